This design comes from an exercise in tuning for small area, a short achievable clock period and few clock cycles on the open sky130 flow, not from production work. The RTL was checked by simulation tests, not by an equivalence proof against the original design. Runs are listed by start time; runs that overlapped did not see each other's results, and the first one shown may already differ from the original design. Some runs may be left out. An edit can pass the tests and still lose a function that they never use. Power figures rest on the tool's default switching activity, not on a simulated workload.

--- flow/constraint.sdc ---
create_clock -name core_clock -period 5.0 [get_ports {clk}]
set_input_delay 1.0000 -clock core_clock [delete_from_list [all_inputs] [get_ports {clk}]]
set_output_delay 1.0000 -clock core_clock [all_outputs]
set_load 0.01 [all_outputs]
--- flow/config.mk ---
export PLATFORM = sky130hd
export DESIGN_NAME = array_insert_delete_at_position_unit
export DESIGN_NICKNAME = array_insert_delete_at_position_unit
export VERILOG_FILES = /design/flow/design.v
export SDC_FILE = /design/flow/constraint.sdc
export NUM_CORES = 4
export LEC_CHECK = 0
export CAP_MARGIN = 20
export CORE_MARGIN = 2
export CORE_UTILIZATION = 45
export PLACE_DENSITY = 0.6
export SLEW_MARGIN = 20
--- flow/run.sh ---
#!/bin/bash
# synth_recipe.tcl (not shown) runs the flow's synth.tcl, then flattens the netlist and writes it again
# the make line also repeats each setting of config.mk as NAME=value (left out here)
make -C /OpenROAD-flow-scripts/flow DESIGN_CONFIG=/design/flow/config.mk WORK_HOME=/design/flow/orfs CLKGATE_MAP_FILE= SYNTH_SCRIPT=/design/flow/synth_recipe.tcl finish
--- flow/design.v ---
package aidp_pkg;
  localparam int CAPACITY = 32;
  localparam int POS_W    = 6;
  localparam int DATA_W   = 32;
  localparam int STAT_W   = 3;
  localparam int IDX_W    = 5;
  localparam int CNT_W    = 6;
  localparam logic OP_INSERT = 1'b0;
  localparam logic OP_DELETE = 1'b1;
  localparam logic [STAT_W-1:0] ST_ELEMENT    = 3'd0;
  localparam logic [STAT_W-1:0] ST_EMPTY      = 3'd1;
  localparam logic [STAT_W-1:0] ST_BAD_INSERT = 3'd2;
  localparam logic [STAT_W-1:0] ST_BAD_DELETE = 3'd3;
  localparam logic [STAT_W-1:0] ST_FULL       = 3'd4;
endpackage
module array_insert_delete_at_position_unit (
  input  logic                                clk,
  input  logic                                rst_n,
  input  logic                                in_valid,
  output logic                                in_ready,
  input  logic                                in_op,
  input  logic [aidp_pkg::POS_W-1:0]          in_position,
  input  logic signed [aidp_pkg::DATA_W-1:0]  in_value,
  output logic                                out_valid,
  input  logic                                out_ready,
  output logic [aidp_pkg::STAT_W-1:0]         out_status,
  output logic signed [aidp_pkg::DATA_W-1:0]  out_element,
  output logic                                out_last
);
  localparam logic [1:0] M_IDLE   = 2'd0;
  localparam logic [1:0] M_LIST   = 2'd1;
  localparam logic [1:0] M_SINGLE = 2'd2;
  logic [aidp_pkg::DATA_W-1:0] mem [aidp_pkg::CAPACITY];
  logic              cb_v;        
  logic              ins_pend;    
  logic              cb_op;
  logic [aidp_pkg::POS_W-1:0]  cb_pos;
  logic [aidp_pkg::DATA_W-1:0] cb_val;
  logic              in_ready_r;
  logic [aidp_pkg::CNT_W-1:0]  cnt;         
  logic [aidp_pkg::IDX_W-1:0]  head;        
  logic [aidp_pkg::IDX_W-1:0]  wr_ptr;      
  logic [1:0]        mode;
  logic [aidp_pkg::STAT_W-1:0] s_status;    
  logic [aidp_pkg::IDX_W-1:0]  rd_ptr;      
  logic [aidp_pkg::CNT_W-1:0]  rem;         
  logic [aidp_pkg::CNT_W-1:0]  sc;          
  logic              is_ins;
  logic              is_del;
  logic              wb_pend;
  logic [aidp_pkg::IDX_W-1:0]  wb_slot;
  logic              out_valid_r;
  logic [aidp_pkg::STAT_W-1:0] out_status_r;
  logic [aidp_pkg::DATA_W-1:0] out_element_r;
  logic              out_last_r;
  logic emit_val, hazard, out_free, produce, last, start;
  logic [aidp_pkg::DATA_W-1:0] rd_data;
  assign rd_data  = mem[rd_ptr];
  assign emit_val = is_ins && (sc == '0);
  assign hazard   = wb_pend && (wb_slot == rd_ptr) && !emit_val;
  assign out_free = !out_valid_r || out_ready;
  assign produce  = out_free && ((mode == M_SINGLE) || ((mode == M_LIST) && !hazard));
  assign last     = (mode == M_SINGLE) || (rem == aidp_pkg::CNT_W'(1));
  assign start    = cb_v && ((mode == M_IDLE) || (produce && last));
  logic bad_ins, bad_del, is_full;
  assign bad_ins = (cb_pos == '0) || ({1'b0, cb_pos} > {1'b0, cnt} + 7'd1);
  assign bad_del = (cb_pos == '0) || ({1'b0, cb_pos} > {1'b0, cnt});
  assign is_full = (cnt == aidp_pkg::CNT_W'(aidp_pkg::CAPACITY));
  logic take, start_ins, cb_v_n, ins_pend_n;
  assign take       = in_valid && in_ready_r;
  assign start_ins  = start && (cb_op == aidp_pkg::OP_INSERT) && !bad_ins && !is_full;
  assign cb_v_n     = take || (cb_v && !start);
  assign ins_pend_n = start_ins || (ins_pend && !(produce && (mode == M_LIST) && emit_val));
  always_ff @(posedge clk) begin
    if (!rst_n) begin
      cb_v        <= 1'b0;
      ins_pend    <= 1'b0;
      in_ready_r  <= 1'b1;
      cnt         <= '0;
      head        <= '0;
      wr_ptr      <= '0;
      mode        <= M_IDLE;
      is_ins      <= 1'b0;
      is_del      <= 1'b0;
      wb_pend     <= 1'b0;
      out_valid_r <= 1'b0;
    end else begin
      wb_pend <= 1'b0;
      if (produce) begin
        out_valid_r <= 1'b1;
        if (mode == M_LIST) begin
          wb_pend <= 1'b1;
          wr_ptr  <= wr_ptr + aidp_pkg::IDX_W'(1);
          rem     <= rem - aidp_pkg::CNT_W'(1);
          if (emit_val) begin
            is_ins <= 1'b0;
          end else begin
            rd_ptr <= rd_ptr + ((is_del && sc == aidp_pkg::CNT_W'(1)) ? aidp_pkg::IDX_W'(2) : aidp_pkg::IDX_W'(1));
            if (sc != '0) sc <= sc - aidp_pkg::CNT_W'(1);
          end
        end
        if (last) mode <= M_IDLE;
      end else if (out_ready) begin
        out_valid_r <= 1'b0;
      end
      if (start) begin
        sc     <= aidp_pkg::CNT_W'(cb_pos) - aidp_pkg::CNT_W'(1);
        is_ins <= 1'b0;
        is_del <= 1'b0;
        if (cb_op == aidp_pkg::OP_INSERT) begin
          if (bad_ins || is_full) begin
            mode     <= M_SINGLE;
            s_status <= bad_ins ? aidp_pkg::ST_BAD_INSERT : aidp_pkg::ST_FULL;
          end else begin
            mode       <= M_LIST;
            is_ins     <= 1'b1;
            rd_ptr     <= head;
            rem        <= cnt + aidp_pkg::CNT_W'(1);
            cnt        <= cnt + aidp_pkg::CNT_W'(1);
            head       <= wr_ptr + ((mode == M_LIST) ? aidp_pkg::IDX_W'(1) : aidp_pkg::IDX_W'(0));
          end
        end else begin
          if (bad_del) begin
            mode     <= M_SINGLE;
            s_status <= aidp_pkg::ST_BAD_DELETE;
          end else if (cnt == aidp_pkg::CNT_W'(1)) begin
            mode     <= M_SINGLE;
            s_status <= aidp_pkg::ST_EMPTY;
            cnt      <= '0;
          end else begin
            mode   <= M_LIST;
            is_del <= 1'b1;
            rd_ptr <= head + ((cb_pos == aidp_pkg::POS_W'(1)) ? aidp_pkg::IDX_W'(1) : aidp_pkg::IDX_W'(0));
            rem    <= cnt - aidp_pkg::CNT_W'(1);
            cnt    <= cnt - aidp_pkg::CNT_W'(1);
            head   <= wr_ptr + ((mode == M_LIST) ? aidp_pkg::IDX_W'(1) : aidp_pkg::IDX_W'(0));
          end
        end
      end
      cb_v       <= cb_v_n;
      ins_pend   <= ins_pend_n;
      in_ready_r <= !cb_v_n && !ins_pend_n;
    end
  end
  always_ff @(posedge clk) begin
    if (take) begin
      cb_op  <= in_op;
      cb_pos <= in_position;
      cb_val <= in_value;
    end
  end
  always_ff @(posedge clk) begin
    if (produce) begin
      if (mode == M_LIST) begin
        out_status_r  <= aidp_pkg::ST_ELEMENT;
        out_element_r <= emit_val ? cb_val : rd_data;
        out_last_r    <= (rem == aidp_pkg::CNT_W'(1));
        wb_slot       <= wr_ptr;
      end else begin
        out_status_r  <= s_status;
        out_element_r <= '0;
        out_last_r    <= 1'b1;
      end
    end
  end
  for (genvar i = 0; i < aidp_pkg::CAPACITY; i++) begin : g_entry
    always_ff @(posedge clk) begin
      if (wb_pend && wb_slot == aidp_pkg::IDX_W'(i)) begin
        mem[i] <= out_element_r;
      end
    end
  end
  assign in_ready    = in_ready_r;
  assign out_valid   = out_valid_r;
  assign out_status  = out_status_r;
  assign out_element = out_element_r;
  assign out_last    = out_last_r;
endmodule
==> results of run 1 <==
area by class of cell:
class	instances	area, um^2
multi-input cells	1247	8490
clock inverters	73	602
repair buffers	202	2100
flip-flops and latches	1149	34300
inverters	29	109
clock buffers	137	2960
well taps	1265	1580
fillers	7543	44600
Yosys cell counts, types with 30 or more instances:
library cell | instances | area share
nand3_1 | 45 | 0.0052
ha_1 | 30 | 0.0087
clkbuf_1 | 71 | 0.0062
nor3_1 | 46 | 0.0054
nand2_1 | 156 | 0.014
o21ai_0 | 61 | 0.0071
nand4_1 | 69 | 0.010
edfxtp_1 | 1124 | 0.79
a21oi_1 | 60 | 0.0070
nor2_1 | 97 | 0.0085
buf_2 | 48 | 0.0056
a22oi_1 | 451 | 0.079
stage by stage:
step	cell area (um^2)	hold WS, ps	utilization	instances	setup WS (ps)
after floorplan	42900	406	-	2561	2170
after global placement	46000	468	0.486	3867	1160
after detailed placement	46300	480	0.489	3880	1290
after CTS	49900	489	0.527	4090	1260
after global routing	50100	510	0.529	4102	1010
final	50100	487	0.529	4102	1120
state kept, by name, indices dropped and copies added (netlist names):
| name | count |
|---|---|
| rem | 6 |
| wb_pend | 1 |
| out_last_r | 1 |
| out_status_r | 3 |
| cb_pos | 6 |
| s_status | 3 |
| mem | 1024 |
| head | 5 |
| cb_v | 1 |
| out_element_r | 32 |
| wb_slot | 5 |
| cb_op | 1 |
| cb_val | 32 |
| rd_ptr | 5 |
| is_ins | 1 |
| ins_pend | 1 |
| cnt | 6 |
| sc | 6 |
| wr_ptr | 5 |
| mode | 2 |
| in_ready_r | 1 |
| is_del | 1 |
| out_valid_r | 1 |
per-layer routing:
layer / track usage / vias up
li1: - / 10800
met2: 0.451 / 1923
met3: 0.0590 / 350
met5: 0 / -
met1: 0.392 / 13500
met4: 0.109 / 0
worst max-delay path, delay by kind of cell, from the launching register on:
kind                   cells  cell delay, ps
AND/OR/NAND/NOR            4            1480
flip-flops                 1             960
buffers and inverters      1             300
AO/OA/AOI/OAI              3             850
cells by family (layout without fill, tap and decap cells):
logic type      after synthesis  count (layout)  synth area share
compound gates              667             667             0.111
xor+xnor                     35              35           0.00714
fa+ha+maj                    31              31           0.00921
buf+inv                     165             441            0.0163
flops                      1149            1149             0.798
mux                           7               7           0.00163
simple gates                507             507            0.0575
final timing paths:
path,end,depth (start not counted),startpoint
max reg2reg,out_element_r[7]$_SDFFCE_PN0N_,8,rd_ptr[4]$_DFFE_PP_
min,head[0]$_SDFFE_PN0P_,2,head[0]$_SDFFE_PN0P_
min reg2reg,head[0]$_SDFFE_PN0P_,2,head[0]$_SDFFE_PN0P_
max,out_element_r[7]$_SDFFCE_PN0N_,8,rd_ptr[4]$_DFFE_PP_
power by group through the flow:
stage          logic, mW  clock network, mW  registers [mW]
2_1_floorplan      0.477                  0            11.1
3_3_place_gp       0.929                  0            11.1
3_5_place_dp       0.948                  0            11.1
4_1_cts            0.953               8.33            10.9
5_1_grt             1.08               8.71            10.9
6_report            1.02               8.27            10.9
==> flow_metrics.py, run 1 <==
metrics = {
    "outcome": {
        "status": "finished clean",
    },
    "logic_synthesis": {
        "async_flop_share": 0,
        "synthFlopType": "edfxtp_1",
        "yosys_warnings": 2,
        "syn_area_per_cell_um2": 16.8,
        "syn-num-nets": 2635,
        "synth_edf_count": 1124,
        "syn_area_um2": 42900,
        "syn-instance-count": 2561,
        "yosysSeqAreaShare": 0.798,
        "synth_cell_types": 57,
        "synth_seq_cells": 1149,
    },
    "setup_path": {
        "critPathCaptureType": "flip-flop",
        "path_cells": "nand3b_1 > nor2_4 > buf_4 > a2111oi_0 > nand3_1 > or4_1 > o211ai_1 > a21oi_1",
        "worstSetupStartpointType": "flip-flop",
        "arrival_ps": 4320,
        "max_stage_delay_ps": 960,
        "critPathKind": "flip-flop to flip-flop",
        "crit_required_ps": 5430,
        "crit_path_top_delay_cell": "edfxtp_1",
        "rrSetupSlack_ps": 1120,
        "cp_max_fo": 25,
    },
    "finish": {
        "num_antenna_cells": 0,
        "areaGrowthSynthToFinish_pct": 16.6,
        "nets": 2816,
        "layout_commonest_cell": "edfxtp_1",
        "final_layout_size_suffix_gt1_frac": 0.127,
        "final_cell_mix": "edfxtp_1, a22oi_1, nand2_1, clkbuf_16, buf_4",
    },
    "die": {
        "die_area_um2": 97900,
        "io_pins": 81,
        "start_util": 0.453,
        "rows": 113,
        "coreArea_um2": 94700,
        "die_height_um": 313,
        "die_width_um": 313,
    },
    "cts": {
        "post-cts-setup-buffers": 0,
        "tritoncts": "done",
        "cts_root_buffer": "clkbuf_16",
        "clk_path_buf_depth": 3,
        "numCtsBuffers": 113,
        "htree_levels": 3,
        "clock_sinks": 1149,
        "cts.repair.resized": 0,
        "clk_latency_ps": 700,
        "ctsHoldBuffers": 0,
        "cts.clk_slew.worst_paths_ps": 60,
    },
    "power": {
        "peakVddDrop_uv": 315,
        "finalPower_mw": 20.2,
        "powerDensity_nw_per_um2": 403,
        "power_frac_comb": 0.051,
        "clkPwrFrac": 0.410,
        "leakagePower_nw": 16.0,
        "p_int_mw": 15.7,
        "switchingPower_mw": 4.50,
        "seqPwrFrac": 0.539,
        "p_sw_frac": 0.223,
    },
    "global_route": {
        "grt-ovfl-total": 0,
        "grt_pass1_wl_um": 196000,
        "grt_pass1_vias": 25600,
        "grt_max_degree": 41,
        "track_usage": 0.285,
        "antenna_found_initial": 1,
    },
    "sta": {
        "tightest_slew_ps": 1260,
        "maxSlewHeadroom": 0.158,
        "drv_slew": 0,
        "timing.final.crit_share": 0.777,
        "hold_viol": 0,
        "clock.fmax_mhz": 257,
        "skew_ps": 25.9,
        "rsz0062_at_grt": "no",
        "setup_viol": 0,
        "tns_ps": 0,
        "finalCriticalPeriod_ps": 3880,
    },
    "drt": {
        "drcViolationCount": 0,
        "vias": 26500,
        "ant_nets": 0,
        "met3_length_um": 16400,
        "vias_per_cell": 6.46,
        "wl_met1_um": 53400,
        "dr.max_layer_used": "met4",
        "dr.pass1.iters": 7,
        "met2WireLength_um": 65400,
        "drt-wirelength-per-cell_um": 34.5,
        "drt-total-wl_um": 141000,
        "drtIter0Drc": 4664,
    },
    "job": {
        "maxCapViolations": 0,
    },
    "hold_path": {
        "hp-class": "flip-flop to flip-flop",
    },
    "placed_design": {
        "io_buffers": 80,
        "dp_hpwl_um": 79600,
        "gp_congestion": 0.840,
    },
}
Testbench counts, summed over its fixed seeds: cycles 41,046.
==> run 2, diff against run 1 <==
==> flow/design.v (replaced) <==
package aidp_pkg;
  localparam int CAPACITY = 32;
  localparam int POS_W    = 6;
  localparam int DATA_W   = 32;
  localparam int STAT_W   = 3;
  localparam int IDX_W    = 5;
  localparam int CNT_W    = 6;
  localparam logic OP_INSERT = 1'b0;
  localparam logic OP_DELETE = 1'b1;
  localparam logic [STAT_W-1:0] ST_ELEMENT    = 3'd0;
  localparam logic [STAT_W-1:0] ST_EMPTY      = 3'd1;
  localparam logic [STAT_W-1:0] ST_BAD_INSERT = 3'd2;
  localparam logic [STAT_W-1:0] ST_BAD_DELETE = 3'd3;
  localparam logic [STAT_W-1:0] ST_FULL       = 3'd4;
endpackage
module array_insert_delete_at_position_unit (
  input  logic                                clk,
  input  logic                                rst_n,
  input  logic                                in_valid,
  output logic                                in_ready,
  input  logic                                in_op,
  input  logic [aidp_pkg::POS_W-1:0]          in_position,
  input  logic signed [aidp_pkg::DATA_W-1:0]  in_value,
  output logic                                out_valid,
  input  logic                                out_ready,
  output logic [aidp_pkg::STAT_W-1:0]         out_status,
  output logic signed [aidp_pkg::DATA_W-1:0]  out_element,
  output logic                                out_last
);
  localparam int W = aidp_pkg::DATA_W;
  logic [W-1:0] ring [aidp_pkg::CAPACITY];
  logic [W-1:0] hold_r;                
  logic [2:0]   lsel;                  
  logic [4:0]   pc;                    
  logic [5:0]   cnt;                   
  logic         ains, adel;            
  logic [5:0]   pp;                    
  logic [5:0]   ec;                    
  logic         owe;
  logic [4:0]   ko;                    
  logic         errp;
  logic [2:0]   errs;
  logic         cb_v, ins_pend, in_ready_r;
  logic         cb_op;
  logic [5:0]   cb_pos;
  logic [W-1:0] cb_val;
  logic         d_single, d_empty, d_p1;
  logic [2:0]   d_stat;
  logic         out_valid_r;
  logic [2:0]   out_status_r;
  logic [W-1:0] out_element_r;
  logic         out_last_r;
  logic bnd, can_start, start_ins, start_del, start;
  assign bnd       = (pc == 5'd0);
  assign can_start = cb_v && !d_single && !owe && !errp && bnd;
  assign start_ins = can_start && (cb_op == aidp_pkg::OP_INSERT);
  assign start_del = can_start && (cb_op == aidp_pkg::OP_DELETE);
  assign start     = can_start;
  logic       grow, shrink;
  logic [2:0] lsel_eff;
  assign grow   = start_ins && (cnt == {1'b0, lsel, 2'b11} + 6'd1);
  assign shrink = bnd && (cnt != 6'd0) && (lsel != 3'd0) && (cnt <= {1'b0, lsel, 2'b00})
                  && !(start_ins && (cnt == {1'b0, lsel, 2'b00}));
  always_comb begin
    if (start_ins && (cnt == 6'd0)) lsel_eff = 3'd0;
    else if (grow)                  lsel_eff = lsel + 3'd1;
    else if (shrink)                lsel_eff = lsel - 3'd1;
    else                            lsel_eff = lsel;
  end
  localparam logic [1:0] Y_S0 = 2'd0;
  localparam logic [1:0] Y_S1 = 2'd1;
  localparam logic [1:0] Y_H  = 2'd2;
  localparam logic [1:0] Y_V  = 2'd3;
  logic [1:0]   ysel;
  logic [W-1:0] y;
  logic [5:0]   pc6;
  assign pc6 = {1'b0, pc};
  always_comb begin
    if (start) begin
      if (d_p1) ysel = (cb_op == aidp_pkg::OP_INSERT) ? Y_V : Y_S1;
      else      ysel = Y_S0;
    end else if (ains) begin
      if (pc6 < pp)       ysel = Y_S0;
      else if (pc6 == pp) ysel = Y_V;
      else                ysel = Y_H;
    end else if (adel && pc6 >= pp) begin
      ysel = Y_S1;
    end else begin
      ysel = Y_S0;
    end
  end
  always_comb begin
    case (ysel)
      Y_S0:    y = ring[0];
      Y_S1:    y = ring[1];
      Y_H:     y = hold_r;
      default: y = cb_val;
    endcase
  end
  for (genvar i = 0; i < aidp_pkg::CAPACITY; i++) begin : g_ring
    if (i == aidp_pkg::CAPACITY - 1) begin : g_top
      always_ff @(posedge clk) ring[i] <= y;
    end else if ((i % 4) == 3) begin : g_entry
      always_ff @(posedge clk) ring[i] <= (lsel_eff == 3'(i / 4)) ? y : ring[i + 1];
    end else begin : g_shift
      always_ff @(posedge clk) ring[i] <= ring[i + 1];
    end
  end
  always_ff @(posedge clk) hold_r <= ring[0];
  logic out_free, prod_el, prod_err, el_last;
  logic [4:0] el_idx;
  logic [5:0] cnt_new;
  assign out_free = !out_valid_r || out_ready;
  assign cnt_new  = start_ins ? cnt + 6'd1 : (start_del ? cnt - 6'd1 : cnt);
  assign el_idx   = start ? 5'd0 : ko;
  assign el_last  = ({1'b0, el_idx} + 6'd1 == cnt_new);
  assign prod_el  = out_free && (start || (owe && (pc == ko)));
  assign prod_err = out_free && errp && !owe;
  logic take_single, take, cb_busy_n;
  assign take_single = cb_v && d_single && !errp && (!d_empty || !owe);
  assign take        = in_valid && in_ready_r;
  assign cb_busy_n   = take || (cb_v && !start && !take_single)
                       || (start_ins && !d_p1)
                       || (ins_pend && !(ains && pc6 == pp));
  always_ff @(posedge clk) begin
    if (!rst_n) begin
      lsel        <= 3'd0;
      pc          <= 5'd0;
      cnt         <= 6'd0;
      ains        <= 1'b0;
      adel        <= 1'b0;
      owe         <= 1'b0;
      errp        <= 1'b0;
      cb_v        <= 1'b0;
      ins_pend    <= 1'b0;
      in_ready_r  <= 1'b1;
      out_valid_r <= 1'b0;
    end else begin
      lsel <= lsel_eff;
      if (cnt_new == 6'd0 || (take_single && d_empty)) pc <= 5'd0;
      else if (pc == {lsel_eff, 2'b11})                 pc <= 5'd0;
      else                                              pc <= pc + 5'd1;
      if (ains && pc6 == ec) ains <= 1'b0;
      if (adel && pc6 == ec) adel <= 1'b0;
      if (start) begin
        pp  <= cb_pos - 6'd1;
        cnt <= cnt_new;
        if (start_ins) begin
          ec   <= cnt;
          ains <= (cnt != 6'd0);
        end else begin
          ec   <= cnt - 6'd2;
          adel <= (cnt > 6'd2);
        end
      end
      if (start) begin
        owe <= 1'b1;
        ko  <= 5'd0;
      end
      if (prod_el) begin
        owe <= !el_last;
        ko  <= el_idx + 5'd1;
      end
      if (prod_err) errp <= 1'b0;
      if (take_single) begin
        errp <= 1'b1;
        errs <= d_stat;
        if (d_empty) cnt <= 6'd0;
      end
      cb_v       <= take || (cb_v && !start && !take_single);
      ins_pend   <= (start_ins && !d_p1) || (ins_pend && !(ains && pc6 == pp));
      in_ready_r <= !cb_busy_n;
      if (prod_el || prod_err) out_valid_r <= 1'b1;
      else if (out_ready)      out_valid_r <= 1'b0;
    end
  end
  always_ff @(posedge clk) begin
    if (take) begin
      cb_op  <= in_op;
      cb_pos <= in_position;
      cb_val <= in_value;
      d_p1   <= (in_position == 6'd1);
      if (in_op == aidp_pkg::OP_INSERT) begin
        d_empty <= 1'b0;
        if (in_position == 6'd0 || {1'b0, in_position} > {1'b0, cnt} + 7'd1) begin
          d_single <= 1'b1;
          d_stat   <= aidp_pkg::ST_BAD_INSERT;
        end else if (cnt == 6'd32) begin
          d_single <= 1'b1;
          d_stat   <= aidp_pkg::ST_FULL;
        end else begin
          d_single <= 1'b0;
          d_stat   <= aidp_pkg::ST_FULL;
        end
      end else begin
        if (in_position == 6'd0 || in_position > cnt) begin
          d_single <= 1'b1;
          d_empty  <= 1'b0;
          d_stat   <= aidp_pkg::ST_BAD_DELETE;
        end else if (cnt == 6'd1) begin
          d_single <= 1'b1;
          d_empty  <= 1'b1;
          d_stat   <= aidp_pkg::ST_EMPTY;
        end else begin
          d_single <= 1'b0;
          d_empty  <= 1'b0;
          d_stat   <= aidp_pkg::ST_EMPTY;
        end
      end
    end
  end
  always_ff @(posedge clk) begin
    if (prod_el) begin
      out_status_r  <= aidp_pkg::ST_ELEMENT;
      out_element_r <= y;
      out_last_r    <= el_last;
    end else if (prod_err) begin
      out_status_r  <= errs;
      out_element_r <= '0;
      out_last_r    <= 1'b1;
    end
  end
  assign in_ready    = in_ready_r;
  assign out_valid   = out_valid_r;
  assign out_status  = out_status_r;
  assign out_element = out_element_r;
  assign out_last    = out_last_r;
endmodule
==> run 2 against run 1 <==
  * Critical path depth is 3 higher
  * Clock skew is 9.1 ps lower
  * Count of clock-buffer cells in the layout is 22 higher
  * Core utilization is 0.65 points higher
  * Still clean
  * Sequential share of layout area is 1.2 points lower
  * Global-route usage is 14 points lower
  * Worst setup slack worse by 380 ps
  * Hold slack worse by 170 ps
  * Cell count is 25% lower
  * Register-to-register slack worse by 380 ps
  * Via count is 47% lower
  * Die area is 28% lower
==> flow_metrics.py, run 2 <==
metrics = {
    "outcome": {
        "status": "finished clean",
    },
    "drt": {
        "vias": 14000,
        "drcViolationCount": 0,
        "dr.pass1.iters": 6,
        "vias_per_cell": 4.56,
        "ant_nets": 0,
        "drt-total-wl_um": 49900,
        "drt-wirelength-per-cell_um": 16.3,
        "drtIter0Drc": 638,
    },
    "sta": {
        "maxSlewHeadroom": 0.303,
        "rsz0062_at_grt": "no",
        "setup_viol": 0,
        "drv_slew": 0,
        "finalCriticalPeriod_ps": 4270,
        "timing.final.crit_share": 0.853,
        "clock.fmax_mhz": 234,
        "hold_viol": 0,
        "tightest_slew_ps": 1020,
        "finalHoldWorstSlack_ps": 317,
        "tns_ps": 0,
        "skew_ps": 16.8,
    },
    "die": {
        "start_util": 0.452,
        "coreArea_um2": 68200,
        "die_width_um": 266,
        "die_area_um2": 70700,
        "io_pins": 81,
        "rows": 96,
        "die_height_um": 266,
    },
    "cts": {
        "cts.clk_slew.worst_paths_ps": 70,
        "post-cts-setup-buffers": 0,
        "clock_sinks": 1178,
        "clk_path_buf_depth": 3,
        "htree_levels": 3,
        "cts.repair.resized": 0,
        "numCtsBuffers": 107,
        "clk_latency_ps": 650,
        "tritoncts": "done",
        "ctsHoldBuffers": 0,
        "cts_root_buffer": "clkbuf_16",
    },
    "finish": {
        "n_fill_cell": 5495,
        "areaGrowthSynthToFinish_pct": 18.4,
        "layout_commonest_cell": "dfxtp_1",
        "final_cell_mix": "dfxtp_1, mux2_2, clkbuf_16, mux2i_1, edfxtp_1",
        "regMostFlops": "ring",
        "final_layout_size_suffix_gt1_frac": 0.186,
        "largest_reg_flops": 1024,
        "nets": 2162,
        "final_area_um2": 36500,
        "instances_no_fill": 3058,
        "final_util": 0.535,
    },
    "logic_synthesis": {
        "synth_cell_types": 58,
        "syn-instance-count": 1918,
        "synth_edf_count": 97,
        "synth_seq_cells": 1178,
        "syn-num-nets": 1995,
        "syn_area_per_cell_um2": 16.1,
        "yosys_warnings": 2,
        "syn_area_um2": 30900,
        "yosys-top-cells-area": "dfxtp_1, edfxtp_1, mux2_2",
        "yosysTopAreaCell": "dfxtp_1",
        "yosysSeqAreaShare": 0.796,
        "async_flop_share": 0,
        "yosysTopAreaCellShare": 0.701,
        "synthTopCellsByCount": "dfxtp_1, mux2_2, mux2i_1",
        "synth_most_common_cell": "dfxtp_1",
        "synthFlopType": "dfxtp_1",
    },
    "placed_design": {
        "placed_area_um2": 32800,
        "io_buffers": 80,
        "dp_hpwl_um": 30000,
        "gp_congestion": 0.807,
        "placed_cells": 2858,
    },
    "power": {
        "powerDensity_nw_per_um2": 510,
        "leakagePower_nw": 15.0,
        "peakVddDrop_uv": 267,
    },
    "global_route": {
        "track_usage": 0.143,
        "grt_pass1_wl_um": 79100,
        "grt_pass1_vias": 14400,
        "antenna_found_initial": 0,
        "grt_max_degree": 37,
        "grt-ovfl-total": 0,
    },
    "setup_path": {
        "reg2reg_from": "cnt[0]$_SDFF_PN0_",
        "rrSetupSlack_ps": 730,
        "r2r_cells": 11,
        "crit_required_ps": 5530,
        "critPathCaptureType": "flip-flop",
        "critPathKind": "flip-flop to flip-flop",
        "worstSetupStartpointType": "flip-flop",
        "worstSetupEndpoint": "ring[27][23]$_DFF_P_",
        "critPathLaunch": "cnt[0]$_SDFF_PN0_",
        "timing.rr.end": "ring[27][23]$_DFF_P_",
        "arrival_ps": 4800,
        "cp_max_fo": 17,
    },
    "job": {
        "maxCapViolations": 0,
    },
    "hold_path": {
        "hp-class": "flip-flop to flip-flop",
    },
}
run 2: cells by family after synthesis:
group / synth area share
simple gates: 0.0351
flops: 0.796
mux: 0.116
xor+xnor: 0.0129
fa+ha+maj: 0.0138
compound gates: 0.0146
buf+inv: 0.0118
run 2: critical path: stages (launching register included):
cell     delay (ps)
dfxtp_1         550
inv_1           240
ha_1            300
nor2b_1         170
nand4_1         170
mux2_1          400
nor4_1          310
nor3_1          150
nor3_4          500
nand3_2         610
buf_4           410
mux2_1          330
run 2: worst min path at each step:
| stage | to | start | cells after the start |
|---|---|---|---|
| 2_1_floorplan | ring[10][0]$_DFF_P_ | ring[11][0]$_DFF_P_ | 0 |
| 3_3_place_gp | ring[24][26]$_DFF_P_ | ring[25][26]$_DFF_P_ | 0 |
| 3_5_place_dp | ring[10][0]$_DFF_P_ | ring[11][0]$_DFF_P_ | 0 |
| 4_1_cts | ring[22][12]$_DFF_P_ | ring[23][12]$_DFF_P_ | 0 |
| 5_1_grt | ring[18][13]$_DFF_P_ | ring[19][13]$_DFF_P_ | 0 |
| 6_report | ring[25][3]$_DFF_P_ | ring[26][3]$_DFF_P_ | 0 |
run 2: layer usage:
metal / vias up / routed length [um] / GRT usage
met2: 225 / 22400 / 0.227
met4: 0 / 1230 / 0.0486
met1: 6781 / 24300 / 0.196
li1: 6846 / - / -
met3: 107 / 1850 / 0.0299
met5: - / 0 / 0
run 2: power by group:
group          switching, mW  internal, mW  total (mW)
logic                  0.317         0.262       0.579
registers             0.0766          9.67        9.75
clock network           3.40          4.88        8.28
run 2: stage by stage:
stage,power [mW],worst slack [ps]
after floorplan,10.3,1780
after global placement,10.5,757
after detailed placement,10.5,678
after CTS,18.8,651
after global routing,19.3,400
final,18.6,733
run 2: layout make-up:
class                           count  area [um^2]  share of cell area
Tap cell                          882         1100              0.0302
Timing Repair Buffer              106         1010              0.0276
Sequential cell                  1178        24600               0.672
Antenna cell                        1         2.50           0.0000685
Clock inverter                     40          430              0.0118
Inverter                           33          124             0.00339
Clock buffer                      159         3280              0.0899
Multi-Input combinational cell    659         6020               0.165
Testbench counts for the RTL of run 2, summed over its fixed seeds: cycles 45,598.
==> run 3, diff against run 2 <==
--- a/flow/design.v
+++ b/flow/design.v
@@ -31,6 +31,7 @@
   logic [W-1:0] ring [aidp_pkg::CAPACITY];
   logic [W-1:0] hold_r;                
   logic [2:0]   lsel;                  
+  logic [7:0]   lsel_oh;               
   logic [4:0]   pc;                    
   logic [5:0]   cnt;                   
   logic         ains, adel;            
@@ -46,26 +47,45 @@
   logic [W-1:0] cb_val;
   logic         d_single, d_empty, d_p1;
   logic [2:0]   d_stat;
+  logic         f_bnd;                 
+  logic         f_wrap;                
+  logic         f_z, f_2;              
+  logic         f_grow;                
+  logic         f_shr;                 
+  logic         f_shr_eq;              
+  logic         f_lt, f_eq;            
+  logic         f_end;                 
+  logic         f_m;                   
+  logic         f_kl;                  
   logic         out_valid_r;
   logic [2:0]   out_status_r;
   logic [W-1:0] out_element_r;
   logic         out_last_r;
-  logic bnd, can_start, start_ins, start_del, start;
-  assign bnd       = (pc == 5'd0);
-  assign can_start = cb_v && !d_single && !owe && !errp && bnd;
+  logic can_start, start_ins, start_del, start;
+  assign can_start = cb_v && !d_single && !owe && !errp && f_bnd;
   assign start_ins = can_start && (cb_op == aidp_pkg::OP_INSERT);
   assign start_del = can_start && (cb_op == aidp_pkg::OP_DELETE);
   assign start     = can_start;
-  logic       grow, shrink;
+  logic       grow, shrink, reset_len;
   logic [2:0] lsel_eff;
-  assign grow   = start_ins && (cnt == {1'b0, lsel, 2'b11} + 6'd1);
-  assign shrink = bnd && (cnt != 6'd0) && (lsel != 3'd0) && (cnt <= {1'b0, lsel, 2'b00})
-                  && !(start_ins && (cnt == {1'b0, lsel, 2'b00}));
-  always_comb begin
-    if (start_ins && (cnt == 6'd0)) lsel_eff = 3'd0;
-    else if (grow)                  lsel_eff = lsel + 3'd1;
-    else if (shrink)                lsel_eff = lsel - 3'd1;
-    else                            lsel_eff = lsel;
+  logic [7:0] lsel_oh_eff;
+  assign reset_len = start_ins && f_z;
+  assign grow      = start_ins && f_grow;
+  assign shrink    = f_bnd && f_shr && !(start_ins && f_shr_eq);
+  always_comb begin
+    if (reset_len) begin
+      lsel_eff    = 3'd0;
+      lsel_oh_eff = 8'd1;
+    end else if (grow) begin
+      lsel_eff    = lsel + 3'd1;
+      lsel_oh_eff = {lsel_oh[6:0], 1'b0};
+    end else if (shrink) begin
+      lsel_eff    = lsel - 3'd1;
+      lsel_oh_eff = {1'b0, lsel_oh[7:1]};
+    end else begin
+      lsel_eff    = lsel;
+      lsel_oh_eff = lsel_oh;
+    end
   end
   localparam logic [1:0] Y_S0 = 2'd0;
   localparam logic [1:0] Y_S1 = 2'd1;
@@ -73,17 +93,15 @@
   localparam logic [1:0] Y_V  = 2'd3;
   logic [1:0]   ysel;
   logic [W-1:0] y;
-  logic [5:0]   pc6;
-  assign pc6 = {1'b0, pc};
   always_comb begin
     if (start) begin
       if (d_p1) ysel = (cb_op == aidp_pkg::OP_INSERT) ? Y_V : Y_S1;
       else      ysel = Y_S0;
     end else if (ains) begin
-      if (pc6 < pp)       ysel = Y_S0;
-      else if (pc6 == pp) ysel = Y_V;
-      else                ysel = Y_H;
-    end else if (adel && pc6 >= pp) begin
+      if (f_lt)      ysel = Y_S0;
+      else if (f_eq) ysel = Y_V;
+      else           ysel = Y_H;
+    end else if (adel && !f_lt) begin
       ysel = Y_S1;
     end else begin
       ysel = Y_S0;
@@ -101,30 +119,63 @@
     if (i == aidp_pkg::CAPACITY - 1) begin : g_top
       always_ff @(posedge clk) ring[i] <= y;
     end else if ((i % 4) == 3) begin : g_entry
-      always_ff @(posedge clk) ring[i] <= (lsel_eff == 3'(i / 4)) ? y : ring[i + 1];
+      always_ff @(posedge clk) ring[i] <= lsel_oh_eff[i / 4] ? y : ring[i + 1];
     end else begin : g_shift
       always_ff @(posedge clk) ring[i] <= ring[i + 1];
     end
   end
   always_ff @(posedge clk) hold_r <= ring[0];
-  logic out_free, prod_el, prod_err, el_last;
+  logic       out_free, prod_el, prod_err, el_last;
   logic [4:0] el_idx;
-  logic [5:0] cnt_new;
   assign out_free = !out_valid_r || out_ready;
-  assign cnt_new  = start_ins ? cnt + 6'd1 : (start_del ? cnt - 6'd1 : cnt);
   assign el_idx   = start ? 5'd0 : ko;
-  assign el_last  = ({1'b0, el_idx} + 6'd1 == cnt_new);
-  assign prod_el  = out_free && (start || (owe && (pc == ko)));
+  assign el_last  = start ? (start_ins ? f_z : f_2) : f_kl;
+  assign prod_el  = out_free && (start || (owe && f_m));
   assign prod_err = out_free && errp && !owe;
-  logic take_single, take, cb_busy_n;
+  logic take_single, take, v_done;
   assign take_single = cb_v && d_single && !errp && (!d_empty || !owe);
   assign take        = in_valid && in_ready_r;
-  assign cb_busy_n   = take || (cb_v && !start && !take_single)
-                       || (start_ins && !d_p1)
-                       || (ins_pend && !(ains && pc6 == pp));
+  assign v_done      = ains && f_eq;
+  logic [4:0] pc_n;
+  logic [5:0] cnt_n, pp_n, ec_n;
+  logic       ains_n, adel_n, cb_v_n, ins_pend_n;
+  logic [4:0] ko_keep, ko_prod;
+  always_comb begin
+    if ((f_z && !start_ins) || (take_single && d_empty)) pc_n = 5'd0;
+    else if (f_wrap)                                     pc_n = 5'd0;
+    else                                                 pc_n = pc + 5'd1;
+    cnt_n  = cnt;
+    pp_n   = pp;
+    ec_n   = ec;
+    ains_n = ains && !f_end;
+    adel_n = adel && !f_end;
+    if (start) begin
+      pp_n = cb_pos - 6'd1;
+      if (start_ins) begin
+        cnt_n  = cnt + 6'd1;
+        ec_n   = cnt;
+        ains_n = !f_z;
+      end else begin
+        cnt_n  = cnt - 6'd1;
+        ec_n   = cnt - 6'd2;
+        adel_n = !f_2;
+      end
+    end
+    if (take_single && d_empty) cnt_n = 6'd0;
+    cb_v_n     = take || (cb_v && !start && !take_single);
+    ins_pend_n = (start_ins && !d_p1) || (ins_pend && !v_done);
+    ko_keep = start ? 5'd0 : ko;
+    ko_prod = el_idx + 5'd1;
+  end
+  logic [4:0] lsel_x4p3;
+  logic [5:0] len_n, len4_n;
+  assign lsel_x4p3 = {lsel_eff, 2'b11};
+  assign len4_n    = {1'b0, lsel_eff, 2'b00};
+  assign len_n     = len4_n + 6'd4;
   always_ff @(posedge clk) begin
     if (!rst_n) begin
       lsel        <= 3'd0;
+      lsel_oh     <= 8'd1;
       pc          <= 5'd0;
       cnt         <= 6'd0;
       ains        <= 1'b0;
@@ -135,43 +186,55 @@
       ins_pend    <= 1'b0;
       in_ready_r  <= 1'b1;
       out_valid_r <= 1'b0;
-    end else begin
-      lsel <= lsel_eff;
-      if (cnt_new == 6'd0 || (take_single && d_empty)) pc <= 5'd0;
-      else if (pc == {lsel_eff, 2'b11})                 pc <= 5'd0;
-      else                                              pc <= pc + 5'd1;
-      if (ains && pc6 == ec) ains <= 1'b0;
-      if (adel && pc6 == ec) adel <= 1'b0;
-      if (start) begin
-        pp  <= cb_pos - 6'd1;
-        cnt <= cnt_new;
-        if (start_ins) begin
-          ec   <= cnt;
-          ains <= (cnt != 6'd0);
-        end else begin
-          ec   <= cnt - 6'd2;
-          adel <= (cnt > 6'd2);
-        end
-      end
-      if (start) begin
-        owe <= 1'b1;
-        ko  <= 5'd0;
-      end
-      if (prod_el) begin
-        owe <= !el_last;
-        ko  <= el_idx + 5'd1;
-      end
+      f_bnd       <= 1'b1;
+      f_wrap      <= 1'b0;
+      f_z         <= 1'b1;
+      f_2         <= 1'b0;
+      f_grow      <= 1'b0;
+      f_shr       <= 1'b0;
+      f_shr_eq    <= 1'b0;
+    end else begin
+      lsel     <= lsel_eff;
+      lsel_oh  <= lsel_oh_eff;
+      pc       <= pc_n;
+      cnt      <= cnt_n;
+      ains     <= ains_n;
+      adel     <= adel_n;
+      cb_v     <= cb_v_n;
+      ins_pend <= ins_pend_n;
+      in_ready_r <= !(cb_v_n || ins_pend_n);
+      f_bnd    <= (pc_n == 5'd0);
+      f_wrap   <= (pc_n == lsel_x4p3);
+      f_z      <= (cnt_n == 6'd0);
+      f_2      <= (cnt_n == 6'd2);
+      f_grow   <= (cnt_n == len_n);
+      f_shr    <= (cnt_n != 6'd0) && (lsel_eff != 3'd0) && (cnt_n <= len4_n);
+      f_shr_eq <= (cnt_n == len4_n);
+      if (prod_el)    owe <= !el_last;
+      else if (start) owe <= 1'b1;
       if (prod_err) errp <= 1'b0;
       if (take_single) begin
         errp <= 1'b1;
         errs <= d_stat;
-        if (d_empty) cnt <= 6'd0;
       end
-      cb_v       <= take || (cb_v && !start && !take_single);
-      ins_pend   <= (start_ins && !d_p1) || (ins_pend && !(ains && pc6 == pp));
-      in_ready_r <= !cb_busy_n;
       if (prod_el || prod_err) out_valid_r <= 1'b1;
       else if (out_ready)      out_valid_r <= 1'b0;
+    end
+  end
+  always_ff @(posedge clk) begin
+    pp    <= pp_n;
+    ec    <= ec_n;
+    f_lt  <= ({1'b0, pc_n} < pp_n);
+    f_eq  <= ({1'b0, pc_n} == pp_n);
+    f_end <= ({1'b0, pc_n} == ec_n);
+    if (prod_el) begin
+      ko   <= ko_prod;
+      f_m  <= (pc_n == ko_prod);
+      f_kl <= ({1'b0, ko_prod} + 6'd1 == cnt_n);
+    end else begin
+      ko   <= ko_keep;
+      f_m  <= (pc_n == ko_keep);
+      f_kl <= ({1'b0, ko_keep} + 6'd1 == cnt_n);
     end
   end
   always_ff @(posedge clk) begin
--- a/flow/config.mk
+++ b/flow/config.mk
@@ -9,4 +9,5 @@
 export CORE_MARGIN = 2
 export CORE_UTILIZATION = 45
 export PLACE_DENSITY = 0.6
+export SETUP_SLACK_MARGIN = 2.8
 export SLEW_MARGIN = 20
==> run 3 against run 2 <==
  * Largest power group unchanged
  * Count of clock-buffer cells in the layout shrank 10
  * Fmax grew 38%
  * First-iteration DRC count grew 110%
  * Via count grew 33%
  * Worst setup slack gained 1200 ps
  * Cell count grew 20%
  * Still clean on timing, DRC and antenna
  * Largest cell class unchanged
  * Global-route usage grew 8.1 points
  * Hold slack lost 17 ps
==> flow_metrics.py, run 3 <==
metrics = {
    "outcome": {
        "status": "finished clean",
    },
    "logic_synthesis": {
        "yosysSeqAreaShare": 0.776,
        "yosys_warnings": 2,
        "synthFlopType": "dfxtp_1",
        "async_flop_share": 0,
        "yosysTopAreaCell": "dfxtp_1",
        "syn_area_um2": 32000,
        "synth_seq_cells": 1198,
        "syn-instance-count": 2140,
        "synth_edf_count": 80,
        "synthTopCellsByCount": "dfxtp_1, mux2_2, nor2_1",
        "syn-num-nets": 2215,
        "synth_most_common_cell": "dfxtp_1",
        "syn_area_per_cell_um2": 14.9,
        "yosysTopAreaCellShare": 0.700,
        "yosys-top-cells-area": "dfxtp_1, edfxtp_1, mux2_2",
        "synth_cell_types": 76,
    },
    "placed_design": {
        "dp_slack_ps": 1160,
        "io_buffers": 80,
        "placed_area_um2": 33900,
        "gp_congestion": 0.828,
        "placed_cells": 3111,
        "dp_hpwl_um": 34100,
    },
    "finish": {
        "areaGrowthSynthToFinish_pct": 40.2,
        "largest_reg_flops": 1024,
        "final_cell_mix": "dfxtp_1, mux2_4, clkbuf_16, buf_6, buf_4",
        "nets": 2708,
        "final_area_um2": 44800,
        "final_util": 0.639,
        "final_layout_size_suffix_gt1_frac": 0.406,
        "regMostFlops": "ring",
        "layout_commonest_cell": "dfxtp_1",
        "instances_no_fill": 3666,
        "num_antenna_cells": 0,
    },
    "global_route": {
        "grt_max_degree": 38,
        "grt_pass1_vias": 18900,
        "antenna_found_initial": 1,
        "grt-ovfl-total": 0,
        "track_usage": 0.225,
        "grt_pass1_wl_um": 123000,
    },
    "sta": {
        "skew_ps": 35.3,
        "tns_ps": 0,
        "drv_slew": 0,
        "hold_viol": 0,
        "rsz0062_at_grt": "yes",
        "maxSlewHeadroom": 0.439,
        "timing.final.crit_share": 0.620,
        "finalHoldWorstSlack_ps": 300,
        "finalCriticalPeriod_ps": 3100,
        "setup_viol": 0,
        "clock.fmax_mhz": 323,
        "setup_slack_ps": 1900,
        "tightest_slew_ps": 841,
    },
    "cts": {
        "clk_path_buf_depth": 3,
        "numCtsBuffers": 107,
        "clock_sinks": 1198,
        "htree_levels": 3,
        "ctsHoldBuffers": 0,
        "clk_latency_ps": 670,
        "tritoncts": "done",
        "cts_root_buffer": "clkbuf_16",
        "cts.clk_slew.worst_paths_ps": 70,
    },
    "power": {
        "p_int_mw": 19.3,
        "finalPower_mw": 25.7,
        "p_sw_frac": 0.251,
        "power_frac_comb": 0.151,
        "switchingPower_mw": 6.45,
        "clkPwrFrac": 0.331,
        "leakagePower_nw": 18.0,
        "peakVddDrop_uv": 396,
        "seqPwrFrac": 0.518,
        "powerDensity_nw_per_um2": 575,
    },
    "setup_path": {
        "path_cells": "nand3b_1 > buf_6 > nor2_4 > buf_6 > nand3_4 > buf_6 > o32ai_4 > inv_2 > ha_4 > a311oi_2 > o21ai_1 > a211oi_1",
        "arrival_ps": 3670,
        "cpLargestDelayFamily": "compound AO/OA/AOI/OAI gates",
        "max_stage_delay_ps": 480,
        "crit_top_cell": "buf_6",
        "cp_num_buf_inv": 4,
        "worstSetupStartpointType": "flip-flop",
        "crit_required_ps": 5570,
        "critPathKind": "flip-flop to flip-flop",
        "cp_max_fo": 6,
        "crit_path_top_delay_cell": "edfxtp_1",
        "critPathCaptureType": "flip-flop",
    },
    "drt": {
        "drt-wirelength-per-cell_um": 24.4,
        "vias": 18600,
        "ant_nets": 0,
        "drt-total-wl_um": 89600,
        "vias_per_cell": 5.07,
        "drtIter0Drc": 1356,
        "drcViolationCount": 0,
        "dr.pass1.iters": 6,
    },
    "job": {
        "maxCapViolations": 0,
    },
    "die": {
        "die_height_um": 270,
        "coreArea_um2": 70100,
        "die_area_um2": 73200,
        "die_width_um": 270,
        "io_pins": 81,
        "start_util": 0.456,
        "rows": 97,
    },
    "hold_path": {
        "hp-class": "flip-flop to flip-flop",
    },
}
-- run 3: changes by cell type after synthesis, sizes merged, moves of 17 or more --
cell,change
mux2i,-89
nor2,+74
nand2,+71
dfxtp,+37
a21oi,+32
o21ai,+28
a221oi,+19
edfxtp,-17
-- run 3: final cells by class --
class / instances / area (um^2)
clock buffers: 149 / 3120
clock inverters: 53 / 594
fillers: 4765 / 25300
inverters: 35 / 143
multi-input cells: 861 / 9510
flip-flops and latches: 1198 / 24800
well taps: 940 / 1180
repair buffers: 429 / 5460
repair inverters: 1 / 5.00
-- run 3: timing repair --
item                                    CTS  global route
gates resized for setup                 709           246
cloned                                   58             5
setup buffers                           231            59
endpoints found under the setup margin  419           363
pin swaps                                94            87
-- run 3: routing by layer --
| metal | vias to the layer above | track usage | part of all wire |
|---|---|---|---|
| met4 | 0 | 0.0830 | 0.050 |
| met3 | 284 | 0.0411 | 0.064 |
| met5 | - | 0 | 0 |
| met1 | 9259 | 0.309 | 0.43 |
| met2 | 756 | 0.355 | 0.45 |
| li1 | 8305 | - | - |
-- run 3: path summary, 6_finish.rpt --
check                                            to                start  slack, ps  cells past startpoint
worst max-delay path               f_shr$_SDFF_PN0_   d_single$_DFFE_PP_       1900                     12
worst min-delay path            ring[5][20]$_DFF_P_  ring[6][20]$_DFF_P_        300                      0
worst max register to register     f_shr$_SDFF_PN0_   d_single$_DFFE_PP_       1900                     12
worst min register to register  ring[5][20]$_DFF_P_  ring[6][20]$_DFF_P_        300                      0
-- run 3: power groups by stage --
stage	combinational (mW)	sequential (mW)	clock, mW
after floorplan	1.36	13.0	0
after global placement	1.87	13.2	0
after detailed placement	1.93	13.3	0
after CTS	3.31	13.2	8.56
after global routing	4.07	13.5	9.01
final	3.88	13.3	8.53
-- run 3: cells by family (layout without fill, tap and decap cells) --
family	after synthesis	in the layout	synth area share
flip-flops	1198	1198	0.776
AND/OR/NAND/NOR	345	351	0.0544
multiplexers	225	225	0.0788
AO/OA/AOI/OAI	196	210	0.0494
buffers and inverters	101	667	0.0176
XOR/XNOR	43	43	0.0118
adder cells (fa/ha/maj)	32	32	0.0125
Testbench counts for the RTL of run 3, summed over its fixed seeds: cycles 45,598.
==> run 4, diff against run 3 <==
==> flow/design.v (replaced) <==
package aidp_pkg;
  localparam int CAPACITY = 32;
  localparam int POS_W    = 6;
  localparam int DATA_W   = 32;
  localparam int STAT_W   = 3;
  localparam int IDX_W    = 5;
  localparam int CNT_W    = 6;
  localparam logic OP_INSERT = 1'b0;
  localparam logic OP_DELETE = 1'b1;
  localparam logic [STAT_W-1:0] ST_ELEMENT    = 3'd0;
  localparam logic [STAT_W-1:0] ST_EMPTY      = 3'd1;
  localparam logic [STAT_W-1:0] ST_BAD_INSERT = 3'd2;
  localparam logic [STAT_W-1:0] ST_BAD_DELETE = 3'd3;
  localparam logic [STAT_W-1:0] ST_FULL       = 3'd4;
endpackage
module array_insert_delete_at_position_unit (
  input  logic                                clk,
  input  logic                                rst_n,
  input  logic                                in_valid,
  output logic                                in_ready,
  input  logic                                in_op,
  input  logic [aidp_pkg::POS_W-1:0]          in_position,
  input  logic signed [aidp_pkg::DATA_W-1:0]  in_value,
  output logic                                out_valid,
  input  logic                                out_ready,
  output logic [aidp_pkg::STAT_W-1:0]         out_status,
  output logic signed [aidp_pkg::DATA_W-1:0]  out_element,
  output logic                                out_last
);
  localparam int W = aidp_pkg::DATA_W;
  localparam logic [2:0] M_FRONT = 3'd0;    
  localparam logic [2:0] M_INS   = 3'd1;    
  localparam logic [2:0] M_DEL   = 3'd2;    
  localparam logic [2:0] M_ROT   = 3'd3;    
  logic [W-1:0] chain [aidp_pkg::CAPACITY];
  logic [4:0]   tap;
  logic [2:0]   mode;
  logic [5:0]   cnt;                   
  logic [4:0]   c;                     
  logic [5:0]   pp;                    
  logic         owe;
  logic [4:0]   ko;                    
  logic         errp;
  logic [2:0]   errs;
  logic         cb_v, ins_pend, in_ready_r;
  logic         cb_op;
  logic [5:0]   cb_pos;
  logic [W-1:0] cb_val;
  logic         d_single, d_empty, d_p1, d_p2;
  logic [2:0]   d_stat;
  logic         f_z, f_1, f_2;         
  logic         f_tlo;                 
  logic         f_eq;                  
  logic         f_skip;                
  logic         f_end;                 
  logic         f_m;                   
  logic         out_valid_r;
  logic [2:0]   out_status_r;
  logic [W-1:0] out_element_r;
  logic         out_last_r;
  logic front, can_start, start_ins, start_del, start;
  assign front     = (mode == M_FRONT);
  assign can_start = front && cb_v && !d_single && !owe && !errp;
  assign start_ins = can_start && (cb_op == aidp_pkg::OP_INSERT);
  assign start_del = can_start && (cb_op == aidp_pkg::OP_DELETE);
  assign start     = can_start;
  logic take_single, take;
  assign take_single = cb_v && d_single && !errp && (!d_empty || !owe);
  logic in_ins, in_del, in_rot, is_dskip, el, hold, skip, pass_end;
  logic [4:0] idx;
  assign in_ins   = start_ins || (mode == M_INS);
  assign in_del   = (start_del && !d_p1) || (mode == M_DEL);
  assign is_dskip = start_del && d_p1;    
  assign in_rot   = (mode == M_ROT) || (front && !start && (owe || (f_tlo && !f_z)));
  assign el       = in_ins || in_del || in_rot;         
  assign idx      = front ? 5'd0 : c;
  assign hold     = start ? (start_ins && d_p1) : ((mode == M_INS) && f_eq);
  assign skip     = start ? (start_del && d_p2) : ((mode == M_DEL) && f_skip);
  assign pass_end = start_ins ? f_z :
                    start_del ? (f_2 && !d_p1) :
                    front     ? (in_rot && f_1) :
                    f_end;
  logic [W-1:0] y;
  assign y = hold ? cb_val : chain[tap];
  always_ff @(posedge clk) chain[aidp_pkg::CAPACITY-1] <= y;
  for (genvar i = 0; i < aidp_pkg::CAPACITY - 1; i++) begin : g_chain
    always_ff @(posedge clk) chain[i] <= chain[i + 1];
  end
  logic out_free, prod_el, prod_err, el_last;
  logic [5:0] cnt_n;
  assign cnt_n    = start_ins ? cnt + 6'd1 :
                    start_del ? cnt - 6'd1 :
                    (take_single && d_empty) ? 6'd0 : cnt;
  assign out_free = !out_valid_r || out_ready;
  assign el_last  = pass_end;
  assign prod_el  = out_free && el && (start || (owe && (front ? (ko == 5'd0) : f_m)));
  assign prod_err = out_free && errp && !owe;
  logic cb_busy_n, ins_pend_n;
  assign take        = in_valid && in_ready_r;
  assign ins_pend_n  = (start_ins && !d_p1) || (ins_pend && !hold);
  assign cb_busy_n   = take || (cb_v && !start && !take_single) || ins_pend_n;
  logic [4:0] tap_n, c_n;
  logic [2:0] mode_n;
  logic [5:0] pp_n;
  logic [4:0] ko_n;
  logic       owe_n;
  always_comb begin
    if (pass_end)                                   tap_n = 5'(6'd32 - cnt_n);
    else if (hold)                                  tap_n = tap - 5'd1;
    else if (skip)                                  tap_n = tap + 5'd1;
    else if (front && !start && !in_rot && !f_z)    tap_n = tap - 5'd1;    
    else                                            tap_n = tap;
    c_n = idx + 5'd1;
    if (pass_end) begin
      mode_n = M_FRONT;
    end else if (front) begin
      if (start_ins)      mode_n = M_INS;
      else if (is_dskip)  begin
        mode_n = M_DEL;
        c_n    = 5'd0;
      end
      else if (start_del) mode_n = M_DEL;
      else if (in_rot)    mode_n = M_ROT;
      else                mode_n = M_FRONT;
    end else begin
      mode_n = mode;
    end
    if (start) pp_n = cb_pos - 6'd1;
    else       pp_n = pp;
    if (prod_el) begin
      owe_n = !el_last;
      ko_n  = idx + 5'd1;
    end else if (start) begin
      owe_n = 1'b1;
      ko_n  = 5'd0;
    end else begin
      owe_n = owe;
      ko_n  = ko;
    end
  end
  always_ff @(posedge clk) begin
    if (!rst_n) begin
      mode        <= M_FRONT;
      tap         <= 5'd31;
      cnt         <= 6'd0;
      owe         <= 1'b0;
      errp        <= 1'b0;
      cb_v        <= 1'b0;
      ins_pend    <= 1'b0;
      in_ready_r  <= 1'b1;
      out_valid_r <= 1'b0;
      f_z         <= 1'b1;
      f_1         <= 1'b0;
      f_2         <= 1'b0;
      f_tlo       <= 1'b0;
    end else begin
      mode       <= mode_n;
      tap        <= tap_n;
      cnt        <= cnt_n;
      owe        <= owe_n;
      cb_v       <= take || (cb_v && !start && !take_single);
      ins_pend   <= ins_pend_n;
      in_ready_r <= !cb_busy_n;
      f_z   <= (cnt_n == 6'd0);
      f_1   <= (cnt_n == 6'd1);
      f_2   <= (cnt_n == 6'd2);
      f_tlo <= (tap_n < 5'd2);
      if (prod_err) errp <= 1'b0;
      if (take_single) begin
        errp <= 1'b1;
        errs <= d_stat;
      end
      if (prod_el || prod_err) out_valid_r <= 1'b1;
      else if (out_ready)      out_valid_r <= 1'b0;
    end
  end
  always_ff @(posedge clk) begin
    c      <= c_n;
    pp     <= pp_n;
    ko     <= ko_n;
    f_eq   <= ({1'b0, c_n} == pp_n);
    f_skip <= ({1'b0, c_n} + 6'd1 == pp_n);
    f_end  <= ({1'b0, c_n} + 6'd1 == cnt_n);
    f_m    <= (c_n == ko_n);
  end
  always_ff @(posedge clk) begin
    if (take) begin
      cb_op  <= in_op;
      cb_pos <= in_position;
      cb_val <= in_value;
      d_p1   <= (in_position == 6'd1);
      d_p2   <= (in_position == 6'd2);
      if (in_op == aidp_pkg::OP_INSERT) begin
        d_empty <= 1'b0;
        if (in_position == 6'd0 || {1'b0, in_position} > {1'b0, cnt} + 7'd1) begin
          d_single <= 1'b1;
          d_stat   <= aidp_pkg::ST_BAD_INSERT;
        end else if (cnt == 6'd32) begin
          d_single <= 1'b1;
          d_stat   <= aidp_pkg::ST_FULL;
        end else begin
          d_single <= 1'b0;
          d_stat   <= aidp_pkg::ST_FULL;
        end
      end else begin
        if (in_position == 6'd0 || in_position > cnt) begin
          d_single <= 1'b1;
          d_empty  <= 1'b0;
          d_stat   <= aidp_pkg::ST_BAD_DELETE;
        end else if (cnt == 6'd1) begin
          d_single <= 1'b1;
          d_empty  <= 1'b1;
          d_stat   <= aidp_pkg::ST_EMPTY;
        end else begin
          d_single <= 1'b0;
          d_empty  <= 1'b0;
          d_stat   <= aidp_pkg::ST_EMPTY;
        end
      end
    end
  end
  always_ff @(posedge clk) begin
    if (prod_el) begin
      out_status_r  <= aidp_pkg::ST_ELEMENT;
      out_element_r <= y;
      out_last_r    <= el_last;
    end else if (prod_err) begin
      out_status_r  <= errs;
      out_element_r <= '0;
      out_last_r    <= 1'b1;
    end
  end
  assign in_ready    = in_ready_r;
  assign out_valid   = out_valid_r;
  assign out_status  = out_status_r;
  assign out_element = out_element_r;
  assign out_last    = out_last_r;
endmodule
==> run 4 against run 3 <==
  * Power grew 13%
  * Area after synthesis is 5.0% higher
  * Global-route usage grew 8.0 points
  * Sequential share of layout area down 1.1 points
  * Hold slack improved by 32 ps
  * Clock skew shrank 3.3 ps
  * Non-clock buffer count down 11
==> flow_metrics.py, run 4 <==
metrics = {
    "finish": {
        "final_layout_size_suffix_gt1_frac": 0.295,
        "nets": 2971,
        "n_fill_cell": 5573,
        "layout_commonest_cell": "dfxtp_1",
        "final_area_um2": 44100,
        "largest_reg_flops": 1024,
        "multiInputGateArea_um2": 10700,
        "regMostFlops": "chain",
        "seq_area_um2": 23900,
        "final_cell_mix": "dfxtp_1, buf_4, a22oi_1, clkbuf_16, edfxtp_1",
        "areaGrowthSynthToFinish_pct": 31.2,
        "reg_top3": "chain x1024, cb_val x32, out_element_r x32",
    },
    "logic_synthesis": {
        "syn_area_um2": 33600,
        "yosys_warnings": 2,
        "yosysSeqAreaShare": 0.711,
        "synth_most_common_cell": "dfxtp_1",
        "async_flop_share": 0,
        "yosysTopAreaCell": "dfxtp_1",
        "synth_cell_types": 98,
        "synthFlopType": "dfxtp_1",
        "yosys-top-cells-area": "dfxtp_1, edfxtp_1, a22oi_1",
        "synth_edf_count": 81,
        "synthTopCellsByCount": "dfxtp_1, a22oi_1, a221oi_1",
        "yosysTopAreaCellShare": 0.638,
        "syn-num-nets": 2590,
        "syn-instance-count": 2519,
        "syn_area_per_cell_um2": 13.3,
        "synth_seq_cells": 1151,
    },
    "die": {
        "die_area_um2": 76800,
        "die_width_um": 277,
        "coreArea_um2": 74200,
        "start_util": 0.452,
        "die_height_um": 277,
        "io_pins": 81,
        "rows": 100,
    },
    "placed_design": {
        "dp_hpwl_um": 66900,
        "io_buffers": 80,
        "placed_area_um2": 35900,
        "gp_congestion": 0.887,
    },
    "cts": {
        "clk_latency_ps": 680,
        "numCtsBuffers": 108,
        "tritoncts": "done",
        "clk_path_buf_depth": 3,
        "htree_levels": 3,
        "clock_sinks": 1151,
        "cts_root_buffer": "clkbuf_16",
        "cts.clk_slew.worst_paths_ps": 70,
    },
    "drt": {
        "dr.max_layer_used": "met5",
        "ant_nets": 0,
        "met3_length_um": 14100,
        "drt-wirelength-per-cell_um": 31.0,
        "vias": 24600,
        "vias_per_cell": 6.20,
        "drtIter0Drc": 2936,
        "drt-total-wl_um": 123000,
        "met2WireLength_um": 53500,
        "dr.pass1.iters": 9,
        "wl_met1_um": 48300,
        "drcViolationCount": 0,
    },
    "global_route": {
        "antenna_found_initial": 2,
        "grt_pass1_vias": 24300,
        "grt_pass1_wl_um": 171000,
        "track_usage": 0.305,
        "grt-ovfl-total": 0,
        "grt_max_degree": 31,
    },
    "setup_path": {
        "critPathCaptureType": "flip-flop",
        "arrival_ps": 3340,
        "worstSetupStartpointType": "flip-flop",
        "critPathKind": "flip-flop to flip-flop",
        "cp_max_fo": 6,
        "crit_required_ps": 5420,
    },
    "sta": {
        "hold_viol": 0,
        "tightest_slew_ps": 1210,
        "tns_ps": 0,
        "skew_ps": 32.1,
        "finalCriticalPeriod_ps": 2910,
        "setup_viol": 0,
        "rsz0062_at_grt": "yes",
        "maxSlewHeadroom": 0.187,
        "drv_slew": 0,
        "clock.fmax_mhz": 343,
        "timing.final.crit_share": 0.583,
    },
    "job": {
        "maxCapViolations": 0,
    },
    "power": {
        "p_int_mw": 20.2,
        "power_frac_comb": 0.214,
        "peakVddDrop_uv": 361,
        "switchingPower_mw": 8.95,
        "leakagePower_nw": 17.4,
        "powerDensity_nw_per_um2": 663,
        "seqPwrFrac": 0.490,
        "p_sw_frac": 0.307,
        "finalPower_mw": 29.2,
        "clkPwrFrac": 0.297,
    },
    "hold_path": {
        "hp-class": "flip-flop to flip-flop",
    },
    "outcome": {
        "status": "finished clean",
    },
}
## run 4: power by group through the flow
stage / logic (mW) / registers [mW] / clock network (mW)
floorplan: 2.56 / 13.5 / 0
global placement: 3.81 / 14.3 / 0
detailed placement: 3.85 / 14.3 / 0
CTS: 5.40 / 14.2 / 8.69
global route: 6.36 / 14.5 / 9.08
finish: 6.23 / 14.3 / 8.66
## run 4: cell type report
type | instances | area share
clock buffer | 160 | 0.0753
clock inverter | 43 | 0.0111
timing repair buffer | 418 | 0.0976
multi-input combinational | 1188 | 0.242
sequential | 1151 | 0.543
inverter | 33 | 0.00349
tap | 969 | 0.0275
antenna | 3 | 0.000170
## run 4: metrics by stage
stage	worst slack, ps	instances	utilization	hold WS [ps]
floorplan	2220	2519	-	324
global placement	1390	3481	0.484	330
detailed placement	1240	3481	0.484	335
CTS	2070	3874	0.572	334
global route	2000	3964	0.594	339
finish	2090	3965	0.594	332
## run 4: worst paths after layout
| kind | startpoint | endpoint | slack [ps] | cells after the start |
|---|---|---|---|---|
| max reg2reg | tap[1]$_SDFF_PN1_ | out_element_r[8]$_SDFFCE_PN0P_ | 2090 | 12 |
| max | tap[1]$_SDFF_PN1_ | out_element_r[8]$_SDFFCE_PN0P_ | 2090 | 12 |
| min reg2reg | chain[12][5]$_DFF_P_ | chain[11][5]$_DFF_P_ | 330 | 0 |
| min | chain[12][5]$_DFF_P_ | chain[11][5]$_DFF_P_ | 330 | 0 |
## run 4: repair_timing
action / in CTS / in global routing
gates cloned: 14 / 5
hold buffers: 0 / 0
hold endpoints to repair: 0 / 0
resized for setup: 389 / 173
pin swaps: 98 / 149
setup buffers: 176 / 83
setup endpoints to repair: 187 / 156
## run 4: kinds of logic after synthesis
group | Yosys count | synth area share
AO/OA/AOI/OAI | 625 | 0.149
flip-flops | 1151 | 0.711
buffers and inverters | 190 | 0.0263
multiplexers | 52 | 0.0173
AND/OR/NAND/NOR | 437 | 0.0769
adder cells (fa/ha/maj) | 28 | 0.0104
XOR/XNOR | 36 | 0.00962
## run 4: critical path: stages, from the launching register on
cell	delay [ps]
dfxtp_4	420
inv_6	60
ha_4	190
buf_12	140
nor4bb_4	150
buf_6	140
buf_6	120
a22o_1	210
a221oi_2	210
nand4_1	130
o41a_1	450
mux2_4	280
and2_4	150
## run 4: layer usage
| layer | vias up | track usage |
|---|---|---|
| li1 | 10300 | - |
| met1 | 12200 | 0.409 |
| met2 | 1612 | 0.462 |
| met3 | 441 | 0.0665 |
| met4 | 2 | 0.159 |
| met5 | - | 0.000625 |
Testbench counts for the RTL of run 4, summed over its fixed seeds: cycles 40,830.
==> run 5, diff against run 4 <==
--- a/flow/design.v
+++ b/flow/design.v
@@ -46,7 +46,7 @@
   logic         cb_op;
   logic [5:0]   cb_pos;
   logic [W-1:0] cb_val;
-  logic         d_single, d_empty, d_p1, d_p2;
+  logic         d_single, d_empty, d_p1, d_p2, d_p3;
   logic [2:0]   d_stat;
   logic         f_z, f_1, f_2;         
   logic         f_tlo;                 
@@ -65,13 +65,15 @@
   assign start_del = can_start && (cb_op == aidp_pkg::OP_DELETE);
   assign start     = can_start;
   logic take_single, take;
-  assign take_single = cb_v && d_single && !errp && (!d_empty || !owe);
+  logic take_empty;
+  assign take_single = cb_v && d_single && !errp && (!d_empty || (front && !owe));
+  assign take_empty  = take_single && d_empty;
   logic in_ins, in_del, in_rot, is_dskip, el, hold, skip, pass_end;
   logic [4:0] idx;
   assign in_ins   = start_ins || (mode == M_INS);
   assign in_del   = (start_del && !d_p1) || (mode == M_DEL);
   assign is_dskip = start_del && d_p1;    
-  assign in_rot   = (mode == M_ROT) || (front && !start && (owe || (f_tlo && !f_z)));
+  assign in_rot   = (mode == M_ROT) || (front && !start && (owe || (f_tlo && !f_z && !take_empty)));
   assign el       = in_ins || in_del || in_rot;         
   assign idx      = front ? 5'd0 : c;
   assign hold     = start ? (start_ins && d_p1) : ((mode == M_INS) && f_eq);
@@ -88,9 +90,9 @@
   end
   logic out_free, prod_el, prod_err, el_last;
   logic [5:0] cnt_n;
-  assign cnt_n    = start_ins ? cnt + 6'd1 :
-                    start_del ? cnt - 6'd1 :
-                    (take_single && d_empty) ? 6'd0 : cnt;
+  assign cnt_n    = start_ins  ? cnt + 6'd1 :
+                    start_del  ? cnt - 6'd1 :
+                    take_empty ? 6'd0 : cnt;
   assign out_free = !out_valid_r || out_ready;
   assign el_last  = pass_end;
   assign prod_el  = out_free && el && (start || (owe && (front ? (ko == 5'd0) : f_m)));
@@ -99,16 +101,55 @@
   assign take        = in_valid && in_ready_r;
   assign ins_pend_n  = (start_ins && !d_p1) || (ins_pend && !hold);
   assign cb_busy_n   = take || (cb_v && !start && !take_single) || ins_pend_n;
+  logic [4:0] tap_end;
+  logic       tlo_end;
+  always_comb begin
+    if (start_ins) begin
+      tap_end = 5'(6'd31 - cnt);
+      tlo_end = (cnt >= 6'd30);
+    end else if (start_del) begin
+      tap_end = 5'(6'd33 - cnt);
+      tlo_end = 1'b0;
+    end else begin
+      tap_end = 5'(6'd32 - cnt);
+      tlo_end = (cnt >= 6'd31);
+    end
+  end
+  logic f_z_n, f_1_n, f_2_n, tlo_n, f_eq_n, f_skip_n, f_end_n, f_m_n;
+  logic park;
+  logic [5:0] c2;
+  assign park = front && !start && !in_rot && !f_z;
+  assign c2   = {1'b0, c} + 6'd2;
+  always_comb begin
+    f_z_n = start_ins ? 1'b0 : (take_empty ? 1'b1 : f_z);
+    f_1_n = start_ins ? f_z : (start_del ? f_2 : (take_empty ? 1'b0 : f_1));
+    f_2_n = start_ins ? f_1 : (start_del ? (cnt == 6'd3) : (take_empty ? 1'b0 : f_2));
+    if (pass_end)        tlo_n = tlo_end;
+    else if (hold || park) tlo_n = (tap < 5'd3);
+    else if (skip)       tlo_n = (tap == 5'd0);
+    else                 tlo_n = f_tlo;
+    if (start_ins)      f_end_n = f_1;
+    else if (is_dskip)  f_end_n = f_2;
+    else if (start_del) f_end_n = (cnt == 6'd3);
+    else if (front)     f_end_n = f_2;
+    else                f_end_n = (c2 == cnt);
+    f_eq_n   = start ? d_p2 : (c2 == pp + 6'd1);
+    f_skip_n = start ? (start_del && !d_p1 && d_p3) : (c2 == pp);
+    if (prod_el)    f_m_n = 1'b1;
+    else if (start) f_m_n = is_dskip;
+    else if (front) f_m_n = (ko == 5'd1);
+    else            f_m_n = (ko == c + 5'd1);
+  end
   logic [4:0] tap_n, c_n;
   logic [2:0] mode_n;
   logic [5:0] pp_n;
   logic [4:0] ko_n;
   logic       owe_n;
   always_comb begin
-    if (pass_end)                                   tap_n = 5'(6'd32 - cnt_n);
+    if (pass_end)                                   tap_n = tap_end;
     else if (hold)                                  tap_n = tap - 5'd1;
     else if (skip)                                  tap_n = tap + 5'd1;
-    else if (front && !start && !in_rot && !f_z)    tap_n = tap - 5'd1;    
+    else if (park)                                  tap_n = tap - 5'd1;    
     else                                            tap_n = tap;
     c_n = idx + 5'd1;
     if (pass_end) begin
@@ -161,10 +202,10 @@
       cb_v       <= take || (cb_v && !start && !take_single);
       ins_pend   <= ins_pend_n;
       in_ready_r <= !cb_busy_n;
-      f_z   <= (cnt_n == 6'd0);
-      f_1   <= (cnt_n == 6'd1);
-      f_2   <= (cnt_n == 6'd2);
-      f_tlo <= (tap_n < 5'd2);
+      f_z   <= f_z_n;
+      f_1   <= f_1_n;
+      f_2   <= f_2_n;
+      f_tlo <= tlo_n;
       if (prod_err) errp <= 1'b0;
       if (take_single) begin
         errp <= 1'b1;
@@ -178,10 +219,10 @@
     c      <= c_n;
     pp     <= pp_n;
     ko     <= ko_n;
-    f_eq   <= ({1'b0, c_n} == pp_n);
-    f_skip <= ({1'b0, c_n} + 6'd1 == pp_n);
-    f_end  <= ({1'b0, c_n} + 6'd1 == cnt_n);
-    f_m    <= (c_n == ko_n);
+    f_eq   <= f_eq_n;
+    f_skip <= f_skip_n;
+    f_end  <= f_end_n;
+    f_m    <= f_m_n;
   end
   always_ff @(posedge clk) begin
     if (take) begin
@@ -190,6 +231,7 @@
       cb_val <= in_value;
       d_p1   <= (in_position == 6'd1);
       d_p2   <= (in_position == 6'd2);
+      d_p3   <= (in_position == 6'd3);
       if (in_op == aidp_pkg::OP_INSERT) begin
         d_empty <= 1'b0;
         if (in_position == 6'd0 || {1'b0, in_position} > {1'b0, cnt} + 7'd1) begin
==> run 5 against run 4 <==
  * Still clean on timing, DRC and antenna
  * Power increased by 5.2%
  * Combinational power increased by 3.5%
  * Routed wire length increased by 14%
  * Non-clock buffer count increased by 20
  * Sequential power increased by 9%
  * Synthesized cell count increased by 9.1%
  * Via count increased by 9.1%
  * Core utilization decreased by 0.094 points
  * First-iteration DRC count increased by 30%
  * Clock skew decreased by 3.5 ps
  * Register-to-register slack improved by 90 ps
  * Count of clock-buffer cells in the layout unchanged
==> flow_metrics.py, run 5 <==
metrics = {
    "finish": {
        "reg_top3": "chain x1024, cb_val x32, out_element_r x32",
        "areaGrowthSynthToFinish_pct": 30.7,
        "final_util": 0.593,
        "final_area_um2": 45800,
        "nets": 3208,
        "final_layout_size_suffix_gt1_frac": 0.268,
        "final_cell_mix": "dfxtp_1, buf_4, a22oi_1, mux2i_1, clkbuf_16",
        "instances_no_fill": 4279,
        "layout_commonest_cell": "dfxtp_1",
        "regMostFlops": "chain",
        "largest_reg_flops": 1024,
    },
    "logic_synthesis": {
        "yosys-top-cells-area": "dfxtp_1, edfxtp_1, mux2i_1",
        "yosysTopAreaCell": "dfxtp_1",
        "syn-num-nets": 2821,
        "syn_area_um2": 35000,
        "syn_area_per_cell_um2": 12.7,
        "async_flop_share": 0,
        "synth_most_common_cell": "dfxtp_1",
        "yosys_warnings": 2,
        "yosysSeqAreaShare": 0.685,
        "syn-instance-count": 2747,
        "synth_edf_count": 93,
        "yosysTopAreaCellShare": 0.605,
        "synth_cell_types": 82,
        "synth_seq_cells": 1152,
        "synthFlopType": "dfxtp_1",
        "synthTopCellsByCount": "dfxtp_1, a22oi_1, mux2i_1",
    },
    "global_route": {
        "antenna_found_initial": 14,
        "grt_max_degree": 48,
        "grt_pass1_wl_um": 194000,
        "grt_pass1_vias": 26400,
        "grt-ovfl-total": 0,
        "track_usage": 0.337,
    },
    "cts": {
        "cts.clk_slew.worst_paths_ps": 60,
        "clk_path_buf_depth": 3,
        "numCtsBuffers": 111,
        "clk_latency_ps": 700,
        "ctsHoldBuffers": 0,
        "tritoncts": "done",
        "clock_sinks": 1152,
        "cts_root_buffer": "clkbuf_16",
        "htree_levels": 3,
    },
    "drt": {
        "drtIter0Drc": 3824,
        "vias_per_cell": 6.27,
        "ant_nets": 0,
        "drt-wirelength-per-cell_um": 32.8,
        "dr.pass1.iters": 6,
        "drcViolationCount": 0,
        "vias": 26800,
        "drt-total-wl_um": 141000,
    },
    "die": {
        "die_area_um2": 80100,
        "start_util": 0.454,
        "io_pins": 81,
        "die_width_um": 283,
        "coreArea_um2": 77200,
        "die_height_um": 283,
        "rows": 102,
    },
    "setup_path": {
        "arrival_ps": 3380,
        "crit_required_ps": 5550,
        "critPathLaunch": "tap[3]$_SDFFE_PN1P_",
        "path_cells": "buf_4 > and3_4 > ha_4 > nor4_2 > nand2_2 > buf_4 > buf_4 > o221ai_1 > nor4_2 > o21ai_1 > and2_1",
        "max_stage_delay_ps": 410,
        "r2r_cells": 11,
        "rrSetupSlack_ps": 2180,
        "reg2reg_from": "tap[3]$_SDFFE_PN1P_",
        "crit_path_top_delay_cell": "dfxtp_4",
        "critPathKind": "flip-flop to flip-flop",
        "cp_max_fo": 6,
        "timing.rr.end": "out_element_r[17]$_SDFFCE_PN0P_",
        "crit_top_cell": "buf_4",
        "critPathCaptureType": "flip-flop",
        "worstSetupStartpointType": "flip-flop",
    },
    "placed_design": {
        "dp_slack_ps": 1380,
        "gp_congestion": 0.956,
        "io_buffers": 80,
        "placed_area_um2": 37400,
        "placed_cells": 3775,
        "dp_hpwl_um": 80600,
    },
    "sta": {
        "setup_viol": 0,
        "clock.fmax_mhz": 354,
        "finalHoldWorstSlack_ps": 334,
        "drv_slew": 0,
        "maxSlewHeadroom": 0.408,
        "rsz0062_at_grt": "yes",
        "setup_slack_ps": 2180,
        "tightest_slew_ps": 888,
        "skew_ps": 28.6,
        "finalCriticalPeriod_ps": 2820,
        "tns_ps": 0,
        "hold_viol": 0,
        "timing.final.crit_share": 0.565,
    },
    "power": {
        "leakagePower_nw": 18.9,
        "powerDensity_nw_per_um2": 671,
        "finalPower_mw": 30.7,
        "peakVddDrop_uv": 322,
    },
    "hold_path": {
        "min_path_cells": 0,
        "worstHoldStart": "chain[15][12]$_DFF_P_",
        "hp-class": "flip-flop to flip-flop",
        "hold_end": "chain[14][12]$_DFF_P_",
    },
    "outcome": {
        "status": "finished clean",
    },
    "job": {
        "maxCapViolations": 0,
    },
}
==> run 5: cell count changes after synthesis, sizes merged, moves of 33 or more <==
cell / previous run / this run
mux2i: 14 / 155
o22ai: 11 / 72
a221oi: 88 / 29
a22o: 78 / 19
nor2: 58 / 102
nand4: 54 / 21
==> run 5: power by group <==
group	switching, mW	internal [mW]
registers	2.34	13.3
logic	3.58	2.87
clock network	3.62	5.03
total	9.54	21.2
==> run 5: cell type report <==
class / count / area [um^2]
flip-flops and latches: 1152 / 24000
fillers: 5880 / 31400
clock inverters: 44 / 544
repair buffers: 438 / 4760
multi-input cells: 1400 / 11700
well taps: 1040 / 1300
diodes: 14 / 35.0
clock buffers: 160 / 3210
inverters: 31 / 144
==> run 5: cell families (layout without fill, tap and decap cells) <==
| group | Yosys count | after routing | synth area share |
|---|---|---|---|
| buffers and inverters | 201 | 673 | 0.0254 |
| other | 0 | 14 | 0 |
| adder cells (fa/ha/maj) | 31 | 31 | 0.0111 |
| XOR/XNOR | 39 | 39 | 0.00975 |
| multiplexers | 180 | 180 | 0.0536 |
| AND/OR/NAND/NOR | 497 | 502 | 0.0775 |
| flip-flops | 1152 | 1152 | 0.685 |
| AO/OA/AOI/OAI | 647 | 648 | 0.137 |
==> run 5: what timing repair did <==
item / in CTS / in global routing
endpoints found under the hold margin: 0 / 0
setup endpoints to repair: 185 / 164
setup buffers: 203 / 61
pin swaps: 69 / 69
gates cloned: 20 / 2
gates resized for setup: 492 / 105
==> run 5: worst max-delay path by stage <==
stage	to	slack, ps
floorplan	out_element_r[8]$_SDFFCE_PN0P_	2040
global placement	out_element_r[2]$_SDFFCE_PN0P_	1360
detailed placement	out_element_r[12]$_SDFFCE_PN0P_	1380
CTS	out_element_r[13]$_SDFFCE_PN0P_	2270
global route	out_element_r[13]$_SDFFCE_PN0P_	2170
finish	out_element_r[17]$_SDFFCE_PN0P_	2180
==> run 5: worst max-delay path, delay by kind of cell (launching register included) <==
family | cells | cell delay [ps]
AOI/OAI and AO/OA | 2 | 530
adders and majority gates | 1 | 210
buffers and inverters | 3 | 520
DFF | 1 | 410
and+or+nand+nor | 5 | 1010
==> run 5: layer usage <==
layer	GRT usage	wire, um	vias to the layer above
li1	-	-	11000
met1	0.427	52900	13100
met2	0.491	58900	2053
met3	0.111	17700	626
met4	0.221	10800	4
met5	0	189	-
Testbench counts for the RTL of run 5, summed over its fixed seeds: cycles 40,830.
==> run 6, diff against run 5 <==
--- a/flow/config.mk
+++ b/flow/config.mk
@@ -9,5 +9,5 @@
 export CORE_MARGIN = 2
 export CORE_UTILIZATION = 45
 export PLACE_DENSITY = 0.6
-export SETUP_SLACK_MARGIN = 2.8
+export SETUP_SLACK_MARGIN = 2.4
 export SLEW_MARGIN = 20
==> run 6 against run 5 <==
  * Still clean
  * Critical path depth shrank 4
  * Hold slack got worse by 3.7 ps
  * Core utilization shrank 3.0 points
  * Count of clock-buffer cells in the layout increased by 2
  * First-iteration DRC count down 20%
  * Die area unchanged
  * Clock skew is 11 ps higher
  * Fmax increased by 2.7%
  * Global-route usage is 2.2 points lower
  * Worst setup slack gained 76 ps
  * Largest cell class unchanged
==> flow_metrics.py, run 6 <==
metrics = {
    "outcome": {
        "status": "finished clean",
    },
    "logic_synthesis": {
        "yosysTopAreaCellShare": 0.605,
        "syn_area_um2": 35000,
        "yosysSeqAreaShare": 0.685,
        "yosys-top-cells-area": "dfxtp_1, edfxtp_1, mux2i_1",
        "syn_area_per_cell_um2": 12.7,
        "yosysTopAreaCell": "dfxtp_1",
        "synth_compound_area_frac": 0.137,
        "synth_cell_types": 82,
        "async_flop_share": 0,
        "syn-instance-count": 2747,
        "synthFlopType": "dfxtp_1",
        "synth_most_common_cell": "dfxtp_1",
        "synth_seq_cells": 1152,
        "synth-simple-area-share": 0.0775,
        "synthMuxAreaShare": 0.0536,
        "synth_xor_area_frac": 0.00975,
        "yosys_warnings": 2,
        "synth_edf_count": 93,
        "synth_comb_area_leader": "compound AO/OA/AOI/OAI gates",
        "synthTopCellsByCount": "dfxtp_1, a22oi_1, mux2i_1",
        "syn-num-nets": 2821,
        "synthAdderAreaFrac": 0.0111,
    },
    "global_route": {
        "grt_max_degree": 48,
        "grt_pass1_wl_um": 182000,
        "antenna_found_initial": 4,
        "track_usage": 0.315,
        "grt-ovfl-total": 0,
        "grt_pass1_vias": 25200,
    },
    "sta": {
        "rsz0062_at_grt": "yes",
        "clock.fmax_mhz": 364,
        "tns_ps": 0,
        "maxSlewHeadroom": 0.383,
        "finalCriticalPeriod_ps": 2750,
        "timing.final.crit_share": 0.549,
        "skew_ps": 39.2,
        "tightest_slew_ps": 925,
        "setup_viol": 0,
        "drv_slew": 0,
        "hold_viol": 0,
    },
    "setup_path": {
        "arrival_ps": 3190,
        "critPathLaunch": "tap[3]$_SDFFE_PN1P_",
        "crit_required_ps": 5440,
        "reg2reg_from": "tap[3]$_SDFFE_PN1P_",
        "worstSetupEndpoint": "out_element_r[13]$_SDFFCE_PN0P_",
        "rrSetupSlack_ps": 2250,
        "cp_max_fo": 24,
        "path_cells": "buf_8 > and4b_2 > a22o_1 > a221oi_1 > o2111ai_1 > nor4_4 > o22ai_1",
        "critPathKind": "flip-flop to flip-flop",
        "cp_num_buf_inv": 1,
        "r2r_cells": 7,
        "timing.rr.end": "out_element_r[13]$_SDFFCE_PN0P_",
        "crit_path_top_delay_cell": "dfxtp_4",
        "worstSetupStartpointType": "flip-flop",
        "max_stage_delay_ps": 500,
        "cp.depth": 7,
        "cpLargestDelayFamily": "compound AO/OA/AOI/OAI gates",
        "critPathCaptureType": "flip-flop",
    },
    "die": {
        "die_area_um2": 80100,
        "io_pins": 81,
        "rows": 102,
        "die_height_um": 283,
        "coreArea_um2": 77200,
        "die_width_um": 283,
        "start_util": 0.454,
    },
    "job": {
        "maxCapViolations": 0,
    },
    "cts": {
        "ctsHoldBuffers": 0,
        "cts_root_buffer": "clkbuf_16",
        "clk_latency_ps": 710,
        "numCtsBuffers": 111,
        "clk_path_buf_depth": 3,
        "cts.clk_slew.worst_paths_ps": 70,
        "clock_sinks": 1152,
        "tritoncts": "done",
        "htree_levels": 3,
    },
    "drt": {
        "dr.pass1.iters": 6,
        "vias_per_cell": 6.19,
        "drtIter0Drc": 3066,
        "drt-wirelength-per-cell_um": 31.8,
        "drt-total-wl_um": 131000,
        "drcViolationCount": 0,
        "ant_nets": 0,
        "vias": 25600,
    },
    "finish": {
        "largest_reg_flops": 1024,
        "final_layout_size_suffix_gt1_frac": 0.194,
        "reg_top3": "chain x1024, cb_val x32, out_element_r x32",
        "final_area_um2": 43500,
        "regMostFlops": "chain",
        "nets": 3066,
        "areaGrowthSynthToFinish_pct": 24.2,
        "layout_commonest_cell": "dfxtp_1",
        "instances_no_fill": 4131,
        "final_cell_mix": "dfxtp_1, a22oi_1, buf_4, mux2i_1, clkbuf_16",
    },
    "hold_path": {
        "hp-class": "flip-flop to flip-flop",
    },
    "placed_design": {
        "placed_area_um2": 37200,
        "placed_cells": 3772,
        "io_buffers": 80,
        "gp_congestion": 0.963,
        "dp_hpwl_um": 82900,
    },
    "power": {
        "peakVddDrop_uv": 319,
        "powerDensity_nw_per_um2": 692,
        "leakagePower_nw": 17.7,
    },
}
==> run 6: logic make-up (layout without fill, tap and decap cells) <==
logic type | count (synthesis) | after routing
buffers and inverters | 201 | 536
other | 0 | 5
muxes | 180 | 180
adders and majority gates | 31 | 31
DFF | 1152 | 1152
and+or+nand+nor | 497 | 500
AOI/OAI and AO/OA | 647 | 648
xor gates and xnor gates | 39 | 39
==> run 6: worst min-delay path by stage <==
stage | startpoint | to | slack [ps] | cells after the start
2_1_floorplan | chain[10][17]$_DFF_P_ | chain[9][17]$_DFF_P_ | 320 | 0
3_3_place_gp | chain[27][16]$_DFF_P_ | chain[26][16]$_DFF_P_ | 330 | 0
3_5_place_dp | chain[3][29]$_DFF_P_ | chain[2][29]$_DFF_P_ | 330 | 0
4_1_cts | chain[14][8]$_DFF_P_ | chain[13][8]$_DFF_P_ | 330 | 0
5_1_grt | chain[9][9]$_DFF_P_ | chain[8][9]$_DFF_P_ | 340 | 0
6_report | chain[16][4]$_DFF_P_ | chain[15][4]$_DFF_P_ | 330 | 0
==> run 6: area by class of cell <==
class | count | area [um^2]
Clock inverter | 45 | 520
Antenna cell | 5 | 12.5
Timing Repair Buffer | 298 | 2990
Sequential cell | 1152 | 24000
Clock buffer | 162 | 3300
Fill cell | 6198 | 33700
Tap cell | 1040 | 1300
Inverter | 31 | 124
Multi-Input combinational cell | 1398 | 11200
==> run 6: metal layers <==
layer | global-route usage | up-vias | routed length (um)
li1 | - | 10700 | -
met1 | 0.400 | 12600 | 50700
met2 | 0.475 | 1787 | 56700
met3 | 0.0825 | 479 | 14200
met4 | 0.203 | 4 | 9730
met5 | 0 | - | 22
==> run 6: report_power, final <==
part	switching, mW	total, mW	internal, mW
Sequential	2.39	15.7	13.3
Clock	3.63	8.69	5.06
Combinational	3.26	5.74	2.49
==> run 6: repair_timing <==
action	CTS	global route
gates cloned	3	5
pin swaps	39	42
gates resized for setup	186	96
setup buffers	92	47
endpoints found under the setup margin	146	83
==> run 6: worst register-to-register path: cells and delay by family, from the launching register on <==
| family | cells | cell delay (ps) |
|---|---|---|
| AO/OA/AOI/OAI | 4 | 900 |
| AND/OR/NAND/NOR | 2 | 800 |
| buffers and inverters | 1 | 300 |
| flip-flops | 1 | 500 |
==> run 6: stage by stage <==
stage	worst slack (ps)	utilization	hold slack [ps]	total power, mW
floorplan	2040	-	323	17.4
global placement	1360	0.482	328	20.0
detailed placement	1300	0.482	328	20.0
CTS	2250	0.551	332	29.3
global route	2190	0.563	344	31.0
finish	2250	0.563	331	30.1
==> run 7, diff against run 6 <==
--- a/flow/design.v
+++ b/flow/design.v
@@ -33,7 +33,7 @@
   localparam logic [2:0] M_DEL   = 3'd2;    
   localparam logic [2:0] M_ROT   = 3'd3;    
   logic [W-1:0] chain [aidp_pkg::CAPACITY];
-  logic [4:0]   tap;
+  logic [31:0]  tap;                  
   logic [2:0]   mode;
   logic [5:0]   cnt;                   
   logic [4:0]   c;                     
@@ -83,7 +83,12 @@
                     front     ? (in_rot && f_1) :
                     f_end;
   logic [W-1:0] y;
-  assign y = hold ? cb_val : chain[tap];
+  logic [W-1:0] x;
+  always_comb begin
+    x = '0;
+    for (int j = 0; j < aidp_pkg::CAPACITY; j++) x = x | (chain[j] & {W{tap[j]}});
+  end
+  assign y = hold ? cb_val : x;
   always_ff @(posedge clk) chain[aidp_pkg::CAPACITY-1] <= y;
   for (genvar i = 0; i < aidp_pkg::CAPACITY - 1; i++) begin : g_chain
     always_ff @(posedge clk) chain[i] <= chain[i + 1];
@@ -101,19 +106,17 @@
   assign take        = in_valid && in_ready_r;
   assign ins_pend_n  = (start_ins && !d_p1) || (ins_pend && !hold);
   assign cb_busy_n   = take || (cb_v && !start && !take_single) || ins_pend_n;
-  logic [4:0] tap_end;
-  logic       tlo_end;
-  always_comb begin
-    if (start_ins) begin
-      tap_end = 5'(6'd31 - cnt);
-      tlo_end = (cnt >= 6'd30);
-    end else if (start_del) begin
-      tap_end = 5'(6'd33 - cnt);
-      tlo_end = 1'b0;
-    end else begin
-      tap_end = 5'(6'd32 - cnt);
-      tlo_end = (cnt >= 6'd31);
-    end
+  logic [31:0] tap_end;
+  logic        tlo_end;
+  always_comb begin
+    for (int j = 0; j < 32; j++) begin
+      if (start_ins)      tap_end[j] = (cnt == 6'(31 - j));
+      else if (start_del) tap_end[j] = (cnt == 6'(33 - j));
+      else                tap_end[j] = (cnt == 6'(32 - j));
+    end
+    if (start_ins)      tlo_end = (cnt >= 6'd30);
+    else if (start_del) tlo_end = 1'b0;
+    else                tlo_end = (cnt >= 6'd31);
   end
   logic f_z_n, f_1_n, f_2_n, tlo_n, f_eq_n, f_skip_n, f_end_n, f_m_n;
   logic park;
@@ -125,8 +128,8 @@
     f_1_n = start_ins ? f_z : (start_del ? f_2 : (take_empty ? 1'b0 : f_1));
     f_2_n = start_ins ? f_1 : (start_del ? (cnt == 6'd3) : (take_empty ? 1'b0 : f_2));
     if (pass_end)        tlo_n = tlo_end;
-    else if (hold || park) tlo_n = (tap < 5'd3);
-    else if (skip)       tlo_n = (tap == 5'd0);
+    else if (hold || park) tlo_n = |tap[2:0];
+    else if (skip)       tlo_n = 1'b0;
     else                 tlo_n = f_tlo;
     if (start_ins)      f_end_n = f_1;
     else if (is_dskip)  f_end_n = f_2;
@@ -140,16 +143,17 @@
     else if (front) f_m_n = (ko == 5'd1);
     else            f_m_n = (ko == c + 5'd1);
   end
-  logic [4:0] tap_n, c_n;
+  logic [31:0] tap_n;
+  logic [4:0]  c_n;
   logic [2:0] mode_n;
   logic [5:0] pp_n;
   logic [4:0] ko_n;
   logic       owe_n;
   always_comb begin
     if (pass_end)                                   tap_n = tap_end;
-    else if (hold)                                  tap_n = tap - 5'd1;
-    else if (skip)                                  tap_n = tap + 5'd1;
-    else if (park)                                  tap_n = tap - 5'd1;    
+    else if (hold)                                  tap_n = {1'b0, tap[31:1]};
+    else if (skip)                                  tap_n = {tap[30:0], 1'b0};
+    else if (park)                                  tap_n = {1'b0, tap[31:1]};    
     else                                            tap_n = tap;
     c_n = idx + 5'd1;
     if (pass_end) begin
@@ -182,7 +186,7 @@
   always_ff @(posedge clk) begin
     if (!rst_n) begin
       mode        <= M_FRONT;
-      tap         <= 5'd31;
+      tap         <= 32'h8000_0000;
       cnt         <= 6'd0;
       owe         <= 1'b0;
       errp        <= 1'b0;
@@ -262,14 +266,16 @@
     end
   end
   always_ff @(posedge clk) begin
-    if (prod_el) begin
-      out_status_r  <= aidp_pkg::ST_ELEMENT;
-      out_element_r <= y;
-      out_last_r    <= el_last;
-    end else if (prod_err) begin
-      out_status_r  <= errs;
-      out_element_r <= '0;
-      out_last_r    <= 1'b1;
+    if (out_free) begin
+      if (prod_err) begin
+        out_status_r  <= errs;
+        out_element_r <= '0;
+        out_last_r    <= 1'b1;
+      end else begin
+        out_status_r  <= aidp_pkg::ST_ELEMENT;
+        out_element_r <= y;
+        out_last_r    <= el_last;
+      end
     end
   end
   assign in_ready    = in_ready_r;
--- a/flow/config.mk
+++ b/flow/config.mk
@@ -9,5 +9,5 @@
 export CORE_MARGIN = 2
 export CORE_UTILIZATION = 45
 export PLACE_DENSITY = 0.6
-export SETUP_SLACK_MARGIN = 2.4
+export SETUP_SLACK_MARGIN = 2.6
 export SLEW_MARGIN = 20
==> run 7 against run 6 <==
  * Largest cell class unchanged
  * Sequential power hardly changed
  * Critical endpoint is now out_element_r[30]$_SDFFCE_PP0N_
  * Core utilization is 2.6 points lower
  * Global-route usage is 6.0 points lower
  * First-iteration DRC count is 17% lower
  * Synthesized cell count is 3.6% lower
  * Routed wire length is 23% lower
  * Clock skew is 2.8 ps higher
  * Via count is 12% lower
  * Count of clock-buffer cells in the layout is 2 lower
  * Combinational power is 74% lower
  * Worst setup slack better by 290 ps
==> flow_metrics.py, run 7 <==
metrics = {
    "power": {
        "peakVddDrop_uv": 376,
        "power_frac_comb": 0.057,
        "clkPwrFrac": 0.336,
        "p_sw_frac": 0.255,
        "powerDensity_nw_per_um2": 643,
        "p_int_mw": 19.2,
        "seqPwrFrac": 0.607,
        "leakagePower_nw": 15.2,
        "switchingPower_mw": 6.57,
    },
    "placed_design": {
        "placed_area_um2": 35500,
        "dp_slack_ps": 1640,
        "dp_hpwl_um": 58200,
        "io_buffers": 80,
        "gp_congestion": 0.851,
    },
    "setup_path": {
        "cp_num_buf_inv": 1,
        "max_stage_delay_ps": 570,
        "worstSetupStartpointType": "flip-flop",
        "cp_max_fo": 19,
        "critPathKind": "flip-flop to flip-flop",
        "cpLargestDelayFamily": "simple AND/OR/NAND/NOR gates",
        "critPathCaptureType": "flip-flop",
        "crit_required_ps": 5420,
        "crit_path_top_delay_cell": "dfxtp_2",
        "arrival_ps": 2870,
        "path_cells": "buf_6 > a22oi_1 > nand4_1 > nor4_2 > a21oi_1 > nor2b_1",
        "rrSetupSlack_ps": 2550,
    },
    "drt": {
        "dr.pass1.iters": 6,
        "vias": 22600,
        "ant_nets": 0,
        "drt-total-wl_um": 101000,
        "drcViolationCount": 0,
        "vias_per_cell": 5.95,
        "drt-wirelength-per-cell_um": 26.6,
        "drtIter0Drc": 2557,
    },
    "die": {
        "die_height_um": 278,
        "coreArea_um2": 74400,
        "die_width_um": 278,
        "start_util": 0.455,
        "io_pins": 81,
        "die_area_um2": 77500,
        "rows": 100,
    },
    "sta": {
        "rsz0062_at_grt": "yes",
        "setup_slack_ps": 2550,
        "drv_slew": 0,
        "clock.fmax_mhz": 408,
        "setup_viol": 0,
        "skew_ps": 41.9,
        "tightest_slew_ps": 922,
        "maxSlewHeadroom": 0.385,
        "tns_ps": 0,
        "finalCriticalPeriod_ps": 2450,
        "hold_viol": 0,
        "timing.final.crit_share": 0.491,
    },
    "cts": {
        "numCtsBuffers": 110,
        "tritoncts": "done",
        "clock_sinks": 1179,
        "ctsHoldBuffers": 0,
        "clk_latency_ps": 700,
        "cts_root_buffer": "clkbuf_16",
        "cts.clk_slew.worst_paths_ps": 70,
        "clk_path_buf_depth": 3,
        "htree_levels": 3,
    },
    "finish": {
        "regMostFlops": "chain",
        "final_cell_mix": "dfxtp_1, a22oi_1, nand4_1, clkbuf_16, edfxtp_1",
        "multiInputGateArea_um2": 8750,
        "seq_area_um2": 24700,
        "n_fill_cell": 6108,
        "num_antenna_cells": 0,
        "final_area_um2": 40000,
        "largest_reg_flops": 1024,
        "areaGrowthSynthToFinish_pct": 18.1,
        "nets": 2801,
        "layout_commonest_cell": "dfxtp_1",
        "final_layout_size_suffix_gt1_frac": 0.122,
    },
    "global_route": {
        "grt_pass1_wl_um": 148000,
        "antenna_found_initial": 0,
        "track_usage": 0.254,
        "grt-ovfl-total": 0,
        "grt_max_degree": 38,
        "grt_pass1_vias": 22900,
    },
    "logic_synthesis": {
        "async_flop_share": 0,
        "synthFlopType": "dfxtp_1",
        "syn-num-nets": 2713,
        "syn_area_per_cell_um2": 12.8,
        "synth_most_common_cell": "dfxtp_1",
        "synth_seq_cells": 1179,
        "yosysTopAreaCell": "dfxtp_1",
        "yosysTopAreaCellShare": 0.640,
        "yosys-top-cells-area": "dfxtp_1, a22oi_1, edfxtp_1",
        "synth_edf_count": 96,
        "yosysSeqAreaShare": 0.725,
        "synthTopCellsByCount": "dfxtp_1, a22oi_1, clkbuf_1",
        "synth_cell_types": 68,
        "yosys_warnings": 2,
        "syn_area_um2": 33900,
        "syn-instance-count": 2648,
    },
    "outcome": {
        "status": "finished clean",
    },
    "job": {
        "maxCapViolations": 0,
    },
    "hold_path": {
        "hp-class": "flip-flop to flip-flop",
    },
}
## run 7: changes by cell type after synthesis, moves of 37 or more
cell,change
o22ai_1,-67
mux2i_1,-135
o21ai_0,-42
nand4_1,+125
a22oi_1,+336
buf_2,-37
clkbuf_1,+66
## run 7: timing repair
action | 4_1_cts | 5_1_grt
gates cloned | 1 | 3
setup buffers | 11 | 22
pin swaps | 4 | 6
setup endpoints to repair | 159 | 60
gates resized for setup | 112 | 40
endpoints found under the hold margin | 0 | 0
## run 7: cells by family after synthesis
kind of cell | synth area share
AO/OA/AOI/OAI | 0.152
XOR/XNOR | 0.00930
adder cells (fa/ha/maj) | 0.00812
buffers and inverters | 0.0250
flip-flops | 0.725
multiplexers | 0.00624
AND/OR/NAND/NOR | 0.0744
## run 7: final cells by class
cell class | instances | share of cell area
repair buffers | 160 | 0.0373
clock inverters | 42 | 0.0139
inverters | 19 | 0.00210
flip-flops and latches | 1179 | 0.616
clock buffers | 160 | 0.0815
well taps | 969 | 0.0303
multi-input cells | 1266 | 0.219
## run 7: worst paths after layout
check,startpoint,to,cells after the start
worst max-delay path,tap[27]$_SDFFE_PN0P_,out_element_r[30]$_SDFFCE_PP0N_,6
worst min-delay path,chain[23][0]$_DFF_P_,chain[22][0]$_DFF_P_,0
worst max register to register,tap[27]$_SDFFE_PN0P_,out_element_r[30]$_SDFFCE_PP0N_,6
worst min register to register,chain[23][0]$_DFF_P_,chain[22][0]$_DFF_P_,0
## run 7: per-layer routing
metal | global-route usage | vias up | part of all wire
li1 | - | 10000 | -
met1 | 0.347 | 11300 | 0.43
met2 | 0.412 | 1092 | 0.47
met3 | 0.0426 | 203 | 0.080
met4 | 0.0841 | 0 | 0.027
met5 | 0 | - | 0
## run 7: power groups by stage
stage               Clock, mW  Combinational (mW)  Sequential, mW
floorplan                   0               0.804            14.9
global placement            0                1.40            15.6
detailed placement          0                1.41            15.7
CTS                      8.69                1.41            15.6
global route             9.10                1.59            16.0
finish                   8.64                1.47            15.6
## run 7: worst register-to-register path: stages, from the launching register on
cell and delay (ps):
dfxtp_2 570, buf_6 350, a22oi_1 220, nand4_1 180
nor4_2 460, a21oi_1 240, nor2b_1 180
## run 7: per-stage QoR
| step | hold WS (ps) | utilization | power [mW] | instances |
|---|---|---|---|---|
| after floorplan | 331 | - | 15.7 | 2648 |
| after global placement | 334 | 0.477 | 17.0 | 3556 |
| after detailed placement | 336 | 0.477 | 17.1 | 3556 |
| after CTS | 319 | 0.533 | 25.7 | 3770 |
| after global routing | 334 | 0.537 | 26.7 | 3795 |
| final | 325 | 0.537 | 25.7 | 3795 |
Testbench counts for the RTL of run 7, summed over its fixed seeds: cycles 40,830.
==> run 8, diff against run 7 <==
--- a/flow/config.mk
+++ b/flow/config.mk
@@ -7,7 +7,9 @@
 export LEC_CHECK = 0
 export CAP_MARGIN = 20
 export CORE_MARGIN = 2
-export CORE_UTILIZATION = 45
-export PLACE_DENSITY = 0.6
-export SETUP_SLACK_MARGIN = 2.6
+export CORE_UTILIZATION = 60
+export CTS_CLUSTER_DIAMETER = 100
+export CTS_CLUSTER_SIZE = 30
+export PLACE_DENSITY = 0.7
+export SETUP_SLACK_MARGIN = 2.3
 export SLEW_MARGIN = 20
==> run 8 against run 7 <==
  * Largest power group unchanged
  * Cell count down 10%
  * Routed wire length down 8.5%
  * Clock power down 48%
  * Synthesized cell count unchanged
==> flow_metrics.py, run 8 <==
metrics = {
    "outcome": {
        "status": "finished clean",
    },
    "power": {
        "peakVddDrop_uv": 355,
        "leakagePower_nw": 13.6,
        "powerDensity_nw_per_um2": 586,
    },
    "sta": {
        "finalCriticalPeriod_ps": 2680,
        "hold_viol": 0,
        "drv_slew": 0,
        "maxSlewHeadroom": 0.272,
        "tightest_slew_ps": 1090,
        "tns_ps": 0,
        "setup_viol": 0,
        "clock.fmax_mhz": 374,
        "timing.final.crit_share": 0.535,
        "rsz0062_at_grt": "no",
        "skew_ps": 32.2,
    },
    "logic_synthesis": {
        "synth_cell_types": 68,
        "yosysSeqAreaShare": 0.725,
        "async_flop_share": 0,
        "synth_seq_cells": 1179,
        "syn-instance-count": 2648,
        "yosysTopAreaCellShare": 0.640,
        "yosysTopAreaCell": "dfxtp_1",
        "yosys-top-cells-area": "dfxtp_1, a22oi_1, edfxtp_1",
        "syn_area_um2": 33900,
        "synthFlopType": "dfxtp_1",
        "synthTopCellsByCount": "dfxtp_1, a22oi_1, clkbuf_1",
        "syn_area_per_cell_um2": 12.8,
        "syn-num-nets": 2713,
        "yosys_warnings": 2,
        "synth_most_common_cell": "dfxtp_1",
        "synth_edf_count": 96,
    },
    "cts": {
        "clock_sinks": 1179,
        "cts_root_buffer": "clkbuf_16",
        "numCtsBuffers": 45,
        "clk_path_buf_depth": 3,
        "tritoncts": "done",
        "clk_latency_ps": 650,
        "ctsHoldBuffers": 0,
        "cts.clk_slew.worst_paths_ps": 110,
        "htree_levels": 2,
    },
    "global_route": {
        "track_usage": 0.310,
        "grt_pass1_vias": 21900,
        "grt_pass1_wl_um": 138000,
        "grt-ovfl-total": 0,
        "grt_max_degree": 67,
        "antenna_found_initial": 0,
    },
    "placed_design": {
        "dp_hpwl_um": 54400,
        "gp_congestion": 0.885,
        "placed_area_um2": 35300,
        "io_buffers": 80,
    },
    "finish": {
        "regMostFlops": "chain",
        "nets": 2708,
        "final_area_um2": 36700,
        "areaGrowthSynthToFinish_pct": 8.32,
        "final_layout_size_suffix_gt1_frac": 0.0643,
        "final_cell_mix": "dfxtp_1, a22oi_1, nand4_1, edfxtp_1, clkdlybuf4s50_1",
        "final_util": 0.654,
        "layout_commonest_cell": "dfxtp_1",
        "num_antenna_cells": 0,
        "largest_reg_flops": 1024,
        "n_fill_cell": 4268,
    },
    "die": {
        "die_height_um": 242,
        "die_area_um2": 58400,
        "coreArea_um2": 56200,
        "start_util": 0.603,
        "rows": 87,
        "io_pins": 81,
        "die_width_um": 242,
    },
    "setup_path": {
        "crit_required_ps": 5370,
        "critPathCaptureType": "flip-flop",
        "reg2reg_from": "tap[5]$_SDFFE_PN0P_",
        "critPathKind": "flip-flop to flip-flop",
        "arrival_ps": 3050,
        "cp_max_fo": 22,
        "critPathLaunch": "tap[5]$_SDFFE_PN0P_",
        "worstSetupStartpointType": "flip-flop",
    },
    "drt": {
        "drcViolationCount": 0,
        "drt-total-wl_um": 92500,
        "drt-wirelength-per-cell_um": 27.1,
        "drtIter0Drc": 2393,
        "vias_per_cell": 6.46,
        "vias": 22100,
        "dr.pass1.iters": 7,
        "ant_nets": 0,
    },
    "hold_path": {
        "worstHoldStart": "chain[9][9]$_DFF_P_",
        "hp-class": "flip-flop to flip-flop",
    },
    "job": {
        "maxCapViolations": 0,
    },
}
## run 8: kinds of logic (layout without fill, tap and decap cells)
family,count (synthesis),after routing,share of synthesized area
buf+inv,206,218,0.0250
fa+ha+maj,22,22,0.00812
flops,1179,1179,0.725
xor+xnor,36,36,0.00930
mux,21,21,0.00624
simple gates,459,459,0.0744
compound gates,725,726,0.152
## run 8: area by class of cell
type                       instances  area, um^2  share of cell area
tap                              756         946              0.0258
sequential                      1179       24600               0.670
multi-input combinational       1264        8620               0.235
inverter                          19        75.1             0.00204
timing repair buffer             134        1210              0.0330
clock inverter                     3        41.3             0.00112
clock buffer                      62        1210              0.0330
## run 8: report_power, final
group	internal, mW	total, mW	switching (mW)
clock network	1.73	4.49	2.76
registers	13.5	15.6	2.15
logic	0.674	1.40	0.730
## run 8: worst paths after layout
kind	end	cells past startpoint	slack [ps]
worst max-delay path	out_element_r[31]$_SDFFCE_PP0N_	6	2320
worst min-delay path	chain[8][9]$_DFF_P_	0	330
worst max register to register	out_element_r[31]$_SDFFCE_PP0N_	6	2320
worst min register to register	chain[8][9]$_DFF_P_	0	330
## run 8: routing by layer
layer | global-route usage | vias up | wire [um]
met5 | 0 | - | 0
met3 | 0.0457 | 219 | 7740
met1 | 0.435 | 11000 | 39100
met4 | 0.106 | 0 | 3370
met2 | 0.495 | 1121 | 42300
li1 | - | 9760 | -
## run 8: worst max-delay path, cell delays in order, from the launching register on
cell	delay, ps
dfxtp_2	660
buf_4	400
a22oi_1	210
nand4_1	130
nor4_2	510
a21oi_1	270
nor2b_1	220
## run 8: per-stage QoR
step           setup WS [ps]  power, mW  hold slack (ps)  instances
2_1_floorplan           2450       15.7              331       2648
4_1_cts                 2320       21.5              338       3410
3_3_place_gp            1530       16.9              333       3341
6_report                2320       21.5              333       3417
5_1_grt                 2310       22.3              344       3417
3_5_place_dp            1520       17.1              336       3341
## run 8: repair_timing
action,in CTS,in global routing
gates cloned,1,0
gates resized for setup,19,8
setup buffers,3,7
endpoints found under the hold margin,0,0
pin swaps,3,2
setup endpoints to repair,70,34
==> run 9, diff against run 8 <==
--- a/flow/config.mk
+++ b/flow/config.mk
@@ -8,8 +8,6 @@
 export CAP_MARGIN = 20
 export CORE_MARGIN = 2
 export CORE_UTILIZATION = 60
-export CTS_CLUSTER_DIAMETER = 100
-export CTS_CLUSTER_SIZE = 30
 export PLACE_DENSITY = 0.7
-export SETUP_SLACK_MARGIN = 2.3
+export SETUP_SLACK_MARGIN = 2.6
 export SLEW_MARGIN = 20
==> run 9 against run 8 <==
  * Still clean
  * Register-to-register slack improved by 280 ps
  * Sequential power about the same
  * Power increased by 19%
  * Synthesized cell count unchanged
  * Largest power group unchanged
==> flow_metrics.py, run 9 <==
metrics = {
    "setup_path": {
        "cp_max_fo": 23,
        "critPathCaptureType": "flip-flop",
        "arrival_ps": 2790,
        "worstSetupStartpointType": "flip-flop",
        "crit_required_ps": 5400,
        "critPathKind": "flip-flop to flip-flop",
    },
    "power": {
        "p_int_mw": 19.1,
        "p_sw_frac": 0.254,
        "clkPwrFrac": 0.332,
        "peakVddDrop_uv": 349,
        "finalPower_mw": 25.6,
        "powerDensity_nw_per_um2": 644,
        "seqPwrFrac": 0.611,
        "power_frac_comb": 0.057,
        "switchingPower_mw": 6.50,
        "leakagePower_nw": 15.2,
    },
    "sta": {
        "drv_slew": 0,
        "timing.final.crit_share": 0.478,
        "setup_viol": 0,
        "skew_ps": 25.6,
        "rsz0062_at_grt": "yes",
        "clock.fmax_mhz": 418,
        "maxSlewHeadroom": 0.404,
        "hold_viol": 0,
        "finalCriticalPeriod_ps": 2390,
        "tightest_slew_ps": 890,
        "tns_ps": 0,
    },
    "global_route": {
        "grt_pass1_wl_um": 144000,
        "grt_pass1_vias": 23200,
        "grt_max_degree": 64,
        "antenna_found_initial": 1,
        "track_usage": 0.327,
        "grt-ovfl-total": 0,
    },
    "logic_synthesis": {
        "yosys_warnings": 2,
        "yosysSeqAreaShare": 0.725,
        "syn-instance-count": 2648,
        "synth_cell_types": 68,
        "yosys-top-cells-area": "dfxtp_1, a22oi_1, edfxtp_1",
        "syn-num-nets": 2713,
        "synth_seq_cells": 1179,
        "yosysTopAreaCellShare": 0.640,
        "synthTopCellsByCount": "dfxtp_1, a22oi_1, clkbuf_1",
        "synth_edf_count": 96,
        "syn_area_um2": 33900,
        "async_flop_share": 0,
        "yosysTopAreaCell": "dfxtp_1",
        "synth_most_common_cell": "dfxtp_1",
        "synthFlopType": "dfxtp_1",
        "syn_area_per_cell_um2": 12.8,
    },
    "die": {
        "die_width_um": 242,
        "die_height_um": 242,
        "die_area_um2": 58400,
        "io_pins": 81,
        "start_util": 0.603,
        "rows": 87,
        "coreArea_um2": 56200,
    },
    "finish": {
        "largest_reg_flops": 1024,
        "areaGrowthSynthToFinish_pct": 17.2,
        "final_util": 0.707,
        "regMostFlops": "chain",
        "layout_commonest_cell": "dfxtp_1",
        "num_antenna_cells": 0,
        "final_cell_mix": "dfxtp_1, a22oi_1, nand4_1, clkbuf_16, edfxtp_1",
        "nets": 2801,
        "final_layout_size_suffix_gt1_frac": 0.128,
    },
    "cts": {
        "cts.clk_slew.worst_paths_ps": 70,
        "htree_levels": 3,
        "clock_sinks": 1179,
        "ctsHoldBuffers": 0,
        "clk_path_buf_depth": 3,
        "cts_root_buffer": "clkbuf_16",
        "tritoncts": "done",
        "clk_latency_ps": 670,
        "numCtsBuffers": 106,
    },
    "drt": {
        "vias": 22900,
        "dr.pass1.iters": 6,
        "drt-wirelength-per-cell_um": 27.3,
        "ant_nets": 0,
        "drt-total-wl_um": 97900,
        "drcViolationCount": 0,
        "drtIter0Drc": 2521,
        "vias_per_cell": 6.38,
    },
    "outcome": {
        "status": "finished clean",
    },
    "placed_design": {
        "gp_congestion": 0.904,
        "dp_hpwl_um": 54700,
        "io_buffers": 80,
    },
    "job": {
        "maxCapViolations": 0,
    },
    "hold_path": {
        "hp-class": "flip-flop to flip-flop",
    },
}
==> run 9: cell count changes in the layout (fill, tap and decap cells not counted), moves of 18 or more <==
cell,change
clkbuf_16,+69
clkbuf_8,+29
clkdlybuf4s50_1,-39
clkinv_2,+24
dfxtp_2,-18
dfxtp_4,+21
dlygate4sd2_1,+34
==> run 9: power by group through the flow <==
stage                     Clock (mW)  Combinational (mW)  Sequential (mW)
after floorplan                    0               0.804             14.9
after global placement             0                1.36             15.6
after detailed placement           0                1.38             15.7
after CTS                       8.49                1.39             15.6
after global routing            8.88                1.57             16.0
final                           8.47                1.46             15.6
==> run 9: worst paths after layout <==
path,from,to,slack (ps),cells past startpoint
worst max register to register,tap[14]$_SDFFE_PN0P_,out_element_r[29]$_SDFFCE_PP0N_,2610,6
worst min-delay path,chain[23][10]$_DFF_P_,chain[22][10]$_DFF_P_,330,0
worst max-delay path,tap[14]$_SDFFE_PN0P_,out_element_r[29]$_SDFFCE_PP0N_,2610,6
worst min register to register,chain[23][10]$_DFF_P_,chain[22][10]$_DFF_P_,330,0
==> run 9: layout make-up <==
class / instances / area, um^2
clock buffers: 158 / 3290
clock inverters: 43 / 450
fillers: 3882 / 16500
inverters: 19 / 90.1
multi-input cells: 1264 / 8740
flip-flops and latches: 1179 / 24700
well taps: 756 / 946
repair buffers: 165 / 1520
repair inverters: 1 / 5.00
==> run 9: per-layer routing <==
layer	routed length [um]	share of wire	track usage	vias to the layer above
met3	9540	0.097	0.0645	316
met4	4360	0.044	0.146	0
met5	0	0	0	-
met1	39300	0.40	0.436	11300
li1	-	-	-	10000
met2	44700	0.46	0.521	1248
==> run 9: stage by stage <==
step	std cells	hold slack (ps)	setup slack [ps]	cell area, um^2
after floorplan	2648	331	2640	33900
after global routing	3585	341	2530	39700
final	3585	332	2610	39700
after global placement	3340	332	1820	35200
after CTS	3552	334	2590	39300
after detailed placement	3340	336	1610	35200
==> run 9: cells by family after synthesis <==
kind of cell / synth area share
multiplexers: 0.00624
buffers and inverters: 0.0250
AND/OR/NAND/NOR: 0.0744
adder cells (fa/ha/maj): 0.00812
flip-flops: 0.725
XOR/XNOR: 0.00930
AO/OA/AOI/OAI: 0.152
==> run 9: worst max-delay path, stage by stage, from the launching register on <==
cell	delay, ps
dfxtp_2	500
buf_4	400
a22oi_1	250
nand4_1	140
nor4_2	460
a21oi_1	210
nor2b_1	170
==> run 9: timing repair <==
item                                    4_1_cts  5_1_grt
resized for setup                            93       47
pin swaps                                     3        5
endpoints found under the setup margin      143      116
setup buffers                                 8       30
gates cloned                                  3        3
==> run 10, diff against run 9 <==
--- a/flow/config.mk
+++ b/flow/config.mk
@@ -8,6 +8,8 @@
 export CAP_MARGIN = 20
 export CORE_MARGIN = 2
 export CORE_UTILIZATION = 60
+export CTS_CLUSTER_DIAMETER = 80
+export CTS_CLUSTER_SIZE = 24
 export PLACE_DENSITY = 0.7
 export SETUP_SLACK_MARGIN = 2.6
 export SLEW_MARGIN = 20
==> run 10 against run 9 <==
  * Still clean
  * Synthesized cell count did not move
  * First-iteration DRC count fell by 5.1%
  * Worst setup slack got worse by 15 ps
  * Flip-flop and latch count did not move
  * Power fell by 14%
  * Sequential share of layout area rose by 3.5 points
  * Design area fell by 5.4%
  * Critical path depth did not move
  * Cell count fell by 3.4%
  * Register-to-register slack got worse by 20 ps
==> flow_metrics.py, run 10 <==
metrics = {
    "logic_synthesis": {
        "synth_cell_types": 68,
        "synth_most_common_cell": "dfxtp_1",
        "synth_edf_count": 96,
        "syn_area_um2": 33900,
        "async_flop_share": 0,
        "synthFlopType": "dfxtp_1",
        "yosys-top-cells-area": "dfxtp_1, a22oi_1, edfxtp_1",
        "synthTopCellsByCount": "dfxtp_1, a22oi_1, clkbuf_1",
        "yosysTopAreaCellShare": 0.640,
        "yosysSeqAreaShare": 0.725,
        "synth_seq_cells": 1179,
        "syn_area_per_cell_um2": 12.8,
        "syn-instance-count": 2648,
        "yosys_warnings": 2,
        "yosysTopAreaCell": "dfxtp_1",
        "syn-num-nets": 2713,
    },
    "setup_path": {
        "crit_path_top_delay_cell": "dfxtp_2",
        "arrival_ps": 2810,
        "cp_max_fo": 18,
        "max_stage_delay_ps": 570,
        "cp_num_buf_inv": 1,
        "cpLargestDelayFamily": "simple AND/OR/NAND/NOR gates",
        "crit_required_ps": 5410,
        "path_cells": "buf_4 > a22oi_1 > nand4_1 > nor4_2 > a21oi_1 > nor2b_1",
        "critPathCaptureType": "flip-flop",
        "critPathKind": "flip-flop to flip-flop",
        "worstSetupStartpointType": "flip-flop",
    },
    "placed_design": {
        "dp_slack_ps": 1610,
        "dp_hpwl_um": 54700,
        "io_buffers": 80,
        "placed_area_um2": 35200,
        "gp_congestion": 0.904,
    },
    "die": {
        "io_pins": 81,
        "start_util": 0.603,
        "die_width_um": 242,
        "rows": 87,
        "coreArea_um2": 56200,
        "die_height_um": 242,
        "die_area_um2": 58400,
    },
    "global_route": {
        "antenna_found_initial": 0,
        "grt_pass1_wl_um": 141000,
        "grt_max_degree": 40,
        "grt_use_met3": 0.0536,
        "grt_pass1_vias": 22500,
        "grt-ovfl-total": 0,
        "use_met1": 0.434,
        "top_usage_layer": "met2",
        "track_usage": 0.320,
        "gr-usage-met2": 0.512,
    },
    "sta": {
        "drv_slew": 0,
        "setup_slack_ps": 2590,
        "skew_ps": 26.2,
        "clock.fmax_mhz": 415,
        "finalCriticalPeriod_ps": 2410,
        "timing.final.crit_share": 0.481,
        "tns_ps": 0,
        "rsz0062_at_grt": "yes",
        "setup_viol": 0,
        "hold_viol": 0,
        "maxSlewHeadroom": 0.438,
        "tightest_slew_ps": 841,
    },
    "cts": {
        "numCtsBuffers": 55,
        "clk_latency_ps": 660,
        "tritoncts": "done",
        "cts_root_buffer": "clkbuf_16",
        "cts.clk_slew.worst_paths_ps": 90,
        "clk_path_buf_depth": 3,
        "htree_levels": 2,
        "clock_sinks": 1179,
        "ctsHoldBuffers": 0,
    },
    "drt": {
        "vias_per_cell": 6.45,
        "ant_nets": 0,
        "vias": 22300,
        "dr.pass1.iters": 6,
        "drtIter0Drc": 2392,
        "drcViolationCount": 0,
        "drt-total-wl_um": 95300,
        "drt-wirelength-per-cell_um": 27.5,
    },
    "outcome": {
        "status": "finished clean",
    },
    "power": {
        "leakagePower_nw": 14.2,
        "peakVddDrop_uv": 367,
        "powerDensity_nw_per_um2": 586,
    },
    "finish": {
        "layout_commonest_cell": "dfxtp_1",
        "final_layout_size_suffix_gt1_frac": 0.0865,
        "nets": 2746,
        "regMostFlops": "chain",
        "final_cell_mix": "dfxtp_1, a22oi_1, nand4_1, edfxtp_1, a21oi_1",
        "num_antenna_cells": 0,
        "final_util": 0.669,
        "final_area_um2": 37600,
        "areaGrowthSynthToFinish_pct": 10.9,
        "largest_reg_flops": 1024,
    },
    "hold_path": {
        "hp-class": "flip-flop to flip-flop",
    },
    "job": {
        "maxCapViolations": 0,
    },
}
[run 10: cell count changes in the layout (fill, tap and decap cells not counted), moves of 5 or more]
cell / before / now
bufinv_16: 7 / 0
clkinvlp_4: 10 / 5
clkbuf_16: 115 / 59
clkinv_2: 25 / 1
clkbuf_8: 29 / 0
clkbuf_1: 16 / 22
buf_4: 67 / 61
[run 10: area by class of cell]
cell class	instances	area, um^2
inverters	19	90.1
clock buffers	79	1510
repair inverters	1	5.00
flip-flops and latches	1179	24700
well taps	756	946
fillers	4110	18600
clock inverters	3	43.8
multi-input cells	1264	8750
repair buffers	161	1560
[run 10: where the power goes]
group	switching, mW	internal [mW]	leakage (nW)
clock	2.85	2.12	0.746
sequential	2.11	13.5	10.0
combinational	0.800	0.663	3.37
[run 10: path summary, 6_finish.rpt]
path                                       startpoint                        endpoint  slack [ps]  cells after the start
worst max-delay path              tap[7]$_SDFFE_PN0P_  out_element_r[5]$_SDFFCE_PP0N_        2590                      6
worst min-delay path            chain[29][14]$_DFF_P_           chain[28][14]$_DFF_P_         340                      0
worst max register to register    tap[7]$_SDFFE_PN0P_  out_element_r[5]$_SDFFCE_PP0N_        2590                      6
worst min register to register  chain[29][14]$_DFF_P_           chain[28][14]$_DFF_P_         340                      0
[run 10: metrics by stage]
step / std cells / total power, mW / hold slack [ps]
detailed placement: 3340 / 17.1 / 336
CTS: 3438 / 21.9 / 337
global route: 3462 / 22.8 / 344
floorplan: 2648 / 15.7 / 331
global placement: 3340 / 16.9 / 332
finish: 3462 / 22.0 / 336
[run 10: routing by layer]
metal,up-vias,share of wire
li1,9865,-
met1,11000,0.41
met2,1201,0.46
met3,248,0.095
met4,0,0.040
met5,-,0
[run 10: logic make-up after synthesis]
family                   synth area share
adder cells (fa/ha/maj)           0.00812
AND/OR/NAND/NOR                    0.0744
multiplexers                      0.00624
XOR/XNOR                          0.00930
flip-flops                          0.725
AO/OA/AOI/OAI                       0.152
buffers and inverters              0.0250
[run 10: repair_timing]
action                     CTS  global route
gates resized for setup    101            45
gates cloned                 6             2
pin swaps                    7             6
setup endpoints to repair  147           111
setup buffers               10            22
[run 10: worst register-to-register path, delay by kind of cell, from the launching register on]
kind / cells / cell delay [ps]
AOI/OAI and AO/OA: 2 / 430
DFF: 1 / 570
buffers and inverters: 1 / 390
and+or+nand+nor: 3 / 760
==> run 11, diff against run 10 <==
--- a/flow/design.v
+++ b/flow/design.v
@@ -33,7 +33,9 @@
   localparam logic [2:0] M_DEL   = 3'd2;    
   localparam logic [2:0] M_ROT   = 3'd3;    
   logic [W-1:0] chain [aidp_pkg::CAPACITY];
-  logic [31:0]  tap;                  
+  localparam int NT = 18;             
+  logic [NT-1:0] tap;                  
+  logic          e31;                  
   logic [2:0]   mode;
   logic [5:0]   cnt;                   
   logic [4:0]   c;                     
@@ -50,6 +52,7 @@
   logic [2:0]   d_stat;
   logic         f_z, f_1, f_2;         
   logic         f_tlo;                 
+  logic         f_15, f_16;            
   logic         f_eq;                  
   logic         f_skip;                
   logic         f_end;                 
@@ -73,7 +76,8 @@
   assign in_ins   = start_ins || (mode == M_INS);
   assign in_del   = (start_del && !d_p1) || (mode == M_DEL);
   assign is_dskip = start_del && d_p1;    
-  assign in_rot   = (mode == M_ROT) || (front && !start && (owe || (f_tlo && !f_z && !take_empty)));
+  assign in_rot   = (mode == M_ROT) ||
+                    (front && !start && (owe || ((f_tlo || (e31 && f_16)) && !f_z && !take_empty)));
   assign el       = in_ins || in_del || in_rot;         
   assign idx      = front ? 5'd0 : c;
   assign hold     = start ? (start_ins && d_p1) : ((mode == M_INS) && f_eq);
@@ -86,12 +90,20 @@
   logic [W-1:0] x;
   always_comb begin
     x = '0;
-    for (int j = 0; j < aidp_pkg::CAPACITY; j++) x = x | (chain[j] & {W{tap[j]}});
+    for (int j = 0; j < NT; j++) x = x | (chain[j] & {W{tap[j]}});
   end
   assign y = hold ? cb_val : x;
+  logic grow, shrink, e31_eff;
+  assign grow    = start_ins && !e31 && f_15;
+  assign shrink  = start_del && e31 && f_16;
+  assign e31_eff = grow ? 1'b1 : (shrink ? 1'b0 : e31);
   always_ff @(posedge clk) chain[aidp_pkg::CAPACITY-1] <= y;
   for (genvar i = 0; i < aidp_pkg::CAPACITY - 1; i++) begin : g_chain
-    always_ff @(posedge clk) chain[i] <= chain[i + 1];
+    if (i == 15) begin : g_entry
+      always_ff @(posedge clk) chain[i] <= e31_eff ? chain[i + 1] : y;
+    end else begin : g_shift
+      always_ff @(posedge clk) chain[i] <= chain[i + 1];
+    end
   end
   logic out_free, prod_el, prod_err, el_last;
   logic [5:0] cnt_n;
@@ -106,19 +118,19 @@
   assign take        = in_valid && in_ready_r;
   assign ins_pend_n  = (start_ins && !d_p1) || (ins_pend && !hold);
   assign cb_busy_n   = take || (cb_v && !start && !take_single) || ins_pend_n;
-  logic [31:0] tap_end;
-  logic        tlo_end;
+  logic [NT-1:0] tap_end;
+  logic          tlo_end;
   always_comb begin
-    for (int j = 0; j < 32; j++) begin
-      if (start_ins)      tap_end[j] = (cnt == 6'(31 - j));
-      else if (start_del) tap_end[j] = (cnt == 6'(33 - j));
-      else                tap_end[j] = (cnt == 6'(32 - j));
-    end
-    if (start_ins)      tlo_end = (cnt >= 6'd30);
-    else if (start_del) tlo_end = 1'b0;
-    else                tlo_end = (cnt >= 6'd31);
-  end
-  logic f_z_n, f_1_n, f_2_n, tlo_n, f_eq_n, f_skip_n, f_end_n, f_m_n;
+    for (int j = 0; j < NT; j++) begin
+      if (start_ins)      tap_end[j] = e31_eff ? (cnt == 6'(31 - j)) : (cnt == 6'(15 - j));
+      else if (start_del) tap_end[j] = e31_eff ? (cnt == 6'(33 - j)) : (cnt == 6'(17 - j));
+      else                tap_end[j] = e31_eff ? (cnt == 6'(32 - j)) : (cnt == 6'(16 - j));
+    end
+    if (start_ins)      tlo_end = e31_eff ? (cnt >= 6'd30) : (cnt >= 6'd14);
+    else if (start_del) tlo_end = e31_eff ? 1'b0 : (cnt >= 6'd16);
+    else                tlo_end = e31_eff ? (cnt >= 6'd31) : (cnt >= 6'd15);
+  end
+  logic f_z_n, f_1_n, f_2_n, f_15_n, f_16_n, tlo_n, f_eq_n, f_skip_n, f_end_n, f_m_n;
   logic park;
   logic [5:0] c2;
   assign park = front && !start && !in_rot && !f_z;
@@ -127,6 +139,8 @@
     f_z_n = start_ins ? 1'b0 : (take_empty ? 1'b1 : f_z);
     f_1_n = start_ins ? f_z : (start_del ? f_2 : (take_empty ? 1'b0 : f_1));
     f_2_n = start_ins ? f_1 : (start_del ? (cnt == 6'd3) : (take_empty ? 1'b0 : f_2));
+    f_15_n = start_ins ? (cnt == 6'd14) : (start_del ? f_16 : (take_empty ? 1'b0 : f_15));
+    f_16_n = start_ins ? f_15 : (start_del ? (cnt == 6'd17) : (take_empty ? 1'b0 : f_16));
     if (pass_end)        tlo_n = tlo_end;
     else if (hold || park) tlo_n = |tap[2:0];
     else if (skip)       tlo_n = 1'b0;
@@ -143,7 +157,7 @@
     else if (front) f_m_n = (ko == 5'd1);
     else            f_m_n = (ko == c + 5'd1);
   end
-  logic [31:0] tap_n;
+  logic [NT-1:0] tap_n;
   logic [4:0]  c_n;
   logic [2:0] mode_n;
   logic [5:0] pp_n;
@@ -151,9 +165,9 @@
   logic       owe_n;
   always_comb begin
     if (pass_end)                                   tap_n = tap_end;
-    else if (hold)                                  tap_n = {1'b0, tap[31:1]};
-    else if (skip)                                  tap_n = {tap[30:0], 1'b0};
-    else if (park)                                  tap_n = {1'b0, tap[31:1]};    
+    else if (hold)                                  tap_n = {1'b0, tap[NT-1:1]};
+    else if (skip)                                  tap_n = {tap[NT-2:0], 1'b0};
+    else if (park)                                  tap_n = {1'b0, tap[NT-1:1]};    
     else                                            tap_n = tap;
     c_n = idx + 5'd1;
     if (pass_end) begin
@@ -186,7 +200,10 @@
   always_ff @(posedge clk) begin
     if (!rst_n) begin
       mode        <= M_FRONT;
-      tap         <= 32'h8000_0000;
+      tap         <= NT'(1);
+      e31         <= 1'b0;
+      f_15        <= 1'b0;
+      f_16        <= 1'b0;
       cnt         <= 6'd0;
       owe         <= 1'b0;
       errp        <= 1'b0;
@@ -201,6 +218,9 @@
     end else begin
       mode       <= mode_n;
       tap        <= tap_n;
+      e31        <= e31_eff;
+      f_15       <= f_15_n;
+      f_16       <= f_16_n;
       cnt        <= cnt_n;
       owe        <= owe_n;
       cb_v       <= take || (cb_v && !start && !take_single);
==> run 11 against run 10 <==
  * Non-clock buffer count is 5 higher
  * Die area is 6.9% lower
  * Worst setup slack worse by 82 ps
  * Clock power is 4% lower
  * Combinational power is 67% higher
  * Count of clock-buffer cells in the layout is 2 higher
  * Synthesized cell count is 14% lower
  * Design area is 5.9% lower
  * Core utilization is 1.6 points higher
  * Power is 1.5% lower
  * Hold slack worse by 15 ps
  * Cell count is 11% lower
  * Critical path type unchanged
==> flow_metrics.py, run 11 <==
metrics = {
    "die": {
        "die_width_um": 233,
        "coreArea_um2": 51600,
        "start_util": 0.611,
        "die_area_um2": 54400,
        "io_pins": 81,
        "rows": 83,
        "die_height_um": 233,
    },
    "global_route": {
        "grt_pass1_vias": 18000,
        "grt_max_degree": 41,
        "grt_pass1_wl_um": 103000,
        "antenna_found_initial": 0,
        "grt-ovfl-total": 0,
        "track_usage": 0.249,
    },
    "logic_synthesis": {
        "synthTopCellsByCount": "dfxtp_1, a22oi_1, nor2_1",
        "syn_area_per_cell_um2": 13.8,
        "synthFlopType": "dfxtp_1",
        "syn_area_um2": 31500,
        "yosysSeqAreaShare": 0.772,
        "synth_most_common_cell": "dfxtp_1",
        "synth_edf_count": 96,
        "yosysTopAreaCell": "dfxtp_1",
        "yosys_warnings": 2,
        "synth_seq_cells": 1168,
        "syn-num-nets": 2349,
        "yosys-top-cells-area": "dfxtp_1, edfxtp_1, a22oi_1",
        "synth_cell_types": 69,
        "syn-instance-count": 2285,
        "async_flop_share": 0,
        "yosysTopAreaCellShare": 0.681,
    },
    "cts": {
        "numCtsBuffers": 54,
        "clock_sinks": 1168,
        "cts_root_buffer": "clkbuf_16",
        "cts.clk_slew.worst_paths_ps": 100,
        "htree_levels": 2,
        "clk_path_buf_depth": 3,
        "tritoncts": "done",
        "clk_latency_ps": 640,
    },
    "setup_path": {
        "timing.rr.end": "tap[1]$_SDFFE_PN0P_",
        "reg2reg_from": "errp$_SDFFE_PN0P_",
        "critPathKind": "flip-flop to flip-flop",
        "cp_max_fo": 6,
        "max_stage_delay_ps": 620,
        "path_cells": "or4b_4 > nor3_4 > buf_6 > a221o_4 > mux2i_4 > o22ai_1 > o221a_2",
        "r2r_cells": 7,
        "arrival_ps": 3020,
        "rrSetupSlack_ps": 2510,
        "critPathCaptureType": "flip-flop",
        "worstSetupStartpointType": "flip-flop",
        "crit_path_top_delay_cell": "or4b_4",
        "crit_required_ps": 5530,
    },
    "placed_design": {
        "dp_hpwl_um": 38000,
        "io_buffers": 80,
        "placed_area_um2": 33100,
        "dp_slack_ps": 1620,
        "gp_congestion": 0.911,
    },
    "sta": {
        "tns_ps": 0,
        "rsz0062_at_grt": "yes",
        "finalCriticalPeriod_ps": 2490,
        "timing.final.crit_share": 0.498,
        "tightest_slew_ps": 924,
        "maxSlewHeadroom": 0.382,
        "hold_viol": 0,
        "setup_viol": 0,
        "skew_ps": 26.5,
        "drv_slew": 0,
        "setup_slack_ps": 2510,
        "clock.fmax_mhz": 402,
    },
    "finish": {
        "largest_reg_flops": 1024,
        "final_area_um2": 35400,
        "areaGrowthSynthToFinish_pct": 12.2,
        "layout_commonest_cell": "dfxtp_1",
        "final_layout_size_suffix_gt1_frac": 0.112,
        "nets": 2449,
        "final_util": 0.685,
        "reg_top3": "chain x1024, cb_val x32, out_element_r x32",
        "final_cell_mix": "dfxtp_1, a22oi_1, nor2_1, edfxtp_1, buf_4",
        "regMostFlops": "chain",
    },
    "drt": {
        "drtIter0Drc": 1328,
        "met3_length_um": 4730,
        "drt-wirelength-per-cell_um": 21.9,
        "drt-total-wl_um": 67700,
        "dr.pass1.iters": 5,
        "dr.max_layer_used": "met4",
        "met2WireLength_um": 30700,
        "drcViolationCount": 0,
        "vias_per_cell": 5.83,
        "wl_met1_um": 29900,
        "vias": 18000,
        "ant_nets": 0,
    },
    "power": {
        "leakagePower_nw": 13.7,
        "finalPower_mw": 21.7,
        "peakVddDrop_uv": 362,
        "powerDensity_nw_per_um2": 613,
    },
    "outcome": {
        "status": "finished clean",
    },
    "job": {
        "maxCapViolations": 0,
    },
    "hold_path": {
        "min_path_cells": 0,
        "worstHoldStart": "chain[31][9]$_DFF_P_",
        "hp-class": "flip-flop to flip-flop",
        "hold_end": "chain[30][9]$_DFF_P_",
    },
}
==> run 11: kinds of logic after synthesis <==
kind of cell | count (synthesis) | synth area share
compound gates | 484 | 0.114
flops | 1168 | 0.772
fa+ha+maj | 21 | 0.00834
mux | 53 | 0.0182
simple gates | 382 | 0.0599
buf+inv | 145 | 0.0181
xor+xnor | 32 | 0.00889
==> run 11: repair_timing <==
action / 4_1_cts / 5_1_grt
hold buffers: 0 / 0
endpoints found under the hold margin: 0 / 0
setup buffers: 36 / 17
gates cloned: 2 / 1
pin swaps: 17 / 22
resized for setup: 104 / 45
endpoints found under the setup margin: 182 / 85
==> run 11: metrics by stage <==
stage	hold WS (ps)	instances
after floorplan	310	2285
after global placement	310	2952
after detailed placement	312	2953
after CTS	324	3075
after global routing	324	3093
final	321	3094
==> run 11: routing by layer <==
layer / vias to the layer above / GRT usage
met5: - / 0
met4: 0 / 0.0910
met3: 180 / 0.0375
met2: 701 / 0.395
met1: 8807 / 0.348
li1: 8338 / -
==> run 11: worst max-delay path by stage <==
stage                             from                  endpoint  slack, ps
detailed placement  d_single$_DFFE_PP_       tap[1]$_SDFFE_PN0P_       1620
CTS                 d_single$_DFFE_PP_       tap[0]$_SDFFE_PN1P_       2490
floorplan                    out_ready  out_last_r$_SDFFCE_PP1N_       2560
finish               errp$_SDFFE_PN0P_       tap[1]$_SDFFE_PN0P_       2510
global placement    d_single$_DFFE_PP_       tap[1]$_SDFFE_PN0P_       1660
global route        d_single$_DFFE_PP_        f_tlo$_SDFFE_PN0P_       2420
==> run 11: report_power, final <==
group	total [mW]	internal, mW	switching (mW)
logic	2.44	1.04	1.40
clock network	4.79	2.07	2.72
registers	14.4	13.0	1.46
==> run 11: layout make-up <==
cell class | instances | area, um^2
antenna | 1 | 2.50
clock buffer | 81 | 1480
clock inverter | 3 | 37.5
fill | 3573 | 16300
inverter | 20 | 97.6
multi-input combinational | 975 | 7030
sequential | 1168 | 24400
tap | 680 | 851
timing repair buffer | 166 | 1490
==> run 11: critical path: cells and delay by family, from the launching register on <==
family	cells	cell delay, ps
buffers and inverters	1	120
muxes	1	350
AOI/OAI and AO/OA	3	700
DFF	1	390
and+or+nand+nor	2	810
Testbench counts for the RTL of run 11, summed over its fixed seeds: cycles 41,175.
==> run 12, diff against run 11 <==
--- a/flow/config.mk
+++ b/flow/config.mk
@@ -11,5 +11,5 @@
 export CTS_CLUSTER_DIAMETER = 80
 export CTS_CLUSTER_SIZE = 24
 export PLACE_DENSITY = 0.7
-export SETUP_SLACK_MARGIN = 2.6
+export SETUP_SLACK_MARGIN = 2.45
 export SLEW_MARGIN = 20
==> run 12 against run 11 <==
  * Design area about the same
  * Largest cell class unchanged
  * Critical endpoint is now tap[0]$_SDFFE_PN1P_
  * Still clean
  * Area after synthesis unchanged
  * Sequential power about the same
==> flow_metrics.py, run 12 <==
metrics = {
    "power": {
        "powerDensity_nw_per_um2": 614,
        "peakVddDrop_uv": 375,
        "leakagePower_nw": 13.8,
    },
    "sta": {
        "setup_viol": 0,
        "maxSlewHeadroom": 0.340,
        "skew_ps": 25.1,
        "clock.fmax_mhz": 396,
        "tns_ps": 0,
        "drv_slew": 0,
        "hold_viol": 0,
        "finalHoldWorstSlack_ps": 317,
        "tightest_slew_ps": 987,
        "rsz0062_at_grt": "yes",
        "finalCriticalPeriod_ps": 2530,
        "timing.final.crit_share": 0.505,
    },
    "setup_path": {
        "crit_required_ps": 5490,
        "cp_max_fo": 21,
        "critPathCaptureType": "flip-flop",
        "worstSetupStartpointType": "flip-flop",
        "arrival_ps": 3020,
        "critPathKind": "flip-flop to flip-flop",
    },
    "cts": {
        "clk_path_buf_depth": 3,
        "cts.clk_slew.worst_paths_ps": 90,
        "clk_latency_ps": 650,
        "htree_levels": 2,
        "cts_root_buffer": "clkbuf_16",
        "tritoncts": "done",
        "numCtsBuffers": 55,
        "clock_sinks": 1168,
    },
    "logic_synthesis": {
        "yosysTopAreaCellShare": 0.681,
        "synthTopCellsByCount": "dfxtp_1, a22oi_1, nor2_1",
        "yosysTopAreaCell": "dfxtp_1",
        "synthFlopType": "dfxtp_1",
        "synth_seq_cells": 1168,
        "synth_edf_count": 96,
        "syn-instance-count": 2285,
        "yosys-top-cells-area": "dfxtp_1, edfxtp_1, a22oi_1",
        "yosysSeqAreaShare": 0.772,
        "syn-num-nets": 2349,
        "syn_area_um2": 31500,
        "synth_cell_types": 69,
        "syn_area_per_cell_um2": 13.8,
        "synth_most_common_cell": "dfxtp_1",
        "yosys_warnings": 2,
        "async_flop_share": 0,
    },
    "die": {
        "rows": 83,
        "die_width_um": 233,
        "die_area_um2": 54400,
        "coreArea_um2": 51600,
        "start_util": 0.611,
        "io_pins": 81,
        "die_height_um": 233,
    },
    "drt": {
        "vias_per_cell": 5.79,
        "drt-wirelength-per-cell_um": 22.1,
        "drt-total-wl_um": 68400,
        "drcViolationCount": 0,
        "dr.pass1.iters": 8,
        "ant_nets": 0,
        "drtIter0Drc": 1682,
        "vias": 17900,
    },
    "finish": {
        "reg_top3": "chain x1024, cb_val x32, out_element_r x32",
        "largest_reg_flops": 1024,
        "seq_area_um2": 24400,
        "final_util": 0.685,
        "nets": 2448,
        "regMostFlops": "chain",
        "final_cell_mix": "dfxtp_1, a22oi_1, nor2_1, edfxtp_1",
        "n_fill_cell": 3634,
        "final_area_um2": 35400,
        "layout_commonest_cell": "dfxtp_1",
        "num_antenna_cells": 0,
        "final_layout_size_suffix_gt1_frac": 0.0998,
        "multiInputGateArea_um2": 6900,
        "areaGrowthSynthToFinish_pct": 12.2,
    },
    "hold_path": {
        "hp-class": "flip-flop to flip-flop",
    },
    "job": {
        "maxCapViolations": 0,
    },
    "global_route": {
        "grt_pass1_vias": 17600,
        "grt-ovfl-total": 0,
        "grt_max_degree": 37,
        "grt_pass1_wl_um": 103000,
        "antenna_found_initial": 0,
        "track_usage": 0.249,
    },
    "placed_design": {
        "placed_area_um2": 33000,
        "gp_congestion": 0.897,
        "dp_hpwl_um": 39400,
        "io_buffers": 80,
    },
    "outcome": {
        "status": "finished clean",
    },
}
## run 12: cell counts after synthesis
Identical to the previous run, type by type.
## run 12: kinds of logic after synthesis
kind of cell	share of synthesized area
buffers and inverters	0.0181
and+or+nand+nor	0.0599
muxes	0.0182
DFF	0.772
adders and majority gates	0.00834
xor gates and xnor gates	0.00889
AOI/OAI and AO/OA	0.114
## run 12: area by class of cell
cell class,instances,share of cell area
flip-flops and latches,1168,0.689
clock buffers,82,0.0418
inverters,20,0.00258
clock inverters,6,0.00248
well taps,680,0.0241
multi-input cells,974,0.195
repair buffers,165,0.0451
## run 12: per-stage QoR
step	std cells	total power, mW	setup slack (ps)
after global routing	3095	22.7	2390
final	3095	21.7	2470
after CTS	3063	21.7	2420
after floorplan	2285	15.5	2370
after global placement	2959	16.8	1770
after detailed placement	2960	16.9	1740
## run 12: what timing repair did
action,4_1_cts,5_1_grt
hold endpoints to repair,0,0
setup buffers,14,29
hold buffers,0,0
gates cloned,1,3
endpoints found under the setup margin,139,50
gates resized for setup,64,57
pin swaps,4,14
## run 12: worst max-delay path, stage by stage (launching register included)
cell	delay, ps
edfxtp_1	420
buf_4	320
clkinv_1	110
buf_4	210
a221o_4	520
buf_12	160
buf_12	130
nand3_1	60
o21ai_0	110
a311oi_2	200
o211ai_1	130
## run 12: path summary, 6_finish.rpt
path / start / to / slack, ps / cells past startpoint
min reg2reg: chain[31][4]$_DFF_P_ / chain[30][4]$_DFF_P_ / 320 / 0
max: d_stat[0]$_DFFE_PP_ / tap[0]$_SDFFE_PN1P_ / 2470 / 10
min: chain[31][4]$_DFF_P_ / chain[30][4]$_DFF_P_ / 320 / 0
max reg2reg: d_stat[0]$_DFFE_PP_ / tap[0]$_SDFFE_PN1P_ / 2470 / 10
## run 12: report_power, final
part	switching, mW	leakage, nW	internal, mW
logic	1.40	3.22	1.03
clock network	2.78	0.744	2.08
registers	1.46	9.81	13.0
## run 12: per-layer routing
layer  global-route usage  vias to the layer above  wire [um]
met4               0.0663                        0       1440
met3               0.0387                      119       5100
met1                0.358                     8800      30700
li1                     -                     8337          -
met2                0.396                      651      31100
met5                    0                        -          0
==> run 13, diff against run 12 <==
--- a/flow/design.v
+++ b/flow/design.v
@@ -118,17 +118,34 @@
   assign take        = in_valid && in_ready_r;
   assign ins_pend_n  = (start_ins && !d_p1) || (ins_pend && !hold);
   assign cb_busy_n   = take || (cb_v && !start && !take_single) || ins_pend_n;
-  logic [NT-1:0] tap_end;
-  logic          tlo_end;
+  logic          in_rot_c, pe_c, hold_c, skip_c, park_c;
+  logic [NT-1:0] tap_si, tap_sd, tap_c, tap_end;
+  logic          tlo_si, tlo_sd, tlo_c, tlo_end;
+  assign in_rot_c = (mode == M_ROT) ||
+                    (front && (owe || ((f_tlo || (e31 && f_16)) && !f_z && !take_empty)));
+  assign pe_c     = front ? (in_rot_c && f_1) : f_end;
+  assign hold_c   = (mode == M_INS) && f_eq;
+  assign skip_c   = (mode == M_DEL) && f_skip;
+  assign park_c   = front && !in_rot_c && !f_z;
   always_comb begin
-    for (int j = 0; j < NT; j++) begin
-      if (start_ins)      tap_end[j] = e31_eff ? (cnt == 6'(31 - j)) : (cnt == 6'(15 - j));
-      else if (start_del) tap_end[j] = e31_eff ? (cnt == 6'(33 - j)) : (cnt == 6'(17 - j));
-      else                tap_end[j] = e31_eff ? (cnt == 6'(32 - j)) : (cnt == 6'(16 - j));
-    end
-    if (start_ins)      tlo_end = e31_eff ? (cnt >= 6'd30) : (cnt >= 6'd14);
-    else if (start_del) tlo_end = e31_eff ? 1'b0 : (cnt >= 6'd16);
-    else                tlo_end = e31_eff ? (cnt >= 6'd31) : (cnt >= 6'd15);
+    for (int j = 0; j < NT; j++) tap_end[j] = e31 ? (cnt == 6'(32 - j)) : (cnt == 6'(16 - j));
+    tlo_end = e31 ? (cnt >= 6'd31) : (cnt >= 6'd15);
+    if (f_z)       tap_si = NT'(1) << 15;
+    else if (d_p1) tap_si = {1'b0, tap[NT-1:1]};
+    else           tap_si = tap;
+    tlo_si = f_z ? 1'b0 : (d_p1 ? |tap[2:0] : f_tlo);
+    if (f_2 && !d_p1) tap_sd = NT'(1) << 15;
+    else if (d_p2)    tap_sd = {tap[NT-2:0], 1'b0};
+    else              tap_sd = tap;
+    tlo_sd = (f_2 && !d_p1) || d_p2 ? 1'b0 : f_tlo;
+    if (pe_c)                  tap_c = tap_end;
+    else if (hold_c || park_c) tap_c = {1'b0, tap[NT-1:1]};
+    else if (skip_c)           tap_c = {tap[NT-2:0], 1'b0};
+    else                       tap_c = tap;
+    if (pe_c)                  tlo_c = tlo_end;
+    else if (hold_c || park_c) tlo_c = |tap[2:0];
+    else if (skip_c)           tlo_c = 1'b0;
+    else                       tlo_c = f_tlo;
   end
   logic f_z_n, f_1_n, f_2_n, f_15_n, f_16_n, tlo_n, f_eq_n, f_skip_n, f_end_n, f_m_n;
   logic park;
@@ -141,10 +158,7 @@
     f_2_n = start_ins ? f_1 : (start_del ? (cnt == 6'd3) : (take_empty ? 1'b0 : f_2));
     f_15_n = start_ins ? (cnt == 6'd14) : (start_del ? f_16 : (take_empty ? 1'b0 : f_15));
     f_16_n = start_ins ? f_15 : (start_del ? (cnt == 6'd17) : (take_empty ? 1'b0 : f_16));
-    if (pass_end)        tlo_n = tlo_end;
-    else if (hold || park) tlo_n = |tap[2:0];
-    else if (skip)       tlo_n = 1'b0;
-    else                 tlo_n = f_tlo;
+    tlo_n = !start ? tlo_c : ((cb_op == aidp_pkg::OP_INSERT) ? tlo_si : tlo_sd);
     if (start_ins)      f_end_n = f_1;
     else if (is_dskip)  f_end_n = f_2;
     else if (start_del) f_end_n = (cnt == 6'd3);
@@ -164,11 +178,7 @@
   logic [4:0] ko_n;
   logic       owe_n;
   always_comb begin
-    if (pass_end)                                   tap_n = tap_end;
-    else if (hold)                                  tap_n = {1'b0, tap[NT-1:1]};
-    else if (skip)                                  tap_n = {tap[NT-2:0], 1'b0};
-    else if (park)                                  tap_n = {1'b0, tap[NT-1:1]};    
-    else                                            tap_n = tap;
+    tap_n = !start ? tap_c : ((cb_op == aidp_pkg::OP_INSERT) ? tap_si : tap_sd);
     c_n = idx + 5'd1;
     if (pass_end) begin
       mode_n = M_FRONT;
--- a/flow/config.mk
+++ b/flow/config.mk
@@ -11,5 +11,5 @@
 export CTS_CLUSTER_DIAMETER = 80
 export CTS_CLUSTER_SIZE = 24
 export PLACE_DENSITY = 0.7
-export SETUP_SLACK_MARGIN = 2.45
+export SETUP_SLACK_MARGIN = 2.6
 export SLEW_MARGIN = 20
==> run 13 against run 12 <==
  * Power increased by 5.5%
  * Critical path type is now flip-flop to output port
  * Global-route usage down 1.2 points
  * Still clean on timing, DRC and antenna
  * Fmax up 5.8%
  * Via count is 3.6% lower
  * Clock power decreased by 2%
==> flow_metrics.py, run 13 <==
metrics = {
    "drt": {
        "drcViolationCount": 0,
        "drt-total-wl_um": 64500,
        "drtIter0Drc": 1330,
        "wl_met1_um": 29000,
        "dr.pass1.iters": 6,
        "vias_per_cell": 5.74,
        "met2WireLength_um": 29400,
        "vias": 17300,
        "dr.max_layer_used": "met4",
        "drt-wirelength-per-cell_um": 21.4,
        "met3_length_um": 4130,
        "ant_nets": 0,
    },
    "global_route": {
        "track_usage": 0.237,
        "antenna_found_initial": 0,
        "grt_pass1_vias": 17100,
        "grt_max_degree": 40,
        "grt-ovfl-total": 0,
        "grt_pass1_wl_um": 98700,
    },
    "sta": {
        "setup_viol": 0,
        "setup_slack_ps": 2610,
        "finalHoldWorstSlack_ps": 320,
        "drv_slew": 0,
        "rsz0062_at_grt": "yes",
        "hold_viol": 0,
        "finalCriticalPeriod_ps": 2390,
        "maxSlewHeadroom": 0.375,
        "timing.final.crit_share": 0.478,
        "skew_ps": 23.4,
        "tightest_slew_ps": 934,
        "clock.fmax_mhz": 419,
        "tns_ps": 0,
    },
    "setup_path": {
        "critPathLaunch": "out_element_r[30]$_SDFFCE_PP0N_",
        "worstSetupStartpointType": "flip-flop",
        "reg2reg_from": "tap[10]$_SDFFE_PN0P_",
        "path_cells": "clkdlybuf4s15_1",
        "cp_max_fo": 1,
        "crit_path_top_delay_cell": "edfxtp_1",
        "crit_required_ps": 4000,
        "cpLargestDelayFamily": "flip-flops",
        "cp_num_buf_inv": 1,
        "critPathCaptureType": "output port",
        "arrival_ps": 1390,
        "max_stage_delay_ps": 480,
        "critPathKind": "flip-flop to output port",
    },
    "logic_synthesis": {
        "synth_seq_cells": 1168,
        "yosysSeqAreaShare": 0.775,
        "synth_most_common_cell": "dfxtp_1",
        "syn-instance-count": 2244,
        "synthFlopType": "dfxtp_1",
        "syn_area_um2": 31400,
        "syn_area_per_cell_um2": 14.0,
        "syn-num-nets": 2308,
        "yosysTopAreaCell": "dfxtp_1",
        "async_flop_share": 0,
        "yosys_warnings": 2,
        "yosysTopAreaCellShare": 0.683,
        "synth_cell_types": 66,
        "yosys-top-cells-area": "dfxtp_1, edfxtp_1, a22oi_1",
        "synth_edf_count": 96,
        "synthTopCellsByCount": "dfxtp_1, a22oi_1, nor2_1",
    },
    "cts": {
        "numCtsBuffers": 54,
        "tritoncts": "done",
        "ctsHoldBuffers": 0,
        "htree_levels": 2,
        "clk_path_buf_depth": 3,
        "cts.clk_slew.worst_paths_ps": 100,
        "clk_latency_ps": 640,
        "clock_sinks": 1168,
        "cts_root_buffer": "clkbuf_16",
    },
    "die": {
        "start_util": 0.610,
        "rows": 83,
        "die_height_um": 233,
        "die_area_um2": 54200,
        "die_width_um": 233,
        "io_pins": 81,
        "coreArea_um2": 51500,
    },
    "finish": {
        "final_area_um2": 34700,
        "areaGrowthSynthToFinish_pct": 10.4,
        "final_cell_mix": "dfxtp_1, a22oi_1, nor2_1, edfxtp_1",
        "largest_reg_flops": 1024,
        "instances_no_fill": 3006,
        "reg_top3": "chain x1024, cb_val x32, out_element_r x32",
        "regMostFlops": "chain",
        "final_layout_size_suffix_gt1_frac": 0.0925,
        "nets": 2361,
        "layout_commonest_cell": "dfxtp_1",
        "final_util": 0.673,
    },
    "placed_design": {
        "placed_cells": 2900,
        "placed_area_um2": 32800,
        "dp_hpwl_um": 37000,
        "dp_slack_ps": 1810,
        "io_buffers": 80,
        "gp_congestion": 0.871,
    },
    "outcome": {
        "status": "finished clean",
    },
    "power": {
        "peakVddDrop_uv": 443,
        "leakagePower_nw": 13.3,
        "powerDensity_nw_per_um2": 661,
        "finalPower_mw": 22.9,
    },
    "job": {
        "maxCapViolations": 0,
    },
    "hold_path": {
        "hp-class": "flip-flop to flip-flop",
        "worstHoldStart": "chain[26][2]$_DFF_P_",
    },
}
run 13: cell types whose count changed in the layout (fill, tap and decap cells not counted), moves of 11 or more:
cell           before   now
dfxtp_2             8    19
nor2_1            114    99
dfxtp_1          1060  1046
dlygate4sd2_1      25    36
o221a_2             2    14
nand2_1            58    37
a21oi_1            65    54
buf_4              65    35
a22oi_1           169   180
run 13: where the power goes:
part | total [mW] | switching (mW) | leakage, nW | internal, mW
clock network | 4.74 | 2.69 | 0.719 | 2.05
registers | 15.4 | 1.78 | 9.97 | 13.6
logic | 2.75 | 1.48 | 2.64 | 1.27
run 13: cell type report:
| class | instances | area, um^2 |
|---|---|---|
| sequential | 1168 | 24400 |
| fill | 3745 | 16900 |
| multi-input combinational | 928 | 6630 |
| clock buffer | 82 | 1480 |
| timing repair buffer | 126 | 1200 |
| tap | 680 | 851 |
| inverter | 19 | 85.1 |
| clock inverter | 2 | 17.5 |
| antenna | 1 | 2.50 |
run 13: worst paths after layout:
check	end	cells past startpoint	slack, ps
worst min register to register	chain[25][2]$_DFF_P_	0	320
worst max-delay path	out_element[30]	1	2610
worst min-delay path	chain[25][2]$_DFF_P_	0	320
worst max register to register	out_element_r[5]$_SDFFCE_PP0N_	7	2660
run 13: kinds of logic (layout without fill, tap and decap cells):
group	Yosys count	count (layout)	share of synthesized area
compound gates	476	477	0.113
xor+xnor	38	38	0.0106
fa+ha+maj	22	22	0.00869
buf+inv	149	229	0.0196
flops	1168	1168	0.775
mux	49	49	0.0169
other cells	0	1	0
simple gates	342	342	0.0558
run 13: per-layer routing:
layer	up-vias	GRT usage
met4	0	0.0798
met5	-	0
met1	8427	0.335
li1	8098	-
met2	588	0.379
met3	152	0.0342
run 13: timing repair:
item                       CTS  global route
pin swaps                    3             8
setup buffers                6            13
cloned                       1             1
gates resized for setup     63            36
setup endpoints to repair  156            91
Testbench counts for the RTL of run 13, summed over its fixed seeds: cycles 41,175.
==> run 14, diff against run 13 <==
--- a/flow/config.mk
+++ b/flow/config.mk
@@ -11,5 +11,5 @@
 export CTS_CLUSTER_DIAMETER = 80
 export CTS_CLUSTER_SIZE = 24
 export PLACE_DENSITY = 0.7
-export SETUP_SLACK_MARGIN = 2.6
+export SETUP_SLACK_MARGIN = 2.75
 export SLEW_MARGIN = 20
==> run 14 against run 13 <==
  * Count of clock-buffer cells in the layout shrank 1
  * Combinational power grew 4%
  * Routed wire length grew 1.7%
  * Synthesized cell count is the same
  * Area after synthesis is the same
  * Worst setup slack gained 110 ps
  * Sequential share of layout area shrank 0.89 points
  * Non-clock buffer count grew 18
  * Via count grew 0.82%
  * Clock power grew 3%
  * Sequential power is essentially flat
  * Critical path type is now flip-flop to flip-flop
  * Highest routed layer unchanged
==> flow_metrics.py, run 14 <==
metrics = {
    "power": {
        "switchingPower_mw": 6.07,
        "p_int_mw": 17.1,
        "clkPwrFrac": 0.210,
        "p_sw_frac": 0.262,
        "leakagePower_nw": 13.5,
        "powerDensity_nw_per_um2": 660,
        "peakVddDrop_uv": 450,
        "seqPwrFrac": 0.667,
        "power_frac_comb": 0.124,
    },
    "logic_synthesis": {
        "yosysSeqAreaShare": 0.775,
        "synth_comb_area_leader": "compound AO/OA/AOI/OAI gates",
        "synth_cell_types": 66,
        "yosysTopAreaCell": "dfxtp_1",
        "syn_area_per_cell_um2": 14.0,
        "synth_seq_cells": 1168,
        "syn-num-nets": 2308,
        "synthMuxAreaShare": 0.0169,
        "yosys-top-cells-area": "dfxtp_1, edfxtp_1, a22oi_1",
        "yosys_warnings": 2,
        "synthFlopType": "dfxtp_1",
        "synth-simple-area-share": 0.0558,
        "synth_compound_area_frac": 0.113,
        "yosysTopAreaCellShare": 0.683,
        "synth_edf_count": 96,
        "synth_most_common_cell": "dfxtp_1",
        "synthAdderAreaFrac": 0.00869,
        "synthTopCellsByCount": "dfxtp_1, a22oi_1, nor2_1",
        "async_flop_share": 0,
        "syn-instance-count": 2244,
        "synth_xor_area_frac": 0.0106,
        "syn_area_um2": 31400,
    },
    "drt": {
        "vias": 17400,
        "dr.pass1.iters": 5,
        "drcViolationCount": 0,
        "drtIter0Drc": 1513,
        "ant_nets": 0,
        "vias_per_cell": 5.75,
        "drt-total-wl_um": 65600,
        "drt-wirelength-per-cell_um": 21.7,
    },
    "cts": {
        "clock_sinks": 1168,
        "numCtsBuffers": 54,
        "clk_path_buf_depth": 3,
        "cts.clk_slew.worst_paths_ps": 100,
        "clk_latency_ps": 630,
        "htree_levels": 2,
        "ctsHoldBuffers": 0,
        "tritoncts": "done",
        "cts_root_buffer": "clkbuf_16",
    },
    "placed_design": {
        "io_buffers": 80,
        "placed_area_um2": 32800,
        "dp_slack_ps": 1770,
        "dp_hpwl_um": 37200,
        "gp_congestion": 0.863,
    },
    "sta": {
        "tns_ps": 0,
        "finalHoldWorstSlack_ps": 319,
        "setup_viol": 0,
        "finalCriticalPeriod_ps": 2270,
        "hold_viol": 0,
        "maxSlewHeadroom": 0.473,
        "clock.fmax_mhz": 440,
        "timing.final.crit_share": 0.455,
        "tightest_slew_ps": 784,
        "skew_ps": 19.7,
        "setup_slack_ps": 2730,
        "drv_slew": 0,
        "rsz0062_at_grt": "yes",
    },
    "finish": {
        "reg_top3": "chain x1024, cb_val x32, out_element_r x32",
        "final_layout_size_suffix_gt1_frac": 0.140,
        "multiInputGateArea_um2": 6930,
        "final_cell_mix": "dfxtp_1, a22oi_1, edfxtp_1, nor2_1",
        "largest_reg_flops": 1024,
        "nets": 2382,
        "num_antenna_cells": 0,
        "seq_area_um2": 24400,
        "final_area_um2": 35100,
        "n_fill_cell": 3663,
        "regMostFlops": "chain",
        "layout_commonest_cell": "dfxtp_1",
        "areaGrowthSynthToFinish_pct": 11.9,
        "final_util": 0.682,
    },
    "hold_path": {
        "hp-class": "flip-flop to flip-flop",
        "min_path_cells": 0,
        "hold_end": "chain[23][31]$_DFF_P_",
        "worstHoldStart": "chain[24][31]$_DFF_P_",
    },
    "setup_path": {
        "timing.rr.end": "out_element_r[23]$_SDFFCE_PP0N_",
        "critPathCaptureType": "flip-flop",
        "rrSetupSlack_ps": 2730,
        "cp_max_fo": 14,
        "crit_required_ps": 5510,
        "worstSetupStartpointType": "flip-flop",
        "reg2reg_from": "mode[0]$_SDFFE_PP0N_",
        "r2r_cells": 7,
        "arrival_ps": 2780,
        "critPathKind": "flip-flop to flip-flop",
    },
    "die": {
        "io_pins": 81,
        "coreArea_um2": 51500,
        "start_util": 0.610,
        "die_height_um": 233,
        "die_area_um2": 54200,
        "die_width_um": 233,
        "rows": 83,
    },
    "global_route": {
        "grt_pass1_wl_um": 100000,
        "grt_max_degree": 39,
        "track_usage": 0.241,
        "grt_pass1_vias": 17300,
        "antenna_found_initial": 0,
        "gr-usage-met2": 0.384,
        "grt_use_met3": 0.0308,
        "grt-ovfl-total": 0,
        "use_met1": 0.346,
        "top_usage_layer": "met2",
    },
    "job": {
        "maxCapViolations": 0,
    },
    "outcome": {
        "status": "finished clean",
    },
}
==> run 14: cell counts after synthesis <==
Identical to the previous run, type by type.
==> run 14: timing repair <==
| item | CTS | global route |
|---|---|---|
| setup endpoints to repair | 216 | 92 |
| pin swaps | 11 | 9 |
| gates resized for setup | 227 | 69 |
| hold endpoints to repair | 0 | 0 |
| setup buffers | 23 | 11 |
| cloned | 5 | 2 |
==> run 14: per-stage QoR <==
stage | std cells | power, mW
global placement | 2901 | 18.1
CTS | 3013 | 23.2
detailed placement | 2901 | 18.3
floorplan | 2244 | 16.7
finish | 3026 | 23.2
global route | 3026 | 24.3
==> run 14: logic make-up (layout without fill, tap and decap cells) <==
| family | Yosys count | in the layout |
|---|---|---|
| mux | 49 | 49 |
| compound gates | 476 | 479 |
| simple gates | 342 | 342 |
| xor+xnor | 38 | 38 |
| fa+ha+maj | 22 | 22 |
| flops | 1168 | 1168 |
| buf+inv | 149 | 248 |
==> run 14: power groups by stage <==
stage          Sequential (mW)  Clock, mW  Combinational, mW
6_report                  15.5       4.86               2.87
4_1_cts                   15.5       4.95               2.73
3_3_place_gp              15.5          0               2.64
3_5_place_dp              15.6          0               2.71
2_1_floorplan             14.8          0               1.84
5_1_grt                   15.9       5.27               3.12
==> run 14: per-layer routing <==
layer | up-vias | share of wire | routed length [um]
li1 | 8154 | - | -
met1 | 8562 | 0.46 | 29900
met2 | 560 | 0.46 | 30200
met3 | 130 | 0.058 | 3790
met4 | 0 | 0.025 | 1670
met5 | - | 0 | 0
==> run 14: how the worst max path moves through the flow <==
stage / start / cells after the start / endpoint
after floorplan: out_ready / 5 / out_last_r$_SDFFCE_PP1N_
after global placement: out_ready / 5 / out_last_r$_SDFFCE_PP1N_
after detailed placement: out_ready / 5 / out_last_r$_SDFFCE_PP1N_
after CTS: mode[1]$_SDFFE_PP0N_ / 8 / out_element_r[6]$_SDFFCE_PP0N_
after global routing: d_single$_DFFE_PP_ / 8 / out_element_r[8]$_SDFFCE_PP0N_
final: mode[0]$_SDFFE_PP0N_ / 7 / out_element_r[23]$_SDFFCE_PP0N_
==> run 14: worst max-delay path, stage by stage, from the launching register on <==
cell	delay, ps
dfxtp_4	380
buf_4	160
and3b_2	320
a21oi_4	460
bufbuf_16	410
nor2_1	50
a21oi_1	200
and2_1	170
==> run 14: final cells by class <==
type | instances | share of cell area
clock inverter | 3 | 0.00185
inverter | 19 | 0.00231
tap | 680 | 0.0242
sequential | 1168 | 0.695
timing repair inverter | 1 | 0.000142
timing repair buffer | 144 | 0.0367
clock buffer | 81 | 0.0426
multi-input combinational | 930 | 0.197
==> run 15, diff against run 14 <==
--- a/flow/config.mk
+++ b/flow/config.mk
@@ -11,5 +11,5 @@
 export CTS_CLUSTER_DIAMETER = 80
 export CTS_CLUSTER_SIZE = 24
 export PLACE_DENSITY = 0.7
-export SETUP_SLACK_MARGIN = 2.75
+export SETUP_SLACK_MARGIN = 2.95
 export SLEW_MARGIN = 20
==> run 15 against run 14 <==
  * Hold slack worse by 8.3 ps
  * Highest routed layer unchanged
  * Still clean on timing, DRC and antenna
  * Routed wire length is 5.6% higher
  * Count of clock-buffer cells in the layout is 2 lower
  * Largest cell class unchanged
  * Critical path type is now flip-flop to output port
  * Design area is 3.3% higher
  * First-iteration DRC count is 1.6% lower
  * Worst setup slack worse by 60 ps
  * Power is 1.7% higher
==> flow_metrics.py, run 15 <==
metrics = {
    "die": {
        "die_height_um": 233,
        "die_width_um": 233,
        "die_area_um2": 54200,
        "io_pins": 81,
        "coreArea_um2": 51500,
        "rows": 83,
        "start_util": 0.610,
    },
    "cts": {
        "ctsHoldBuffers": 0,
        "clock_sinks": 1168,
        "tritoncts": "done",
        "cts_root_buffer": "clkbuf_16",
        "clk_path_buf_depth": 3,
        "clk_latency_ps": 660,
        "cts.clk_slew.worst_paths_ps": 90,
        "htree_levels": 2,
        "numCtsBuffers": 55,
    },
    "setup_path": {
        "rrSetupSlack_ps": 2680,
        "path_cells": "buf_6",
        "cp.depth": 1,
        "arrival_ps": 1330,
        "critPathLaunch": "out_element_r[21]$_SDFFCE_PP0N_",
        "reg2reg_from": "d_single$_DFFE_PP_",
        "worstSetupEndpoint": "out_element[21]",
        "timing.rr.end": "chain[15][13]$_DFF_P_",
        "max_stage_delay_ps": 520,
        "cp_max_fo": 1,
        "cp_num_buf_inv": 1,
        "crit_required_ps": 4000,
        "r2r_cells": 13,
        "crit_path_top_delay_cell": "edfxtp_1",
        "cpLargestDelayFamily": "flip-flops",
        "worstSetupStartpointType": "flip-flop",
        "critPathKind": "flip-flop to output port",
        "critPathCaptureType": "output port",
    },
    "finish": {
        "areaGrowthSynthToFinish_pct": 15.7,
        "final_layout_size_suffix_gt1_frac": 0.181,
        "final_cell_mix": "dfxtp_1, a22oi_1, edfxtp_1, a22o_1, a221oi_1",
        "final_area_um2": 36300,
        "regMostFlops": "chain",
        "seq_area_um2": 24400,
        "n_fill_cell": 3474,
        "num_antenna_cells": 0,
        "instances_no_fill": 3062,
        "reg_top3": "chain x1024, cb_val x32, out_element_r x32",
        "layout_commonest_cell": "dfxtp_1",
        "multiInputGateArea_um2": 7460,
        "largest_reg_flops": 1024,
        "nets": 2418,
    },
    "power": {
        "finalPower_mw": 23.6,
        "leakagePower_nw": 13.9,
        "seqPwrFrac": 0.657,
        "p_sw_frac": 0.266,
        "p_int_mw": 17.3,
        "peakVddDrop_uv": 434,
        "power_frac_comb": 0.134,
        "switchingPower_mw": 6.28,
        "powerDensity_nw_per_um2": 650,
        "clkPwrFrac": 0.209,
    },
    "logic_synthesis": {
        "syn-instance-count": 2244,
        "yosys_warnings": 2,
        "yosysTopAreaCellShare": 0.683,
        "yosys-top-cells-area": "dfxtp_1, edfxtp_1, a22oi_1",
        "synth_most_common_cell": "dfxtp_1",
        "syn_area_um2": 31400,
        "synthFlopType": "dfxtp_1",
        "synth_cell_types": 66,
        "yosysSeqAreaShare": 0.775,
        "syn_area_per_cell_um2": 14.0,
        "yosysTopAreaCell": "dfxtp_1",
        "synthTopCellsByCount": "dfxtp_1, a22oi_1, nor2_1",
        "synth_seq_cells": 1168,
        "async_flop_share": 0,
        "syn-num-nets": 2308,
        "synth_edf_count": 96,
    },
    "drt": {
        "vias": 17900,
        "drtIter0Drc": 1489,
        "ant_nets": 0,
        "vias_per_cell": 5.86,
        "drt-wirelength-per-cell_um": 22.6,
        "dr.pass1.iters": 7,
        "drt-total-wl_um": 69200,
        "drcViolationCount": 0,
    },
    "sta": {
        "maxSlewHeadroom": 0.466,
        "rsz0062_at_grt": "yes",
        "clock.fmax_mhz": 428,
        "hold_viol": 0,
        "timing.final.crit_share": 0.467,
        "finalCriticalPeriod_ps": 2330,
        "tns_ps": 0,
        "finalHoldWorstSlack_ps": 311,
        "tightest_slew_ps": 794,
        "setup_viol": 0,
        "skew_ps": 39.8,
        "drv_slew": 0,
    },
    "global_route": {
        "track_usage": 0.257,
        "antenna_found_initial": 1,
        "top_usage_layer": "met2",
        "grt-ovfl-total": 0,
        "grt_pass1_vias": 18000,
        "use_met1": 0.359,
        "grt_pass1_wl_um": 106000,
        "grt_max_degree": 40,
        "grt_use_met3": 0.0398,
        "gr-usage-met2": 0.414,
    },
    "hold_path": {
        "hp-class": "flip-flop to flip-flop",
    },
    "placed_design": {
        "io_buffers": 80,
        "placed_area_um2": 32900,
        "gp_congestion": 0.888,
        "placed_cells": 2903,
        "dp_hpwl_um": 37200,
    },
    "outcome": {
        "status": "finished clean",
    },
    "job": {
        "maxCapViolations": 0,
    },
}
## run 15: power by group through the flow
stage	Sequential, mW	Combinational (mW)	Clock [mW]
6_report	15.5	3.16	4.94
5_1_grt	15.9	3.41	5.34
4_1_cts	15.5	3.03	5.02
3_5_place_dp	15.6	2.72	0
3_3_place_gp	15.5	2.66	0
2_1_floorplan	14.8	1.84	0
## run 15: worst min path at each step
stage	endpoint	startpoint	slack (ps)	cells past startpoint
2_1_floorplan	chain[17][0]$_DFF_P_	chain[18][0]$_DFF_P_	310	0
3_3_place_gp	chain[28][25]$_DFF_P_	chain[29][25]$_DFF_P_	310	0
3_5_place_dp	chain[17][17]$_DFF_P_	chain[18][17]$_DFF_P_	310	0
4_1_cts	chain[23][9]$_DFF_P_	chain[24][9]$_DFF_P_	310	0
5_1_grt	chain[29][3]$_DFF_P_	chain[30][3]$_DFF_P_	320	0
6_report	chain[23][9]$_DFF_P_	chain[24][9]$_DFF_P_	310	0
## run 15: logic make-up after synthesis
| family | Yosys count | share of synthesized area |
|---|---|---|
| and+or+nand+nor | 342 | 0.0558 |
| xor gates and xnor gates | 38 | 0.0106 |
| muxes | 49 | 0.0169 |
| DFF | 1168 | 0.775 |
| adders and majority gates | 22 | 0.00869 |
| buffers and inverters | 149 | 0.0196 |
| AOI/OAI and AO/OA | 476 | 0.113 |
## run 15: per-stage QoR
stage / utilization / setup slack, ps
finish: 0.705 / 2670
global route: 0.705 / 2630
CTS: 0.698 / 2640
detailed placement: 0.638 / 1810
global placement: 0.638 / 1840
floorplan: - / 2600
## run 15: repair_timing
action	in CTS	in global routing
setup buffers	35	22
cloned	17	0
pin swaps	21	22
endpoints found under the hold margin	0	0
setup endpoints to repair	218	185
gates resized for setup	416	54
## run 15: layer usage
metal  part of all wire  vias to the layer above  wire length [um]
met1               0.44                     8857             30200
met4              0.029                        0              1990
met5                  0                        -                 0
li1                   -                     8240                 -
met2               0.47                      700             32200
met3              0.068                      143              4740
## run 15: cell type report
| cell class | instances | area share |
|---|---|---|
| sequential | 1168 | 0.673 |
| multi-input combinational | 931 | 0.205 |
| timing repair buffer | 179 | 0.0521 |
| clock buffer | 79 | 0.0410 |
| tap | 680 | 0.0234 |
| clock inverter | 6 | 0.00296 |
| inverter | 19 | 0.00234 |
## run 15: worst reg2reg max path, stage by stage (launching register included)
cell	delay, ps
edfxtp_1	440
nor3b_2	280
nand2_2	130
buf_12	150
clkinvlp_4	90
buf_12	120
buf_6	90
nand2_2	50
nand2_2	90
o21ai_4	60
buf_12	160
buf_12	140
buf_16	140
mux2_2	260
==> run 16, diff against run 15 <==
--- a/flow/config.mk
+++ b/flow/config.mk
@@ -5,11 +5,12 @@
 export SDC_FILE = /design/flow/constraint.sdc
 export NUM_CORES = 4
 export LEC_CHECK = 0
+export ABC_AREA = 1
 export CAP_MARGIN = 20
 export CORE_MARGIN = 2
 export CORE_UTILIZATION = 60
 export CTS_CLUSTER_DIAMETER = 80
 export CTS_CLUSTER_SIZE = 24
 export PLACE_DENSITY = 0.7
-export SETUP_SLACK_MARGIN = 2.95
+export SETUP_SLACK_MARGIN = 2.75
 export SLEW_MARGIN = 20
==> run 16 against run 15 <==
  * Worst setup slack better by 89 ps
  * Count of clock-buffer cells in the layout rose by 2
  * Sequential share of layout area rose by 0.52 points
  * Fmax grew 4.0%
  * Area after synthesis grew 3.0%
  * Hold slack gained 0.74 ps
  * Core utilization decreased by 3.3 points
  * Design area fell by 0.87%
  * Power rose by 1.6%
  * Critical path depth increased by 8
  * Largest cell class unchanged
  * Largest power group unchanged
==> flow_metrics.py, run 16 <==
metrics = {
    "outcome": {
        "status": "finished clean",
    },
    "global_route": {
        "grt_pass1_vias": 19500,
        "grt_pass1_wl_um": 111000,
        "antenna_found_initial": 2,
        "grt-ovfl-total": 0,
        "track_usage": 0.258,
        "grt_max_degree": 37,
    },
    "finish": {
        "final_area_um2": 36000,
        "nets": 3048,
        "final_layout_size_suffix_gt1_frac": 0.0913,
        "final_cell_mix": "dfxtp_1, nand2_1, nor2_1, inv_1, nand4_1",
        "n_fill_cell": 4095,
        "instances_no_fill": 3710,
        "areaGrowthSynthToFinish_pct": 11.3,
        "layout_commonest_cell": "dfxtp_1",
        "regMostFlops": "chain",
        "reg_top3": "chain x1024, cb_val x32, out_element_r x32",
        "largest_reg_flops": 1024,
    },
    "logic_synthesis": {
        "synthTopCellsByCount": "dfxtp_1, nand2_1, nor2_1",
        "synth_edf_count": 96,
        "synth_seq_cells": 1168,
        "yosysTopAreaCellShare": 0.664,
        "syn_area_per_cell_um2": 11.2,
        "syn-instance-count": 2884,
        "synthFlopType": "dfxtp_1",
        "syn_area_um2": 32300,
        "yosys-top-cells-area": "dfxtp_1, nand2_1, edfxtp_1",
        "syn-num-nets": 2948,
        "synth_cell_types": 47,
        "yosysTopAreaCell": "dfxtp_1",
        "yosysSeqAreaShare": 0.753,
        "synth_most_common_cell": "dfxtp_1",
        "async_flop_share": 0,
        "yosys_warnings": 2,
    },
    "setup_path": {
        "arrival_ps": 2620,
        "critPathCaptureType": "flip-flop",
        "worstSetupStartpointType": "flip-flop",
        "critPathKind": "flip-flop to flip-flop",
        "max_stage_delay_ps": 370,
        "cp_num_buf_inv": 4,
        "crit_top_cell": "nand2_8",
        "crit_path_top_delay_cell": "dfxtp_4",
        "crit_required_ps": 5370,
        "path_cells": "inv_4 > nand2_8 > buf_4 > clkinv_1 > nand3_4 > nand2_8 > clkinv_8 > o21bai_2 > or2_2",
        "cpLargestDelayFamily": "simple AND/OR/NAND/NOR gates",
        "cp_max_fo": 19,
    },
    "power": {
        "power_frac_comb": 0.144,
        "seqPwrFrac": 0.652,
        "p_sw_frac": 0.281,
        "peakVddDrop_uv": 455,
        "powerDensity_nw_per_um2": 666,
        "leakagePower_nw": 15.0,
        "p_int_mw": 17.2,
        "clkPwrFrac": 0.203,
        "switchingPower_mw": 6.74,
    },
    "die": {
        "die_area_um2": 55800,
        "coreArea_um2": 53600,
        "start_util": 0.603,
        "io_pins": 81,
        "rows": 85,
        "die_height_um": 236,
        "die_width_um": 236,
    },
    "cts": {
        "numCtsBuffers": 55,
        "cts_root_buffer": "clkbuf_16",
        "htree_levels": 2,
        "cts.clk_slew.worst_paths_ps": 100,
        "tritoncts": "done",
        "clock_sinks": 1168,
        "clk_path_buf_depth": 3,
        "clk_latency_ps": 650,
    },
    "drt": {
        "drcViolationCount": 0,
        "vias": 19900,
        "vias_per_cell": 5.37,
        "drt-wirelength-per-cell_um": 19.3,
        "dr.pass1.iters": 8,
        "drt-total-wl_um": 71500,
        "ant_nets": 0,
        "dr.max_layer_used": "met4",
        "met3_length_um": 5330,
        "drtIter0Drc": 1714,
        "wl_met1_um": 32700,
        "met2WireLength_um": 31700,
    },
    "placed_design": {
        "dp_hpwl_um": 40600,
        "io_buffers": 80,
        "placed_cells": 3572,
        "placed_area_um2": 33800,
        "gp_congestion": 0.920,
    },
    "job": {
        "maxCapViolations": 0,
    },
    "sta": {
        "drv_slew": 0,
        "tightest_slew_ps": 712,
        "setup_viol": 0,
        "timing.final.crit_share": 0.449,
        "hold_viol": 0,
        "rsz0062_at_grt": "yes",
        "tns_ps": 0,
        "clock.fmax_mhz": 445,
        "skew_ps": 33.2,
        "maxSlewHeadroom": 0.526,
        "finalCriticalPeriod_ps": 2250,
    },
    "hold_path": {
        "hp-class": "flip-flop to flip-flop",
    },
}
## run 16: cell types whose count changed after synthesis, sizes merged, moves of 35 or more
| cell | before | now |
|---|---|---|
| nand3 | 59 | 98 |
| nand2 | 39 | 785 |
| inv | 17 | 132 |
| and2 | 41 | 6 |
| a22o | 65 | 14 |
| nand4 | 40 | 113 |
| a221oi | 65 | 25 |
| a22oi | 180 | 0 |
## run 16: per-stage QoR
stage	hold slack (ps)	util	power, mW	worst slack (ps)
finish	311	0.672	24.0	2750
global route	317	0.672	25.3	2690
CTS	324	0.665	24.0	2720
detailed placement	312	0.630	19.2	1830
global placement	310	0.630	19.0	1950
floorplan	310	-	17.3	2700
## run 16: what timing repair did
item                                   in CTS  in global routing
pin swaps                                  15                 15
setup buffers                              23                 21
cloned                                      6                  0
endpoints found under the hold margin       0                  0
setup endpoints to repair                 230                 77
hold buffers                                0                  0
resized for setup                         209                 43
## run 16: final timing paths
path,from,end,slack [ps],cells past startpoint
worst max-delay path,mode[0]$_SDFFE_PP0N_,out_last_r$_SDFFCE_PP1N_,2750,9
worst min-delay path,chain[28][16]$_DFF_P_,chain[27][16]$_DFF_P_,310,0
worst max register to register,mode[0]$_SDFFE_PP0N_,out_last_r$_SDFFCE_PP1N_,2750,9
worst min register to register,chain[28][16]$_DFF_P_,chain[27][16]$_DFF_P_,310,0
## run 16: routing by layer
| layer | vias up | global-route usage |
|---|---|---|
| met5 | - | 0 |
| met4 | 0 | 0.0738 |
| met3 | 144 | 0.0422 |
| met2 | 704 | 0.405 |
| met1 | 9566 | 0.372 |
| li1 | 9506 | - |
## run 16: cell type report
class | count | area [um^2] | share of cell area
clock buffers | 81 | 1510 | 0.0418
clock inverters | 5 | 68.8 | 0.00191
repair inverters | 3 | 26.3 | 0.000730
well taps | 696 | 871 | 0.0242
flip-flops and latches | 1168 | 24400 | 0.678
repair buffers | 152 | 1250 | 0.0348
multi-input cells | 1469 | 7270 | 0.202
diodes | 1 | 2.50 | 0.0000695
inverters | 135 | 601 | 0.0167
## run 16: power groups by stage
stage                     clock network, mW  registers, mW  logic (mW)
final                                  4.87           15.6        3.46
after global routing                   5.31           16.1        3.85
after CTS                              4.98           15.7        3.36
after detailed placement                  0           15.8        3.38
after global placement                    0           15.7        3.28
after floorplan                           0           15.1        2.18
## run 16: kinds of logic (layout without fill, tap and decap cells)
family                   after synthesis  after routing  share of synthesized area
AND/OR/NAND/NOR                     1235           1236                      0.166
flip-flops                          1168           1168                      0.753
buffers and inverters                248            376                     0.0308
AO/OA/AOI/OAI                        184            184                     0.0352
XOR/XNOR                              28             28                    0.00758
adder cells (fa/ha/maj)               21             21                    0.00813
other                                  0              1                          0
==> run 17, diff against run 16 <==
--- a/flow/design.v
+++ b/flow/design.v
@@ -57,6 +57,7 @@
   logic         f_skip;                
   logic         f_end;                 
   logic         f_m;                   
+  logic         h_ins;                 
   logic         out_valid_r;
   logic [2:0]   out_status_r;
   logic [W-1:0] out_element_r;
@@ -80,7 +81,7 @@
                     (front && !start && (owe || ((f_tlo || (e31 && f_16)) && !f_z && !take_empty)));
   assign el       = in_ins || in_del || in_rot;         
   assign idx      = front ? 5'd0 : c;
-  assign hold     = start ? (start_ins && d_p1) : ((mode == M_INS) && f_eq);
+  assign hold     = (start_ins && d_p1) || h_ins;
   assign skip     = start ? (start_del && d_p2) : ((mode == M_DEL) && f_skip);
   assign pass_end = start_ins ? f_z :
                     start_del ? (f_2 && !d_p1) :
@@ -124,7 +125,7 @@
   assign in_rot_c = (mode == M_ROT) ||
                     (front && (owe || ((f_tlo || (e31 && f_16)) && !f_z && !take_empty)));
   assign pe_c     = front ? (in_rot_c && f_1) : f_end;
-  assign hold_c   = (mode == M_INS) && f_eq;
+  assign hold_c   = h_ins;
   assign skip_c   = (mode == M_DEL) && f_skip;
   assign park_c   = front && !in_rot_c && !f_z;
   always_comb begin
@@ -257,6 +258,7 @@
     f_skip <= f_skip_n;
     f_end  <= f_end_n;
     f_m    <= f_m_n;
+    h_ins  <= (mode_n == M_INS) && f_eq_n && rst_n;
   end
   always_ff @(posedge clk) begin
     if (take) begin
@@ -297,7 +299,7 @@
   end
   always_ff @(posedge clk) begin
     if (out_free) begin
-      if (prod_err) begin
+      if (errp && !owe) begin
         out_status_r  <= errs;
         out_element_r <= '0;
         out_last_r    <= 1'b1;
--- a/flow/config.mk
+++ b/flow/config.mk
@@ -5,7 +5,6 @@
 export SDC_FILE = /design/flow/constraint.sdc
 export NUM_CORES = 4
 export LEC_CHECK = 0
-export ABC_AREA = 1
 export CAP_MARGIN = 20
 export CORE_MARGIN = 2
 export CORE_UTILIZATION = 60
==> run 17 against run 16 <==
  * Routed wire length is 4.8% lower
  * Via count is 10% lower
  * Critical path depth is 1 lower
  * Still clean
  * Cell count is 17% lower
  * Power is 0.67% lower
  * Sequential power hardly changed
  * Clock skew is 18 ps lower
  * Largest cell class unchanged
  * Worst setup slack worse by 200 ps
==> flow_metrics.py, run 17 <==
metrics = {
    "sta": {
        "setup_viol": 0,
        "rsz0062_at_grt": "yes",
        "clock.fmax_mhz": 409,
        "setup_slack_ps": 2550,
        "hold_viol": 0,
        "tns_ps": 0,
        "drv_slew": 0,
        "maxSlewHeadroom": 0.183,
        "tightest_slew_ps": 1230,
        "timing.final.crit_share": 0.489,
        "skew_ps": 14.9,
        "finalCriticalPeriod_ps": 2450,
    },
    "setup_path": {
        "cpLargestDelayFamily": "simple AND/OR/NAND/NOR gates",
        "critPathCaptureType": "flip-flop",
        "crit_path_top_delay_cell": "or4b_4",
        "worstSetupEndpoint": "tap[6]$_SDFFE_PN0P_",
        "cp_num_buf_inv": 2,
        "r2r_cells": 8,
        "max_stage_delay_ps": 520,
        "cp_max_fo": 10,
        "critPathKind": "flip-flop to flip-flop",
        "worstSetupStartpointType": "flip-flop",
        "rrSetupSlack_ps": 2550,
        "path_cells": "or4b_4 > or4_4 > and2_4 > a41oi_4 > buf_6 > buf_12 > o21ai_0 > a31oi_1",
        "reg2reg_from": "mode[1]$_SDFF_PN0_",
        "cp.depth": 8,
        "timing.rr.end": "tap[6]$_SDFFE_PN0P_",
        "arrival_ps": 3000,
        "critPathLaunch": "mode[1]$_SDFF_PN0_",
        "crit_required_ps": 5560,
    },
    "global_route": {
        "track_usage": 0.252,
        "grt_max_degree": 38,
        "grt_pass1_vias": 17900,
        "antenna_found_initial": 1,
        "grt-ovfl-total": 0,
        "grt_pass1_wl_um": 104000,
    },
    "finish": {
        "areaGrowthSynthToFinish_pct": 14.8,
        "final_layout_size_suffix_gt1_frac": 0.168,
        "instances_no_fill": 3091,
        "num_antenna_cells": 0,
        "largest_reg_flops": 1024,
        "nets": 2443,
        "regMostFlops": "chain",
        "layout_commonest_cell": "dfxtp_1",
        "n_fill_cell": 3470,
        "reg_top3": "chain x1024, cb_val x32, out_element_r x32",
        "final_cell_mix": "dfxtp_1, a22oi_1, edfxtp_1, nor2_1, buf_4",
    },
    "drt": {
        "ant_nets": 0,
        "drcViolationCount": 0,
        "drtIter0Drc": 1610,
        "vias": 17900,
        "vias_per_cell": 5.78,
        "drt-wirelength-per-cell_um": 22.0,
        "drt-total-wl_um": 68000,
        "dr.pass1.iters": 6,
    },
    "placed_design": {
        "gp_congestion": 0.867,
        "dp_slack_ps": 1930,
        "dp_hpwl_um": 37500,
        "placed_cells": 2918,
        "io_buffers": 80,
    },
    "power": {
        "p_int_mw": 17.5,
        "p_sw_frac": 0.264,
        "peakVddDrop_uv": 483,
        "power_frac_comb": 0.133,
        "seqPwrFrac": 0.663,
        "clkPwrFrac": 0.203,
        "leakagePower_nw": 13.9,
        "switchingPower_mw": 6.29,
        "powerDensity_nw_per_um2": 662,
    },
    "outcome": {
        "status": "finished clean",
    },
    "cts": {
        "clk_latency_ps": 640,
        "cts.clk_slew.worst_paths_ps": 90,
        "htree_levels": 2,
        "tritoncts": "done",
        "numCtsBuffers": 54,
        "clock_sinks": 1169,
        "clk_path_buf_depth": 3,
        "cts_root_buffer": "clkbuf_16",
    },
    "die": {
        "io_pins": 81,
        "start_util": 0.609,
        "coreArea_um2": 51400,
        "rows": 83,
        "die_height_um": 232,
        "die_area_um2": 54000,
        "die_width_um": 232,
    },
    "job": {
        "maxCapViolations": 0,
    },
    "logic_synthesis": {
        "yosys-top-cells-area": "dfxtp_1, edfxtp_1, a22oi_1",
        "yosysSeqAreaShare": 0.778,
        "yosysTopAreaCell": "dfxtp_1",
        "syn_area_um2": 31300,
        "yosys_warnings": 2,
        "yosysTopAreaCellShare": 0.686,
        "async_flop_share": 0,
        "syn-num-nets": 2314,
        "synth_edf_count": 96,
        "syn_area_per_cell_um2": 13.9,
        "synth_seq_cells": 1169,
        "syn-instance-count": 2250,
        "synthTopCellsByCount": "dfxtp_1, a22oi_1, nor2_1",
        "synth_most_common_cell": "dfxtp_1",
        "synthFlopType": "dfxtp_1",
        "synth_cell_types": 70,
    },
    "hold_path": {
        "hp-class": "flip-flop to flip-flop",
    },
}
## run 17: changes by cell type in the layout (fill, tap and decap cells not counted), sizes merged, moves of 26 or more
cell    before  now
mux2         0   32
nand2      786   63
and2         6   40
buf        107  140
a22o        14   64
nand3       98   50
inv        131   21
nor3        39   13
a221oi      25   65
nand4      113   35
o21ai       62   33
a31oi        5   39
or2         35    2
a22oi        0  164
## run 17: final cells by class
cell class                 instances  area [um^2]  area share
sequential                      1169        24400       0.680
multi-input combinational        941         7170       0.199
timing repair buffer             188         1820      0.0507
clock buffer                      85         1510      0.0420
tap                              680          851      0.0237
inverter                          25          109     0.00303
clock inverter                     3         40.0     0.00111
## run 17: worst min-delay path by stage
stage,startpoint,end,slack (ps),cells after the start
floorplan,chain[18][0]$_DFF_P_,chain[17][0]$_DFF_P_,310,0
global route,chain[23][13]$_DFF_P_,chain[22][13]$_DFF_P_,330,0
detailed placement,chain[19][24]$_DFF_P_,chain[18][24]$_DFF_P_,310,0
finish,chain[23][13]$_DFF_P_,chain[22][13]$_DFF_P_,320,0
global placement,chain[25][31]$_DFF_P_,chain[24][31]$_DFF_P_,310,0
CTS,chain[18][16]$_DFF_P_,chain[17][16]$_DFF_P_,330,0
## run 17: cell families after synthesis
group	share of synthesized area
adder cells (fa/ha/maj)	0.00839
buffers and inverters	0.0190
flip-flops	0.778
multiplexers	0.0134
XOR/XNOR	0.00895
AND/OR/NAND/NOR	0.0569
AO/OA/AOI/OAI	0.115
## run 17: timing repair
item	CTS	global route
pin swaps	16	27
cloned	9	5
resized for setup	297	97
hold buffers	0	0
endpoints found under the setup margin	195	137
setup buffers	38	33
## run 17: power groups by stage
stage / Combinational (mW) / Sequential [mW] / Clock [mW]
detailed placement: 2.71 / 15.9 / 0
floorplan: 1.86 / 15.1 / 0
CTS: 2.97 / 15.8 / 4.92
finish: 3.18 / 15.8 / 4.84
global route: 3.46 / 16.2 / 5.25
global placement: 2.65 / 15.8 / 0
## run 17: through the flow
step	utilization	hold WS, ps	cell area [um^2]	total power [mW]
2_1_floorplan	-	310	31400	16.9
3_3_place_gp	0.637	310	32800	18.4
3_5_place_dp	0.637	312	32800	18.6
4_1_cts	0.685	326	35200	23.7
5_1_grt	0.699	329	35900	24.9
6_report	0.699	325	35900	23.8
## run 17: routing by layer
layer / GRT usage / vias up / part of all wire
li1: - / 8275 / -
met1: 0.354 / 8760 / 0.44
met2: 0.400 / 669 / 0.46
met3: 0.0391 / 169 / 0.071
met4: 0.0859 / 0 / 0.030
met5: 0 / - / 0
## run 17: worst register-to-register path, cell delays in order (launching register included)
cell     delay [ps]
dfxtp_4         380
or4b_4          520
or4_4           460
and2_4          190
a41oi_4         290
buf_6           150
buf_12          120
o21ai_0          70
a31oi_1         190
Testbench counts for the RTL of run 17, summed over its fixed seeds: cycles 41,175.
==> run 18, diff against run 17 <==
--- a/flow/config.mk
+++ b/flow/config.mk
@@ -7,9 +7,9 @@
 export LEC_CHECK = 0
 export CAP_MARGIN = 20
 export CORE_MARGIN = 2
-export CORE_UTILIZATION = 60
+export CORE_UTILIZATION = 70
 export CTS_CLUSTER_DIAMETER = 80
 export CTS_CLUSTER_SIZE = 24
-export PLACE_DENSITY = 0.7
+export PLACE_DENSITY = 0.8
 export SETUP_SLACK_MARGIN = 2.75
 export SLEW_MARGIN = 20
==> run 18 against run 17 <==
  * Core utilization up 11 points
  * Critical path depth unchanged
  * Area after synthesis unchanged
  * Worst setup slack worse by 110 ps
  * Non-clock buffer count up 7
  * Combinational power up 8.5%
  * First-iteration DRC count up 30%
  * Register-to-register slack worse by 110 ps
  * Cell count down 2.8%
  * Fmax down 4.3%
  * Routed wire length up 6.9%
  * Via count up 4.6%
  * Largest power group unchanged
==> flow_metrics.py, run 18 <==
metrics = {
    "finish": {
        "instances_no_fill": 3004,
        "n_fill_cell": 2257,
        "seq_area_um2": 24400,
        "areaGrowthSynthToFinish_pct": 14.8,
        "num_antenna_cells": 0,
        "layout_commonest_cell": "dfxtp_1",
        "final_cell_mix": "dfxtp_1, a22oi_1, edfxtp_1, nor2_1, buf_4",
        "multiInputGateArea_um2": 7210,
        "nets": 2451,
        "reg_top3": "chain x1024, cb_val x32, out_element_r x32",
        "largest_reg_flops": 1024,
        "final_layout_size_suffix_gt1_frac": 0.165,
        "regMostFlops": "chain",
    },
    "logic_synthesis": {
        "yosysTopAreaCellShare": 0.686,
        "yosys_warnings": 2,
        "yosys-top-cells-area": "dfxtp_1, edfxtp_1, a22oi_1",
        "syn-num-nets": 2314,
        "synth_most_common_cell": "dfxtp_1",
        "syn_area_per_cell_um2": 13.9,
        "yosysSeqAreaShare": 0.778,
        "syn-instance-count": 2250,
        "synthTopCellsByCount": "dfxtp_1, a22oi_1, nor2_1",
        "synthFlopType": "dfxtp_1",
        "synth_seq_cells": 1169,
        "yosysTopAreaCell": "dfxtp_1",
        "async_flop_share": 0,
        "synth_cell_types": 70,
        "synth-simple-area-share": 0.0569,
        "synth_compound_area_frac": 0.115,
        "synth_xor_area_frac": 0.00895,
        "syn_area_um2": 31300,
        "synthAdderAreaFrac": 0.00839,
        "synthMuxAreaShare": 0.0134,
        "synth_edf_count": 96,
        "synth_comb_area_leader": "compound AO/OA/AOI/OAI gates",
    },
    "die": {
        "die_area_um2": 46400,
        "die_height_um": 215,
        "io_pins": 81,
        "rows": 77,
        "coreArea_um2": 44200,
        "start_util": 0.708,
        "die_width_um": 215,
    },
    "power": {
        "finalPower_mw": 24.0,
        "powerDensity_nw_per_um2": 669,
        "p_int_mw": 17.5,
        "p_sw_frac": 0.272,
        "clkPwrFrac": 0.198,
        "leakagePower_nw": 14.0,
        "seqPwrFrac": 0.658,
        "power_frac_comb": 0.144,
        "peakVddDrop_uv": 473,
        "switchingPower_mw": 6.53,
    },
    "setup_path": {
        "cpLargestDelayFamily": "simple AND/OR/NAND/NOR gates",
        "path_cells": "or4b_4 > or4_4 > and2_4 > a41oi_4 > buf_6 > clkbuf_16 > nor3_4 > a31oi_2",
        "worstSetupStartpointType": "flip-flop",
        "cp_max_fo": 5,
        "critPathCaptureType": "flip-flop",
        "cp_num_buf_inv": 2,
        "arrival_ps": 3070,
        "critPathKind": "flip-flop to flip-flop",
        "crit_path_top_delay_cell": "or4b_4",
        "max_stage_delay_ps": 500,
        "crit_required_ps": 5520,
    },
    "sta": {
        "skew_ps": 22.7,
        "rsz0062_at_grt": "yes",
        "finalCriticalPeriod_ps": 2550,
        "tns_ps": 0,
        "setup_viol": 0,
        "timing.final.crit_share": 0.511,
        "finalHoldWorstSlack_ps": 324,
        "maxSlewHeadroom": 0.470,
        "hold_viol": 0,
        "tightest_slew_ps": 793,
        "drv_slew": 0,
        "clock.fmax_mhz": 391,
    },
    "drt": {
        "drcViolationCount": 0,
        "drtIter0Drc": 2098,
        "drt-wirelength-per-cell_um": 24.2,
        "drt-total-wl_um": 72700,
        "vias": 18700,
        "dr.pass1.iters": 8,
        "vias_per_cell": 6.22,
        "ant_nets": 0,
    },
    "placed_design": {
        "placed_cells": 2834,
        "gp_congestion": 0.880,
        "io_buffers": 80,
        "dp_hpwl_um": 37900,
    },
    "cts": {
        "tritoncts": "done",
        "clk_path_buf_depth": 3,
        "clk_latency_ps": 640,
        "numCtsBuffers": 54,
        "cts.clk_slew.worst_paths_ps": 100,
        "clock_sinks": 1169,
        "htree_levels": 2,
        "cts_root_buffer": "clkbuf_16",
    },
    "global_route": {
        "track_usage": 0.304,
        "antenna_found_initial": 2,
        "grt_max_degree": 38,
        "grt_pass1_vias": 19000,
        "grt_pass1_wl_um": 109000,
        "grt-ovfl-total": 0,
    },
    "hold_path": {
        "hp-class": "flip-flop to flip-flop",
    },
    "job": {
        "maxCapViolations": 0,
    },
    "outcome": {
        "status": "finished clean",
    },
}
## run 18: path summary, 6_finish.rpt
check,cells past startpoint,startpoint,slack [ps],to
max,8,f_1$_SDFFE_PN0P_,2450,tap[0]$_SDFFE_PN1P_
min,0,chain[26][4]$_DFF_P_,320,chain[25][4]$_DFF_P_
max reg2reg,8,f_1$_SDFFE_PN0P_,2450,tap[0]$_SDFFE_PN1P_
min reg2reg,0,chain[26][4]$_DFF_P_,320,chain[25][4]$_DFF_P_
## run 18: logic make-up (layout without fill, tap and decap cells)
| group | Yosys count | in the layout |
|---|---|---|
| adder cells (fa/ha/maj) | 21 | 21 |
| flip-flops | 1169 | 1169 |
| XOR/XNOR | 32 | 32 |
| buffers and inverters | 143 | 301 |
| AND/OR/NAND/NOR | 359 | 360 |
| multiplexers | 38 | 38 |
| AO/OA/AOI/OAI | 488 | 491 |
## run 18: routing by layer
layer | up-vias | share of wire | GRT usage | wire, um
met5 | - | 0.00012 | 0 | 9
met4 | 2 | 0.039 | 0.112 | 2830
met3 | 261 | 0.081 | 0.0554 | 5870
met2 | 982 | 0.48 | 0.504 | 34600
met1 | 9158 | 0.40 | 0.404 | 29400
li1 | 8286 | - | - | -
## run 18: what timing repair did
action / in CTS / in global routing
cloned: 11 / 5
resized for setup: 337 / 78
hold endpoints to repair: 0 / 0
hold buffers: 0 / 0
setup endpoints to repair: 198 / 144
pin swaps: 18 / 25
setup buffers: 46 / 27
## run 18: area by class of cell
cell class / instances / area share
clock buffer: 79 / 0.0411
clock inverter: 2 / 0.000418
inverter: 25 / 0.00282
multi-input combinational: 942 / 0.201
sequential: 1169 / 0.680
tap: 592 / 0.0206
timing repair buffer: 195 / 0.0549
## run 18: power by group through the flow
| stage | Clock (mW) | Sequential, mW | Combinational [mW] |
|---|---|---|---|
| final | 4.76 | 15.8 | 3.45 |
| after global routing | 5.10 | 16.2 | 3.68 |
| after CTS | 4.79 | 15.8 | 3.21 |
| after detailed placement | 0 | 15.9 | 2.85 |
| after global placement | 0 | 15.6 | 2.74 |
| after floorplan | 0 | 15.1 | 1.86 |
## run 18: worst register-to-register path, delay by kind of cell, from the launching register on
family / cells / cell delay [ps]
compound gates: 2 / 520
simple gates: 4 / 1190
buf+inv: 2 / 320
flops: 1 / 420
## run 18: stage by stage
step           area [um^2]  worst slack [ps]  utilization
6_report             35900              2450        0.812
5_1_grt              35900              2360        0.812
4_1_cts              35400              2600        0.800
3_5_place_dp         32600              1420        0.738
3_3_place_gp         32600              1500        0.738
2_1_floorplan        31400              2730            -
==> run 19, diff against run 18 <==
--- a/flow/design.v
+++ b/flow/design.v
@@ -28,15 +28,16 @@
   output logic                                out_last
 );
   localparam int W = aidp_pkg::DATA_W;
-  localparam logic [2:0] M_FRONT = 3'd0;    
-  localparam logic [2:0] M_INS   = 3'd1;    
-  localparam logic [2:0] M_DEL   = 3'd2;    
-  localparam logic [2:0] M_ROT   = 3'd3;    
+  localparam int         B_FRONT = 0, B_INS = 1, B_DEL = 2, B_ROT = 3;
+  localparam logic [3:0] M_FRONT = 4'b0001;    
+  localparam logic [3:0] M_INS   = 4'b0010;    
+  localparam logic [3:0] M_DEL   = 4'b0100;    
+  localparam logic [3:0] M_ROT   = 4'b1000;    
   logic [W-1:0] chain [aidp_pkg::CAPACITY];
   localparam int NT = 18;             
   logic [NT-1:0] tap;                  
   logic          e31;                  
-  logic [2:0]   mode;
+  logic [3:0]   mode;
   logic [5:0]   cnt;                   
   logic [4:0]   c;                     
   logic [5:0]   pp;                    
@@ -63,7 +64,7 @@
   logic [W-1:0] out_element_r;
   logic         out_last_r;
   logic front, can_start, start_ins, start_del, start;
-  assign front     = (mode == M_FRONT);
+  assign front     = mode[B_FRONT];
   assign can_start = front && cb_v && !d_single && !owe && !errp;
   assign start_ins = can_start && (cb_op == aidp_pkg::OP_INSERT);
   assign start_del = can_start && (cb_op == aidp_pkg::OP_DELETE);
@@ -74,15 +75,15 @@
   assign take_empty  = take_single && d_empty;
   logic in_ins, in_del, in_rot, is_dskip, el, hold, skip, pass_end;
   logic [4:0] idx;
-  assign in_ins   = start_ins || (mode == M_INS);
-  assign in_del   = (start_del && !d_p1) || (mode == M_DEL);
+  assign in_ins   = start_ins || mode[B_INS];
+  assign in_del   = (start_del && !d_p1) || mode[B_DEL];
   assign is_dskip = start_del && d_p1;    
-  assign in_rot   = (mode == M_ROT) ||
+  assign in_rot   = mode[B_ROT] ||
                     (front && !start && (owe || ((f_tlo || (e31 && f_16)) && !f_z && !take_empty)));
   assign el       = in_ins || in_del || in_rot;         
   assign idx      = front ? 5'd0 : c;
   assign hold     = (start_ins && d_p1) || h_ins;
-  assign skip     = start ? (start_del && d_p2) : ((mode == M_DEL) && f_skip);
+  assign skip     = start ? (start_del && d_p2) : (mode[B_DEL] && f_skip);
   assign pass_end = start_ins ? f_z :
                     start_del ? (f_2 && !d_p1) :
                     front     ? (in_rot && f_1) :
@@ -122,11 +123,11 @@
   logic          in_rot_c, pe_c, hold_c, skip_c, park_c;
   logic [NT-1:0] tap_si, tap_sd, tap_c, tap_end;
   logic          tlo_si, tlo_sd, tlo_c, tlo_end;
-  assign in_rot_c = (mode == M_ROT) ||
+  assign in_rot_c = mode[B_ROT] ||
                     (front && (owe || ((f_tlo || (e31 && f_16)) && !f_z && !take_empty)));
   assign pe_c     = front ? (in_rot_c && f_1) : f_end;
   assign hold_c   = h_ins;
-  assign skip_c   = (mode == M_DEL) && f_skip;
+  assign skip_c   = mode[B_DEL] && f_skip;
   assign park_c   = front && !in_rot_c && !f_z;
   always_comb begin
     for (int j = 0; j < NT; j++) tap_end[j] = e31 ? (cnt == 6'(32 - j)) : (cnt == 6'(16 - j));
@@ -174,7 +175,7 @@
   end
   logic [NT-1:0] tap_n;
   logic [4:0]  c_n;
-  logic [2:0] mode_n;
+  logic [3:0] mode_n;
   logic [5:0] pp_n;
   logic [4:0] ko_n;
   logic       owe_n;
@@ -258,7 +259,7 @@
     f_skip <= f_skip_n;
     f_end  <= f_end_n;
     f_m    <= f_m_n;
-    h_ins  <= (mode_n == M_INS) && f_eq_n && rst_n;
+    h_ins  <= mode_n[B_INS] && f_eq_n && rst_n;
   end
   always_ff @(posedge clk) begin
     if (take) begin
--- a/flow/config.mk
+++ b/flow/config.mk
@@ -7,9 +7,9 @@
 export LEC_CHECK = 0
 export CAP_MARGIN = 20
 export CORE_MARGIN = 2
-export CORE_UTILIZATION = 70
+export CORE_UTILIZATION = 60
 export CTS_CLUSTER_DIAMETER = 80
 export CTS_CLUSTER_SIZE = 24
-export PLACE_DENSITY = 0.8
+export PLACE_DENSITY = 0.7
 export SETUP_SLACK_MARGIN = 2.75
 export SLEW_MARGIN = 20
==> run 19 against run 18 <==
  * Count of clock-buffer cells in the layout is 2 lower
  * Routed wire length down 2.5%
  * Clock power barely moved
  * Cell count rose by 3.1%
  * First-iteration DRC count fell by 23%
  * Synthesized cell count is 0.44% higher
  * Design area up 2.5%
  * Area after synthesis grew 0.51%
  * Combinational power is 56% higher
  * Non-clock buffer count is 1 higher
  * Via count fell by 2.9%
  * Hold slack better by 1.5 ps
==> flow_metrics.py, run 19 <==
metrics = {
    "drt": {
        "drt-wirelength-per-cell_um": 22.9,
        "drcViolationCount": 0,
        "drt-total-wl_um": 70900,
        "vias_per_cell": 5.86,
        "drtIter0Drc": 1622,
        "ant_nets": 0,
        "vias": 18100,
        "dr.pass1.iters": 6,
    },
    "sta": {
        "rsz0062_at_grt": "yes",
        "tns_ps": 0,
        "drv_slew": 0,
        "skew_ps": 23.5,
        "setup_viol": 0,
        "tightest_slew_ps": 1020,
        "timing.final.crit_share": 0.508,
        "clock.fmax_mhz": 394,
        "hold_viol": 0,
        "maxSlewHeadroom": 0.318,
        "finalCriticalPeriod_ps": 2540,
    },
    "power": {
        "powerDensity_nw_per_um2": 677,
        "finalPower_mw": 24.9,
        "peakVddDrop_uv": 394,
        "leakagePower_nw": 14.2,
    },
    "die": {
        "rows": 83,
        "start_util": 0.610,
        "die_width_um": 233,
        "die_area_um2": 54300,
        "coreArea_um2": 51600,
        "io_pins": 81,
        "die_height_um": 233,
    },
    "cts": {
        "tritoncts": "done",
        "htree_levels": 2,
        "clock_sinks": 1170,
        "clk_path_buf_depth": 3,
        "cts_root_buffer": "clkbuf_16",
        "clk_latency_ps": 640,
        "cts.clk_slew.worst_paths_ps": 100,
        "numCtsBuffers": 54,
    },
    "finish": {
        "final_util": 0.713,
        "largest_reg_flops": 1024,
        "final_layout_size_suffix_gt1_frac": 0.177,
        "reg_top3": "chain x1024, cb_val x32, out_element_r x32",
        "final_area_um2": 36800,
        "final_cell_mix": "dfxtp_1, a22oi_1, edfxtp_1, nor2_1, a22o_1",
        "instances_no_fill": 3097,
        "areaGrowthSynthToFinish_pct": 17.0,
        "layout_commonest_cell": "dfxtp_1",
        "num_antenna_cells": 0,
        "regMostFlops": "chain",
        "nets": 2456,
    },
    "logic_synthesis": {
        "synth_edf_count": 96,
        "yosysTopAreaCellShare": 0.683,
        "syn_area_per_cell_um2": 13.9,
        "syn-num-nets": 2324,
        "synth_comb_area_leader": "compound AO/OA/AOI/OAI gates",
        "synth-simple-area-share": 0.0573,
        "syn_area_um2": 31500,
        "yosys_warnings": 2,
        "synthAdderAreaFrac": 0.00867,
        "yosysTopAreaCell": "dfxtp_1",
        "synth_xor_area_frac": 0.00946,
        "synth_compound_area_frac": 0.113,
        "async_flop_share": 0,
        "synthTopCellsByCount": "dfxtp_1, a22oi_1, nor2_1",
        "synthMuxAreaShare": 0.0171,
        "synth_seq_cells": 1170,
        "syn-instance-count": 2260,
        "yosysSeqAreaShare": 0.775,
        "synthFlopType": "dfxtp_1",
        "synth_most_common_cell": "dfxtp_1",
        "synth_cell_types": 64,
        "yosys-top-cells-area": "dfxtp_1, edfxtp_1, a22oi_1",
    },
    "setup_path": {
        "cpLargestDelayFamily": "compound AO/OA/AOI/OAI gates",
        "worstSetupStartpointType": "flip-flop",
        "arrival_ps": 2940,
        "cp_max_fo": 5,
        "critPathCaptureType": "flip-flop",
        "critPathKind": "flip-flop to flip-flop",
        "crit_path_top_delay_cell": "dfxtp_4",
        "max_stage_delay_ps": 420,
        "cp_num_buf_inv": 1,
        "crit_required_ps": 5400,
        "path_cells": "ha_4 > and3_4 > xnor2_4 > ha_4 > and3_4 > o21ai_2 > nand3_1 > a311oi_2 > buf_4 > nor4_4 > a311o_1",
    },
    "hold_path": {
        "hp-class": "flip-flop to flip-flop",
    },
    "job": {
        "maxCapViolations": 0,
    },
    "global_route": {
        "antenna_found_initial": 0,
        "grt-ovfl-total": 0,
        "grt_max_degree": 34,
        "grt_pass1_vias": 18300,
        "track_usage": 0.261,
        "grt_pass1_wl_um": 108000,
    },
    "placed_design": {
        "dp_hpwl_um": 37600,
        "placed_area_um2": 33100,
        "io_buffers": 80,
        "placed_cells": 2929,
        "gp_congestion": 0.873,
    },
    "outcome": {
        "status": "finished clean",
    },
}
## run 19: cell count changes in the layout (fill, tap and decap cells not counted), sizes merged, moves of 10 or more
cell / delta
o31ai: -12
o21ai: -10
a21oi: -15
nor2: +14
a22oi: +11
a31oi: -20
nand2: -20
## run 19: repair_timing
action | 4_1_cts | 5_1_grt
gates cloned | 20 | 4
gates resized for setup | 361 | 103
setup buffers | 49 | 14
hold buffers | 0 | 0
pin swaps | 19 | 35
endpoints found under the setup margin | 215 | 136
## run 19: layout make-up
class	instances	area (um^2)
clock buffers	77	1450
repair buffers	196	2280
flip-flops and latches	1170	24400
well taps	680	851
clock inverters	4	61.3
multi-input cells	945	7630
inverters	24	108
repair inverters	1	7.51
fillers	3384	14800
## run 19: path summary, 6_finish.rpt
check,startpoint,endpoint,slack [ps],cells after the start
worst min-delay path,chain[18][30]$_DFF_P_,chain[17][30]$_DFF_P_,330,0
worst min register to register,chain[18][30]$_DFF_P_,chain[17][30]$_DFF_P_,330,0
worst max register to register,cnt[1]$_SDFFE_PN0P_,d_single$_DFFE_PP_,2460,11
worst max-delay path,cnt[1]$_SDFFE_PN0P_,d_single$_DFFE_PP_,2460,11
## run 19: per-layer routing
metal / GRT usage / routed length [um]
met5: 0 / 0
met4: 0.0874 / 2380
met3: 0.0453 / 5360
met2: 0.414 / 32700
met1: 0.364 / 30500
## run 19: report_power, final
| part | switching (mW) | total [mW] | internal, mW |
|---|---|---|---|
| Combinational | 2.89 | 5.37 | 2.48 |
| Sequential | 1.70 | 14.7 | 13.0 |
| Clock | 2.74 | 4.79 | 2.05 |
| Total | 7.33 | 24.9 | 17.6 |
## run 19: worst reg2reg max path, delay by kind of cell, from the launching register on
kind	cells	cell delay, ps
AND/OR/NAND/NOR	4	490
AO/OA/AOI/OAI	3	680
buffers and inverters	1	190
flip-flops	1	420
XOR/XNOR	1	130
adder cells (fa/ha/maj)	2	380
## run 19: metrics by stage
step / hold slack [ps] / setup slack, ps
after detailed placement: 312 / 1610
after CTS: 327 / 2530
final: 326 / 2460
after global routing: 332 / 2390
after floorplan: 310 / 2540
after global placement: 310 / 1620
## run 19: cells by family (layout without fill, tap and decap cells)
group	after synthesis	in the layout
AO/OA/AOI/OAI	469	469
buffers and inverters	147	302
multiplexers	49	49
AND/OR/NAND/NOR	369	371
adder cells (fa/ha/maj)	22	22
flip-flops	1170	1170
XOR/XNOR	34	34
Testbench counts for the RTL of run 19, summed over its fixed seeds: cycles 41,175.
==> run 20, diff against run 19 <==
==> flow/design.v: back to that of run 13 <==
--- a/flow/config.mk
+++ b/flow/config.mk
@@ -11,5 +11,5 @@
 export CTS_CLUSTER_DIAMETER = 80
 export CTS_CLUSTER_SIZE = 24
 export PLACE_DENSITY = 0.7
-export SETUP_SLACK_MARGIN = 2.75
+export SETUP_SLACK_MARGIN = 2.82
 export SLEW_MARGIN = 20
==> run 20 against run 19 <==
  * Still clean on timing, DRC and antenna
  * Count of clock-buffer cells in the layout increased by 4
  * Global-route usage is 1.5 points lower
  * Cell count fell by 1.3%
  * Worst setup slack gained 210 ps
  * Largest cell class unchanged
==> flow_metrics.py, run 20 <==
metrics = {
    "finish": {
        "regMostFlops": "chain",
        "n_fill_cell": 3552,
        "largest_reg_flops": 1024,
        "final_cell_mix": "dfxtp_1, a22oi_1, edfxtp_1, nor2_1",
        "final_layout_size_suffix_gt1_frac": 0.165,
        "num_antenna_cells": 0,
        "nets": 2413,
        "final_util": 0.697,
        "reg_top3": "chain x1024, cb_val x32, out_element_r x32",
        "areaGrowthSynthToFinish_pct": 14.4,
        "layout_commonest_cell": "dfxtp_1",
    },
    "global_route": {
        "grt-ovfl-total": 0,
        "use_met1": 0.352,
        "grt_pass1_vias": 17600,
        "grt_pass1_wl_um": 102000,
        "gr-usage-met2": 0.393,
        "grt_use_met3": 0.0360,
        "track_usage": 0.246,
        "top_usage_layer": "met2",
        "antenna_found_initial": 0,
        "grt_max_degree": 40,
    },
    "power": {
        "powerDensity_nw_per_um2": 651,
        "p_sw_frac": 0.263,
        "power_frac_comb": 0.136,
        "peakVddDrop_uv": 406,
        "switchingPower_mw": 6.15,
        "leakagePower_nw": 13.8,
        "seqPwrFrac": 0.661,
        "p_int_mw": 17.2,
        "clkPwrFrac": 0.203,
    },
    "logic_synthesis": {
        "yosysSeqAreaShare": 0.775,
        "syn-num-nets": 2308,
        "synth_cell_types": 66,
        "syn-instance-count": 2244,
        "yosys_warnings": 2,
        "synth_seq_cells": 1168,
        "async_flop_share": 0,
        "yosysTopAreaCellShare": 0.683,
        "synthTopCellsByCount": "dfxtp_1, a22oi_1, nor2_1",
        "synthFlopType": "dfxtp_1",
        "syn_area_um2": 31400,
        "yosys-top-cells-area": "dfxtp_1, edfxtp_1, a22oi_1",
        "synth_most_common_cell": "dfxtp_1",
        "synth_edf_count": 96,
        "syn_area_per_cell_um2": 14.0,
        "yosysTopAreaCell": "dfxtp_1",
    },
    "cts": {
        "cts.clk_slew.worst_paths_ps": 100,
        "clk_path_buf_depth": 3,
        "tritoncts": "done",
        "numCtsBuffers": 54,
        "htree_levels": 2,
        "cts_root_buffer": "clkbuf_16",
        "ctsHoldBuffers": 0,
        "clock_sinks": 1168,
        "clk_latency_ps": 640,
    },
    "drt": {
        "vias_per_cell": 5.80,
        "drcViolationCount": 0,
        "dr.pass1.iters": 5,
        "vias": 17700,
        "drt-total-wl_um": 67800,
        "drt-wirelength-per-cell_um": 22.2,
        "ant_nets": 0,
        "drtIter0Drc": 1469,
    },
    "die": {
        "die_height_um": 233,
        "die_width_um": 233,
        "die_area_um2": 54200,
        "start_util": 0.610,
        "rows": 83,
        "coreArea_um2": 51500,
        "io_pins": 81,
    },
    "setup_path": {
        "critPathLaunch": "out_last_r$_SDFFCE_PP1N_",
        "crit_required_ps": 4000,
        "cp.depth": 1,
        "critPathCaptureType": "output port",
        "cpLargestDelayFamily": "flip-flops",
        "worstSetupStartpointType": "flip-flop",
        "arrival_ps": 1330,
        "max_stage_delay_ps": 510,
        "crit_path_top_delay_cell": "edfxtp_1",
        "rrSetupSlack_ps": 2740,
        "cp_max_fo": 1,
        "worstSetupEndpoint": "out_last",
        "timing.rr.end": "tap[2]$_SDFFE_PN0P_",
        "path_cells": "buf_6",
        "critPathKind": "flip-flop to output port",
        "cp_num_buf_inv": 1,
        "r2r_cells": 7,
        "reg2reg_from": "d_single$_DFFE_PP_",
    },
    "sta": {
        "clock.fmax_mhz": 430,
        "tns_ps": 0,
        "tightest_slew_ps": 730,
        "hold_viol": 0,
        "finalCriticalPeriod_ps": 2330,
        "maxSlewHeadroom": 0.509,
        "drv_slew": 0,
        "finalHoldWorstSlack_ps": 325,
        "setup_viol": 0,
        "rsz0062_at_grt": "yes",
        "timing.final.crit_share": 0.465,
        "skew_ps": 28.8,
    },
    "job": {
        "maxCapViolations": 0,
    },
    "hold_path": {
        "worstHoldStart": "chain[21][18]$_DFF_P_",
        "hp-class": "flip-flop to flip-flop",
    },
    "outcome": {
        "status": "finished clean",
    },
    "placed_design": {
        "gp_congestion": 0.864,
        "dp_hpwl_um": 37000,
        "io_buffers": 80,
    },
}
-- run 20: cell types whose count changed in the layout (fill, tap and decap cells not counted), sizes merged, moves of 7 or more --
cell,change
buf,-19
nor2,-26
a31oi,-9
a311oi,-10
nor3,-9
nand2b,-8
o221a,+14
a21o,-7
o21ai,+13
a21oi,+12
-- run 20: worst reg2reg max path, delay by kind of cell, from the launching register on --
kind | cells | cell delay, ps
buf+inv | 2 | 290
compound gates | 2 | 640
flops | 1 | 450
simple gates | 3 | 800
-- run 20: what timing repair did --
item,in CTS,in global routing
cloned,7,7
endpoints found under the setup margin,185,119
gates resized for setup,272,148
pin swaps,15,13
setup buffers,34,22
-- run 20: area by class of cell --
class	count	area (um^2)	share of cell area
clock buffers	81	1460	0.0407
clock inverters	2	22.5	0.000627
inverters	19	81.3	0.00226
multi-input cells	930	7280	0.203
flip-flops and latches	1168	24400	0.680
well taps	680	851	0.0237
repair buffers	176	1790	0.0500
-- run 20: cells by family after synthesis --
group / count (synthesis) / synth area share
XOR/XNOR: 38 / 0.0106
flip-flops: 1168 / 0.775
buffers and inverters: 149 / 0.0196
AO/OA/AOI/OAI: 476 / 0.113
multiplexers: 49 / 0.0169
AND/OR/NAND/NOR: 342 / 0.0558
adder cells (fa/ha/maj): 22 / 0.00869
-- run 20: worst min path at each step --
stage / endpoint / slack, ps / cells past startpoint
6_report: chain[20][18]$_DFF_P_ / 330 / 0
5_1_grt: chain[20][28]$_DFF_P_ / 330 / 0
4_1_cts: chain[21][3]$_DFF_P_ / 330 / 0
3_5_place_dp: chain[23][10]$_DFF_P_ / 310 / 0
3_3_place_gp: chain[21][8]$_DFF_P_ / 310 / 0
2_1_floorplan: chain[17][0]$_DFF_P_ / 310 / 0
-- run 20: layer usage --
metal  wire (um)  vias up
met2       31300      589
li1            -     8207
met4        1660        0
met3        4600      123
met1       30300     8804
met5           0        -
-- run 20: power by group through the flow --
stage | combinational, mW | sequential [mW] | clock, mW
5_1_grt | 3.44 | 15.9 | 5.15
3_3_place_gp | 2.66 | 15.5 | 0
3_5_place_dp | 2.72 | 15.6 | 0
4_1_cts | 2.79 | 15.5 | 4.82
2_1_floorplan | 1.84 | 14.8 | 0
6_report | 3.19 | 15.4 | 4.75
-- run 20: per-stage QoR --
stage,cell area (um^2),power [mW],setup slack [ps],cells
after detailed placement,32800,18.3,1800,2903
after floorplan,31500,16.7,2600,2244
after global routing,35900,24.5,2640,3056
after CTS,34900,23.1,2630,3027
final,35900,23.4,2670,3056
after global placement,32800,18.1,1830,2903
Testbench counts for the RTL of run 20, summed over its fixed seeds: cycles 41,175.
==> run 21, diff against run 20 <==
--- a/flow/config.mk
+++ b/flow/config.mk
@@ -8,8 +8,8 @@
 export CAP_MARGIN = 20
 export CORE_MARGIN = 2
 export CORE_UTILIZATION = 60
-export CTS_CLUSTER_DIAMETER = 80
-export CTS_CLUSTER_SIZE = 24
+export CTS_CLUSTER_DIAMETER = 100
+export CTS_CLUSTER_SIZE = 30
 export PLACE_DENSITY = 0.7
-export SETUP_SLACK_MARGIN = 2.82
+export SETUP_SLACK_MARGIN = 2.75
 export SLEW_MARGIN = 20
==> run 21 against run 20 <==
  * Cell count decreased by 1.0%
  * Worst setup slack improved by 66 ps
  * Die area unchanged
  * Clock power decreased by 8.6%
  * Via count decreased by 1.3%
  * Clock skew decreased by 1.6 ps
  * Sequential share of layout area increased by 2.0 points
  * Hold slack improved by 1.5 ps
  * Largest power group unchanged
  * Highest routed layer unchanged
==> flow_metrics.py, run 21 <==
metrics = {
    "logic_synthesis": {
        "async_flop_share": 0,
        "yosysTopAreaCell": "dfxtp_1",
        "syn_area_um2": 31400,
        "syn_area_per_cell_um2": 14.0,
        "synth_comb_area_leader": "compound AO/OA/AOI/OAI gates",
        "yosysSeqAreaShare": 0.775,
        "synth_seq_cells": 1168,
        "synthFlopType": "dfxtp_1",
        "synthMuxAreaShare": 0.0169,
        "synth_most_common_cell": "dfxtp_1",
        "yosys-top-cells-area": "dfxtp_1, edfxtp_1, a22oi_1",
        "synth_xor_area_frac": 0.0106,
        "synth-simple-area-share": 0.0558,
        "synthTopCellsByCount": "dfxtp_1, a22oi_1, nor2_1",
        "synth_cell_types": 66,
        "syn-num-nets": 2308,
        "synth_edf_count": 96,
        "yosys_warnings": 2,
        "yosysTopAreaCellShare": 0.683,
        "synth_compound_area_frac": 0.113,
        "syn-instance-count": 2244,
        "synthAdderAreaFrac": 0.00869,
    },
    "setup_path": {
        "crit_required_ps": 5390,
        "critPathKind": "flip-flop to flip-flop",
        "max_stage_delay_ps": 390,
        "worstSetupStartpointType": "flip-flop",
        "path_cells": "clkinvlp_4 > ha_4 > inv_1 > ha_4 > nor2b_1 > o21a_1 > o211ai_1 > a21oi_1 > nor3_2 > a22oi_1",
        "crit_path_top_delay_cell": "dfxtp_4",
        "crit_top_cell": "ha_4",
        "timing.rr.end": "d_single$_DFFE_PP_",
        "r2r_cells": 10,
        "critPathCaptureType": "flip-flop",
        "reg2reg_from": "cnt[1]$_SDFFE_PN0P_",
        "arrival_ps": 2650,
        "cp_max_fo": 3,
        "rrSetupSlack_ps": 2740,
    },
    "cts": {
        "htree_levels": 2,
        "clock_sinks": 1168,
        "cts.clk_slew.worst_paths_ps": 120,
        "tritoncts": "done",
        "clk_path_buf_depth": 3,
        "numCtsBuffers": 44,
        "cts_root_buffer": "clkbuf_16",
        "ctsHoldBuffers": 0,
        "clk_latency_ps": 640,
    },
    "global_route": {
        "grt_pass1_wl_um": 99000,
        "grt_pass1_vias": 17000,
        "antenna_found_initial": 0,
        "track_usage": 0.239,
        "gr-usage-met2": 0.376,
        "grt_use_met3": 0.0279,
        "grt_max_degree": 39,
        "grt-ovfl-total": 0,
        "use_met1": 0.348,
        "top_usage_layer": "met2",
    },
    "drt": {
        "drtIter0Drc": 1622,
        "drt-total-wl_um": 66400,
        "vias": 17500,
        "ant_nets": 0,
        "drt-wirelength-per-cell_um": 21.9,
        "dr.pass1.iters": 5,
        "drcViolationCount": 0,
        "vias_per_cell": 5.78,
    },
    "die": {
        "start_util": 0.610,
        "die_height_um": 233,
        "rows": 83,
        "die_width_um": 233,
        "die_area_um2": 54200,
        "io_pins": 81,
        "coreArea_um2": 51500,
    },
    "finish": {
        "layout_commonest_cell": "dfxtp_1",
        "final_layout_size_suffix_gt1_frac": 0.132,
        "areaGrowthSynthToFinish_pct": 11.0,
        "reg_top3": "chain x1024, cb_val x32, out_element_r x32",
        "nets": 2386,
        "num_antenna_cells": 0,
        "final_area_um2": 34900,
        "final_cell_mix": "dfxtp_1, a22oi_1, edfxtp_1, nor2_1",
        "regMostFlops": "chain",
        "largest_reg_flops": 1024,
        "final_util": 0.677,
    },
    "sta": {
        "tns_ps": 0,
        "hold_viol": 0,
        "skew_ps": 27.2,
        "finalCriticalPeriod_ps": 2260,
        "clock.fmax_mhz": 442,
        "timing.final.crit_share": 0.452,
        "setup_viol": 0,
        "rsz0062_at_grt": "yes",
        "drv_slew": 0,
        "tightest_slew_ps": 868,
        "maxSlewHeadroom": 0.416,
    },
    "hold_path": {
        "worstHoldStart": "chain[19][0]$_DFF_P_",
        "min_path_cells": 0,
        "hp-class": "flip-flop to flip-flop",
        "hold_end": "chain[18][0]$_DFF_P_",
    },
    "power": {
        "peakVddDrop_uv": 435,
        "leakagePower_nw": 13.4,
        "powerDensity_nw_per_um2": 649,
    },
    "outcome": {
        "status": "finished clean",
    },
    "placed_design": {
        "dp_hpwl_um": 37200,
        "io_buffers": 80,
        "placed_area_um2": 32800,
        "gp_congestion": 0.863,
    },
    "job": {
        "maxCapViolations": 0,
    },
}
-- run 21: cell type report --
type | count | area (um^2)
Fill cell | 3689 | 16600
Clock inverter | 2 | 23.8
Multi-Input combinational cell | 931 | 6870
Sequential cell | 1168 | 24400
Inverter | 19 | 85.1
Timing Repair Buffer | 157 | 1400
Tap cell | 680 | 851
Clock buffer | 66 | 1200
Timing Repair inverter | 1 | 7.51
-- run 21: critical path, delay by kind of cell, from the launching register on --
| kind | cells | cell delay, ps |
|---|---|---|
| AND/OR/NAND/NOR | 2 | 320 |
| AO/OA/AOI/OAI | 4 | 650 |
| adder cells (fa/ha/maj) | 2 | 490 |
| flip-flops | 1 | 390 |
| buffers and inverters | 2 | 180 |
-- run 21: per-stage QoR --
| step | cells | hold slack, ps | setup WS [ps] | power, mW |
|---|---|---|---|---|
| floorplan | 2244 | 310 | 2600 | 16.7 |
| global placement | 2901 | 310 | 1890 | 18.1 |
| detailed placement | 2901 | 312 | 1770 | 18.3 |
| CTS | 2994 | 332 | 2660 | 22.6 |
| global route | 3024 | 325 | 2670 | 23.7 |
| finish | 3024 | 327 | 2740 | 22.6 |
-- run 21: worst max-delay path by stage --
stage                                   start                               to
final                     cnt[1]$_SDFFE_PN0P_               d_single$_DFFE_PP_
after detailed placement            out_ready         out_last_r$_SDFFCE_PP1N_
after CTS                           out_ready  out_element_r[23]$_SDFFCE_PP0N_
after floorplan                     out_ready         out_last_r$_SDFFCE_PP1N_
after global routing      cnt[1]$_SDFFE_PN0P_               d_single$_DFFE_PP_
after global placement              out_ready         out_last_r$_SDFFCE_PP1N_
-- run 21: cells by family after synthesis --
| group | after synthesis |
|---|---|
| DFF | 1168 |
| muxes | 49 |
| and+or+nand+nor | 342 |
| adders and majority gates | 22 |
| buffers and inverters | 149 |
| xor gates and xnor gates | 38 |
| AOI/OAI and AO/OA | 476 |
-- run 21: power breakdown --
part	internal (mW)	switching, mW
clock	1.70	2.64
combinational	1.32	1.52
sequential	13.6	1.81
total	16.7	5.97
-- run 21: repair_timing --
| item | CTS | global route |
|---|---|---|
| hold endpoints to repair | 0 | 0 |
| pin swaps | 8 | 17 |
| resized for setup | 216 | 60 |
| endpoints found under the setup margin | 216 | 93 |
| cloned | 4 | 5 |
| setup buffers | 21 | 25 |
-- run 21: layer usage --
metal	part of all wire	vias to the layer above
li1	-	8155
met1	0.45	8613
met2	0.46	600
met3	0.063	118
met4	0.025	0
met5	0	-
==> run 22, diff against run 21 <==
--- a/flow/config.mk
+++ b/flow/config.mk
@@ -7,9 +7,9 @@
 export LEC_CHECK = 0
 export CAP_MARGIN = 20
 export CORE_MARGIN = 2
-export CORE_UTILIZATION = 60
-export CTS_CLUSTER_DIAMETER = 100
-export CTS_CLUSTER_SIZE = 30
-export PLACE_DENSITY = 0.7
+export CORE_UTILIZATION = 55
+export CTS_CLUSTER_DIAMETER = 80
+export CTS_CLUSTER_SIZE = 24
+export PLACE_DENSITY = 0.65
 export SETUP_SLACK_MARGIN = 2.75
 export SLEW_MARGIN = 20
==> run 22 against run 21 <==
  * Still clean on timing, DRC and antenna
  * Fmax shrank 2.6%
  * Routed wire length shrank 3.2%
  * First-iteration DRC count shrank 13%
  * Area after synthesis is the same
  * Count of clock-buffer cells in the layout grew 17
  * Critical path type is now flip-flop to output port
  * Largest cell class unchanged
==> flow_metrics.py, run 22 <==
metrics = {
    "global_route": {
        "top_usage_layer": "met2",
        "antenna_found_initial": 1,
        "track_usage": 0.217,
        "grt_max_degree": 40,
        "gr-usage-met2": 0.349,
        "use_met1": 0.307,
        "grt_pass1_vias": 17400,
        "grt-ovfl-total": 0,
        "grt_use_met3": 0.0324,
        "grt_pass1_wl_um": 101000,
    },
    "die": {
        "die_area_um2": 59000,
        "coreArea_um2": 56400,
        "io_pins": 81,
        "die_height_um": 243,
        "die_width_um": 243,
        "rows": 87,
        "start_util": 0.557,
    },
    "drt": {
        "drt-total-wl_um": 64200,
        "drtIter0Drc": 1408,
        "ant_nets": 0,
        "dr.pass1.iters": 5,
        "drt-wirelength-per-cell_um": 20.7,
        "drcViolationCount": 0,
        "vias": 17200,
        "vias_per_cell": 5.54,
    },
    "logic_synthesis": {
        "yosysSeqAreaShare": 0.775,
        "syn_area_um2": 31400,
        "yosysTopAreaCellShare": 0.683,
        "yosys_warnings": 2,
        "yosys-top-cells-area": "dfxtp_1, edfxtp_1, a22oi_1",
        "syn-num-nets": 2308,
        "async_flop_share": 0,
        "syn_area_per_cell_um2": 14.0,
        "synth_seq_cells": 1168,
        "synth_cell_types": 66,
        "synth_edf_count": 96,
        "yosysTopAreaCell": "dfxtp_1",
        "synthFlopType": "dfxtp_1",
        "syn-instance-count": 2244,
        "synth_most_common_cell": "dfxtp_1",
        "synthTopCellsByCount": "dfxtp_1, a22oi_1, nor2_1",
    },
    "setup_path": {
        "cp_num_buf_inv": 1,
        "rrSetupSlack_ps": 2710,
        "max_stage_delay_ps": 480,
        "path_cells": "buf_2",
        "cpLargestDelayFamily": "flip-flops",
        "timing.rr.end": "tap[2]$_SDFFE_PN0P_",
        "reg2reg_from": "d_single$_DFFE_PP_",
        "arrival_ps": 1320,
        "worstSetupStartpointType": "flip-flop",
        "r2r_cells": 7,
        "crit_path_top_delay_cell": "edfxtp_1",
        "cp.depth": 1,
        "critPathCaptureType": "output port",
        "crit_required_ps": 4000,
        "cp_max_fo": 1,
        "critPathKind": "flip-flop to output port",
    },
    "finish": {
        "multiInputGateArea_um2": 6700,
        "largest_reg_flops": 1024,
        "areaGrowthSynthToFinish_pct": 11.5,
        "layout_commonest_cell": "dfxtp_1",
        "final_layout_size_suffix_gt1_frac": 0.119,
        "nets": 2374,
        "final_cell_mix": "dfxtp_1, a22oi_1, nor2_1, edfxtp_1",
        "n_fill_cell": 4384,
        "reg_top3": "chain x1024, cb_val x32, out_element_r x32",
        "final_area_um2": 35000,
        "final_util": 0.621,
        "seq_area_um2": 24400,
        "regMostFlops": "chain",
    },
    "cts": {
        "clock_sinks": 1168,
        "numCtsBuffers": 55,
        "htree_levels": 2,
        "clk_latency_ps": 650,
        "cts.clk_slew.worst_paths_ps": 100,
        "tritoncts": "done",
        "clk_path_buf_depth": 3,
        "cts_root_buffer": "clkbuf_16",
    },
    "sta": {
        "finalCriticalPeriod_ps": 2320,
        "tns_ps": 0,
        "clock.fmax_mhz": 431,
        "skew_ps": 28.3,
        "rsz0062_at_grt": "yes",
        "hold_viol": 0,
        "setup_viol": 0,
        "maxSlewHeadroom": 0.488,
        "drv_slew": 0,
        "timing.final.crit_share": 0.464,
        "tightest_slew_ps": 768,
    },
    "placed_design": {
        "io_buffers": 80,
        "dp_hpwl_um": 37400,
        "gp_congestion": 0.838,
        "placed_area_um2": 33000,
    },
    "hold_path": {
        "hp-class": "flip-flop to flip-flop",
        "min_path_cells": 0,
        "worstHoldStart": "chain[29][0]$_DFF_P_",
        "hold_end": "chain[28][0]$_DFF_P_",
    },
    "power": {
        "leakagePower_nw": 13.4,
        "peakVddDrop_uv": 376,
        "powerDensity_nw_per_um2": 660,
    },
    "job": {
        "maxCapViolations": 0,
    },
    "outcome": {
        "status": "finished clean",
    },
}
run 22: through the flow:
step,setup slack (ps),cells,hold WS [ps],power [mW]
after floorplan,2600,2244,310,16.7
after global placement,1950,2984,309,18.2
after detailed placement,1860,2984,312,18.4
after CTS,2660,3093,328,23.2
after global routing,2610,3097,331,24.3
final,2680,3098,326,23.1
run 22: final cells by class:
| type | instances | area share |
|---|---|---|
| sequential | 1168 | 0.697 |
| tap | 756 | 0.0270 |
| clock inverter | 5 | 0.00225 |
| timing repair buffer | 138 | 0.0358 |
| antenna | 1 | 0.0000715 |
| multi-input combinational | 928 | 0.192 |
| clock buffer | 83 | 0.0441 |
| inverter | 19 | 0.00222 |
run 22: repair_timing:
action | in CTS | in global routing
endpoints found under the setup margin | 186 | 88
cloned | 1 | 1
hold buffers | 0 | 0
gates resized for setup | 210 | 46
pin swaps | 7 | 5
setup buffers | 20 | 3
run 22: how the worst max path moves through the flow:
stage / startpoint / end / slack [ps]
floorplan: out_ready / out_last_r$_SDFFCE_PP1N_ / 2600
global placement: in_position[1] / d_single$_DFFE_PP_ / 1950
detailed placement: in_position[1] / d_single$_DFFE_PP_ / 1860
CTS: out_element_r[30]$_SDFFCE_PP0N_ / out_element[30] / 2660
global route: d_single$_DFFE_PP_ / tap[4]$_SDFFE_PN0P_ / 2610
finish: out_element_r[30]$_SDFFCE_PP0N_ / out_element[30] / 2680
run 22: power by group:
part	switching [mW]	internal, mW	leakage [nW]
Sequential	1.68	13.6	9.96
Clock	2.78	2.16	0.780
Combinational	1.57	1.27	2.70
run 22: layer usage:
| layer | part of all wire | vias to the layer above |
|---|---|---|
| met4 | 0.023 | 0 |
| met3 | 0.052 | 105 |
| met2 | 0.46 | 483 |
| met5 | 0 | - |
| li1 | - | 8130 |
| met1 | 0.47 | 8445 |
run 22: logic make-up (layout without fill, tap and decap cells):
| group | Yosys count | count (layout) | share of synthesized area |
|---|---|---|---|
| compound gates | 476 | 477 | 0.113 |
| xor+xnor | 38 | 38 | 0.0106 |
| fa+ha+maj | 22 | 22 | 0.00869 |
| buf+inv | 149 | 245 | 0.0196 |
| flops | 1168 | 1168 | 0.775 |
| mux | 49 | 49 | 0.0169 |
| other cells | 0 | 1 | 0 |
| simple gates | 342 | 342 | 0.0558 |
==> run 23, diff against run 22 <==
--- a/flow/config.mk
+++ b/flow/config.mk
@@ -5,11 +5,11 @@
 export SDC_FILE = /design/flow/constraint.sdc
 export NUM_CORES = 4
 export LEC_CHECK = 0
-export CAP_MARGIN = 20
+export CAP_MARGIN = 5
 export CORE_MARGIN = 2
 export CORE_UTILIZATION = 55
 export CTS_CLUSTER_DIAMETER = 80
 export CTS_CLUSTER_SIZE = 24
 export PLACE_DENSITY = 0.65
 export SETUP_SLACK_MARGIN = 2.75
-export SLEW_MARGIN = 20
+export SLEW_MARGIN = 5
==> run 23 against run 22 <==
  * Still clean on timing, DRC and antenna
  * First-iteration DRC count is the same
  * Flip-flop and latch count is the same
  * Register-to-register slack about the same
  * Design area is the same
  * Die area stayed put
  * Highest routed layer unchanged
==> flow_metrics.py, run 23 <==
metrics = {
    "outcome": {
        "status": "finished clean",
    },
    "power": {
        "p_sw_frac": 0.261,
        "p_int_mw": 17.1,
        "finalPower_mw": 23.1,
        "power_frac_comb": 0.123,
        "seqPwrFrac": 0.663,
        "powerDensity_nw_per_um2": 660,
        "leakagePower_nw": 13.4,
        "peakVddDrop_uv": 376,
        "clkPwrFrac": 0.214,
        "switchingPower_mw": 6.03,
    },
    "placed_design": {
        "io_buffers": 80,
        "gp_congestion": 0.838,
        "placed_cells": 2984,
        "dp_hpwl_um": 37400,
    },
    "global_route": {
        "antenna_found_initial": 1,
        "grt_pass1_wl_um": 101000,
        "track_usage": 0.217,
        "grt_pass1_vias": 17400,
        "grt-ovfl-total": 0,
        "grt_max_degree": 40,
    },
    "logic_synthesis": {
        "async_flop_share": 0,
        "yosys_warnings": 2,
        "synth-simple-area-share": 0.0558,
        "synth_xor_area_frac": 0.0106,
        "yosysTopAreaCellShare": 0.683,
        "yosysSeqAreaShare": 0.775,
        "synth_comb_area_leader": "compound AO/OA/AOI/OAI gates",
        "syn-instance-count": 2244,
        "synth_edf_count": 96,
        "syn-num-nets": 2308,
        "yosys-top-cells-area": "dfxtp_1, edfxtp_1, a22oi_1",
        "syn_area_um2": 31400,
        "synthTopCellsByCount": "dfxtp_1, a22oi_1, nor2_1",
        "synthFlopType": "dfxtp_1",
        "synth_seq_cells": 1168,
        "synth_cell_types": 66,
        "syn_area_per_cell_um2": 14.0,
        "synthMuxAreaShare": 0.0169,
        "yosysTopAreaCell": "dfxtp_1",
        "synth_compound_area_frac": 0.113,
        "synth_most_common_cell": "dfxtp_1",
        "synthAdderAreaFrac": 0.00869,
    },
    "cts": {
        "numCtsBuffers": 55,
        "tritoncts": "done",
        "clock_sinks": 1168,
        "cts.clk_slew.worst_paths_ps": 100,
        "clk_latency_ps": 650,
        "htree_levels": 2,
        "cts_root_buffer": "clkbuf_16",
        "clk_path_buf_depth": 3,
    },
    "die": {
        "io_pins": 81,
        "start_util": 0.557,
        "coreArea_um2": 56400,
        "die_width_um": 243,
        "die_height_um": 243,
        "rows": 87,
        "die_area_um2": 59000,
    },
    "drt": {
        "drcViolationCount": 0,
        "dr.pass1.iters": 5,
        "drt-total-wl_um": 64200,
        "vias": 17200,
        "drt-wirelength-per-cell_um": 20.7,
        "drtIter0Drc": 1408,
        "vias_per_cell": 5.54,
        "ant_nets": 0,
    },
    "finish": {
        "n_fill_cell": 4384,
        "instances_no_fill": 3098,
        "final_util": 0.621,
        "final_layout_size_suffix_gt1_frac": 0.119,
        "regMostFlops": "chain",
        "areaGrowthSynthToFinish_pct": 11.5,
        "nets": 2374,
        "reg_top3": "chain x1024, cb_val x32, out_element_r x32",
        "layout_commonest_cell": "dfxtp_1",
        "final_cell_mix": "dfxtp_1, a22oi_1, nor2_1, edfxtp_1",
        "largest_reg_flops": 1024,
    },
    "sta": {
        "setup_viol": 0,
        "maxSlewHeadroom": 0.488,
        "hold_viol": 0,
        "rsz0062_at_grt": "yes",
        "tns_ps": 0,
        "clock.fmax_mhz": 431,
        "finalHoldWorstSlack_ps": 326,
        "drv_slew": 0,
        "timing.final.crit_share": 0.464,
        "finalCriticalPeriod_ps": 2320,
        "skew_ps": 28.3,
        "tightest_slew_ps": 768,
    },
    "setup_path": {
        "path_cells": "buf_2",
        "cp.depth": 1,
        "timing.rr.end": "tap[2]$_SDFFE_PN0P_",
        "critPathCaptureType": "output port",
        "critPathLaunch": "out_element_r[30]$_SDFFCE_PP0N_",
        "crit_path_top_delay_cell": "edfxtp_1",
        "worstSetupStartpointType": "flip-flop",
        "r2r_cells": 7,
        "reg2reg_from": "d_single$_DFFE_PP_",
        "max_stage_delay_ps": 480,
        "cp_max_fo": 1,
        "rrSetupSlack_ps": 2710,
        "cp_num_buf_inv": 1,
        "worstSetupEndpoint": "out_element[30]",
        "cpLargestDelayFamily": "flip-flops",
        "arrival_ps": 1320,
        "crit_required_ps": 4000,
        "critPathKind": "flip-flop to output port",
    },
    "hold_path": {
        "worstHoldStart": "chain[29][0]$_DFF_P_",
        "min_path_cells": 0,
        "hp-class": "flip-flop to flip-flop",
    },
    "job": {
        "maxCapViolations": 0,
    },
}
==> run 23: cell counts in the layout (fill, tap and decap cells not counted) <==
Identical to the previous run, type by type.
==> run 23: layout make-up <==
class                   count  area, um^2  area share
inverters                  19        77.6     0.00222
well taps                 756         946      0.0270
clock inverters             5        78.8     0.00225
clock buffers              83        1540      0.0441
diodes                      1        2.50   0.0000715
repair buffers            138        1250      0.0358
multi-input cells         928        6700       0.192
flip-flops and latches   1168       24400       0.697
==> run 23: power by group through the flow <==
stage	Combinational (mW)	Sequential [mW]	Clock, mW
after floorplan	1.84	14.8	0
final	2.84	15.3	4.95
after global routing	3.11	15.8	5.39
after detailed placement	2.85	15.5	0
after global placement	2.80	15.4	0
after CTS	2.81	15.4	5.06
==> run 23: per-stage QoR <==
stage / instance area [um^2] / worst slack [ps]
floorplan: 31500 / 2600
detailed placement: 33000 / 1860
finish: 35000 / 2680
global placement: 33000 / 1950
global route: 35000 / 2610
CTS: 34800 / 2660
==> run 23: cells by family (layout without fill, tap and decap cells) <==
family,Yosys count,count (layout)
XOR/XNOR,38,38
multiplexers,49,49
adder cells (fa/ha/maj),22,22
flip-flops,1168,1168
other,0,1
buffers and inverters,149,245
AO/OA/AOI/OAI,476,477
AND/OR/NAND/NOR,342,342
==> run 23: repair_timing <==
action	CTS	global route
cloned	1	1
endpoints found under the setup margin	186	88
pin swaps	7	5
gates resized for setup	210	46
setup buffers	20	3
hold buffers	0	0
endpoints found under the hold margin	0	0
==> run 23: worst min-delay path by stage <==
stage | end | slack, ps
CTS | chain[26][17]$_DFF_P_ | 330
global route | chain[18][29]$_DFF_P_ | 330
detailed placement | chain[17][11]$_DFF_P_ | 310
global placement | chain[26][0]$_DFF_P_ | 310
finish | chain[28][0]$_DFF_P_ | 330
floorplan | chain[17][0]$_DFF_P_ | 310
==> run 23: metal layers <==
metal | part of all wire | GRT usage
met1 | 0.47 | 0.307
met2 | 0.46 | 0.349
met3 | 0.052 | 0.0324
met4 | 0.023 | 0.0637
met5 | 0 | 0
==> run 24, diff against run 23 <==
--- a/flow/config.mk
+++ b/flow/config.mk
@@ -5,11 +5,11 @@
 export SDC_FILE = /design/flow/constraint.sdc
 export NUM_CORES = 4
 export LEC_CHECK = 0
-export CAP_MARGIN = 5
+export CAP_MARGIN = 20
 export CORE_MARGIN = 2
 export CORE_UTILIZATION = 55
-export CTS_CLUSTER_DIAMETER = 80
-export CTS_CLUSTER_SIZE = 24
+export CTS_CLUSTER_DIAMETER = 70
+export CTS_CLUSTER_SIZE = 30
 export PLACE_DENSITY = 0.65
 export SETUP_SLACK_MARGIN = 2.75
-export SLEW_MARGIN = 5
+export SLEW_MARGIN = 20
==> run 24 against run 23 <==
  * Still clean
  * Non-clock buffer count is 7 higher
  * Flip-flop and latch count did not move
  * Critical path depth unchanged
  * Power is 0.62% lower
  * Worst setup slack gained 11 ps
  * Clock skew down 5.5 ps
  * Combinational power about the same
  * Count of clock-buffer cells in the layout down 15
  * Largest power group unchanged
==> flow_metrics.py, run 24 <==
metrics = {
    "outcome": {
        "status": "finished clean",
    },
    "setup_path": {
        "crit_required_ps": 4000,
        "arrival_ps": 1310,
        "path_cells": "buf_2",
        "crit_path_top_delay_cell": "edfxtp_1",
        "critPathCaptureType": "output port",
        "critPathLaunch": "out_element_r[30]$_SDFFCE_PP0N_",
        "cpLargestDelayFamily": "flip-flops",
        "reg2reg_from": "mode[0]$_SDFFE_PP0N_",
        "critPathKind": "flip-flop to output port",
        "max_stage_delay_ps": 490,
        "worstSetupStartpointType": "flip-flop",
        "cp_max_fo": 1,
        "cp_num_buf_inv": 1,
    },
    "finish": {
        "final_cell_mix": "dfxtp_1, a22oi_1, nor2_1, edfxtp_1",
        "areaGrowthSynthToFinish_pct": 11.3,
        "layout_commonest_cell": "dfxtp_1",
        "final_util": 0.620,
        "final_area_um2": 34900,
        "instances_no_fill": 3097,
        "regMostFlops": "chain",
        "reg_top3": "chain x1024, cb_val x32, out_element_r x32",
        "largest_reg_flops": 1024,
        "num_antenna_cells": 0,
        "nets": 2374,
        "n_fill_cell": 4380,
        "final_layout_size_suffix_gt1_frac": 0.121,
    },
    "placed_design": {
        "dp_hpwl_um": 37400,
        "dp_slack_ps": 1860,
        "placed_cells": 2984,
        "io_buffers": 80,
        "placed_area_um2": 33000,
        "gp_congestion": 0.838,
    },
    "sta": {
        "maxSlewHeadroom": 0.479,
        "finalHoldWorstSlack_ps": 320,
        "setup_viol": 0,
        "rsz0062_at_grt": "yes",
        "finalCriticalPeriod_ps": 2310,
        "setup_slack_ps": 2690,
        "timing.final.crit_share": 0.462,
        "clock.fmax_mhz": 433,
        "tns_ps": 0,
        "hold_viol": 0,
        "skew_ps": 22.8,
        "tightest_slew_ps": 782,
        "drv_slew": 0,
    },
    "logic_synthesis": {
        "yosys-top-cells-area": "dfxtp_1, edfxtp_1, a22oi_1",
        "syn_area_per_cell_um2": 14.0,
        "syn-instance-count": 2244,
        "syn-num-nets": 2308,
        "synth_edf_count": 96,
        "async_flop_share": 0,
        "yosys_warnings": 2,
        "synthFlopType": "dfxtp_1",
        "synth_most_common_cell": "dfxtp_1",
        "yosysTopAreaCell": "dfxtp_1",
        "synthTopCellsByCount": "dfxtp_1, a22oi_1, nor2_1",
        "yosysSeqAreaShare": 0.775,
        "synth_seq_cells": 1168,
        "yosysTopAreaCellShare": 0.683,
        "synth_cell_types": 66,
        "syn_area_um2": 31400,
    },
    "power": {
        "leakagePower_nw": 13.4,
        "finalPower_mw": 23.0,
        "powerDensity_nw_per_um2": 657,
        "peakVddDrop_uv": 401,
    },
    "global_route": {
        "grt_pass1_wl_um": 100000,
        "grt_pass1_vias": 17300,
        "grt_max_degree": 40,
        "antenna_found_initial": 0,
        "track_usage": 0.217,
        "grt-ovfl-total": 0,
    },
    "drt": {
        "drt-wirelength-per-cell_um": 20.8,
        "dr.pass1.iters": 6,
        "vias": 17200,
        "ant_nets": 0,
        "drcViolationCount": 0,
        "drt-total-wl_um": 64500,
        "drtIter0Drc": 1426,
        "vias_per_cell": 5.56,
    },
    "hold_path": {
        "hp-class": "flip-flop to flip-flop",
        "worstHoldStart": "chain[23][2]$_DFF_P_",
    },
    "die": {
        "rows": 87,
        "io_pins": 81,
        "die_area_um2": 59000,
        "coreArea_um2": 56400,
        "die_height_um": 243,
        "die_width_um": 243,
        "start_util": 0.557,
    },
    "cts": {
        "clk_latency_ps": 640,
        "clk_path_buf_depth": 3,
        "cts.clk_slew.worst_paths_ps": 110,
        "cts_root_buffer": "clkbuf_16",
        "ctsHoldBuffers": 0,
        "htree_levels": 2,
        "numCtsBuffers": 47,
        "clock_sinks": 1168,
        "tritoncts": "done",
    },
    "job": {
        "maxCapViolations": 0,
    },
}
## run 24: cell counts after synthesis
No cell type changed its count.
## run 24: routing by layer
layer | global-route usage | share of wire
met4 | 0.0689 | 0.025
met2 | 0.348 | 0.46
met5 | 0 | 0
met3 | 0.0281 | 0.050
met1 | 0.307 | 0.46
## run 24: final cells by class
class	instances	area, um^2	area share
Sequential cell	1168	24400	0.698
Timing Repair Buffer	145	1310	0.0374
Tap cell	756	946	0.0271
Multi-Input combinational cell	929	6720	0.192
Clock inverter	12	175	0.00501
Clock buffer	68	1330	0.0380
Inverter	19	77.6	0.00222
## run 24: path summary, 6_finish.rpt
path                                      to  slack, ps  cells past startpoint
max                          out_element[30]       2690                      1
min                     chain[22][2]$_DFF_P_        320                      0
max reg2reg  out_element_r[21]$_SDFFCE_PP0N_       2770                      7
min reg2reg             chain[22][2]$_DFF_P_        320                      0
## run 24: cell families (layout without fill, tap and decap cells)
logic type / Yosys count / count (layout) / synth area share
mux: 49 / 49 / 0.0169
flops: 1168 / 1168 / 0.775
buf+inv: 149 / 244 / 0.0196
simple gates: 342 / 342 / 0.0558
xor+xnor: 38 / 38 / 0.0106
fa+ha+maj: 22 / 22 / 0.00869
compound gates: 476 / 478 / 0.113
## run 24: power by group
part           total [mW]  internal (mW)  switching [mW]  leakage (nW)
Clock                4.79           2.03            2.77         0.730
Sequential           15.3           13.6            1.69          9.96
Combinational        2.85           1.28            1.57          2.75
Total                23.0           16.9            6.02          13.4
## run 24: repair_timing
action	CTS	global route
endpoints found under the setup margin	185	90
resized for setup	205	48
pin swaps	8	10
setup buffers	18	11
gates cloned	2	2

-- afterwards: timing with drivers on the ports --
The flow's constraints put no driver on any port. The routed layouts listed below were extracted and timed again, unchanged, in two steps.
Step 1 (the two cells are an assumption about what drives the block):
set clk [get_ports {clk}]
set_driving_cell -lib_cell sky130_fd_sc_hd__clkbuf_16 $clk
set_driving_cell -lib_cell sky130_fd_sc_hd__buf_2 [delete_from_list [all_inputs] $clk]
Step 2 moves the port delays by t, midway between the first and last clock arrival at a register: inputs arrive t later, outputs are due t later. That takes back most of the time a late clock gives input paths.
a / b / c = ideal ports / drivers / drivers and shift; a / b = the first two.
run	t, ns	slack for setup (ns)	hold slack, ns	cell pins on the clock port's net
run 1	0.769	1.116 / 1.116 / 1.116	0.487 / 0.487 / 0.487	1
run 2	0.704	0.733 / 0.733 / 0.733	0.317 / 0.317 / 0.317	1
run 3	0.720	1.901 / 1.901 / 1.803	0.300 / 0.300 / 0.300	1
run 4	0.743	2.086 / 2.086 / 1.867	0.332 / 0.332 / 0.332	1
run 5	0.752	2.177 / 2.177 / 1.889	0.334 / 0.334 / 0.334	1
run 6	0.753	2.253 / 2.253 / 1.761	0.331 / 0.331 / 0.331	1
run 7	0.735	2.546 / 2.546 / 1.889	0.325 / 0.325 / 0.325	1
run 8	0.687	2.324 / 2.324 / 1.780	0.333 / 0.333 / 0.333	1
run 9	0.717	2.609 / 2.567 / 1.983	0.332 / 0.332 / 0.332	1
run 10	0.707	2.593 / 2.572 / 2.050	0.336 / 0.336 / 0.336	1
run 11	0.692	2.511 / 2.511 / 2.045	0.321 / 0.321 / 0.321	1
run 12	0.702	2.473 / 2.434 / 1.907	0.317 / 0.317 / 0.317	1
run 13	0.684	2.612 / 2.552 / 2.077	0.320 / 0.320 / 0.320	1
run 14	0.684	2.726 / 2.721 / 2.170	0.319 / 0.319 / 0.319	1
run 15	0.695	2.665 / 2.606 / 2.307	0.311 / 0.311 / 0.311	1
run 16	0.690	2.754 / 2.704 / 2.100	0.311 / 0.311 / 0.311	1
run 17	0.693	2.555 / 2.555 / 2.120	0.325 / 0.325 / 0.325	1
run 18	0.683	2.445 / 2.445 / 2.066	0.324 / 0.324 / 0.324	1
run 19	0.691	2.460 / 2.460 / 1.893	0.326 / 0.326 / 0.326	1
run 20	0.681	2.673 / 2.614 / 2.179	0.325 / 0.325 / 0.325	1
run 21	0.680	2.738 / 2.736 / 2.160	0.327 / 0.327 / 0.327	1
run 22	0.702	2.678 / 2.616 / 2.147	0.326 / 0.326 / 0.326	1
run 23	0.702	2.678 / 2.616 / 2.147	0.326 / 0.326 / 0.326	1
run 24	0.689	2.689 / 2.627 / 2.162	0.320 / 0.320 / 0.320	1
After both steps setup and hold are still met in every run listed. The setup slack of run 7, which loses most, moves by 0.000 ns with the drivers and by -0.657 ns with both steps.
